Source: an optimization exercise on an open RTL-to-GDS flow (aim: small area, a short achievable clock period and few clock cycles per item). Production flows keep margins and buffers that such runs may drop. Where RTL was checked, it was by simulation tests only, not by an equivalence proof against the original. Runs are listed by start time; runs that overlapped did not see each other's results, and the first one shown may already differ from the original design. Not every run is shown, and edits may drop behaviour that the tests do not exercise. For runs 2 to 12, only the layout was checked, not whether the RTL still works.

--- flow/design.v ---
module cordic_stage #(
  parameter int XW  = 18,
  parameter int AW  = 16,
  parameter int IDX = 0
) (
  input  logic                 clk,
  input  logic                 rst,
  input  logic                 en,
  input  logic                 mode,
  input  logic signed [XW-1:0] x,
  input  logic signed [XW-1:0] y,
  input  logic signed [AW-1:0] z,
  output logic                 mode_q,
  output logic signed [XW-1:0] x_q,
  output logic signed [XW-1:0] y_q,
  output logic signed [AW-1:0] z_q
);
  function automatic int atan_cdeg(input int i);
    case (i)
      0:  atan_cdeg = 4500;
      1:  atan_cdeg = 2657;
      2:  atan_cdeg = 1404;
      3:  atan_cdeg = 713;
      4:  atan_cdeg = 358;
      5:  atan_cdeg = 179;
      6:  atan_cdeg = 90;
      7:  atan_cdeg = 45;
      8:  atan_cdeg = 22;
      9:  atan_cdeg = 11;
      10: atan_cdeg = 6;
      11: atan_cdeg = 3;
      12: atan_cdeg = 1;
      13: atan_cdeg = 1;
      default: atan_cdeg = 0;
    endcase
  endfunction
  localparam logic signed [AW-1:0] ANG = AW'(atan_cdeg(IDX));
  logic                 d_pos;
  logic signed [XW-1:0] xs, ys;
  assign d_pos = mode ? y[XW-1] : !z[AW-1];
  assign xs    = x >>> IDX;
  assign ys    = y >>> IDX;
  always_ff @(posedge clk or posedge rst) begin
    if (rst) begin
      mode_q <= 1'b0;
      x_q    <= '0;
      y_q    <= '0;
      z_q    <= '0;
    end else if (en) begin
      mode_q <= mode;
      x_q    <= d_pos ? x - ys : x + ys;
      y_q    <= d_pos ? y + xs : y - xs;
      z_q    <= d_pos ? z - ANG : z + ANG;
    end
  end
endmodule
module cordic_pipe #(
  parameter int W         = 16,
  parameter int AW        = 16,
  parameter int ITER      = 12,
  parameter int GAIN_COMP = 1
) (
  input  logic          clk,
  input  logic          rst,
  input  logic          in_valid,
  output logic          in_ready,
  input  logic          in_mode,
  input  logic [W-1:0]  in_x,
  input  logic [W-1:0]  in_y,
  input  logic [AW-1:0] in_z,
  output logic          out_valid,
  input  logic          out_ready,
  output logic          out_mode,
  output logic [W-1:0]  out_x,
  output logic [W-1:0]  out_y,
  output logic [AW-1:0] out_z
);
  localparam int XW = W + 2;
  localparam logic signed [AW-1:0] Z90  = AW'(9000);
  localparam logic signed [AW-1:0] Z180 = AW'(18000);
  localparam logic signed [XW-1:0] VMAX = XW'((1 << (W-1)) - 1);
  localparam logic signed [XW-1:0] VMIN = XW'(-(1 << (W-1)));
  logic adv;
  logic [ITER+1:0] vld_pipe;
  assign adv       = !out_valid || out_ready;
  assign in_ready  = adv;
  assign out_valid = vld_pipe[ITER+1];
  always_ff @(posedge clk or posedge rst) begin
    if (rst) vld_pipe <= '0;
    else if (adv) vld_pipe <= {vld_pipe[ITER:0], in_valid};
  end
  logic signed [XW-1:0] ext_x, ext_y, px_n, py_n, p_x, p_y;
  logic signed [AW-1:0] zi, pz_n, p_z;
  logic                 p_mode;
  assign ext_x = {{2{in_x[W-1]}}, in_x};
  assign ext_y = {{2{in_y[W-1]}}, in_y};
  assign zi    = in_z;
  always_comb begin
    px_n = ext_x;
    py_n = ext_y;
    pz_n = zi;
    if (!in_mode) begin
      if (zi > Z90) begin
        px_n = -ext_x;
        py_n = -ext_y;
        pz_n = zi - Z180;
      end else if (zi < -Z90) begin
        px_n = -ext_x;
        py_n = -ext_y;
        pz_n = zi + Z180;
      end
    end else begin
      pz_n = '0;
      if (ext_x[XW-1]) begin
        px_n = -ext_x;
        py_n = -ext_y;
        pz_n = in_y[W-1] ? -Z180 : Z180;
      end
    end
  end
  always_ff @(posedge clk or posedge rst) begin
    if (rst) begin
      p_mode <= 1'b0;
      p_x    <= '0;
      p_y    <= '0;
      p_z    <= '0;
    end else if (adv) begin
      p_mode <= in_mode;
      p_x    <= px_n;
      p_y    <= py_n;
      p_z    <= pz_n;
    end
  end
  logic [ITER-1:0]          s_mode;
  logic [ITER-1:0][XW-1:0]  s_x, s_y;
  logic [ITER-1:0][AW-1:0]  s_z;
  for (genvar i = 0; i < ITER; i++) begin : g_stage
    if (i == 0) begin : g_first
      cordic_stage #(.XW(XW), .AW(AW), .IDX(i)) u_stage (
        .clk(clk), .rst(rst), .en(adv),
        .mode(p_mode), .x(p_x), .y(p_y), .z(p_z),
        .mode_q(s_mode[i]), .x_q(s_x[i]), .y_q(s_y[i]), .z_q(s_z[i])
      );
    end else begin : g_rest
      cordic_stage #(.XW(XW), .AW(AW), .IDX(i)) u_stage (
        .clk(clk), .rst(rst), .en(adv),
        .mode(s_mode[i-1]), .x(s_x[i-1]), .y(s_y[i-1]), .z(s_z[i-1]),
        .mode_q(s_mode[i]), .x_q(s_x[i]), .y_q(s_y[i]), .z_q(s_z[i])
      );
    end
  end
  logic signed [XW-1:0] l_x, l_y, g_x, g_y;
  assign l_x = s_x[ITER-1];
  assign l_y = s_y[ITER-1];
  assign g_x = (GAIN_COMP != 0) ? (l_x >>> 1) + (l_x >>> 3) - (l_x >>> 6) - (l_x >>> 9) : l_x;
  assign g_y = (GAIN_COMP != 0) ? (l_y >>> 1) + (l_y >>> 3) - (l_y >>> 6) - (l_y >>> 9) : l_y;
  function automatic logic [W-1:0] sat(input logic signed [XW-1:0] v);
    if (v > VMAX)      sat = VMAX[W-1:0];
    else if (v < VMIN) sat = VMIN[W-1:0];
    else               sat = v[W-1:0];
  endfunction
  always_ff @(posedge clk or posedge rst) begin
    if (rst) begin
      out_mode <= 1'b0;
      out_x    <= '0;
      out_y    <= '0;
      out_z    <= '0;
    end else if (adv) begin
      out_mode <= s_mode[ITER-1];
      out_x    <= sat(g_x);
      out_y    <= sat(g_y);
      out_z    <= s_z[ITER-1];
    end
  end
endmodule
--- flow/run.sh ---
#!/bin/bash
# synth_recipe.tcl (not shown) runs the flow's synth.tcl, then flattens the netlist and writes it again
# the make line also repeats each setting of config.mk as NAME=value (left out here)
make -C /OpenROAD-flow-scripts/flow DESIGN_CONFIG=/design/flow/config.mk WORK_HOME=/design/flow/orfs CLKGATE_MAP_FILE= SYNTH_SCRIPT=/design/flow/synth_recipe.tcl finish
--- flow/config.mk ---
export PLATFORM = sky130hd
export DESIGN_NAME = cordic_pipe
export DESIGN_NICKNAME = cordic_pipe
export VERILOG_FILES = /design/flow/design.v
export SDC_FILE = /design/flow/constraint.sdc
export NUM_CORES = 4
export LEC_CHECK = 0
export CAP_MARGIN = 20
export CORE_MARGIN = 2
export CORE_UTILIZATION = 40
export SLEW_MARGIN = 20
--- flow/constraint.sdc ---
create_clock -name core_clock -period 4.4 [get_ports {clk}]
set_input_delay 0.8800 -clock core_clock [delete_from_list [all_inputs] [get_ports {clk}]]
set_output_delay 0.8800 -clock core_clock [all_outputs]
set_load 0.01 [all_outputs]
==> results.sh, run 1 <==
export IMPL_run_status="complete, no violations"
export IMPL_clock_tree_from_tritoncts="built"
export IMPL_yosys_area_share_xor_xnor_pct=10.9
export IMPL_final_area_um2=69000
export IMPL_min_delay_path_depth=1
export IMPL_drtAntennaViolNets=0
export IMPL_number_of_core_rows=144
export IMPL_finalWeightedCongestion=0.872
export IMPL_grt_max_degree=218
export IMPL_path_cells="fa_1, inv_1, fa_1, inv_1, ha_2, fa_2, a211oi_2, o21a_1, o31ai_2, o41ai_2, o21ai_2, a31oi_4, a21oi_2, o2bb2ai_2, a21oi_4, clkbuf_16, a221o_1"
export IMPL_post_synth_top_area_cell="sky130_fd_sc_hd__dfrtp_1"
export IMPL_timing_max_cap_violations=0
export IMPL_postSynthRegisterBits=749
export IMPL_yosysSeqAreaShare_pct=30.2
export IMPL_cts_hold_buffers_added=0
export IMPL_floorplan_die_width_um=398
export IMPL_detail_route_first_pass_iterations=5
export IMPL_die_area_um2=158000
export IMPL_design_final_nets=8303
export IMPL_drt_drc_violations_left=0
export IMPL_cell_class_contributing_the_biggest_share_of_worst_path_delay="compound AO/OA/AOI/OAI gates"
export IMPL_insertedDiodeCount=0
export IMPL_post_drt_wl_per_cell_um=16.0
export IMPL_synth_mux_area_share_pct=0.672
export IMPL_synth_largest_type_area_fraction_pct=30.2
export IMPL_number_of_synthesized_flops_with_an_enable_pin=0
export IMPL_fin_crit_sh_pct=97.2
export IMPL_ff2ff_path_depth=17
export IMPL_min_from="g_stage[7].g_rest.u_stage.z_q[1]"
export IMPL_critical_path_max_stage_delay_ps=540
export IMPL_h_tree_depth=3
export IMPL_synth_main_ff_cell="sky130_fd_sc_hd__dfrtp_1"
export IMPL_hold_path_end="g_stage[8].g_rest.u_stage.z_q[1]"
export IMPL_port_buffers=103
export IMPL_avgViaCountPerCell=5.38
export IMPL_r2r_end="out_x[14]"
export IMPL_grt_antenna_before_repair=0
export IMPL_syn_area_per_cell_um2=8.33
export IMPL_grt_pass1_vias=50283
export IMPL_yosysMostFrequentCell="sky130_fd_sc_hd__nand2_1"
export IMPL_worstPathBufferInverterCount=3
export IMPL_routed_wl_um=154000
export IMPL_grt_pass1_wl_um=257000
export IMPL_ys_warnings_count=13
export IMPL_floorplan_core_area_um2=154000
export IMPL_timing_critical_path_fanout_max=7
export IMPL_arrival_ps=4860
export IMPL_cts_buffer_depth=3
export IMPL_global_route_overflow_total=0
export IMPL_postLayoutSetupSlackWorst_ps=123
export IMPL_synth_comb_area_leader="compound AO/OA/AOI/OAI gates"
export IMPL_worst_setup_path_end_kind="flip-flop"
export IMPL_tightest_slew_ps=955
export IMPL_hold_violations_final=0
export IMPL_final_setup_viol_count=0
export IMPL_cts_buffers=93
export IMPL_crit_path_top_delay_cell="sky130_fd_sc_hd__fa_1"
export IMPL_synthesis_nets=8254
export IMPL_timing_max_transition_violations_final=0
export IMPL_yosys_area_share_adder_pct=16.3
export IMPL_die_height_um=398
export IMPL_dp_final_hpwl_um=117000
export IMPL_flow_area_growth_from_synthesis_pct=11.3
export IMPL_initial_core_util_pct=40.2
export IMPL_cts_root_buffer_cell="sky130_fd_sc_hd__clkbuf_16"
export IMPL_critPathLaunchType="flip-flop"
export IMPL_hold_crit_path_type="flip-flop to flip-flop"
export IMPL_crit_path_start="g_stage[11].g_rest.u_stage.x_q[1]"
export IMPL_dr_total_vias=51743
export IMPL_yosys_cell_types_count=87
export IMPL_cts_sinks=749
export IMPL_max_clock_freq_ghz=0.234
export IMPL_regToRegSetupSlack_ps=120
export IMPL_worst_skew_pair_late_latency_ps=700
export IMPL_synth_compound_gate_area_share_pct=21.6
export IMPL_synth_top_cells_by_count="sky130_fd_sc_hd__nand2_1 (845), sky130_fd_sc_hd__a21oi_1 (802), sky130_fd_sc_hd__nor2_1 (754)"
export IMPL_count_of_mapped_cells_out_of_synthesis=7444
export IMPL_critPathKind="flip-flop to flip-flop"
export IMPL_relSlewSlack_pct=36.3
export IMPL_worst_setup_hold_path_clk_slew_ps=60
export IMPL_synthesized_cell_area_um2=62000
export IMPL_rr_startpoint="g_stage[11].g_rest.u_stage.x_q[1]"
export IMPL_period_needed_ps=4280
export IMPL_pre_cts_ws_ps=-124
export IMPL_share_of_final_layout_standard_cells_stronger_than_drive_strength_1_pct=4.98
export IMPL_dpl_instance_area_um2=65600
export IMPL_synthSimpleGateAreaFrac_pct=16.2
export IMPL_drtIter0Drc=2720
export IMPL_synth_async_sr_flop_share_pct=100
export IMPL_clock_skew_final_ps=47.4
export IMPL_required_time_reported_for_the_critical_path_endpoint_ps=4990
export IMPL_track_usage_pct=19.3
export IMPL_design_portCount=104
export IMPL_yosys_top_cells_area="sky130_fd_sc_hd__dfrtp_1 (30%), sky130_fd_sc_hd__ha_1 (14%), sky130_fd_sc_hd__a21oi_1 (6.5%)"
==> worst max path at each step <==
stage / endpoint / depth (start not counted) / slack, ps
5_1_grt: out_x[5] / 17 / -50
4_1_cts: out_x[8] / 16 / 20
6_report: out_x[14] / 17 / 120
3_3_place_gp: out_x[7] / 16 / -80
2_1_floorplan: g_stage[0].g_first.u_stage.mode_q / 1 / -6750
3_5_place_dp: out_x[7] / 16 / -120
==> flip-flops by register name, summed over array words and instances, names as in the netlist, 11 cells and up <==
register and count:
p_x 18, g_stage.g_rest.u_stage.y_q 197, out_z 16, g_stage.g_first.u_stage.y_q 18, out_x 16, out_y 16, g_stage.g_rest.u_stage.z_q 176, p_z 16
g_stage.g_first.u_stage.x_q 17, g_stage.g_rest.u_stage.x_q 197, g_stage.g_rest.u_stage.mode_q 11, g_stage.g_first.u_stage.z_q 16, p_y 18, vld_pipe 14
==> per-stage QoR <==
stage	hold WS (ps)	instances	TNS [ps]	util [%]
floorplan	430	7444	-5053780	-
global placement	444	9437	-884	42.6
detailed placement	445	9437	-2220	42.6
CTS	445	9607	0	44.7
global route	471	9612	-567	44.8
finish	452	9612	0	44.8
==> layout make-up <==
class                   instances  area [µm²]
well taps                    2044        2560
inverters                     421        1590
flip-flops and latches        749       18700
repair buffers                200        2010
fillers                     15318       85100
clock buffers                 128        2710
clock inverters                42         551
multi-input cells            6028       40800
==> layer usage <==
metal	GRT usage, %	vias to the layer above	wire (µm)
met2	33.4	627	74800
li1	-	26175	-
met5	0	-	0
met4	4.17	0	2460
met3	1.91	157	4430
met1	25.9	24784	72200
==> layout by cell type (no fill, tap or decap), drive strengths merged, types with 29 or more instances in the layout <==
cell type	instances
nand3	100
ha	670
fa	87
a211o	34
inv	422
a21oi	806
a31oi	80
nand2	845
and3	32
or3	48
xnor2	412
o21a	67
buf	96
clkbuf	129
nor3	206
nor2	754
nor2b	63
nand2b	57
a211oi	75
and2	35
xor2	360
o21ai	519
a221o	29
o21bai	77
o31ai	89
a21o	182
dfrtp	749
clkdlybuf4s50	103
==> cells by family (layout without fill, tap and decap cells) <==
| group | after synthesis | in the layout |
|---|---|---|
| AO/OA/AOI/OAI | 2172 | 2172 |
| XOR/XNOR | 772 | 772 |
| adder cells (fa/ha/maj) | 757 | 757 |
| buffers and inverters | 667 | 791 |
| flip-flops | 749 | 749 |
| multiplexers | 39 | 39 |
| AND/OR/NAND/NOR | 2288 | 2288 |
==> what timing repair did <==
action,in CTS,in global routing
cloned,0,2
pin swaps,1,10
gates resized for setup,2,14
setup endpoints to repair,30,33
setup buffers,0,3
Testbench counts, summed over its fixed seeds: cycles 8,112, items 8,000.
Power of run 1 is not shown: default switching activity piles up to over one toggle a cycle in this logic, so the estimate is an artifact.
==> inputs of run 2 (changes only) <==
==> flow/design.v (replaced) <==
module cordic_pipe #(
  parameter int W         = 16,
  parameter int AW        = 16,
  parameter int ITER      = 12,
  parameter int GAIN_COMP = 1,
  parameter int IN_REG    = 0,    
  parameter int IPS       = 2,    
  parameter int GSPLIT    = 0     
) (
  input  logic          clk,
  input  logic          rst,
  input  logic          in_valid,
  output logic          in_ready,
  input  logic          in_mode,
  input  logic [W-1:0]  in_x,
  input  logic [W-1:0]  in_y,
  input  logic [AW-1:0] in_z,
  output logic          out_valid,
  input  logic          out_ready,
  output logic          out_mode,
  output logic [W-1:0]  out_x,
  output logic [W-1:0]  out_y,
  output logic [AW-1:0] out_z
);
  localparam int XW = W + 2;
  localparam int BW = XW - 5;   
  localparam int NS = ITER / IPS;
  localparam logic signed [AW-1:0] Z90  = AW'(9000);
  localparam logic signed [AW-1:0] Z180 = AW'(18000);
  function automatic logic [AW-1:0] atan_cdeg(input int i);
    case (i)
      0:  atan_cdeg = 4500;
      1:  atan_cdeg = 2657;
      2:  atan_cdeg = 1404;
      3:  atan_cdeg = 713;
      4:  atan_cdeg = 358;
      5:  atan_cdeg = 179;
      6:  atan_cdeg = 90;
      7:  atan_cdeg = 45;
      8:  atan_cdeg = 22;
      9:  atan_cdeg = 11;
      10: atan_cdeg = 6;
      11: atan_cdeg = 3;
      12: atan_cdeg = 1;
      13: atan_cdeg = 1;
      default: atan_cdeg = 0;
    endcase
  endfunction
  function automatic logic [XW-1:0] addsub(input logic [XW-1:0] a, input logic [XW-1:0] b,
                                           input logic sub);
    logic [XW:0] s;
    s = {a, 1'b1} + {b ^ {XW{sub}}, sub};
    addsub = s[XW:1];
  endfunction
  localparam int NV = IN_REG + 1 + NS + GSPLIT + 1;   
  logic          en;              
  logic          o_v, s_v, rdy;   
  logic [NV-1:0] vld;
  assign en        = !s_v;
  assign in_ready  = rdy;
  assign out_valid = o_v;
  always_ff @(posedge clk or posedge rst) begin
    if (rst) vld <= '0;
    else if (en) vld <= {vld[NV-2:0], in_valid};
  end
  logic          i_mode;
  logic [W-1:0]  i_x, i_y;
  logic [AW-1:0] i_z;
  if (IN_REG != 0) begin : g_inreg
    always_ff @(posedge clk) begin
      if (en) begin
        i_mode <= in_mode;
        i_x    <= in_x;
        i_y    <= in_y;
        i_z    <= in_z;
      end
    end
  end else begin : g_noinreg
    assign i_mode = in_mode;
    assign i_x    = in_x;
    assign i_y    = in_y;
    assign i_z    = in_z;
  end
  logic signed [XW-1:0] ext_x, ext_y, px_n, py_n;
  logic signed [AW-1:0] zi, pz_n;
  logic                 fold;
  assign ext_x = {{2{i_x[W-1]}}, i_x};
  assign ext_y = {{2{i_y[W-1]}}, i_y};
  assign zi    = i_z;
  always_comb begin
    pz_n = zi;
    fold = 1'b0;
    if (!i_mode) begin
      if (zi > Z90) begin
        fold = 1'b1;
        pz_n = zi - Z180;
      end else if (zi < -Z90) begin
        fold = 1'b1;
        pz_n = zi + Z180;
      end
    end else begin
      pz_n = '0;
      if (ext_x[XW-1]) begin
        fold = 1'b1;
        pz_n = i_y[W-1] ? -Z180 : Z180;
      end
    end
    px_n = fold ? -ext_x : ext_x;
    py_n = fold ? -ext_y : ext_y;
  end
  logic [NS:0]           s_mode, s_dx, s_dy, s_dz;
  logic [NS:0][XW-1:0]   s_x, s_y;
  logic [NS:0][AW-1:0]   s_z;
  always_ff @(posedge clk) begin
    if (en) begin
      s_mode[0] <= i_mode;
      s_x[0]    <= px_n;
      s_y[0]    <= py_n;
      s_z[0]    <= pz_n;
      s_dx[0]   <= i_mode ? py_n[XW-1] : !pz_n[AW-1];
      s_dy[0]   <= i_mode ? py_n[XW-1] : !pz_n[AW-1];
      s_dz[0]   <= i_mode ? py_n[XW-1] : !pz_n[AW-1];
    end
  end
  localparam int NC = NS * (IPS + 1);
  logic [NC-1:0][XW-1:0] cx, cy;
  logic [NC-1:0][AW-1:0] cz;
  logic [NC-1:0]         cdx, cdy, cdz;
  for (genvar k = 0; k < NS; k++) begin : g_stage
    localparam int B = k * (IPS + 1);
    assign cx[B+0]  = s_x[k];
    assign cy[B+0]  = s_y[k];
    assign cz[B+0]  = s_z[k];
    assign cdx[B+0] = s_dx[k];
    assign cdy[B+0] = s_dy[k];
    assign cdz[B+0] = s_dz[k];
    for (genvar j = 0; j < IPS; j++) begin : g_rot
      localparam int I = k * IPS + j;
      localparam logic [AW-1:0] ANG = atan_cdeg(I);
      logic signed [XW-1:0] xs, ys;
      assign xs        = $signed(cx[B+j]) >>> I;
      assign ys        = $signed(cy[B+j]) >>> I;
      assign cx[B+j+1]   = addsub(cx[B+j], ys, cdx[B+j]);
      assign cy[B+j+1]   = addsub(cy[B+j], xs, !cdy[B+j]);
      assign cz[B+j+1]   = cz[B+j] + (cdz[B+j] ? -ANG : ANG);
      assign cdx[B+j+1]  = s_mode[k] ? cy[B+j+1][XW-1] : !cz[B+j+1][AW-1];
      assign cdy[B+j+1]  = cdx[B+j+1];
      assign cdz[B+j+1]  = cdx[B+j+1];
    end
    always_ff @(posedge clk) begin
      if (en) begin
        s_mode[k+1] <= s_mode[k];
        s_x[k+1]    <= cx[B+IPS];
        s_y[k+1]    <= cy[B+IPS];
        s_z[k+1]    <= cz[B+IPS];
        s_dx[k+1]   <= cdx[B+IPS];
        s_dy[k+1]   <= cdy[B+IPS];
        s_dz[k+1]   <= cdz[B+IPS];
      end
    end
  end
  logic signed [XW-1:0] l_x, l_y, g_x, g_y;
  logic          g_mode;
  logic [AW-1:0] g_z;
  assign l_x = s_x[NS];
  assign l_y = s_y[NS];
  if (GSPLIT != 0) begin : g_gain2
    logic signed [XW-1:0] ga_x, ga_y;
    logic signed [BW-1:0] gb_x, gb_y;
    logic          ga_mode;
    logic [AW-1:0] ga_z;
    always_ff @(posedge clk) begin
      if (en) begin
        ga_mode <= s_mode[NS];
        ga_z    <= s_z[NS];
        ga_x    <= (l_x >>> 1) + (l_x >>> 3);
        ga_y    <= (l_y >>> 1) + (l_y >>> 3);
        gb_x    <= BW'(l_x >>> 6) + BW'(l_x >>> 9);
        gb_y    <= BW'(l_y >>> 6) + BW'(l_y >>> 9);
        g_mode  <= ga_mode;
        g_z     <= ga_z;
        g_x     <= ga_x - XW'(gb_x);
        g_y     <= ga_y - XW'(gb_y);
      end
    end
  end else begin : g_gain1
    always_ff @(posedge clk) begin
      if (en) begin
        g_mode <= s_mode[NS];
        g_z    <= s_z[NS];
        g_x    <= (l_x >>> 1) + (l_x >>> 3) - (l_x >>> 6) - (l_x >>> 9);
        g_y    <= (l_y >>> 1) + (l_y >>> 3) - (l_y >>> 6) - (l_y >>> 9);
      end
    end
  end
  function automatic logic [W-1:0] sat(input logic signed [XW-1:0] v);
    if (v[XW-1:W-1] != {(XW-W+1){v[XW-1]}}) sat = {v[XW-1], {(W-1){!v[XW-1]}}};
    else                                    sat = v[W-1:0];
  endfunction
  logic [3*W:0] res, skid;
  assign res = GAIN_COMP != 0 ? {g_mode, sat(g_x), sat(g_y), g_z}
                              : {s_mode[NS], sat(l_x), sat(l_y), s_z[NS]};
  logic push, o_v_n, s_v_n;
  assign push  = en && vld[NV-1];
  assign o_v_n = s_v || push || (o_v && !out_ready);
  assign s_v_n = s_v ? !out_ready : (push && o_v && !out_ready);
  always_ff @(posedge clk or posedge rst) begin
    if (rst) begin
      o_v <= 1'b0;
      s_v <= 1'b0;
      rdy <= 1'b1;
    end else begin
      o_v <= o_v_n;
      s_v <= s_v_n;
      rdy <= !s_v_n;
    end
  end
  always_ff @(posedge clk) begin
    if (!s_v) skid <= res;
    if (!o_v || out_ready) {out_mode, out_x, out_y, out_z} <= s_v ? skid : res;
  end
endmodule
==> run 2 against run 1 <==
Effect of this change:
- the layout now fails its checks (setup timing)
- clock skew decreased by 9.8 ps
- register-to-register slack got worse by 1300 ps
- global-route usage increased by 2.2 points
- sequential share of layout area decreased by 7.5 points
- wire length decreased by 2.6%
- fmax decreased by 23%
- cell count decreased by 2.9%
- non-clock buffer count increased by 1990
- first-iteration DRC count decreased by 11%
- utilization increased by 18 points
- cell area increased by 15%
- hold slack got worse by 33 ps
- critical path type unchanged
- critical endpoint is now s_y[71]
- largest cell class unchanged
==> results.sh, run 2 <==
export IMPL_count_of_mapped_cells_out_of_synthesis=5510
export IMPL_synth_main_ff_cell="sky130_fd_sc_hd__edfxtp_1"
export IMPL_number_of_core_rows=130
export IMPL_synthSimpleGateAreaFrac_pct=12.8
export IMPL_ys_warnings_count=1
export IMPL_timing_max_cap_violations=0
export IMPL_synth_compound_gate_area_share_pct=20.1
export IMPL_grt_max_degree=99
export IMPL_floorplan_die_width_um=361
export IMPL_final_cell_count_no_fill=9337
export IMPL_grt_pass1_vias=48264
export IMPL_period_needed_ps=5570
export IMPL_leading_cell_types_in_the_layout_fill_and_taps_excluded="sky130_fd_sc_hd__buf_4 (1905), sky130_fd_sc_hd__xnor2_1 (521), sky130_fd_sc_hd__edfxtp_1 (477)"
export IMPL_worst_skew_pair_late_latency_ps=700
export IMPL_synthesis_nets=6196
export IMPL_fin_crit_sh_pct=127
export IMPL_timing_max_transition_violations_final=0
export IMPL_avgViaCountPerCell=5.20
export IMPL_routed_wl_um=150000
export IMPL_filler_cell_count=9875
export IMPL_dp_cells=8890
export IMPL_design_final_nets=8323
export IMPL_clock_tree_from_tritoncts="built"
export IMPL_setup_tns_final_ps=-88150
export IMPL_floorplan_core_area_um2=126000
export IMPL_synth_largest_type_area_fraction_pct=28.1
export IMPL_clock_skew_final_ps=37.6
export IMPL_yosysMostFrequentCell="sky130_fd_sc_hd__xnor2_1"
export IMPL_dp_final_hpwl_um=112000
export IMPL_pre_cts_ws_ps=-1270
export IMPL_min_delay_path_depth=0
export IMPL_arrival_ps=5980
export IMPL_insertedDiodeCount=0
export IMPL_relSlewSlack_pct=36.1
export IMPL_multi_input_comb_area_um2=40600
export IMPL_max_clock_freq_ghz=0.180
export IMPL_synth_mux_area_share_pct=1.18
export IMPL_grt_pass1_wl_um=234000
export IMPL_cts_sinks=537
export IMPL_hold_violations_final=0
export IMPL_postLayoutSetupSlackWorst_ps=-1170
export IMPL_design_portCount=104
export IMPL_port_buffers=103
export IMPL_detailroute_wirelength_met3_um=3690
export IMPL_final_setup_viol_count=218
export IMPL_timing_critical_path_fanout_max=5
export IMPL_tightest_slew_ps=952
export IMPL_critPathKind="flip-flop to flip-flop"
export IMPL_die_height_um=361
export IMPL_layout_commonest_cell="sky130_fd_sc_hd__buf_4"
export IMPL_worst_setup_hold_path_clk_slew_ps=60
export IMPL_share_of_final_layout_standard_cells_stronger_than_drive_strength_1_pct=41.4
export IMPL_met1Wirelength_um=62600
export IMPL_yosys_area_share_xor_xnor_pct=15.8
export IMPL_yosysSeqAreaShare_pct=30.6
export IMPL_rsz0062_at_grt="yes"
export IMPL_drt_drc_violations_left=0
export IMPL_initial_core_util_pct=40.4
export IMPL_top_layer="met4"
export IMPL_finalWeightedCongestion=0.880
export IMPL_critPathLaunchType="flip-flop"
export IMPL_synthesized_cell_area_um2=50900
export IMPL_required_time_reported_for_the_critical_path_endpoint_ps=4810
export IMPL_cts_buffers=61
export IMPL_fin_worst_hold_slack_ps=418
export IMPL_syn_area_per_cell_um2=9.24
export IMPL_cts_buffer_depth=3
export IMPL_h_tree_depth=2
export IMPL_synth_top_cells_by_count="sky130_fd_sc_hd__xnor2_1 (671), sky130_fd_sc_hd__ha_1 (577), sky130_fd_sc_hd__edfxtp_1 (477)"
export IMPL_flow_area_growth_from_synthesis_pct=55.8
export IMPL_drtAntennaViolNets=0
export IMPL_dr_total_vias=48546
export IMPL_post_drt_wl_per_cell_um=16.1
export IMPL_reg_top3="s_x: 125 flops, s_y: 125 flops, s_z: 112 flops"
export IMPL_final_seq_area_um2=15600
export IMPL_cts_root_buffer_cell="sky130_fd_sc_hd__clkbuf_16"
export IMPL_postSynthRegisterBits=537
export IMPL_post_synth_top_area_cell="sky130_fd_sc_hd__edfxtp_1"
export IMPL_number_of_synthesized_flops_with_an_enable_pin=477
export IMPL_run_status="finished with violations"
export IMPL_synth_async_sr_flop_share_pct=2.05
export IMPL_yosys_area_share_adder_pct=16.5
export IMPL_die_area_um2=130000
export IMPL_synth_comb_area_leader="compound AO/OA/AOI/OAI gates"
export IMPL_grt_antenna_before_repair=0
export IMPL_yosys_top_cells_area="sky130_fd_sc_hd__edfxtp_1 (28%), sky130_fd_sc_hd__ha_1 (14%), sky130_fd_sc_hd__xnor2_1 (12%)"
export IMPL_global_route_overflow_total=0
export IMPL_detail_route_first_pass_iterations=5
export IMPL_yosys_cell_types_count=95
export IMPL_drtIter0Drc=2428
export IMPL_hold_crit_path_type="flip-flop to flip-flop"
export IMPL_failed_checks="setup timing"
export IMPL_track_usage_pct=21.4
export IMPL_ff2ff_path_depth=25
export IMPL_worst_setup_path_end_kind="flip-flop"
export IMPL_detailroute_wirelength_met2_um=79500
[run 2: cell types whose count changed after synthesis, sizes merged, moves of 169 or more]
cell / delta
nand2: -511
xnor2: +259
a21oi: -364
edfxtp: +477
nor2: -343
o21ai: -169
dfrtp: -739
[run 2: path summary, 6_finish.rpt]
check,from,endpoint,slack [ps]
worst max-delay path,cdx[6],s_y[71],-1170
worst min-delay path,s_z[108],g_z[12],420
worst max register to register,cdx[6],s_y[71],-1170
worst min register to register,s_z[108],g_z[12],420
max in group asynchronous,rst,rdy,3600
min in group asynchronous,rst,vld[4],480
[run 2: metrics by stage]
| stage | util [%] | area [µm²] |
|---|---|---|
| 3_3_place_gp | 54.8 | 69000 |
| 2_1_floorplan | - | 53900 |
| 4_1_cts | 59.3 | 74700 |
| 5_1_grt | 63.0 | 79400 |
| 6_report | 63.0 | 79400 |
| 3_5_place_dp | 54.8 | 69000 |
[run 2: area by class of cell]
| type | instances | area share (%) |
|---|---|---|
| clock buffers | 81 | 2.16 |
| well taps | 1650 | 2.60 |
| clock inverters | 32 | 0.517 |
| repair buffers | 2190 | 22.6 |
| multi-input cells | 4574 | 51.1 |
| inverters | 270 | 1.35 |
| repair inverters | 3 | 0.0378 |
| flip-flops and latches | 537 | 19.6 |
[run 2: kinds of logic (layout without fill, tap and decap cells)]
family	after synthesis	count (layout)
muxes	56	56
and+or+nand+nor	1373	1373
DFF	537	537
xor gates and xnor gates	919	919
AOI/OAI and AO/OA	1588	1588
adders and majority gates	638	638
buffers and inverters	399	2576
[run 2: per-layer routing]
layer  vias up  GRT usage [%]
li1      24451              -
met1     23146           25.3
met2       696           41.1
met3       253           1.78
met4         0           5.97
met5         -              0
[run 2: timing repair]
| item | CTS | global route |
|---|---|---|
| hold buffers | 0 | 0 |
| pin swaps | 218 | 365 |
| setup endpoints to repair | 237 | 259 |
| setup buffers | 166 | 198 |
| resized for setup | 441 | 628 |
| cloned | 7 | 5 |
| endpoints found under the hold margin | 0 | 0 |
[run 2: critical path: stages (launching register included)]
cell and delay (ps):
sky130_fd_sc_hd__edfxtp_1 410, sky130_fd_sc_hd__buf_6 160, sky130_fd_sc_hd__buf_8 140, sky130_fd_sc_hd__xnor2_2 130
sky130_fd_sc_hd__ha_1 310, sky130_fd_sc_hd__inv_2 40, sky130_fd_sc_hd__o41a_1 340, sky130_fd_sc_hd__or3_4 360
sky130_fd_sc_hd__a21o_1 230, sky130_fd_sc_hd__a2111oi_4 390, sky130_fd_sc_hd__or2_4 220, sky130_fd_sc_hd__inv_6 50
sky130_fd_sc_hd__xnor2_2 120, sky130_fd_sc_hd__ha_1 290, sky130_fd_sc_hd__a21o_1 160, sky130_fd_sc_hd__a21o_1 150
sky130_fd_sc_hd__a21o_1 150, sky130_fd_sc_hd__a21o_1 150, sky130_fd_sc_hd__a21o_1 160, sky130_fd_sc_hd__a21oi_2 160
sky130_fd_sc_hd__nor2b_1 60, sky130_fd_sc_hd__a311o_1 310, sky130_fd_sc_hd__a221o_1 340, sky130_fd_sc_hd__a21o_1 210
sky130_fd_sc_hd__buf_4 140, sky130_fd_sc_hd__xnor2_1 110
Power of run 2 is left out for the same reason.
==> inputs of run 3 (changes only) <==
--- a/flow/design.v
+++ b/flow/design.v
@@ -3,9 +3,9 @@
   parameter int AW        = 16,
   parameter int ITER      = 12,
   parameter int GAIN_COMP = 1,
-  parameter int IN_REG    = 0,    
-  parameter int IPS       = 2,    
-  parameter int GSPLIT    = 0     
+  parameter int IN_REG    = 1,    
+  parameter int IPS       = 1,    
+  parameter int GSPLIT    = 1     
 ) (
   input  logic          clk,
   input  logic          rst,
==> run 3 against run 2 <==
Effect of this change:
- now clean on timing, DRC and antenna
- wire length shrank 14%
- critical path depth shrank 14
- clock skew grew 54 ps
- hold slack lost 19 ps
- setup slack gained 1800 ps
- area after synthesis grew 26%
- cell count shrank 12%
- sequential share of layout area grew 21 points
- clock-buffer cell count grew 51
- critical path type unchanged
- critical endpoint is now cdx[6]
- largest cell class unchanged
- highest routed layer unchanged
==> results.sh, run 3 <==
export IMPL_crit_path_frequent_cell="sky130_fd_sc_hd__nor4_1"
export IMPL_worst_setup_hold_path_clk_slew_ps=60
export IMPL_hold_crit_path_type="flip-flop to flip-flop"
export IMPL_final_area_um2=71600
export IMPL_timing_max_transition_violations_final=0
export IMPL_worst_skew_pair_late_latency_ps=760
export IMPL_cts_sinks=995
export IMPL_syn_area_per_cell_um2=11.0
export IMPL_avgViaCountPerCell=5.28
export IMPL_drt_drc_violations_left=0
export IMPL_yosysMostFrequentCell="sky130_fd_sc_hd__edfxtp_1"
export IMPL_number_of_synthesized_flops_with_an_enable_pin=927
export IMPL_worstPathBufferInverterCount=2
export IMPL_filler_cell_count=14598
export IMPL_grt_antenna_before_repair=0
export IMPL_die_area_um2=164000
export IMPL_rr_startpoint="cdx[4]"
export IMPL_relSlewSlack_pct=38.2
export IMPL_layout_commonest_cell="sky130_fd_sc_hd__edfxtp_1"
export IMPL_synth_top_cells_by_count="sky130_fd_sc_hd__edfxtp_1 (927), sky130_fd_sc_hd__ha_1 (658), sky130_fd_sc_hd__xnor2_1 (610)"
export IMPL_post_synth_top_area_cell="sky130_fd_sc_hd__edfxtp_1"
export IMPL_reg_top3="s_x: 233 flops, s_y: 233 flops, s_z: 208 flops"
export IMPL_dp_final_hpwl_um=99400
export IMPL_min_delay_path_depth=0
export IMPL_synth_async_sr_flop_share_pct=1.91
export IMPL_leading_cell_types_in_the_layout_fill_and_taps_excluded="sky130_fd_sc_hd__edfxtp_1 (927), sky130_fd_sc_hd__ha_1 (658), sky130_fd_sc_hd__xnor2_1 (610)"
export IMPL_final_seq_area_um2=29300
export IMPL_insertedDiodeCount=0
export IMPL_grt_pass1_vias=42757
export IMPL_drtIter0Drc=2330
export IMPL_critical_path_max_stage_delay_ps=560
export IMPL_detail_route_first_pass_iterations=5
export IMPL_synth_main_ff_cell="sky130_fd_sc_hd__edfxtp_1"
export IMPL_dr_total_vias=43228
export IMPL_setup_tns_final_ps=0
export IMPL_routed_wl_um=129000
export IMPL_ys_warnings_count=1
export IMPL_track_usage_pct=15.8
export IMPL_postSynthRegisterBits=995
export IMPL_tightest_slew_ps=901
export IMPL_design_portCount=104
export IMPL_finalWeightedCongestion=0.839
export IMPL_post_cts_resize_count=0
export IMPL_clock_skew_final_ps=91.2
export IMPL_period_needed_ps=3750
export IMPL_synth_largest_type_area_fraction_pct=43.4
export IMPL_floorplan_core_area_um2=159000
export IMPL_flow_area_growth_from_synthesis_pct=11.6
export IMPL_hold_path_end="s_z[80]"
export IMPL_port_buffers=103
export IMPL_grt_max_degree=75
export IMPL_cts_buffer_depth=3
export IMPL_final_setup_viol_count=0
export IMPL_busiest_layer="met2"
export IMPL_grt_pass1_wl_um=214000
export IMPL_drtAntennaViolNets=0
export IMPL_timing_max_cap_violations=0
export IMPL_synthesis_nets=6577
export IMPL_rsz0062_at_grt="no"
export IMPL_met2_usage_pct=29.0
export IMPL_multi_input_comb_area_um2=33500
export IMPL_critPathKind="flip-flop to flip-flop"
export IMPL_cts_buffers=112
export IMPL_max_clock_freq_ghz=0.267
export IMPL_fin_worst_hold_slack_ps=399
export IMPL_count_of_mapped_cells_out_of_synthesis=5848
export IMPL_path_cells="buf_12, xnor2_1, ha_1, a311oi_1, nor4_1, buf_4, nor4_1, o41ai_1, a21oi_1, xor2_1, mux2i_1"
export IMPL_globalRouteMet1Util_pct=18.8
export IMPL_post_drt_wl_per_cell_um=15.7
export IMPL_worst_setup_path_end_kind="flip-flop"
export IMPL_clock_tree_from_tritoncts="built"
export IMPL_hold_violations_final=0
export IMPL_arrival_ps=4150
export IMPL_dpl_instance_area_um2=68000
export IMPL_share_of_final_layout_standard_cells_stronger_than_drive_strength_1_pct=5.62
export IMPL_ff2ff_path_depth=11
export IMPL_initial_core_util_pct=40.4
export IMPL_floorplan_die_width_um=404
export IMPL_critPathLaunchType="flip-flop"
export IMPL_die_height_um=404
export IMPL_r2r_end="cdx[6]"
export IMPL_yosys_cell_types_count=86
export IMPL_required_time_reported_for_the_critical_path_endpoint_ps=4800
export IMPL_design_final_nets=6761
export IMPL_cts_hold_buffers_added=0
export IMPL_yosys_top_cells_area="sky130_fd_sc_hd__edfxtp_1 (43%), sky130_fd_sc_hd__ha_1 (13%), sky130_fd_sc_hd__xnor2_1 (8.3%)"
export IMPL_regToRegSetupSlack_ps=650
export IMPL_crit_path_top_delay_cell="sky130_fd_sc_hd__nor4_1"
export IMPL_yosysSeqAreaShare_pct=45.7
export IMPL_fin_crit_sh_pct=85.2
export IMPL_cell_class_contributing_the_biggest_share_of_worst_path_delay="compound AO/OA/AOI/OAI gates"
export IMPL_min_from="s_z[64]"
export IMPL_synthesized_cell_area_um2=64100
export IMPL_cts_setup_buffers=0
export IMPL_number_of_core_rows=146
export IMPL_run_status="complete, no violations"
export IMPL_cts_root_buffer_cell="sky130_fd_sc_hd__clkbuf_16"
export IMPL_global_route_overflow_total=0
export IMPL_gr_usage_met3_pct=2.06
export IMPL_timing_critical_path_fanout_max=46
export IMPL_h_tree_depth=3
-- run 3: cells by family after synthesis --
family | count (synthesis) | synth area share [%]
compound gates | 1477 | 14.9
xor+xnor | 927 | 12.7
fa+ha+maj | 676 | 13.4
buf+inv | 350 | 2.07
flops | 995 | 45.7
mux | 65 | 1.11
simple gates | 1358 | 10.2
-- run 3: final cells by class --
| class | count | share of cell area [%] |
|---|---|---|
| tap | 2072 | 3.62 |
| multi-input combinational | 4503 | 46.8 |
| clock inverter | 70 | 0.776 |
| sequential | 995 | 40.9 |
| timing repair buffer | 163 | 2.33 |
| inverter | 257 | 1.35 |
| clock buffer | 132 | 4.14 |
-- run 3: through the flow --
stage / setup WS (ps) / utilization [%] / cells
5_1_grt: 366 / 45.1 / 8192
3_5_place_dp: 653 / 42.9 / 7990
6_report: 651 / 45.1 / 8192
2_1_floorplan: -9990 / - / 5848
4_1_cts: 645 / 45.1 / 8192
3_3_place_gp: 661 / 42.9 / 7990
-- run 3: how the worst max path moves through the flow --
stage	from	to	depth (start not counted)
after floorplan	s_v	cdx[0]	4
after global placement	cdx[12]	cdx[14]	11
after detailed placement	cdx[12]	cdx[14]	11
after CTS	cdx[12]	cdx[14]	11
after global routing	cdx[4]	cdx[6]	11
final	cdx[4]	cdx[6]	11
-- run 3: per-layer routing --
layer,wire [µm],up-vias
li1,-,22058
met5,0,-
met4,4230,0
met1,55500,20329
met2,65400,607
met3,3670,234
Power of run 3 is left out for the same reason.
==> inputs of run 4 (changes only) <==
--- a/flow/config.mk
+++ b/flow/config.mk
@@ -8,4 +8,5 @@
 export CAP_MARGIN = 20
 export CORE_MARGIN = 2
 export CORE_UTILIZATION = 40
+export SETUP_SLACK_MARGIN = 1.2
 export SLEW_MARGIN = 20
==> run 4 against run 3 <==
Effect of this change:
- clock-buffer cell count increased by 10
- register-to-register slack improved by 540 ps
- hold slack improved by 5.9 ps
- synthesized cell count unchanged
- cell count increased by 1.5%
- clock skew decreased by 29 ps
- cell area increased by 3.4%
- utilization increased by 1.5 points
- area after synthesis unchanged
- setup slack improved by 540 ps
- sequential cell count unchanged
==> results.sh, run 4 <==
export IMPL_run_status="complete, no violations"
export IMPL_max_clock_freq_ghz=0.312
export IMPL_cts_buffers=113
export IMPL_grt_antenna_before_repair=1
export IMPL_grt_pass1_vias=43026
export IMPL_timing_max_transition_violations_final=0
export IMPL_setup_tns_final_ps=0
export IMPL_crit_path_top_delay_cell="sky130_fd_sc_hd__edfxtp_1"
export IMPL_clock_tree_from_tritoncts="built"
export IMPL_synthesis_nets=6577
export IMPL_design_portCount=104
export IMPL_drt_drc_violations_left=0
export IMPL_drtAntennaViolNets=0
export IMPL_ff2ff_path_depth=13
export IMPL_hold_path_end="s_z[176]"
export IMPL_number_of_synthesized_flops_with_an_enable_pin=927
export IMPL_cts_buffer_depth=3
export IMPL_postSynthRegisterBits=995
export IMPL_post_drt_wl_per_cell_um=16.3
export IMPL_finalWeightedCongestion=0.850
export IMPL_grt_pass1_wl_um=220000
export IMPL_hold_violations_final=0
export IMPL_drtIter0Drc=2348
export IMPL_rr_startpoint="cdx[6]"
export IMPL_synth_main_ff_cell="sky130_fd_sc_hd__edfxtp_1"
export IMPL_ys_warnings_count=1
export IMPL_hold_crit_path_type="flip-flop to flip-flop"
export IMPL_global_route_overflow_total=0
export IMPL_die_area_um2=164000
export IMPL_flow_area_growth_from_synthesis_pct=15.4
export IMPL_worst_setup_path_end_kind="flip-flop"
export IMPL_regToRegSetupSlack_ps=1200
export IMPL_final_setup_viol_count=0
export IMPL_timing_max_cap_violations=0
export IMPL_floorplan_die_width_um=404
export IMPL_critPathKind="flip-flop to flip-flop"
export IMPL_layout_commonest_cell="sky130_fd_sc_hd__edfxtp_1"
export IMPL_required_time_reported_for_the_critical_path_endpoint_ps=4830
export IMPL_r2r_end="cdx[8]"
export IMPL_number_of_core_rows=146
export IMPL_cts_root_buffer_cell="sky130_fd_sc_hd__clkbuf_16"
export IMPL_synth_top_cells_by_count="sky130_fd_sc_hd__edfxtp_1 (927), sky130_fd_sc_hd__ha_1 (658), sky130_fd_sc_hd__xnor2_1 (610)"
export IMPL_share_of_final_layout_standard_cells_stronger_than_drive_strength_1_pct=9.55
export IMPL_min_delay_path_depth=0
export IMPL_yosys_top_cells_area="sky130_fd_sc_hd__edfxtp_1 (43%), sky130_fd_sc_hd__ha_1 (13%), sky130_fd_sc_hd__xnor2_1 (8.3%)"
export IMPL_worstPathBufferInverterCount=3
export IMPL_die_height_um=404
export IMPL_count_of_mapped_cells_out_of_synthesis=5848
export IMPL_tightest_slew_ps=956
export IMPL_worst_setup_hold_path_clk_slew_ps=60
export IMPL_routed_wl_um=136000
export IMPL_min_from="s_z[160]"
export IMPL_yosysMostFrequentCell="sky130_fd_sc_hd__edfxtp_1"
export IMPL_path_cells="buf_4, buf_6, xnor2_1, ha_1, a21oi_2, nor2b_2, o211ai_1, a21oi_1, a211oi_2, o31ai_2, xnor2_2, buf_4, mux2i_1"
export IMPL_design_final_nets=6872
export IMPL_synthesized_cell_area_um2=64100
export IMPL_crit_path_frequent_cell="sky130_fd_sc_hd__buf_4"
export IMPL_reg_top3="s_x: 233 flops, s_y: 233 flops, s_z: 208 flops"
export IMPL_dp_final_hpwl_um=102000
export IMPL_syn_area_per_cell_um2=11.0
export IMPL_post_synth_top_area_cell="sky130_fd_sc_hd__edfxtp_1"
export IMPL_dr_total_vias=43895
export IMPL_cts_hold_buffers_added=0
export IMPL_cell_class_contributing_the_biggest_share_of_worst_path_delay="compound AO/OA/AOI/OAI gates"
export IMPL_avgViaCountPerCell=5.28
export IMPL_yosys_cell_types_count=86
export IMPL_fin_crit_sh_pct=72.8
export IMPL_synth_async_sr_flop_share_pct=1.91
export IMPL_cts_sinks=995
export IMPL_h_tree_depth=3
export IMPL_grt_max_degree=107
export IMPL_arrival_ps=3630
export IMPL_rsz0062_at_grt="yes"
export IMPL_clock_skew_final_ps=62.3
export IMPL_yosysSeqAreaShare_pct=45.7
export IMPL_leading_cell_types_in_the_layout_fill_and_taps_excluded="sky130_fd_sc_hd__edfxtp_1 (927), sky130_fd_sc_hd__ha_1 (648), sky130_fd_sc_hd__xnor2_1 (598)"
export IMPL_timing_critical_path_fanout_max=22
export IMPL_floorplan_core_area_um2=159000
export IMPL_track_usage_pct=16.3
export IMPL_period_needed_ps=3200
export IMPL_initial_core_util_pct=40.4
export IMPL_worst_skew_pair_late_latency_ps=750
export IMPL_port_buffers=103
export IMPL_detail_route_first_pass_iterations=5
export IMPL_critical_path_max_stage_delay_ps=450
export IMPL_relSlewSlack_pct=36.3
export IMPL_critPathLaunchType="flip-flop"
export IMPL_synth_largest_type_area_fraction_pct=43.4
-- run 4: changes by cell type in the layout (fill, tap and decap cells not counted), moves of 15 or more --
cell and delta:
sky130_fd_sc_hd__a21oi_1 -27, sky130_fd_sc_hd__clkinv_2 -16, sky130_fd_sc_hd__buf_4 +86, sky130_fd_sc_hd__o21ai_1 +15
sky130_fd_sc_hd__a21oi_2 +25, sky130_fd_sc_hd__o21ai_0 -23
-- run 4: worst reg2reg max path: cells and delay by family (launching register included) --
kind / cells / cell delay, ps
AOI/OAI and AO/OA: 5 / 870
and+or+nand+nor: 1 / 290
muxes: 1 / 70
adders and majority gates: 1 / 370
xor gates and xnor gates: 2 / 300
buffers and inverters: 3 / 540
DFF: 1 / 450
-- run 4: how the worst max path moves through the flow --
| stage | to | depth (start not counted) | slack [ps] | startpoint |
|---|---|---|---|---|
| after floorplan | cdx[0] | 4 | -9990 | s_v |
| after global placement | cdx[8] | 11 | 590 | cdx[6] |
| after detailed placement | cdx[8] | 11 | 570 | cdx[6] |
| after CTS | cdx[8] | 13 | 1050 | cdx[6] |
| after global routing | cdx[8] | 13 | 1050 | cdx[6] |
| final | cdx[8] | 13 | 1200 | cdx[6] |
-- run 4: metal layers --
metal / routed length, µm / vias up / GRT usage [%]
li1: - / 22259 / -
met1: 58600 / 20853 / 19.6
met2: 69800 / 564 / 30.0
met3: 3680 / 219 / 2.04
met4: 3860 / 0 / 4.79
met5: 0 / - / 0
-- run 4: stage by stage --
| stage | instance area, µm² | cells | utilization, % | hold slack [ps] | worst slack, ps |
|---|---|---|---|---|---|
| final | 74000 | 8313 | 46.6 | 405 | 1200 |
| after floorplan | 64600 | 5848 | - | 400 | -9990 |
| after detailed placement | 68200 | 7985 | 43.0 | 405 | 567 |
| after global routing | 74000 | 8313 | 46.6 | 407 | 1050 |
| after global placement | 68200 | 7985 | 43.0 | 401 | 595 |
| after CTS | 72700 | 8238 | 45.8 | 391 | 1050 |
-- run 4: repair_timing --
| action | CTS | global route |
|---|---|---|
| pin swaps | 21 | 61 |
| gates resized for setup | 56 | 135 |
| cloned | 1 | 5 |
| endpoints found under the setup margin | 97 | 125 |
| setup buffers | 40 | 69 |
-- run 4: area by class of cell --
class / count / area [µm²]
clock buffers: 142 / 3080
well taps: 2072 / 2590
fillers: 14515 / 84700
inverters: 257 / 977
repair buffers: 273 / 2750
multi-input cells: 4503 / 34500
flip-flops and latches: 995 / 29300
clock inverters: 70 / 811
diodes: 1 / 2.50
-- run 4: logic make-up after synthesis --
logic type               synth area share (%)
AND/OR/NAND/NOR                          10.2
adder cells (fa/ha/maj)                  13.4
buffers and inverters                    2.07
XOR/XNOR                                 12.7
flip-flops                               45.7
multiplexers                             1.11
AO/OA/AOI/OAI                            14.9
Power of run 4 is left out for the same reason.
==> inputs of run 5 (changes only) <==
--- a/flow/design.v
+++ b/flow/design.v
@@ -5,7 +5,8 @@
   parameter int GAIN_COMP = 1,
   parameter int IN_REG    = 1,    
   parameter int IPS       = 1,    
-  parameter int GSPLIT    = 1     
+  parameter int GSPLIT    = 1,    
+  parameter int SKID      = 0     
 ) (
   input  logic          clk,
   input  logic          rst,
@@ -56,8 +57,6 @@
   logic          en;              
   logic          o_v, s_v, rdy;   
   logic [NV-1:0] vld;
-  assign en        = !s_v;
-  assign in_ready  = rdy;
   assign out_valid = o_v;
   always_ff @(posedge clk or posedge rst) begin
     if (rst) vld <= '0;
@@ -200,23 +199,40 @@
   logic [3*W:0] res, skid;
   assign res = GAIN_COMP != 0 ? {g_mode, sat(g_x), sat(g_y), g_z}
                               : {s_mode[NS], sat(l_x), sat(l_y), s_z[NS]};
-  logic push, o_v_n, s_v_n;
-  assign push  = en && vld[NV-1];
-  assign o_v_n = s_v || push || (o_v && !out_ready);
-  assign s_v_n = s_v ? !out_ready : (push && o_v && !out_ready);
-  always_ff @(posedge clk or posedge rst) begin
-    if (rst) begin
-      o_v <= 1'b0;
-      s_v <= 1'b0;
-      rdy <= 1'b1;
-    end else begin
-      o_v <= o_v_n;
-      s_v <= s_v_n;
-      rdy <= !s_v_n;
-    end
-  end
-  always_ff @(posedge clk) begin
-    if (!s_v) skid <= res;
-    if (!o_v || out_ready) {out_mode, out_x, out_y, out_z} <= s_v ? skid : res;
+  if (SKID != 0) begin : g_skid
+    logic push, o_v_n, s_v_n;
+    assign en       = !s_v;
+    assign in_ready = rdy;
+    assign push     = en && vld[NV-1];
+    assign o_v_n    = s_v || push || (o_v && !out_ready);
+    assign s_v_n    = s_v ? !out_ready : (push && o_v && !out_ready);
+    always_ff @(posedge clk or posedge rst) begin
+      if (rst) begin
+        o_v <= 1'b0;
+        s_v <= 1'b0;
+        rdy <= 1'b1;
+      end else begin
+        o_v <= o_v_n;
+        s_v <= s_v_n;
+        rdy <= !s_v_n;
+      end
+    end
+    always_ff @(posedge clk) begin
+      if (!s_v) skid <= res;
+      if (!o_v || out_ready) {out_mode, out_x, out_y, out_z} <= s_v ? skid : res;
+    end
+  end else begin : g_noskid
+    assign en       = !o_v || out_ready;
+    assign in_ready = en;
+    assign s_v      = 1'b0;
+    assign rdy      = 1'b1;
+    assign skid     = '0;
+    always_ff @(posedge clk or posedge rst) begin
+      if (rst) o_v <= 1'b0;
+      else if (en) o_v <= vld[NV-1];
+    end
+    always_ff @(posedge clk) begin
+      if (en) {out_mode, out_x, out_y, out_z} <= res;
+    end
   end
 endmodule
==> run 5 against run 4 <==
Effect of this change:
- global-route usage decreased by 0.31 points
- still clean
- wire length decreased by 4.2%
- utilization decreased by 0.24 points
- register-to-register slack about the same
- cell count decreased by 1.7%
- cell area decreased by 2.3%
- sequential cell count decreased by 51
- sequential share of layout area decreased by 0.49 points
- synthesized cell count decreased by 2.0%
- setup slack got worse by 0.85 ps
==> results.sh, run 5 <==
export IMPL_run_status="complete, no violations"
export IMPL_post_drt_wl_per_cell_um=15.9
export IMPL_yosysSeqAreaShare_pct=45.2
export IMPL_critPathLaunchType="flip-flop"
export IMPL_drtAntennaViolNets=0
export IMPL_finalWeightedCongestion=0.863
export IMPL_filler_cell_count=14193
export IMPL_rsz0062_at_grt="yes"
export IMPL_dp_final_hpwl_um=96500
export IMPL_yosys_area_share_xor_xnor_pct=13.4
export IMPL_synthesis_nets=6458
export IMPL_required_time_reported_for_the_critical_path_endpoint_ps=4850
export IMPL_synthSimpleGateAreaFrac_pct=9.42
export IMPL_hold_crit_path_type="flip-flop to flip-flop"
export IMPL_routed_wl_um=130000
export IMPL_timing_max_transition_violations_final=0
export IMPL_arrival_ps=3660
export IMPL_cts_buffer_depth=3
export IMPL_yosysMostFrequentCell="sky130_fd_sc_hd__edfxtp_1"
export IMPL_synth_compound_gate_area_share_pct=15.4
export IMPL_number_of_core_rows=145
export IMPL_cts_hold_buffers_added=0
export IMPL_detail_route_first_pass_iterations=7
export IMPL_worst_setup_hold_path_clk_slew_ps=60
export IMPL_reg_top3="s_x: 233 flops, s_y: 233 flops, s_z: 208 flops"
export IMPL_design_portCount=104
export IMPL_grt_max_degree=188
export IMPL_die_area_um2=160000
export IMPL_cts_buffers=111
export IMPL_die_height_um=400
export IMPL_critPathKind="flip-flop to flip-flop"
export IMPL_worst_skew_pair_late_latency_ps=740
export IMPL_floorplan_core_area_um2=156000
export IMPL_flow_area_growth_from_synthesis_pct=15.5
export IMPL_number_of_synthesized_flops_with_an_enable_pin=927
export IMPL_initial_core_util_pct=40.2
export IMPL_timing_critical_path_fanout_max=6
export IMPL_count_of_mapped_cells_out_of_synthesis=5729
export IMPL_yosys_cell_types_count=88
export IMPL_synth_mux_area_share_pct=0.780
export IMPL_grt_pass1_vias=41892
export IMPL_dr_total_vias=42830
export IMPL_track_usage_pct=16.0
export IMPL_yosys_top_cells_area="sky130_fd_sc_hd__edfxtp_1 (44%), sky130_fd_sc_hd__ha_1 (13%), sky130_fd_sc_hd__xnor2_1 (8.6%)"
export IMPL_max_clock_freq_ghz=0.312
export IMPL_design_final_nets=6746
export IMPL_tightest_slew_ps=1150
export IMPL_rr_startpoint="cdx[6]"
export IMPL_share_of_final_layout_standard_cells_stronger_than_drive_strength_1_pct=9.54
export IMPL_avgViaCountPerCell=5.24
export IMPL_hold_violations_final=0
export IMPL_postSynthRegisterBits=944
export IMPL_fin_worst_hold_slack_ps=393
export IMPL_floorplan_die_width_um=400
export IMPL_final_setup_viol_count=0
export IMPL_crit_path_start="cdx[6]"
export IMPL_clock_skew_final_ps=36.9
export IMPL_leading_cell_types_in_the_layout_fill_and_taps_excluded="sky130_fd_sc_hd__edfxtp_1 (927), sky130_fd_sc_hd__ha_1 (637), sky130_fd_sc_hd__xnor2_1 (601)"
export IMPL_post_synth_top_area_cell="sky130_fd_sc_hd__edfxtp_1"
export IMPL_synth_largest_type_area_fraction_pct=44.5
export IMPL_period_needed_ps=3210
export IMPL_global_route_overflow_total=0
export IMPL_setup_tns_final_ps=0
export IMPL_fin_crit_sh_pct=72.8
export IMPL_synth_comb_area_leader="compound AO/OA/AOI/OAI gates"
export IMPL_layout_commonest_cell="sky130_fd_sc_hd__edfxtp_1"
export IMPL_port_buffers=103
export IMPL_synth_main_ff_cell="sky130_fd_sc_hd__edfxtp_1"
export IMPL_grt_antenna_before_repair=0
export IMPL_min_from="s_z[203]"
export IMPL_h_tree_depth=3
export IMPL_synth_top_cells_by_count="sky130_fd_sc_hd__edfxtp_1 (927), sky130_fd_sc_hd__ha_1 (658), sky130_fd_sc_hd__xnor2_1 (617)"
export IMPL_ys_warnings_count=1
export IMPL_grt_pass1_wl_um=210000
export IMPL_cts_root_buffer_cell="sky130_fd_sc_hd__clkbuf_16"
export IMPL_drt_drc_violations_left=0
export IMPL_yosys_area_share_adder_pct=13.7
export IMPL_synth_async_sr_flop_share_pct=1.80
export IMPL_relSlewSlack_pct=23.4
export IMPL_insertedDiodeCount=0
export IMPL_drtIter0Drc=2169
export IMPL_worst_setup_path_end_kind="flip-flop"
export IMPL_syn_area_per_cell_um2=10.9
export IMPL_timing_max_cap_violations=0
export IMPL_cts_sinks=944
export IMPL_clock_tree_from_tritoncts="built"
export IMPL_synthesized_cell_area_um2=62600
[run 5: changes by cell type in the layout (fill, tap and decap cells not counted), moves of 20 or more]
cell and change:
sky130_fd_sc_hd__o21ai_0 -62, sky130_fd_sc_hd__nor2_1 +97, sky130_fd_sc_hd__nand2_1 -60, sky130_fd_sc_hd__o21a_1 +28, sky130_fd_sc_hd__dfxtp_1 -49, sky130_fd_sc_hd__and3_1 -23, sky130_fd_sc_hd__mux2_2 -20, sky130_fd_sc_hd__a21oi_1 +68
sky130_fd_sc_hd__a211oi_1 -26, sky130_fd_sc_hd__nand3_1 -29
[run 5: critical path, cell delays in order, from the launching register on]
cell and delay (ps):
sky130_fd_sc_hd__edfxtp_1 520, sky130_fd_sc_hd__buf_6 190, sky130_fd_sc_hd__clkbuf_16 160, sky130_fd_sc_hd__xor2_1 190, sky130_fd_sc_hd__ha_1 230, sky130_fd_sc_hd__or3_1 400
sky130_fd_sc_hd__a21o_1 170, sky130_fd_sc_hd__a31o_2 270, sky130_fd_sc_hd__a2111oi_2 410, sky130_fd_sc_hd__o31ai_1 140, sky130_fd_sc_hd__a21oi_1 180, sky130_fd_sc_hd__xnor2_1 80
[run 5: timing repair]
action	4_1_cts	5_1_grt
setup buffers	49	57
gates cloned	1	4
gates resized for setup	48	219
pin swaps	8	92
setup endpoints to repair	125	142
endpoints found under the hold margin	0	0
[run 5: layer usage]
metal	track usage, %	wire [µm]
met1	19.5	57100
met2	29.0	65600
met3	2.17	3890
met4	4.63	3560
met5	0	0
[run 5: worst paths after layout]
check	end	slack [ps]	cells past startpoint
max	s_x[88]	1190	11
min reg2reg	g_gain2.ga_z[11]	390	0
min	g_gain2.ga_z[11]	390	0
max in group asynchronous	vld[2]	3470	2
min in group asynchronous	vld[1]	530	2
max reg2reg	s_x[88]	1190	11
[run 5: metrics by stage]
step,area [µm²],std cells,worst slack (ps),utilization (%)
global placement,66300,7851,803,42.6
floorplan,62800,5729,-11340,-
CTS,70800,8109,1170,45.5
finish,72300,8170,1190,46.4
detailed placement,66300,7851,732,42.6
global route,72300,8170,1060,46.4
[run 5: layout make-up]
type	count	area (µm²)	share of cell area (%)
Multi-Input combinational cell	4445	34100	47.2
Sequential cell	944	28300	39.1
Clock buffer	130	2920	4.04
Tap cell	2058	2570	3.56
Timing Repair Buffer	260	2530	3.50
Inverter	255	965	1.33
Clock inverter	78	913	1.26
[run 5: cell families (layout without fill, tap and decap cells)]
| logic type | Yosys count | count (layout) |
|---|---|---|
| XOR/XNOR | 957 | 957 |
| AO/OA/AOI/OAI | 1502 | 1502 |
| AND/OR/NAND/NOR | 1264 | 1264 |
| flip-flops | 944 | 944 |
| adder cells (fa/ha/maj) | 676 | 676 |
| buffers and inverters | 340 | 723 |
| multiplexers | 46 | 46 |
Power of run 5 is left out for the same reason.
==> inputs of run 6 (changes only) <==
--- a/flow/design.v
+++ b/flow/design.v
@@ -6,7 +6,7 @@
   parameter int IN_REG    = 1,    
   parameter int IPS       = 1,    
   parameter int GSPLIT    = 1,    
-  parameter int SKID      = 0     
+  parameter int SKID      = 1     
 ) (
   input  logic          clk,
   input  logic          rst,
--- a/flow/config.mk
+++ b/flow/config.mk
@@ -8,5 +8,5 @@
 export CAP_MARGIN = 20
 export CORE_MARGIN = 2
 export CORE_UTILIZATION = 40
-export SETUP_SLACK_MARGIN = 1.2
+export SETUP_SLACK_MARGIN = 1.7
 export SLEW_MARGIN = 20
==> run 6 against run 5 <==
Effect of this change:
- via count up 9.6%
- cell count up 8.3%
- die area up 2.4%
- critical endpoint is now s_x[123]
- fmax up 1.6%
- clock-buffer cell count up 18
- still clean
- register-to-register slack better by 50 ps
- global-route usage up 1.7 points
- largest cell class unchanged
- area after synthesis up 2.4%
- critical path depth up 1
- first-iteration DRC count up 17%
==> results.sh, run 6 <==
export IMPL_insertedDiodeCount=0
export IMPL_period_needed_ps=3150
export IMPL_critPathLaunchType="flip-flop"
export IMPL_worst_skew_pair_late_latency_ps=740
export IMPL_yosys_cell_types_count=92
export IMPL_postSynthRegisterBits=995
export IMPL_clock_skew_final_ps=34.4
export IMPL_synth_async_sr_flop_share_pct=1.91
export IMPL_grt_max_degree=155
export IMPL_die_area_um2=163000
export IMPL_final_setup_viol_count=0
export IMPL_fin_crit_sh_pct=71.7
export IMPL_dp_final_hpwl_um=98700
export IMPL_ys_warnings_count=1
export IMPL_share_of_final_layout_standard_cells_stronger_than_drive_strength_1_pct=28.8
export IMPL_finalWeightedCongestion=0.859
export IMPL_post_drt_wl_per_cell_um=17.4
export IMPL_timing_critical_path_fanout_max=5
export IMPL_track_usage_pct=17.7
export IMPL_detail_route_first_pass_iterations=5
export IMPL_number_of_core_rows=146
export IMPL_rsz0062_at_grt="yes"
export IMPL_floorplan_die_width_um=404
export IMPL_critPathKind="flip-flop to flip-flop"
export IMPL_dr_total_vias=46921
export IMPL_yosys_area_share_adder_pct=13.4
export IMPL_reg_top3="s_x: 233 flops, s_y: 233 flops, s_z: 208 flops"
export IMPL_fin_worst_hold_slack_ps=396
export IMPL_cts_buffer_depth=3
export IMPL_grt_pass1_wl_um=237000
export IMPL_grt_pass1_vias=46610
export IMPL_post_synth_top_area_cell="sky130_fd_sc_hd__edfxtp_1"
export IMPL_synth_comb_area_leader="compound AO/OA/AOI/OAI gates"
export IMPL_global_route_overflow_total=0
export IMPL_port_buffers=103
export IMPL_grt_antenna_before_repair=0
export IMPL_yosysSeqAreaShare_pct=45.7
export IMPL_timing_max_transition_violations_final=0
export IMPL_clock_tree_from_tritoncts="built"
export IMPL_number_of_synthesized_flops_with_an_enable_pin=927
export IMPL_synthesis_nets=6516
export IMPL_syn_area_per_cell_um2=11.1
export IMPL_yosys_area_share_xor_xnor_pct=13.2
export IMPL_count_of_mapped_cells_out_of_synthesis=5787
export IMPL_layout_commonest_cell="sky130_fd_sc_hd__edfxtp_1"
export IMPL_drtIter0Drc=2532
export IMPL_filler_cell_count=13179
export IMPL_yosys_top_cells_area="sky130_fd_sc_hd__edfxtp_1 (43%), sky130_fd_sc_hd__ha_1 (13%), sky130_fd_sc_hd__xnor2_1 (8.8%)"
export IMPL_routed_wl_um=154000
export IMPL_worst_setup_path_end_kind="flip-flop"
export IMPL_initial_core_util_pct=40.4
export IMPL_floorplan_core_area_um2=159000
export IMPL_cts_buffers=111
export IMPL_hold_crit_path_type="flip-flop to flip-flop"
export IMPL_synth_compound_gate_area_share_pct=16.0
export IMPL_tightest_slew_ps=994
export IMPL_yosysMostFrequentCell="sky130_fd_sc_hd__edfxtp_1"
export IMPL_die_height_um=404
export IMPL_synth_top_cells_by_count="sky130_fd_sc_hd__edfxtp_1 (927), sky130_fd_sc_hd__ha_1 (658), sky130_fd_sc_hd__xnor2_1 (644)"
export IMPL_avgViaCountPerCell=5.30
export IMPL_cts_sinks=995
export IMPL_required_time_reported_for_the_critical_path_endpoint_ps=4870
export IMPL_timing_max_cap_violations=0
export IMPL_cts_hold_buffers_added=0
export IMPL_synth_largest_type_area_fraction_pct=43.4
export IMPL_leading_cell_types_in_the_layout_fill_and_taps_excluded="sky130_fd_sc_hd__edfxtp_1 (927), sky130_fd_sc_hd__xnor2_1 (557), sky130_fd_sc_hd__buf_4 (532)"
export IMPL_synth_main_ff_cell="sky130_fd_sc_hd__edfxtp_1"
export IMPL_cts_root_buffer_cell="sky130_fd_sc_hd__clkbuf_16"
export IMPL_relSlewSlack_pct=33.8
export IMPL_run_status="complete, no violations"
export IMPL_design_final_nets=7408
export IMPL_synth_mux_area_share_pct=1.05
export IMPL_drt_drc_violations_left=0
export IMPL_flow_area_growth_from_synthesis_pct=32.6
export IMPL_max_clock_freq_ghz=0.317
export IMPL_synthesized_cell_area_um2=64100
export IMPL_design_portCount=104
export IMPL_arrival_ps=3620
export IMPL_worst_setup_hold_path_clk_slew_ps=60
export IMPL_drtAntennaViolNets=0
export IMPL_synthSimpleGateAreaFrac_pct=8.69
export IMPL_h_tree_depth=3
export IMPL_hold_violations_final=0
## run 6: worst paths after layout
path / start / to / slack [ps] / cells after the start
hold reg to reg: s_z[160] / s_z[176] / 400 / 0
setup reg to reg: cdx[10] / s_x[123] / 1250 / 12
hold / removal: s_z[160] / s_z[176] / 400 / 0
max in group asynchronous: rst / s_v / 3330 / 2
min in group asynchronous: rst / o_v / 570 / 2
setup / recovery: cdx[10] / s_x[123] / 1250 / 12
## run 6: critical path, stage by stage, from the launching register on
cell and delay [ps]:
sky130_fd_sc_hd__edfxtp_1 440, sky130_fd_sc_hd__buf_6 170, sky130_fd_sc_hd__buf_16 140, sky130_fd_sc_hd__xor2_1 250
sky130_fd_sc_hd__ha_4 270, sky130_fd_sc_hd__a2111oi_4 340, sky130_fd_sc_hd__o21a_1 280, sky130_fd_sc_hd__o31ai_4 90
sky130_fd_sc_hd__o31ai_2 270, sky130_fd_sc_hd__a21boi_1 110, sky130_fd_sc_hd__o21ai_1 240, sky130_fd_sc_hd__nor2b_4 210
sky130_fd_sc_hd__xnor2_2 70
## run 6: cells by family after synthesis
group           Yosys count
compound gates         1598
buf+inv                 325
mux                      62
fa+ha+maj               676
flops                   995
simple gates           1168
xor+xnor                963
## run 6: cell type report
| type | count | area, µm² | area share [%] |
|---|---|---|---|
| multi-input combinational | 4469 | 40100 | 47.2 |
| sequential | 995 | 29300 | 34.5 |
| timing repair buffer | 865 | 8460 | 9.95 |
| clock buffer | 148 | 3080 | 3.62 |
| tap | 2072 | 2590 | 3.05 |
| inverter | 236 | 942 | 1.11 |
| clock inverter | 61 | 534 | 0.629 |
| timing repair inverter | 1 | 5.00 | 0.00589 |
## run 6: layer usage
metal | share of wire (%) | vias up | global-route usage [%] | wire [µm]
li1 | - | 23263 | - | -
met1 | 40 | 22592 | 20.2 | 62100
met2 | 53 | 737 | 33.2 | 81600
met3 | 2.5 | 329 | 2.15 | 3910
met4 | 4.0 | 0 | 6.93 | 6100
met5 | 0 | - | 0 | 0
## run 6: through the flow
stage	utilization [%]	worst slack (ps)	TNS (ps)	cell area [µm²]	cells
final	53.5	1250	0	85000	8847
after global routing	53.5	1100	0	85000	8847
after CTS	50.2	1310	0	79700	8590
after detailed placement	42.9	478	0	68200	7928
after global placement	42.9	504	0	68200	7928
after floorplan	-	-9990	-8773500	64600	5787
## run 6: timing repair
item | 4_1_cts | 5_1_grt
setup buffers | 433 | 249
endpoints found under the setup margin | 857 | 794
pin swaps | 450 | 540
resized for setup | 880 | 650
gates cloned | 20 | 8
hold endpoints to repair | 0 | 0
Power of run 6 is left out for the same reason.
==> inputs of run 7 (changes only) <==
--- a/flow/design.v
+++ b/flow/design.v
@@ -3,10 +3,9 @@
   parameter int AW        = 16,
   parameter int ITER      = 12,
   parameter int GAIN_COMP = 1,
-  parameter int IN_REG    = 1,    
   parameter int IPS       = 1,    
   parameter int GSPLIT    = 1,    
-  parameter int SKID      = 1     
+  parameter int SKID      = 0     
 ) (
   input  logic          clk,
   input  logic          rst,
@@ -53,7 +52,7 @@
     s = {a, 1'b1} + {b ^ {XW{sub}}, sub};
     addsub = s[XW:1];
   endfunction
-  localparam int NV = IN_REG + 1 + NS + GSPLIT + 1;   
+  localparam int NV = 2 + NS + (GSPLIT == 1 ? 2 : 1);   
   logic          en;              
   logic          o_v, s_v, rdy;   
   logic [NV-1:0] vld;
@@ -62,51 +61,39 @@
     if (rst) vld <= '0;
     else if (en) vld <= {vld[NV-2:0], in_valid};
   end
-  logic          i_mode;
+  logic signed [AW-1:0] zi;
+  logic                 r_hi, r_lo, vfold, n_fold, n_kp, n_kn, n_d0;
+  assign zi     = in_z;
+  assign r_hi   = zi > Z90;             
+  assign r_lo   = zi < -Z90;            
+  assign vfold  = in_x[W-1];            
+  assign n_fold = in_mode ? vfold : (r_hi || r_lo);
+  assign n_kp   = in_mode ? (vfold && !in_y[W-1]) : r_lo;
+  assign n_kn   = in_mode ? (vfold && in_y[W-1]) : r_hi;
+  assign n_d0   = in_mode ? (vfold ? ($signed(in_y) > 0) : in_y[W-1])
+                          : (r_hi ? (zi >= Z180) : r_lo ? (zi >= -Z180) : !zi[AW-1]);
+  logic          i_mode, i_fold, i_kp, i_kn, i_d0;
   logic [W-1:0]  i_x, i_y;
-  logic [AW-1:0] i_z;
-  if (IN_REG != 0) begin : g_inreg
-    always_ff @(posedge clk) begin
-      if (en) begin
-        i_mode <= in_mode;
-        i_x    <= in_x;
-        i_y    <= in_y;
-        i_z    <= in_z;
-      end
-    end
-  end else begin : g_noinreg
-    assign i_mode = in_mode;
-    assign i_x    = in_x;
-    assign i_y    = in_y;
-    assign i_z    = in_z;
+  logic [AW-1:0] i_zm;
+  always_ff @(posedge clk) begin
+    if (en) begin
+      i_mode <= in_mode;
+      i_x    <= in_x;
+      i_y    <= in_y;
+      i_zm   <= in_mode ? '0 : in_z;
+      i_fold <= n_fold;
+      i_kp   <= n_kp;
+      i_kn   <= n_kn;
+      i_d0   <= n_d0;
+    end
   end
   logic signed [XW-1:0] ext_x, ext_y, px_n, py_n;
-  logic signed [AW-1:0] zi, pz_n;
-  logic                 fold;
+  logic signed [AW-1:0] pz_n;
   assign ext_x = {{2{i_x[W-1]}}, i_x};
   assign ext_y = {{2{i_y[W-1]}}, i_y};
-  assign zi    = i_z;
-  always_comb begin
-    pz_n = zi;
-    fold = 1'b0;
-    if (!i_mode) begin
-      if (zi > Z90) begin
-        fold = 1'b1;
-        pz_n = zi - Z180;
-      end else if (zi < -Z90) begin
-        fold = 1'b1;
-        pz_n = zi + Z180;
-      end
-    end else begin
-      pz_n = '0;
-      if (ext_x[XW-1]) begin
-        fold = 1'b1;
-        pz_n = i_y[W-1] ? -Z180 : Z180;
-      end
-    end
-    px_n = fold ? -ext_x : ext_x;
-    py_n = fold ? -ext_y : ext_y;
-  end
+  assign px_n  = i_fold ? -ext_x : ext_x;
+  assign py_n  = i_fold ? -ext_y : ext_y;
+  assign pz_n  = i_zm + (i_kp ? Z180 : i_kn ? -Z180 : AW'(0));
   logic [NS:0]           s_mode, s_dx, s_dy, s_dz;
   logic [NS:0][XW-1:0]   s_x, s_y;
   logic [NS:0][AW-1:0]   s_z;
@@ -116,9 +103,9 @@
       s_x[0]    <= px_n;
       s_y[0]    <= py_n;
       s_z[0]    <= pz_n;
-      s_dx[0]   <= i_mode ? py_n[XW-1] : !pz_n[AW-1];
-      s_dy[0]   <= i_mode ? py_n[XW-1] : !pz_n[AW-1];
-      s_dz[0]   <= i_mode ? py_n[XW-1] : !pz_n[AW-1];
+      s_dx[0]   <= i_d0;
+      s_dy[0]   <= i_d0;
+      s_dz[0]   <= i_d0;
     end
   end
   localparam int NC = NS * (IPS + 1);
@@ -163,7 +150,7 @@
   logic [AW-1:0] g_z;
   assign l_x = s_x[NS];
   assign l_y = s_y[NS];
-  if (GSPLIT != 0) begin : g_gain2
+  if (GSPLIT == 1) begin : g_gain2
     logic signed [XW-1:0] ga_x, ga_y;
     logic signed [BW-1:0] gb_x, gb_y;
     logic          ga_mode;
@@ -182,6 +169,21 @@
         g_y     <= ga_y - XW'(gb_y);
       end
     end
+  end else if (GSPLIT == 2) begin : g_gainh
+    logic signed [XW-1:0] ga_x, ga_y;
+    logic signed [BW-1:0] gb_x, gb_y;
+    always_ff @(posedge clk) begin
+      if (en) begin
+        g_mode <= s_mode[NS];
+        g_z    <= s_z[NS];
+        ga_x   <= (l_x >>> 1) + (l_x >>> 3);
+        ga_y   <= (l_y >>> 1) + (l_y >>> 3);
+        gb_x   <= BW'(l_x >>> 6) + BW'(l_x >>> 9);
+        gb_y   <= BW'(l_y >>> 6) + BW'(l_y >>> 9);
+      end
+    end
+    assign g_x = ga_x - XW'(gb_x);
+    assign g_y = ga_y - XW'(gb_y);
   end else begin : g_gain1
     always_ff @(posedge clk) begin
       if (en) begin
--- a/flow/config.mk
+++ b/flow/config.mk
@@ -8,5 +8,5 @@
 export CAP_MARGIN = 20
 export CORE_MARGIN = 2
 export CORE_UTILIZATION = 40
-export SETUP_SLACK_MARGIN = 1.7
+export SETUP_SLACK_MARGIN = 1.2
 export SLEW_MARGIN = 20
==> run 7 against run 6 <==
Effect of this change:
- setup slack worse by 22 ps
- critical endpoint is now s_x[179]
- synthesized cell count decreased by 2.2%
- via count is 10% lower
- critical path depth is the same
- hold slack better by 18 ps
==> results.sh, run 7 <==
export IMPL_run_status="complete, no violations"
export IMPL_layout_commonest_cell="sky130_fd_sc_hd__edfxtp_1"
export IMPL_synth_comb_area_leader="compound AO/OA/AOI/OAI gates"
export IMPL_track_usage_pct=15.6
export IMPL_yosys_area_share_xor_xnor_pct=13.5
export IMPL_routed_wl_um=129000
export IMPL_synthSimpleGateAreaFrac_pct=10.3
export IMPL_leading_cell_types_in_the_layout_fill_and_taps_excluded="sky130_fd_sc_hd__edfxtp_1 (931), sky130_fd_sc_hd__xnor2_1 (651), sky130_fd_sc_hd__ha_1 (644)"
export IMPL_share_of_final_layout_standard_cells_stronger_than_drive_strength_1_pct=9.91
export IMPL_number_of_synthesized_flops_with_an_enable_pin=931
export IMPL_synthesized_cell_area_um2=62500
export IMPL_cts_buffer_depth=3
export IMPL_hold_violations_final=0
export IMPL_initial_core_util_pct=40.1
export IMPL_yosysSeqAreaShare_pct=45.4
export IMPL_drtIter0Drc=2061
export IMPL_dp_final_hpwl_um=94900
export IMPL_grt_pass1_vias=41322
export IMPL_setup_tns_final_ps=0
export IMPL_die_height_um=399
export IMPL_layout_core_utilization_pct=46.4
export IMPL_required_time_reported_for_the_critical_path_endpoint_ps=4840
export IMPL_arrival_ps=3620
export IMPL_die_area_um2=159000
export IMPL_post_drt_wl_per_cell_um=15.9
export IMPL_hold_crit_path_type="flip-flop to flip-flop"
export IMPL_floorplan_die_width_um=399
export IMPL_final_setup_viol_count=0
export IMPL_drt_drc_violations_left=0
export IMPL_crit_path_frequent_cell="sky130_fd_sc_hd__buf_4"
export IMPL_port_buffers=103
export IMPL_final_seq_area_um2=28400
export IMPL_floorplan_core_area_um2=156000
export IMPL_worst_setup_hold_path_clk_slew_ps=60
export IMPL_critical_path_max_stage_delay_ps=430
export IMPL_synth_largest_type_area_fraction_pct=44.7
export IMPL_grt_max_degree=198
export IMPL_synthesis_nets=6395
export IMPL_yosys_cell_types_count=82
export IMPL_period_needed_ps=3180
export IMPL_synth_compound_gate_area_share_pct=14.5
export IMPL_global_route_overflow_total=0
export IMPL_timing_max_transition_violations_final=0
export IMPL_filler_cell_count=14146
export IMPL_avgViaCountPerCell=5.19
export IMPL_yosys_area_share_adder_pct=13.9
export IMPL_h_tree_depth=3
export IMPL_design_portCount=104
export IMPL_clock_tree_from_tritoncts="built"
export IMPL_cts_root_buffer_cell="sky130_fd_sc_hd__clkbuf_16"
export IMPL_grt_antenna_before_repair=0
export IMPL_yosysMostFrequentCell="sky130_fd_sc_hd__edfxtp_1"
export IMPL_grt_pass1_wl_um=206000
export IMPL_ys_warnings_count=1
export IMPL_syn_area_per_cell_um2=11.0
export IMPL_detail_route_first_pass_iterations=5
export IMPL_reg_top3="s_x: 233 flops, s_y: 233 flops, s_z: 208 flops"
export IMPL_rsz0062_at_grt="yes"
export IMPL_critPathLaunchType="flip-flop"
export IMPL_count_of_mapped_cells_out_of_synthesis=5658
export IMPL_relSlewSlack_pct=20.5
export IMPL_worst_setup_path_end_kind="flip-flop"
export IMPL_flow_area_growth_from_synthesis_pct=15.6
export IMPL_drtAntennaViolNets=0
export IMPL_timing_max_cap_violations=0
export IMPL_synth_mux_area_share_pct=0.627
export IMPL_multi_input_comb_area_um2=34300
export IMPL_tightest_slew_ps=1190
export IMPL_dr_total_vias=41998
export IMPL_post_synth_top_area_cell="sky130_fd_sc_hd__edfxtp_1"
export IMPL_path_cells="buf_4, clkbuf_16, xor2_1, ha_1, buf_4, a21o_1, o31ai_4, nand2b_1, a221o_1, a211oi_2, a21oi_2, xnor2_1"
export IMPL_yosys_top_cells_area="sky130_fd_sc_hd__edfxtp_1 (45%), sky130_fd_sc_hd__ha_1 (13%), sky130_fd_sc_hd__xnor2_1 (9.4%)"
export IMPL_timing_critical_path_fanout_max=7
export IMPL_worstPathBufferInverterCount=3
export IMPL_cell_class_contributing_the_biggest_share_of_worst_path_delay="compound AO/OA/AOI/OAI gates"
export IMPL_postSynthRegisterBits=948
export IMPL_clock_skew_final_ps=39.6
export IMPL_critPathKind="flip-flop to flip-flop"
export IMPL_design_final_nets=6684
export IMPL_insertedDiodeCount=0
export IMPL_max_clock_freq_ghz=0.315
export IMPL_number_of_core_rows=145
export IMPL_synth_async_sr_flop_share_pct=1.79
export IMPL_finalWeightedCongestion=0.844
export IMPL_worst_skew_pair_late_latency_ps=730
export IMPL_cts_sinks=948
export IMPL_synth_main_ff_cell="sky130_fd_sc_hd__edfxtp_1"
export IMPL_crit_path_top_delay_cell="sky130_fd_sc_hd__edfxtp_1"
export IMPL_fin_crit_sh_pct=72.2
export IMPL_synth_top_cells_by_count="sky130_fd_sc_hd__edfxtp_1 (931), sky130_fd_sc_hd__xnor2_1 (674), sky130_fd_sc_hd__ha_1 (665)"
export IMPL_cts_buffers=108
==> run 7: final cells by class <==
type	instances	share of cell area, %
clock inverter	64	0.953
tap	2058	3.57
multi-input combinational	4425	47.5
timing repair buffer	255	3.56
inverter	209	1.10
sequential	948	39.3
clock buffer	136	4.02
==> run 7: repair_timing <==
| item | CTS | global route |
|---|---|---|
| pin swaps | 6 | 93 |
| setup buffers | 20 | 72 |
| endpoints found under the setup margin | 126 | 107 |
| gates cloned | 0 | 10 |
| hold buffers | 0 | 0 |
| resized for setup | 48 | 207 |
==> run 7: path summary, 6_finish.rpt <==
check | startpoint | end | slack [ps] | cells after the start
worst max-delay path | cdx[16] | s_x[179] | 1220 | 12
worst min-delay path | g_gain2.ga_z[8] | g_z[8] | 410 | 0
worst max register to register | cdx[16] | s_x[179] | 1220 | 12
worst min register to register | g_gain2.ga_z[8] | g_z[8] | 410 | 0
max in group asynchronous | rst | vld[14] | 3450 | 2
min in group asynchronous | rst | vld[11] | 550 | 2
==> run 7: kinds of logic after synthesis <==
logic type                 Yosys count
AOI/OAI and AO/OA                 1414
and+or+nand+nor                   1331
xor gates and xnor gates           959
DFF                                948
adders and majority gates          684
buffers and inverters              285
muxes                               37
==> run 7: per-layer routing <==
metal	vias to the layer above	track usage (%)	share of wire [%]
met5	-	0	0
met4	0	4.49	2.4
met3	186	2.34	2.9
met2	504	29.3	52
met1	19782	18.3	42
li1	21526	-	-
==> run 7: stage by stage <==
| step | area [µm²] | worst slack [ps] | std cells | hold WS [ps] |
|---|---|---|---|---|
| 3_5_place_dp | 66400 | 774 | 7792 | 405 |
| 5_1_grt | 72200 | 1050 | 8095 | 417 |
| 6_report | 72200 | 1220 | 8095 | 414 |
| 4_1_cts | 70400 | 1140 | 8012 | 413 |
| 3_3_place_gp | 66400 | 819 | 7792 | 401 |
| 2_1_floorplan | 62900 | -11410 | 5658 | 400 |
==> run 7: worst reg2reg max path, stage by stage (launching register included) <==
cell	delay, ps
sky130_fd_sc_hd__edfxtp_1	430
sky130_fd_sc_hd__buf_4	190
sky130_fd_sc_hd__clkbuf_16	180
sky130_fd_sc_hd__xor2_1	170
sky130_fd_sc_hd__ha_1	340
sky130_fd_sc_hd__buf_4	160
sky130_fd_sc_hd__a21o_1	170
sky130_fd_sc_hd__o31ai_4	280
sky130_fd_sc_hd__nand2b_1	140
sky130_fd_sc_hd__a221o_1	350
sky130_fd_sc_hd__a211oi_2	300
sky130_fd_sc_hd__a21oi_2	100
sky130_fd_sc_hd__xnor2_1	120
Power of run 7 is left out for the same reason.
==> inputs of run 8 (changes only) <==
--- a/flow/config.mk
+++ b/flow/config.mk
@@ -8,5 +8,5 @@
 export CAP_MARGIN = 20
 export CORE_MARGIN = 2
 export CORE_UTILIZATION = 40
-export SETUP_SLACK_MARGIN = 1.2
+export SETUP_SLACK_MARGIN = 1.6
 export SLEW_MARGIN = 20
==> run 8 against run 7 <==
Effect of this change:
- clock-buffer cell count shrank 8
- area after synthesis did not move
- critical path depth grew 3
- cell count rose by 7.4%
- die area unchanged
- register-to-register slack got worse by 20 ps
- synthesized cell count stayed put
- first-iteration DRC count rose by 1.1%
- wire length grew 16%
- sequential share of layout area is 5.2 points lower
- non-clock buffer count up 586
==> results.sh, run 8 <==
export IMPL_multi_input_comb_area_um2=39300
export IMPL_grt_antenna_before_repair=0
export IMPL_reg_top3="s_x: 233 flops, s_y: 233 flops, s_z: 208 flops"
export IMPL_yosys_top_cells_area="sky130_fd_sc_hd__edfxtp_1 (45%), sky130_fd_sc_hd__ha_1 (13%), sky130_fd_sc_hd__xnor2_1 (9.4%)"
export IMPL_design_portCount=104
export IMPL_setup_tns_final_ps=0
export IMPL_worst_setup_hold_path_clk_slew_ps=60
export IMPL_crit_path_frequent_cell="sky130_fd_sc_hd__buf_12"
export IMPL_worstPathBufferInverterCount=4
export IMPL_floorplan_die_width_um=399
export IMPL_arrival_ps=3670
export IMPL_yosys_cell_types_count=82
export IMPL_grt_pass1_vias=44981
export IMPL_number_of_core_rows=145
export IMPL_timing_critical_path_fanout_max=4
export IMPL_finalWeightedCongestion=0.859
export IMPL_post_drt_wl_per_cell_um=17.1
export IMPL_grt_pass1_wl_um=228000
export IMPL_required_time_reported_for_the_critical_path_endpoint_ps=4870
export IMPL_filler_cell_count=12901
export IMPL_number_of_synthesized_flops_with_an_enable_pin=931
export IMPL_critPathLaunchType="flip-flop"
export IMPL_leading_cell_types_in_the_layout_fill_and_taps_excluded="sky130_fd_sc_hd__edfxtp_1 (931), sky130_fd_sc_hd__xnor2_1 (572), sky130_fd_sc_hd__ha_1 (519)"
export IMPL_worst_setup_path_end_kind="flip-flop"
export IMPL_worst_skew_pair_late_latency_ps=770
export IMPL_synth_top_cells_by_count="sky130_fd_sc_hd__edfxtp_1 (931), sky130_fd_sc_hd__xnor2_1 (674), sky130_fd_sc_hd__ha_1 (665)"
export IMPL_clock_skew_final_ps=74.6
export IMPL_max_clock_freq_ghz=0.313
export IMPL_routed_wl_um=149000
export IMPL_cts_buffer_depth=3
export IMPL_period_needed_ps=3200
export IMPL_avgViaCountPerCell=5.26
export IMPL_rsz0062_at_grt="yes"
export IMPL_critPathKind="flip-flop to flip-flop"
export IMPL_share_of_final_layout_standard_cells_stronger_than_drive_strength_1_pct=28.0
export IMPL_dr_total_vias=45718
export IMPL_die_area_um2=159000
export IMPL_cts_sinks=948
export IMPL_yosysMostFrequentCell="sky130_fd_sc_hd__edfxtp_1"
export IMPL_insertedDiodeCount=0
export IMPL_final_setup_viol_count=0
export IMPL_cell_class_contributing_the_biggest_share_of_worst_path_delay="compound AO/OA/AOI/OAI gates"
export IMPL_postSynthRegisterBits=948
export IMPL_track_usage_pct=17.4
export IMPL_fin_crit_sh_pct=72.7
export IMPL_synthesized_cell_area_um2=62500
export IMPL_synth_largest_type_area_fraction_pct=44.7
export IMPL_final_seq_area_um2=28400
export IMPL_path_cells="buf_12, buf_12, buf_12, xor2_1, ha_1, nand3_2, o22ai_4, o41ai_4, buf_4, o211ai_1, nand2_1, o21ai_2, o21ai_2, a21oi_1, a31oi_1"
export IMPL_synthesis_nets=6395
export IMPL_design_final_nets=7272
export IMPL_crit_path_top_delay_cell="sky130_fd_sc_hd__edfxtp_1"
export IMPL_critical_path_max_stage_delay_ps=410
export IMPL_hold_crit_path_type="flip-flop to flip-flop"
export IMPL_relSlewSlack_pct=35.7
export IMPL_die_height_um=399
export IMPL_synth_main_ff_cell="sky130_fd_sc_hd__edfxtp_1"
export IMPL_ys_warnings_count=1
export IMPL_cts_buffers=110
export IMPL_global_route_overflow_total=0
export IMPL_drt_drc_violations_left=0
export IMPL_dp_final_hpwl_um=94900
export IMPL_drtIter0Drc=2084
export IMPL_initial_core_util_pct=40.1
export IMPL_count_of_mapped_cells_out_of_synthesis=5658
export IMPL_tightest_slew_ps=965
export IMPL_post_synth_top_area_cell="sky130_fd_sc_hd__edfxtp_1"
export IMPL_grt_max_degree=155
export IMPL_floorplan_core_area_um2=156000
export IMPL_layout_commonest_cell="sky130_fd_sc_hd__edfxtp_1"
export IMPL_synth_async_sr_flop_share_pct=1.79
export IMPL_timing_max_cap_violations=0
export IMPL_flow_area_growth_from_synthesis_pct=33.2
export IMPL_h_tree_depth=3
export IMPL_syn_area_per_cell_um2=11.0
export IMPL_yosysSeqAreaShare_pct=45.4
export IMPL_cts_root_buffer_cell="sky130_fd_sc_hd__clkbuf_16"
export IMPL_timing_max_transition_violations_final=0
export IMPL_detail_route_first_pass_iterations=5
export IMPL_drtAntennaViolNets=0
export IMPL_clock_tree_from_tritoncts="built"
export IMPL_hold_violations_final=0
export IMPL_port_buffers=103
export IMPL_run_status="complete, no violations"
run 8: cell counts after synthesis:
No cell type changed its count.
run 8: path summary, 6_finish.rpt:
kind | endpoint | cells after the start | startpoint | slack, ps
worst max-delay path | s_x[53] | 15 | cdx[2] | 1200
worst min-delay path | g_z[2] | 0 | g_gain2.ga_z[2] | 390
worst max register to register | s_x[53] | 15 | cdx[2] | 1200
worst min register to register | g_z[2] | 0 | g_gain2.ga_z[2] | 390
max in group asynchronous | vld[11] | 2 | rst | 3420
min in group asynchronous | vld[1] | 2 | rst | 540
run 8: routing by layer:
metal / vias to the layer above / GRT usage (%) / wire length [µm]
met5: - / 0 / 0
met4: 0 / 5.51 / 5360
met2: 645 / 32.8 / 78500
li1: 22664 / - / -
met1: 22108 / 20.3 / 60900
met3: 301 / 2.35 / 4290
run 8: what timing repair did:
| action | CTS | global route |
|---|---|---|
| endpoints found under the setup margin | 289 | 277 |
| cloned | 20 | 7 |
| setup buffers | 399 | 268 |
| pin swaps | 415 | 598 |
| hold buffers | 0 | 0 |
| gates resized for setup | 680 | 740 |
run 8: area by class of cell:
class | count | area share (%)
Clock buffer | 128 | 3.42
Clock inverter | 81 | 1.08
Timing Repair Buffer | 841 | 10.0
Tap cell | 2058 | 3.09
Inverter | 209 | 1.01
Multi-Input combinational cell | 4425 | 47.3
Sequential cell | 948 | 34.1
run 8: cell families after synthesis:
family	share of synthesized area, %
xor gates and xnor gates	13.5
muxes	0.627
buffers and inverters	1.76
adders and majority gates	13.9
and+or+nand+nor	10.3
AOI/OAI and AO/OA	14.5
DFF	45.4
run 8: metrics by stage:
step / util [%] / hold WS (ps) / setup WS (ps) / cells / area, µm²
2_1_floorplan: - / 400 / -11410 / 5658 / 62900
4_1_cts: 49.5 / 402 / 1230 / 8414 / 77000
5_1_grt: 53.5 / 403 / 1070 / 8690 / 83200
3_3_place_gp: 42.7 / 401 / 707 / 7786 / 66400
6_report: 53.5 / 394 / 1200 / 8690 / 83200
3_5_place_dp: 42.7 / 405 / 712 / 7786 / 66400
run 8: worst reg2reg max path, delay by kind of cell (launching register included):
family                     cells  cell delay [ps]
DFF                            1              410
buffers and inverters          4              570
and+or+nand+nor                2              260
AOI/OAI and AO/OA              7             1130
adders and majority gates      1              370
xor gates and xnor gates       1              170
Power of run 8 is left out for the same reason.
==> inputs of run 9 (changes only) <==
--- a/flow/design.v
+++ b/flow/design.v
@@ -3,9 +3,10 @@
   parameter int AW        = 16,
   parameter int ITER      = 12,
   parameter int GAIN_COMP = 1,
+  parameter int IN_REG    = 0,    
   parameter int IPS       = 1,    
-  parameter int GSPLIT    = 1,    
-  parameter int SKID      = 0     
+  parameter int GSPLIT    = 0,    
+  parameter int SKID      = 2     
 ) (
   input  logic          clk,
   input  logic          rst,
@@ -52,7 +53,7 @@
     s = {a, 1'b1} + {b ^ {XW{sub}}, sub};
     addsub = s[XW:1];
   endfunction
-  localparam int NV = 2 + NS + (GSPLIT == 1 ? 2 : 1);   
+  localparam int NV = IN_REG + 1 + NS + (GSPLIT == 1 ? 2 : 1);   
   logic          en;              
   logic          o_v, s_v, rdy;   
   logic [NV-1:0] vld;
@@ -75,17 +76,28 @@
   logic          i_mode, i_fold, i_kp, i_kn, i_d0;
   logic [W-1:0]  i_x, i_y;
   logic [AW-1:0] i_zm;
-  always_ff @(posedge clk) begin
-    if (en) begin
-      i_mode <= in_mode;
-      i_x    <= in_x;
-      i_y    <= in_y;
-      i_zm   <= in_mode ? '0 : in_z;
-      i_fold <= n_fold;
-      i_kp   <= n_kp;
-      i_kn   <= n_kn;
-      i_d0   <= n_d0;
-    end
+  if (IN_REG != 0) begin : g_inreg
+    always_ff @(posedge clk) begin
+      if (en) begin
+        i_mode <= in_mode;
+        i_x    <= in_x;
+        i_y    <= in_y;
+        i_zm   <= in_mode ? '0 : in_z;
+        i_fold <= n_fold;
+        i_kp   <= n_kp;
+        i_kn   <= n_kn;
+        i_d0   <= n_d0;
+      end
+    end
+  end else begin : g_noinreg
+    assign i_mode = in_mode;
+    assign i_x    = in_x;
+    assign i_y    = in_y;
+    assign i_zm   = in_mode ? '0 : in_z;
+    assign i_fold = n_fold;
+    assign i_kp   = n_kp;
+    assign i_kn   = n_kn;
+    assign i_d0   = n_d0;
   end
   logic signed [XW-1:0] ext_x, ext_y, px_n, py_n;
   logic signed [AW-1:0] pz_n;
@@ -93,7 +105,14 @@
   assign ext_y = {{2{i_y[W-1]}}, i_y};
   assign px_n  = i_fold ? -ext_x : ext_x;
   assign py_n  = i_fold ? -ext_y : ext_y;
-  assign pz_n  = i_zm + (i_kp ? Z180 : i_kn ? -Z180 : AW'(0));
+  if (IN_REG != 0) begin : g_pz_sel
+    assign pz_n = i_zm + (i_kp ? Z180 : i_kn ? -Z180 : AW'(0));
+  end else begin : g_pz_mux
+    logic signed [AW-1:0] zp, zn;
+    assign zp   = i_zm + Z180;
+    assign zn   = i_zm - Z180;
+    assign pz_n = i_kp ? zp : i_kn ? zn : i_zm;
+  end
   logic [NS:0]           s_mode, s_dx, s_dy, s_dz;
   logic [NS:0][XW-1:0]   s_x, s_y;
   logic [NS:0][AW-1:0]   s_z;
@@ -201,7 +220,7 @@
   logic [3*W:0] res, skid;
   assign res = GAIN_COMP != 0 ? {g_mode, sat(g_x), sat(g_y), g_z}
                               : {s_mode[NS], sat(l_x), sat(l_y), s_z[NS]};
-  if (SKID != 0) begin : g_skid
+  if (SKID == 1) begin : g_skid
     logic push, o_v_n, s_v_n;
     assign en       = !s_v;
     assign in_ready = rdy;
@@ -223,6 +242,14 @@
       if (!s_v) skid <= res;
       if (!o_v || out_ready) {out_mode, out_x, out_y, out_z} <= s_v ? skid : res;
     end
+  end else if (SKID == 2) begin : g_noreg
+    assign en       = !o_v || out_ready;
+    assign in_ready = en;
+    assign s_v      = 1'b0;
+    assign rdy      = 1'b1;
+    assign skid     = '0;
+    assign o_v      = vld[NV-1];
+    assign {out_mode, out_x, out_y, out_z} = res;
   end else begin : g_noskid
     assign en       = !o_v || out_ready;
     assign in_ready = en;
--- a/flow/config.mk
+++ b/flow/config.mk
@@ -8,5 +8,5 @@
 export CAP_MARGIN = 20
 export CORE_MARGIN = 2
 export CORE_UTILIZATION = 40
-export SETUP_SLACK_MARGIN = 1.6
+export SETUP_SLACK_MARGIN = 1.2
 export SLEW_MARGIN = 20
==> run 9 against run 8 <==
Effect of this change:
- setup slack got worse by 630 ps
- global-route usage decreased by 0.83 points
- fmax decreased by 16%
- hold slack improved by 20 ps
- clock skew decreased by 47 ps
- synthesized cell count decreased by 2.4%
- sequential cell count decreased by 182
- non-clock buffer count decreased by 567
- register-to-register slack got worse by 630 ps
- critical endpoint is now g_x[16]
- largest cell class unchanged
==> results.sh, run 9 <==
export IMPL_h_tree_depth=3
export IMPL_worstPathBufferInverterCount=3
export IMPL_synth_top_cells_by_count="sky130_fd_sc_hd__edfxtp_1 (752), sky130_fd_sc_hd__ha_1 (617), sky130_fd_sc_hd__xnor2_1 (591)"
export IMPL_syn_area_per_cell_um2=10.4
export IMPL_hold_crit_path_type="flip-flop to flip-flop"
export IMPL_yosysSeqAreaShare_pct=40.1
export IMPL_critPathLaunchType="flip-flop"
export IMPL_rsz0062_at_grt="yes"
export IMPL_timing_max_transition_violations_final=0
export IMPL_floorplan_die_width_um=382
export IMPL_yosys_cell_types_count=86
export IMPL_track_usage_pct=16.6
export IMPL_worst_skew_pair_late_latency_ps=690
export IMPL_reg_top3="s_x: 233 flops, s_y: 233 flops, s_z: 208 flops"
export IMPL_synthesized_cell_area_um2=57200
export IMPL_critPathKind="flip-flop to flip-flop"
export IMPL_max_clock_freq_ghz=0.262
export IMPL_cts_sinks=766
export IMPL_count_of_mapped_cells_out_of_synthesis=5521
export IMPL_clock_skew_final_ps=27.5
export IMPL_drtIter0Drc=1810
export IMPL_floorplan_core_area_um2=142000
export IMPL_worst_setup_path_end_kind="flip-flop"
export IMPL_grt_pass1_wl_um=202000
export IMPL_finalWeightedCongestion=0.866
export IMPL_arrival_ps=4260
export IMPL_grt_antenna_before_repair=1
export IMPL_flow_area_growth_from_synthesis_pct=15.9
export IMPL_final_setup_viol_count=0
export IMPL_fin_crit_sh_pct=86.9
export IMPL_synth_main_ff_cell="sky130_fd_sc_hd__edfxtp_1"
export IMPL_clock_tree_from_tritoncts="built"
export IMPL_required_time_reported_for_the_critical_path_endpoint_ps=4840
export IMPL_port_buffers=103
export IMPL_leading_cell_types_in_the_layout_fill_and_taps_excluded="sky130_fd_sc_hd__edfxtp_1 (752), sky130_fd_sc_hd__ha_1 (600), sky130_fd_sc_hd__xnor2_1 (572)"
export IMPL_synth_largest_type_area_fraction_pct=39.5
export IMPL_dp_final_hpwl_um=92200
export IMPL_postSynthRegisterBits=766
export IMPL_grt_pass1_vias=40366
export IMPL_grt_max_degree=171
export IMPL_path_cells="fa_1, inv_1, fa_1, inv_2, ha_4, inv_2, fa_2, nor2b_1, o21ai_1, a21boi_1, o41a_1, or4b_1, a31oi_2, o21ai_1, xnor2_1"
export IMPL_layout_commonest_cell="sky130_fd_sc_hd__edfxtp_1"
export IMPL_postLayoutSetupSlackWorst_ps=576
export IMPL_synth_async_sr_flop_share_pct=1.83
export IMPL_cts_buffer_depth=3
export IMPL_cell_class_contributing_the_biggest_share_of_worst_path_delay="adder cells"
export IMPL_timing_critical_path_fanout_max=2
export IMPL_crit_path_top_delay_cell="sky130_fd_sc_hd__fa_1"
export IMPL_dr_total_vias=41085
export IMPL_min_delay_path_depth=0
export IMPL_cts_root_buffer_cell="sky130_fd_sc_hd__clkbuf_16"
export IMPL_global_route_overflow_total=0
export IMPL_run_status="complete, no violations"
export IMPL_routed_wl_um=125000
export IMPL_design_final_nets=6530
export IMPL_avgViaCountPerCell=5.29
export IMPL_yosys_top_cells_area="sky130_fd_sc_hd__edfxtp_1 (39%), sky130_fd_sc_hd__ha_1 (13%), sky130_fd_sc_hd__xnor2_1 (9.0%)"
export IMPL_hold_violations_final=0
export IMPL_cts_buffers=92
export IMPL_number_of_core_rows=138
export IMPL_ff2ff_path_depth=15
export IMPL_critical_path_max_stage_delay_ps=550
export IMPL_tightest_slew_ps=1020
export IMPL_drt_drc_violations_left=0
export IMPL_drtAntennaViolNets=0
export IMPL_initial_core_util_pct=40.3
export IMPL_die_height_um=382
export IMPL_relSlewSlack_pct=32.2
export IMPL_detail_route_first_pass_iterations=5
export IMPL_period_needed_ps=3820
export IMPL_timing_max_cap_violations=0
export IMPL_post_synth_top_area_cell="sky130_fd_sc_hd__edfxtp_1"
export IMPL_yosysMostFrequentCell="sky130_fd_sc_hd__edfxtp_1"
export IMPL_die_area_um2=146000
export IMPL_crit_cells=15
export IMPL_design_portCount=104
export IMPL_ys_warnings_count=1
export IMPL_synthesis_nets=6253
export IMPL_post_drt_wl_per_cell_um=16.0
export IMPL_insertedDiodeCount=0
export IMPL_number_of_synthesized_flops_with_an_enable_pin=752
export IMPL_pre_cts_ws_ps=492
export IMPL_share_of_final_layout_standard_cells_stronger_than_drive_strength_1_pct=9.84
export IMPL_worst_setup_hold_path_clk_slew_ps=60
==> run 9: area by class of cell <==
type / count / area, µm²
inverters: 323 / 1230
clock inverters: 63 / 741
well taps: 1890 / 2360
repair buffers: 274 / 2670
flip-flops and latches: 766 / 22900
clock buffers: 108 / 2460
fillers: 12978 / 75500
multi-input cells: 4341 / 33900
==> run 9: cells by family (layout without fill, tap and decap cells) <==
group / Yosys count / in the layout / synth area share [%]
mux: 34 / 35 / 0.634
simple gates: 1206 / 1206 / 10.0
compound gates: 1525 / 1525 / 17.1
fa+ha+maj: 679 / 679 / 15.7
flops: 766 / 766 / 40.1
buf+inv: 415 / 768 / 2.79
xor+xnor: 896 / 896 / 13.7
==> run 9: worst paths after layout <==
kind | start | end | slack [ps]
min | s_z[197] | g_z[5] | 410
max | s_x[217] | g_x[16] | 580
min reg2reg | s_z[197] | g_z[5] | 410
max reg2reg | s_x[217] | g_x[16] | 580
max in group asynchronous | rst | vld[0] | 3510
min in group asynchronous | rst | vld[13] | 540
==> run 9: what timing repair did <==
action | CTS | global route
setup endpoints to repair | 182 | 140
hold buffers | 0 | 0
resized for setup | 75 | 202
setup buffers | 51 | 64
cloned | 2 | 5
pin swaps | 30 | 86
==> run 9: layer usage <==
layer	global-route usage, %	vias up	part of all wire [%]
met5	0	-	0
met4	5.54	0	3.0
met3	1.96	199	2.7
met2	30.4	559	51
met1	20.0	19537	43
li1	-	20790	-
==> run 9: through the flow <==
step	hold slack, ps	utilization [%]	instances	setup TNS (ps)	instance area [µm²]
floorplan	400	-	5521	-6521930	57600
global placement	407	42.9	7472	0	60900
detailed placement	405	42.9	7472	0	60900
CTS	419	45.7	7696	0	64800
global route	424	46.8	7765	0	66300
finish	414	46.8	7765	0	66300
Power of run 9 is left out for the same reason.
==> inputs of run 10 (changes only) <==
--- a/flow/design.v
+++ b/flow/design.v
@@ -3,7 +3,7 @@
   parameter int AW        = 16,
   parameter int ITER      = 12,
   parameter int GAIN_COMP = 1,
-  parameter int IN_REG    = 0,    
+  parameter int IN_REG    = 1,    
   parameter int IPS       = 1,    
   parameter int GSPLIT    = 0,    
   parameter int SKID      = 2     
==> run 10 against run 9 <==
Effect of this change:
- global-route usage is 0.057 points lower
- sequential share of layout area is 0.92 points higher
- critical path depth is 1 higher
- sequential cell count is 54 higher
- non-clock buffer count is 53 higher
- critical endpoint is now g_y[16]
- highest routed layer unchanged
==> results.sh, run 10 <==
export IMPL_run_status="complete, no violations"
export IMPL_design_portCount=104
export IMPL_timing_max_transition_violations_final=0
export IMPL_reg_top3="s_x: 233 flops, s_y: 233 flops, s_z: 208 flops"
export IMPL_rr_startpoint="s_y[225]"
export IMPL_drtIter0Drc=2045
export IMPL_h_tree_depth=3
export IMPL_synth_top_cells_by_count="sky130_fd_sc_hd__edfxtp_1 (805), sky130_fd_sc_hd__ha_1 (623), sky130_fd_sc_hd__xnor2_1 (583)"
export IMPL_cts_buffer_depth=3
export IMPL_port_buffers=103
export IMPL_post_drt_wl_per_cell_um=16.1
export IMPL_hold_crit_path_type="flip-flop to flip-flop"
export IMPL_synthesized_cell_area_um2=59200
export IMPL_number_of_core_rows=141
export IMPL_cts_sinks=820
export IMPL_yosysSeqAreaShare_pct=41.5
export IMPL_post_synth_top_area_cell="sky130_fd_sc_hd__edfxtp_1"
export IMPL_worstPathBufferInverterCount=4
export IMPL_final_setup_viol_count=0
export IMPL_clock_tree_from_tritoncts="built"
export IMPL_filler_cell_count=13482
export IMPL_yosys_cell_types_count=75
export IMPL_crit_path_start="s_y[225]"
export IMPL_die_height_um=389
export IMPL_relSlewSlack_pct=23.0
export IMPL_final_area_um2=69100
export IMPL_synth_main_ff_cell="sky130_fd_sc_hd__edfxtp_1"
export IMPL_final_seq_area_um2=24500
export IMPL_routed_wl_um=129000
export IMPL_hold_violations_final=0
export IMPL_floorplan_core_area_um2=147000
export IMPL_dr_total_vias=42494
export IMPL_timing_max_cap_violations=0
export IMPL_layout_commonest_cell="sky130_fd_sc_hd__edfxtp_1"
export IMPL_crit_path_top_delay_cell="sky130_fd_sc_hd__fa_2"
export IMPL_dpl_instance_area_um2=63000
export IMPL_leading_cell_types_in_the_layout_fill_and_taps_excluded="sky130_fd_sc_hd__edfxtp_1 (805), sky130_fd_sc_hd__ha_1 (595), sky130_fd_sc_hd__xnor2_1 (567)"
export IMPL_critPathLaunchType="flip-flop"
export IMPL_synthesis_nets=6377
export IMPL_fin_crit_sh_pct=85.2
export IMPL_grt_pass1_vias=41337
export IMPL_die_area_um2=151000
export IMPL_rsz0062_at_grt="yes"
export IMPL_number_of_synthesized_flops_with_an_enable_pin=805
export IMPL_yosysMostFrequentCell="sky130_fd_sc_hd__edfxtp_1"
export IMPL_cell_class_contributing_the_biggest_share_of_worst_path_delay="compound AO/OA/AOI/OAI gates"
export IMPL_dp_final_hpwl_um=96000
export IMPL_dp_cells=7648
export IMPL_critPathKind="flip-flop to flip-flop"
export IMPL_avgViaCountPerCell=5.32
export IMPL_initial_core_util_pct=40.2
export IMPL_ys_warnings_count=1
export IMPL_syn_area_per_cell_um2=10.5
export IMPL_count_of_mapped_cells_out_of_synthesis=5638
export IMPL_postLayoutSetupSlackWorst_ps=651
export IMPL_worst_skew_pair_late_latency_ps=730
export IMPL_detail_route_first_pass_iterations=5
export IMPL_multi_input_comb_area_um2=34900
export IMPL_cts_root_buffer_cell="sky130_fd_sc_hd__clkbuf_16"
export IMPL_worst_setup_path_end_kind="flip-flop"
export IMPL_grt_antenna_before_repair=1
export IMPL_crit_path_frequent_cell="sky130_fd_sc_hd__inv_2"
export IMPL_floorplan_die_width_um=389
export IMPL_track_usage_pct=16.5
export IMPL_path_cells="inv_2, fa_1, inv_1, fa_2, inv_2, ha_4, inv_2, fa_2, nor2b_2, o21ai_2, a21boi_2, o21ai_2, a2111o_1, a31o_4, a2111oi_4, a311oi_1"
export IMPL_clock_skew_final_ps=50.6
export IMPL_share_of_final_layout_standard_cells_stronger_than_drive_strength_1_pct=11.2
export IMPL_design_final_nets=6726
export IMPL_synth_async_sr_flop_share_pct=1.83
export IMPL_flow_area_growth_from_synthesis_pct=16.8
export IMPL_pre_cts_ws_ps=442
export IMPL_drtAntennaViolNets=0
export IMPL_insertedDiodeCount=0
export IMPL_yosys_top_cells_area="sky130_fd_sc_hd__edfxtp_1 (41%), sky130_fd_sc_hd__ha_1 (13%), sky130_fd_sc_hd__xnor2_1 (8.6%)"
export IMPL_synth_largest_type_area_fraction_pct=40.9
export IMPL_worst_setup_hold_path_clk_slew_ps=60
export IMPL_min_from="i_zm[3]"
export IMPL_arrival_ps=4210
export IMPL_period_needed_ps=3750
export IMPL_critical_path_max_stage_delay_ps=430
export IMPL_grt_max_degree=186
export IMPL_global_route_overflow_total=0
export IMPL_drt_drc_violations_left=0
export IMPL_grt_pass1_wl_um=208000
export IMPL_tightest_slew_ps=1150
export IMPL_final_cell_count_no_fill=7990
export IMPL_timing_critical_path_fanout_max=3
export IMPL_finalWeightedCongestion=0.871
export IMPL_postSynthRegisterBits=820
export IMPL_max_clock_freq_ghz=0.267
export IMPL_setup_tns_final_ps=0
export IMPL_cts_buffers=96
export IMPL_required_time_reported_for_the_critical_path_endpoint_ps=4860
==> run 10: cell count changes in the layout (fill, tap and decap cells not counted), moves of 36 or more <==
cell,previous run,this run
sky130_fd_sc_hd__nor3_1,81,165
sky130_fd_sc_hd__a21o_1,198,158
sky130_fd_sc_hd__nand2_1,228,296
sky130_fd_sc_hd__nand3_1,68,104
sky130_fd_sc_hd__a21oi_1,442,360
sky130_fd_sc_hd__inv_1,307,260
sky130_fd_sc_hd__edfxtp_1,752,805
sky130_fd_sc_hd__buf_4,135,178
==> run 10: layout make-up <==
cell class | instances | share of cell area [%]
clock inverter | 54 | 0.787
tap | 1930 | 3.49
multi-input combinational | 4465 | 50.5
timing repair buffer | 327 | 4.59
clock buffer | 117 | 3.62
inverter | 277 | 1.53
sequential | 820 | 35.5
==> run 10: what timing repair did <==
action	in CTS	in global routing
gates cloned	2	3
endpoints found under the setup margin	173	151
hold buffers	0	0
resized for setup	95	262
pin swaps	32	151
setup buffers	57	108
==> run 10: stage by stage <==
step / utilization [%] / hold slack [ps]
2_1_floorplan: - / 400
4_1_cts: 45.6 / 419
5_1_grt: 46.9 / 430
6_report: 46.9 / 418
3_5_place_dp: 42.8 / 405
3_3_place_gp: 42.8 / 402
==> run 10: kinds of logic after synthesis <==
group	after synthesis	synth area share [%]
fa+ha+maj	686	15.3
xor+xnor	868	12.8
compound gates	1392	15.4
mux	41	0.725
buf+inv	354	2.28
flops	820	41.5
simple gates	1477	11.9
==> run 10: layer usage <==
metal	up-vias	global-route usage [%]	share of wire (%)
met2	533	31.0	52
met4	0	4.22	2.4
met3	193	2.29	3.0
met5	-	0	0
met1	20266	19.7	43
li1	21502	-	-
==> run 10: worst paths after layout <==
path                           end  slack (ps)  cells past startpoint
max in group asynchronous   vld[7]        3520                      2
min reg2reg                 s_z[3]         420                      0
min                         s_z[3]         420                      0
max reg2reg                g_y[16]         650                     16
min in group asynchronous   vld[3]         520                      2
max                        g_y[16]         650                     16
Power of run 10 is left out for the same reason.
==> inputs of run 11 (changes only) <==
--- a/flow/design.v
+++ b/flow/design.v
@@ -3,9 +3,9 @@
   parameter int AW        = 16,
   parameter int ITER      = 12,
   parameter int GAIN_COMP = 1,
-  parameter int IN_REG    = 1,    
+  parameter int IN_REG    = 0,    
   parameter int IPS       = 1,    
-  parameter int GSPLIT    = 0,    
+  parameter int GSPLIT    = 1,    
   parameter int SKID      = 2     
 ) (
   input  logic          clk,
==> run 11 against run 10 <==
Effect of this change:
- still clean on timing, DRC and antenna
- sequential share of layout area is 0.63 points higher
- utilization is 0.41 points lower
- die area is 2.6% higher
- synthesized cell count is 3.9% higher
- fmax is 15% higher
- via count is 3.4% higher
- clock skew is 22 ps lower
- setup slack better by 490 ps
- non-clock buffer count is 63 lower
- wire length is 2.3% higher
- critical path depth is 4 lower
- critical path type unchanged
==> results.sh, run 11 <==
export IMPL_yosysMostFrequentCell="sky130_fd_sc_hd__edfxtp_1"
export IMPL_synthesized_cell_area_um2=60700
export IMPL_dr_total_vias=43919
export IMPL_critPathKind="flip-flop to flip-flop"
export IMPL_syn_area_per_cell_um2=10.4
export IMPL_worst_setup_hold_path_clk_slew_ps=60
export IMPL_h_tree_depth=3
export IMPL_clock_skew_final_ps=29.0
export IMPL_relSlewSlack_pct=40.7
export IMPL_critPathLaunchType="flip-flop"
export IMPL_die_height_um=394
export IMPL_yosys_top_cells_area="sky130_fd_sc_hd__edfxtp_1 (41%), sky130_fd_sc_hd__ha_1 (14%), sky130_fd_sc_hd__xnor2_1 (8.4%)"
export IMPL_cts_buffer_depth=3
export IMPL_cts_sinks=844
export IMPL_grt_pass1_vias=42603
export IMPL_tightest_slew_ps=889
export IMPL_ys_warnings_count=1
export IMPL_grt_antenna_before_repair=0
export IMPL_grt_pass1_wl_um=212000
export IMPL_fin_worst_hold_slack_ps=411
export IMPL_routed_wl_um=132000
export IMPL_cts_buffers=97
export IMPL_postSynthRegisterBits=844
export IMPL_detail_route_first_pass_iterations=5
export IMPL_synthesis_nets=6585
export IMPL_design_final_nets=6851
export IMPL_finalWeightedCongestion=0.862
export IMPL_required_time_reported_for_the_critical_path_endpoint_ps=4950
export IMPL_synth_top_cells_by_count="sky130_fd_sc_hd__edfxtp_1 (829), sky130_fd_sc_hd__ha_1 (657), sky130_fd_sc_hd__xnor2_1 (581)"
export IMPL_synth_main_ff_cell="sky130_fd_sc_hd__edfxtp_1"
export IMPL_reg_top3="s_x: 233 flops, s_y: 233 flops, s_z: 208 flops"
export IMPL_yosysSeqAreaShare_pct=41.6
export IMPL_cts_root_buffer_cell="sky130_fd_sc_hd__clkbuf_16"
export IMPL_clock_tree_from_tritoncts="built"
export IMPL_yosys_cell_types_count=88
export IMPL_synth_mux_area_share_pct=0.783
export IMPL_number_of_synthesized_flops_with_an_enable_pin=829
export IMPL_period_needed_ps=3250
export IMPL_floorplan_die_width_um=394
export IMPL_fin_crit_sh_pct=74.0
export IMPL_hold_violations_final=0
export IMPL_post_synth_top_area_cell="sky130_fd_sc_hd__edfxtp_1"
export IMPL_final_setup_viol_count=0
export IMPL_cts_hold_buffers_added=0
export IMPL_hold_crit_path_type="flip-flop to flip-flop"
export IMPL_port_buffers=103
export IMPL_final_seq_area_um2=25300
export IMPL_synthSimpleGateAreaFrac_pct=11.9
export IMPL_rsz0062_at_grt="yes"
export IMPL_max_clock_freq_ghz=0.307
export IMPL_yosys_area_share_adder_pct=14.1
export IMPL_layout_commonest_cell="sky130_fd_sc_hd__edfxtp_1"
export IMPL_dp_final_hpwl_um=97900
export IMPL_insertedDiodeCount=0
export IMPL_die_area_um2=155000
export IMPL_count_of_mapped_cells_out_of_synthesis=5857
export IMPL_timing_critical_path_fanout_max=7
export IMPL_track_usage_pct=16.2
export IMPL_worst_setup_path_end_kind="flip-flop"
export IMPL_global_route_overflow_total=0
export IMPL_yosys_area_share_xor_xnor_pct=12.9
export IMPL_flow_area_growth_from_synthesis_pct=15.2
export IMPL_timing_max_transition_violations_final=0
export IMPL_number_of_core_rows=142
export IMPL_synth_async_sr_flop_share_pct=1.78
export IMPL_regToRegSetupSlack_ps=1150
export IMPL_floorplan_core_area_um2=150000
export IMPL_leading_cell_types_in_the_layout_fill_and_taps_excluded="sky130_fd_sc_hd__edfxtp_1 (829), sky130_fd_sc_hd__ha_1 (643), sky130_fd_sc_hd__xnor2_1 (564)"
export IMPL_worst_skew_pair_late_latency_ps=700
export IMPL_synth_comb_area_leader="compound AO/OA/AOI/OAI gates"
export IMPL_share_of_final_layout_standard_cells_stronger_than_drive_strength_1_pct=8.52
export IMPL_filler_cell_count=13935
export IMPL_initial_core_util_pct=40.4
export IMPL_post_drt_wl_per_cell_um=16.0
export IMPL_run_status="complete, no violations"
export IMPL_arrival_ps=3810
export IMPL_drtAntennaViolNets=0
export IMPL_grt_max_degree=145
export IMPL_timing_max_cap_violations=0
export IMPL_synth_compound_gate_area_share_pct=16.4
export IMPL_synth_largest_type_area_fraction_pct=41.0
export IMPL_multi_input_comb_area_um2=35300
export IMPL_avgViaCountPerCell=5.35
export IMPL_drtIter0Drc=2432
export IMPL_drt_drc_violations_left=0
export IMPL_design_portCount=104
run 11: layer usage:
metal	track usage, %	share of wire [%]
met1	19.0	42
met3	2.14	2.9
met4	4.65	3.1
met2	30.7	52
met5	0	0
run 11: final timing paths:
check                              start         endpoint  depth (start not counted)
worst max-delay path             cdx[14]          cdx[16]                         12
worst min-delay path            s_z[197]  g_gain2.ga_z[5]                          0
worst max register to register   cdx[14]          cdx[16]                         12
worst min register to register  s_z[197]  g_gain2.ga_z[5]                          0
max in group asynchronous            rst           vld[6]                          2
min in group asynchronous            rst          vld[12]                          2
run 11: critical path: stages, from the launching register on:
cell and delay [ps]:
sky130_fd_sc_hd__edfxtp_1 510, sky130_fd_sc_hd__buf_4 200, sky130_fd_sc_hd__xnor2_1 120, sky130_fd_sc_hd__ha_1 340, sky130_fd_sc_hd__o21a_1 140, sky130_fd_sc_hd__o21ai_0 120
sky130_fd_sc_hd__a31oi_2 360, sky130_fd_sc_hd__nor4b_4 100, sky130_fd_sc_hd__or3_1 400, sky130_fd_sc_hd__and3_1 200, sky130_fd_sc_hd__a2111oi_4 350, sky130_fd_sc_hd__buf_4 170
sky130_fd_sc_hd__o21bai_1 90
run 11: cell type report:
class                           instances  share of cell area, %
Clock buffer                          120                   3.66
Clock inverter                         54                  0.823
Inverter                              258                   1.40
Multi-Input combinational cell       4658                   50.5
Sequential cell                       844                   36.1
Tap cell                             2016                   3.61
Timing Repair Buffer                  264                   3.83
run 11: cells by family (layout without fill, tap and decap cells):
group,Yosys count,in the layout
buf+inv,356,696
fa+ha+maj,675,675
mux,44,45
compound gates,1529,1529
xor+xnor,892,892
flops,844,844
simple gates,1517,1517
run 11: timing repair:
item | 4_1_cts | 5_1_grt
gates cloned | 0 | 10
gates resized for setup | 55 | 195
setup buffers | 34 | 62
endpoints found under the setup margin | 144 | 148
pin swaps | 9 | 89
run 11: stage by stage:
step	setup TNS, ps	instance area [µm²]	util, %	instances	setup slack [ps]
6_report	0	69900	46.5	8214	1150
5_1_grt	0	69900	46.5	8214	990
4_1_cts	0	68300	45.4	8142	940
3_5_place_dp	0	64500	42.9	7934	425
3_3_place_gp	0	64500	42.9	7934	479
2_1_floorplan	-8164650	61100	-	5857	-9840
Power of run 11 is left out for the same reason.
==> inputs of run 12 (changes only) <==
--- a/flow/design.v
+++ b/flow/design.v
@@ -113,7 +113,7 @@
     assign zn   = i_zm - Z180;
     assign pz_n = i_kp ? zp : i_kn ? zn : i_zm;
   end
-  logic [NS:0]           s_mode, s_dx, s_dy, s_dz;
+  logic [NS:0]           s_mode, s_dx, s_dy;
   logic [NS:0][XW-1:0]   s_x, s_y;
   logic [NS:0][AW-1:0]   s_z;
   always_ff @(posedge clk) begin
@@ -123,14 +123,13 @@
       s_y[0]    <= py_n;
       s_z[0]    <= pz_n;
       s_dx[0]   <= i_d0;
-      s_dy[0]   <= i_d0;
-      s_dz[0]   <= i_d0;
+      s_dy[0]   <= !i_d0;
     end
   end
   localparam int NC = NS * (IPS + 1);
   logic [NC-1:0][XW-1:0] cx, cy;
   logic [NC-1:0][AW-1:0] cz;
-  logic [NC-1:0]         cdx, cdy, cdz;
+  logic [NC-1:0]         cdx, cdy;
   for (genvar k = 0; k < NS; k++) begin : g_stage
     localparam int B = k * (IPS + 1);
     assign cx[B+0]  = s_x[k];
@@ -138,7 +137,6 @@
     assign cz[B+0]  = s_z[k];
     assign cdx[B+0] = s_dx[k];
     assign cdy[B+0] = s_dy[k];
-    assign cdz[B+0] = s_dz[k];
     for (genvar j = 0; j < IPS; j++) begin : g_rot
       localparam int I = k * IPS + j;
       localparam logic [AW-1:0] ANG = atan_cdeg(I);
@@ -146,11 +144,10 @@
       assign xs        = $signed(cx[B+j]) >>> I;
       assign ys        = $signed(cy[B+j]) >>> I;
       assign cx[B+j+1]   = addsub(cx[B+j], ys, cdx[B+j]);
-      assign cy[B+j+1]   = addsub(cy[B+j], xs, !cdy[B+j]);
-      assign cz[B+j+1]   = cz[B+j] + (cdz[B+j] ? -ANG : ANG);
+      assign cy[B+j+1]   = addsub(cy[B+j], xs, cdy[B+j]);
+      assign cz[B+j+1]   = cz[B+j] + (cdx[B+j] ? -ANG : ANG);
       assign cdx[B+j+1]  = s_mode[k] ? cy[B+j+1][XW-1] : !cz[B+j+1][AW-1];
-      assign cdy[B+j+1]  = cdx[B+j+1];
-      assign cdz[B+j+1]  = cdx[B+j+1];
+      assign cdy[B+j+1]  = s_mode[k] ? !cy[B+j+1][XW-1] : cz[B+j+1][AW-1];
     end
     always_ff @(posedge clk) begin
       if (en) begin
@@ -160,7 +157,6 @@
         s_z[k+1]    <= cz[B+IPS];
         s_dx[k+1]   <= cdx[B+IPS];
         s_dy[k+1]   <= cdy[B+IPS];
-        s_dz[k+1]   <= cdz[B+IPS];
       end
     end
   end
==> run 12 against run 11 <==
Effect of this change:
- wire length increased by 3.6%
- still clean
- highest routed layer unchanged
- sequential cell count increased by 12
- synthesized cell count increased by 2.8%
- die area increased by 2.8%
- global-route usage increased by 0.63 points
- clock skew about the same
- cell area increased by 1.1%
- setup slack improved by 38 ps
- utilization decreased by 0.75 points
- non-clock buffer count decreased by 12
- critical path depth decreased by 2
- register-to-register slack improved by 40 ps
==> results.sh, run 12 <==
export IMPL_max_clock_freq_ghz=0.311
export IMPL_rr_startpoint="cdy[20]"
export IMPL_post_drt_wl_per_cell_um=16.3
export IMPL_syn_area_per_cell_um2=10.4
export IMPL_cts_hold_buffers_added=0
export IMPL_synthesized_cell_area_um2=62400
export IMPL_hold_violations_final=0
export IMPL_yosys_top_cells_area="sky130_fd_sc_hd__edfxtp_1 (40%), sky130_fd_sc_hd__ha_1 (13%), sky130_fd_sc_hd__xor2_1 (7.0%)"
export IMPL_period_needed_ps=3220
export IMPL_insertedDiodeCount=0
export IMPL_critPathLaunchType="flip-flop"
export IMPL_share_of_final_layout_standard_cells_stronger_than_drive_strength_1_pct=7.19
export IMPL_pre_cts_ws_ps=723
export IMPL_yosys_cell_types_count=88
export IMPL_worst_skew_pair_late_latency_ps=710
export IMPL_design_portCount=104
export IMPL_dr_total_vias=45180
export IMPL_yosysSeqAreaShare_pct=41.1
export IMPL_synthesis_nets=6750
export IMPL_initial_core_util_pct=40.4
export IMPL_design_final_nets=6988
export IMPL_grt_pass1_vias=43648
export IMPL_synth_top_cells_by_count="sky130_fd_sc_hd__edfxtp_1 (841), sky130_fd_sc_hd__ha_1 (657), sky130_fd_sc_hd__nor2_1 (520)"
export IMPL_finalWeightedCongestion=0.858
export IMPL_timing_max_cap_violations=0
export IMPL_run_status="complete, no violations"
export IMPL_ys_warnings_count=1
export IMPL_count_of_mapped_cells_out_of_synthesis=6022
export IMPL_arrival_ps=3670
export IMPL_required_time_reported_for_the_critical_path_endpoint_ps=4850
export IMPL_synth_largest_type_area_fraction_pct=40.5
export IMPL_hold_path_end="g_z[4]"
export IMPL_port_buffers=103
export IMPL_tightest_slew_ps=851
export IMPL_grt_antenna_before_repair=0
export IMPL_grt_max_degree=122
export IMPL_postSynthRegisterBits=856
export IMPL_fin_crit_sh_pct=73.1
export IMPL_track_usage_pct=16.9
export IMPL_dp_final_hpwl_um=105000
export IMPL_clock_tree_from_tritoncts="built"
export IMPL_timing_critical_path_fanout_max=7
export IMPL_cts_sinks=856
export IMPL_setup_tns_final_ps=0
export IMPL_rsz0062_at_grt="yes"
export IMPL_avgViaCountPerCell=5.39
export IMPL_min_from="g_gain2.ga_z[4]"
export IMPL_number_of_synthesized_flops_with_an_enable_pin=841
export IMPL_post_synth_top_area_cell="sky130_fd_sc_hd__edfxtp_1"
export IMPL_number_of_core_rows=144
export IMPL_drt_drc_violations_left=0
export IMPL_flow_area_growth_from_synthesis_pct=13.3
export IMPL_synth_async_sr_flop_share_pct=1.75
export IMPL_drtAntennaViolNets=0
export IMPL_floorplan_core_area_um2=154000
export IMPL_min_delay_path_depth=0
export IMPL_drtIter0Drc=2299
export IMPL_critPathKind="flip-flop to flip-flop"
export IMPL_r2r_end="cdy[22]"
export IMPL_cts_root_buffer_cell="sky130_fd_sc_hd__clkbuf_16"
export IMPL_ff2ff_path_depth=10
export IMPL_cts_buffers=98
export IMPL_timing_max_transition_violations_final=0
export IMPL_routed_wl_um=137000
export IMPL_hold_crit_path_type="flip-flop to flip-flop"
export IMPL_yosysMostFrequentCell="sky130_fd_sc_hd__edfxtp_1"
export IMPL_die_height_um=399
export IMPL_global_route_overflow_total=0
export IMPL_floorplan_die_width_um=399
export IMPL_h_tree_depth=3
export IMPL_clock_skew_final_ps=29.1
export IMPL_reg_top3="s_x: 233 flops, s_y: 233 flops, s_z: 208 flops"
export IMPL_layout_core_utilization_pct=45.8
export IMPL_die_area_um2=159000
export IMPL_final_setup_viol_count=0
export IMPL_filler_cell_count=14309
export IMPL_relSlewSlack_pct=43.3
export IMPL_worst_setup_path_end_kind="flip-flop"
export IMPL_grt_pass1_wl_um=222000
export IMPL_postLayoutSetupSlackWorst_ps=1180
export IMPL_leading_cell_types_in_the_layout_fill_and_taps_excluded="sky130_fd_sc_hd__edfxtp_1 (841), sky130_fd_sc_hd__ha_1 (655), sky130_fd_sc_hd__nor2_1 (520)"
export IMPL_regToRegSetupSlack_ps=1180
export IMPL_synth_main_ff_cell="sky130_fd_sc_hd__edfxtp_1"
export IMPL_layout_commonest_cell="sky130_fd_sc_hd__edfxtp_1"
export IMPL_detail_route_first_pass_iterations=5
export IMPL_cts_buffer_depth=3
export IMPL_worst_setup_hold_path_clk_slew_ps=60
-- run 12: cell types whose count changed after synthesis, sizes merged, moves of 23 or more --
cell	delta
nand3	-51
a211oi	+26
xnor2	-168
nand4	+24
xor2	+187
a21oi	+37
o21ai	+23
nor3	-41
a21o	+50
-- run 12: cell type report --
class | count | area (µm²) | share of cell area (%)
Multi-Input combinational cell | 4803 | 35900 | 50.8
Tap cell | 2044 | 2560 | 3.62
Inverter | 249 | 942 | 1.33
Clock buffer | 120 | 2680 | 3.80
Sequential cell | 856 | 25600 | 36.3
Clock inverter | 63 | 598 | 0.846
Timing Repair Buffer | 252 | 2390 | 3.38
-- run 12: per-layer routing --
metal	global-route usage (%)	vias to the layer above	wire [µm]
met1	20.5	21318	59400
met5	0	-	0
met3	2.39	247	3970
met2	30.6	610	68800
li1	-	23005	-
met4	5.38	0	4380
-- run 12: how the worst max path moves through the flow --
stage | cells after the start | from | to
final | 10 | cdy[20] | cdy[22]
after global routing | 11 | cdy[18] | cdy[20]
after CTS | 10 | cdy[20] | cdy[22]
after detailed placement | 9 | in_z[12] | s_x[8]
after global placement | 9 | in_z[12] | s_x[8]
after floorplan | 4 | out_ready | cdx[0]
-- run 12: critical path: stages (launching register included) --
cell                       delay [ps]
sky130_fd_sc_hd__edfxtp_1         510
sky130_fd_sc_hd__buf_12           190
sky130_fd_sc_hd__xor2_1           160
sky130_fd_sc_hd__ha_1             320
sky130_fd_sc_hd__a21o_1           240
sky130_fd_sc_hd__a221oi_4         320
sky130_fd_sc_hd__a221oi_2         110
sky130_fd_sc_hd__o21ba_4          230
sky130_fd_sc_hd__and4_4           140
sky130_fd_sc_hd__or4_4            480
sky130_fd_sc_hd__mux2_4           270
-- run 12: metrics by stage --
step | hold WS [ps] | area (µm²) | cells
floorplan | 400 | 62500 | 6022
global placement | 402 | 66100 | 8114
detailed placement | 405 | 66100 | 8114
CTS | 418 | 70100 | 8358
global route | 423 | 70700 | 8387
finish | 417 | 70700 | 8387
-- run 12: timing repair --
item                       CTS  global route
hold endpoints to repair     0             0
resized for setup           20            72
pin swaps                    9            20
setup buffers               61            29
setup endpoints to repair  110            78
-- run 12: logic make-up (layout without fill, tap and decap cells) --
logic type,count (synthesis),in the layout,synth area share [%]
mux,61,61,1.04
simple gates,1463,1463,11.3
compound gates,1693,1693,17.8
xor+xnor,911,911,12.8
flops,856,856,41.1
fa+ha+maj,675,675,13.8
buf+inv,363,684,2.21
Power of run 12 is left out for the same reason.
==> inputs of run 13 (changes only) <==
--- a/flow/design.v
+++ b/flow/design.v
@@ -71,7 +71,7 @@
   assign n_fold = in_mode ? vfold : (r_hi || r_lo);
   assign n_kp   = in_mode ? (vfold && !in_y[W-1]) : r_lo;
   assign n_kn   = in_mode ? (vfold && in_y[W-1]) : r_hi;
-  assign n_d0   = in_mode ? (vfold ? ($signed(in_y) > 0) : in_y[W-1])
+  assign n_d0   = in_mode ? (vfold ? (!in_y[W-1] && in_y != 0) : in_y[W-1])
                           : (r_hi ? (zi >= Z180) : r_lo ? (zi >= -Z180) : !zi[AW-1]);
   logic          i_mode, i_fold, i_kp, i_kn, i_d0;
   logic [W-1:0]  i_x, i_y;
@@ -113,7 +113,7 @@
     assign zn   = i_zm - Z180;
     assign pz_n = i_kp ? zp : i_kn ? zn : i_zm;
   end
-  logic [NS:0]           s_mode, s_dx, s_dy;
+  logic [NS:0]           s_mode, s_dx, s_dy, s_dz;
   logic [NS:0][XW-1:0]   s_x, s_y;
   logic [NS:0][AW-1:0]   s_z;
   always_ff @(posedge clk) begin
@@ -123,13 +123,14 @@
       s_y[0]    <= py_n;
       s_z[0]    <= pz_n;
       s_dx[0]   <= i_d0;
-      s_dy[0]   <= !i_d0;
+      s_dy[0]   <= i_d0;
+      s_dz[0]   <= i_d0;
     end
   end
   localparam int NC = NS * (IPS + 1);
   logic [NC-1:0][XW-1:0] cx, cy;
   logic [NC-1:0][AW-1:0] cz;
-  logic [NC-1:0]         cdx, cdy;
+  logic [NC-1:0]         cdx, cdy, cdz;
   for (genvar k = 0; k < NS; k++) begin : g_stage
     localparam int B = k * (IPS + 1);
     assign cx[B+0]  = s_x[k];
@@ -137,17 +138,21 @@
     assign cz[B+0]  = s_z[k];
     assign cdx[B+0] = s_dx[k];
     assign cdy[B+0] = s_dy[k];
+    assign cdz[B+0] = s_dz[k];
     for (genvar j = 0; j < IPS; j++) begin : g_rot
       localparam int I = k * IPS + j;
       localparam logic [AW-1:0] ANG = atan_cdeg(I);
-      logic signed [XW-1:0] xs, ys;
-      assign xs        = $signed(cx[B+j]) >>> I;
-      assign ys        = $signed(cy[B+j]) >>> I;
+      logic signed [XW-1:0] xv, yv, xs, ys;
+      assign xv        = cx[B+j];
+      assign yv        = cy[B+j];
+      assign xs        = xv >>> I;
+      assign ys        = yv >>> I;
       assign cx[B+j+1]   = addsub(cx[B+j], ys, cdx[B+j]);
-      assign cy[B+j+1]   = addsub(cy[B+j], xs, cdy[B+j]);
-      assign cz[B+j+1]   = cz[B+j] + (cdx[B+j] ? -ANG : ANG);
+      assign cy[B+j+1]   = addsub(cy[B+j], xs, !cdy[B+j]);
+      assign cz[B+j+1]   = cz[B+j] + (cdz[B+j] ? -ANG : ANG);
       assign cdx[B+j+1]  = s_mode[k] ? cy[B+j+1][XW-1] : !cz[B+j+1][AW-1];
-      assign cdy[B+j+1]  = s_mode[k] ? !cy[B+j+1][XW-1] : cz[B+j+1][AW-1];
+      assign cdy[B+j+1]  = cdx[B+j+1];
+      assign cdz[B+j+1]  = cdx[B+j+1];
     end
     always_ff @(posedge clk) begin
       if (en) begin
@@ -157,6 +162,7 @@
         s_z[k+1]    <= cz[B+IPS];
         s_dx[k+1]   <= cdx[B+IPS];
         s_dy[k+1]   <= cdy[B+IPS];
+        s_dz[k+1]   <= cdz[B+IPS];
       end
     end
   end
==> run 13 against run 12 <==
Effect of this change:
- wire length is 2.7% lower
- still clean
- die area is 3.1% lower
- hold slack worse by 3.9 ps
- global-route usage is 0.20 points lower
- cell area is 0.86% lower
- setup slack worse by 84 ps
- utilization is 0.95 points higher
==> results.sh, run 13 <==
export IMPL_flow_area_growth_from_synthesis_pct=15.9
export IMPL_synthSimpleGateAreaFrac_pct=12.0
export IMPL_synth_main_ff_cell="sky130_fd_sc_hd__edfxtp_1"
export IMPL_fin_crit_sh_pct=75.0
export IMPL_ff2ff_path_depth=11
export IMPL_max_clock_freq_ghz=0.303
export IMPL_leading_cell_types_in_the_layout_fill_and_taps_excluded="sky130_fd_sc_hd__edfxtp_1 (829), sky130_fd_sc_hd__ha_1 (647), sky130_fd_sc_hd__xnor2_1 (593)"
export IMPL_clock_tree_from_tritoncts="built"
export IMPL_timing_max_transition_violations_final=0
export IMPL_synth_top_cells_by_count="sky130_fd_sc_hd__edfxtp_1 (829), sky130_fd_sc_hd__ha_1 (657), sky130_fd_sc_hd__xnor2_1 (609)"
export IMPL_port_buffers=103
export IMPL_yosys_top_cells_area="sky130_fd_sc_hd__edfxtp_1 (41%), sky130_fd_sc_hd__ha_1 (14%), sky130_fd_sc_hd__xnor2_1 (8.8%)"
export IMPL_grt_max_degree=150
export IMPL_critPathKind="flip-flop to flip-flop"
export IMPL_clock_skew_final_ps=41.7
export IMPL_hold_crit_path_type="flip-flop to flip-flop"
export IMPL_r2r_end="s_x[53]"
export IMPL_relSlewSlack_pct=31.1
export IMPL_drtIter0Drc=2034
export IMPL_rsz0062_at_grt="yes"
export IMPL_synthesized_cell_area_um2=60400
export IMPL_worst_setup_path_end_kind="flip-flop"
export IMPL_crit_path_start="cdx[2]"
export IMPL_yosys_area_share_xor_xnor_pct=13.1
export IMPL_met1Wirelength_um=58400
export IMPL_initial_core_util_pct=40.3
export IMPL_global_route_overflow_total=0
export IMPL_avgViaCountPerCell=5.27
export IMPL_synth_async_sr_flop_share_pct=1.78
export IMPL_number_of_synthesized_flops_with_an_enable_pin=829
export IMPL_count_of_mapped_cells_out_of_synthesis=5815
export IMPL_floorplan_die_width_um=393
export IMPL_synthesis_nets=6543
export IMPL_timing_critical_path_fanout_max=6
export IMPL_detailroute_wirelength_met3_um=3880
export IMPL_grt_antenna_before_repair=2
export IMPL_reg_top3="s_x: 233 flops, s_y: 233 flops, s_z: 208 flops"
export IMPL_yosysSeqAreaShare_pct=41.8
export IMPL_multi_input_comb_area_um2=35100
export IMPL_routed_wl_um=133000
export IMPL_run_status="complete, no violations"
export IMPL_grt_pass1_wl_um=212000
export IMPL_required_time_reported_for_the_critical_path_endpoint_ps=4840
export IMPL_cts_hold_buffers_added=0
export IMPL_worst_skew_pair_late_latency_ps=720
export IMPL_drtAntennaViolNets=0
export IMPL_rr_startpoint="cdx[2]"
export IMPL_layout_commonest_cell="sky130_fd_sc_hd__edfxtp_1"
export IMPL_floorplan_core_area_um2=150000
export IMPL_detailroute_wirelength_met2_um=66100
export IMPL_post_synth_top_area_cell="sky130_fd_sc_hd__edfxtp_1"
export IMPL_endpoint="s_x[53]"
export IMPL_top_layer="met4"
export IMPL_h_tree_depth=3
export IMPL_postSynthRegisterBits=844
export IMPL_yosys_cell_types_count=92
export IMPL_dp_final_hpwl_um=98400
export IMPL_final_setup_viol_count=0
export IMPL_timing_max_cap_violations=0
export IMPL_design_final_nets=6831
export IMPL_hold_violations_final=0
export IMPL_dr_total_vias=43220
export IMPL_ys_warnings_count=1
export IMPL_design_portCount=104
export IMPL_share_of_final_layout_standard_cells_stronger_than_drive_strength_1_pct=9.34
export IMPL_detail_route_first_pass_iterations=5
export IMPL_period_needed_ps=3300
export IMPL_fin_worst_hold_slack_ps=413
export IMPL_synth_comb_area_leader="compound AO/OA/AOI/OAI gates"
export IMPL_syn_area_per_cell_um2=10.4
export IMPL_arrival_ps=3740
export IMPL_regToRegSetupSlack_ps=1100
export IMPL_cts_sinks=844
export IMPL_number_of_core_rows=142
export IMPL_track_usage_pct=16.7
export IMPL_synth_mux_area_share_pct=0.706
export IMPL_die_area_um2=154000
export IMPL_cts_buffer_depth=3
export IMPL_final_seq_area_um2=25300
export IMPL_yosys_area_share_adder_pct=14.2
export IMPL_worst_setup_hold_path_clk_slew_ps=60
export IMPL_cts_buffers=100
export IMPL_filler_cell_count=13964
export IMPL_finalWeightedCongestion=0.865
export IMPL_synth_largest_type_area_fraction_pct=41.2
export IMPL_yosysMostFrequentCell="sky130_fd_sc_hd__edfxtp_1"
export IMPL_post_drt_wl_per_cell_um=16.2
export IMPL_cts_root_buffer_cell="sky130_fd_sc_hd__clkbuf_16"
export IMPL_synth_compound_gate_area_share_pct=16.1
export IMPL_tightest_slew_ps=1030
export IMPL_drt_drc_violations_left=0
export IMPL_critPathLaunchType="flip-flop"
export IMPL_die_height_um=393
export IMPL_grt_pass1_vias=42046
[run 13: area by class of cell]
class                           count  share of cell area (%)
Multi-Input combinational cell   4647                    50.1
Sequential cell                   844                    36.1
Timing Repair Buffer              275                    4.03
Clock buffer                      114                    3.66
Tap cell                         2016                    3.60
Clock inverter                     74                    1.30
Inverter                          235                    1.28
Antenna cell                        2                 0.00714
[run 13: worst max-delay path, stage by stage (launching register included)]
cell                        delay [ps]
sky130_fd_sc_hd__edfxtp_1          460
sky130_fd_sc_hd__buf_12            190
sky130_fd_sc_hd__xor2_1            160
sky130_fd_sc_hd__ha_1              370
sky130_fd_sc_hd__nand3_2           120
sky130_fd_sc_hd__o211ai_4           90
sky130_fd_sc_hd__o41a_1            420
sky130_fd_sc_hd__a211o_1           370
sky130_fd_sc_hd__and3b_2           230
sky130_fd_sc_hd__a2111oi_4         350
sky130_fd_sc_hd__a21oi_2           110
sky130_fd_sc_hd__xor2_1            150
[run 13: how the worst min path moves through the flow]
stage                           from         endpoint  cells past startpoint
CTS                          s_z[33]          s_z[49]                      0
detailed placement          s_z[193]  g_gain2.ga_z[1]                      0
global route         g_gain2.ga_z[0]           g_z[0]                      0
floorplan                 s_mode[12]  g_gain2.ga_mode                      0
finish               g_gain2.ga_z[0]           g_z[0]                      0
global placement    g_gain2.ga_z[11]          g_z[11]                      0
[run 13: logic make-up (layout without fill, tap and decap cells)]
kind of cell / Yosys count / in the layout
adders and majority gates: 675 / 675
muxes: 40 / 40
other: 0 / 2
xor gates and xnor gates: 903 / 903
buffers and inverters: 324 / 698
AOI/OAI and AO/OA: 1503 / 1503
DFF: 844 / 844
and+or+nand+nor: 1526 / 1526
[run 13: timing repair]
item                                    in CTS  in global routing
pin swaps                                   14                 84
endpoints found under the setup margin     129                138
gates cloned                                 1                  8
endpoints found under the hold margin        0                  0
resized for setup                           35                196
setup buffers                               36                 60
[run 13: routing by layer]
metal | up-vias | GRT usage [%]
met5 | - | 0
met4 | 0 | 5.38
met3 | 241 | 2.36
met2 | 576 | 29.8
met1 | 20238 | 20.5
li1 | 22165 | -
[run 13: per-stage QoR]
stage | setup TNS [ps] | std cells | utilization (%) | instance area (µm²) | setup WS (ps)
4_1_cts | 0 | 8137 | 45.7 | 68500 | 1080
5_1_grt | 0 | 8205 | 46.7 | 70100 | 1010
3_5_place_dp | 0 | 7912 | 43.0 | 64500 | 395
6_report | 0 | 8207 | 46.7 | 70100 | 1100
3_3_place_gp | 0 | 7912 | 43.0 | 64500 | 512
2_1_floorplan | -8164650 | 5815 | - | 60800 | -9840
Testbench counts for the RTL of run 13, summed over its fixed seeds: cycles 8,120, items 8,000.
Power of run 13 is left out for the same reason.
==> inputs of run 14 (changes only) <==
--- a/flow/config.mk
+++ b/flow/config.mk
@@ -7,6 +7,6 @@
 export LEC_CHECK = 0
 export CAP_MARGIN = 20
 export CORE_MARGIN = 2
-export CORE_UTILIZATION = 40
+export CORE_UTILIZATION = 60
 export SETUP_SLACK_MARGIN = 1.2
 export SLEW_MARGIN = 20
==> run 14 against run 13 <==
Effect of this change:
- still clean
- global-route usage grew 8.2 points
- fmax rose by 2.6%
- area after synthesis stayed put
- via count increased by 1.7%
- wire length down 0.91%
- critical path type unchanged
- cell area down 1.8%
- largest cell class unchanged
- sequential cell count unchanged
==> results.sh, run 14 <==
export IMPL_globalRouteMet1Util_pct=31.2
export IMPL_crit_cells=12
export IMPL_post_drt_wl_per_cell_um=17.6
export IMPL_floorplan_core_area_um2=100000
export IMPL_post_synth_top_area_cell="sky130_fd_sc_hd__edfxtp_1"
export IMPL_met2_usage_pct=45.4
export IMPL_period_needed_ps=3220
export IMPL_critPathLaunchType="flip-flop"
export IMPL_relSlewSlack_pct=27.0
export IMPL_drtAntennaViolNets=0
export IMPL_global_route_overflow_total=0
export IMPL_avgViaCountPerCell=5.88
export IMPL_rsz0062_at_grt="yes"
export IMPL_fin_crit_sh_pct=73.2
export IMPL_die_height_um=321
export IMPL_hold_crit_path_type="flip-flop to flip-flop"
export IMPL_initial_core_util_pct=60.4
export IMPL_drtIter0Drc=2677
export IMPL_ff2ff_path_depth=12
export IMPL_reg_top3="s_x: 233 flops, s_y: 233 flops, s_z: 208 flops"
export IMPL_grt_antenna_before_repair=0
export IMPL_busiest_layer="met2"
export IMPL_grt_max_degree=185
export IMPL_multi_input_comb_area_um2=35100
export IMPL_clock_tree_from_tritoncts="built"
export IMPL_worstPathBufferInverterCount=2
export IMPL_final_seq_area_um2=25300
export IMPL_synthesis_nets=6543
export IMPL_cts_hold_buffers_added=0
export IMPL_die_area_um2=103000
export IMPL_count_of_mapped_cells_out_of_synthesis=5815
export IMPL_number_of_synthesized_flops_with_an_enable_pin=829
export IMPL_regToRegSetupSlack_ps=1180
export IMPL_cts_sinks=844
export IMPL_insertedDiodeCount=0
export IMPL_run_status="complete, no violations"
export IMPL_layout_commonest_cell="sky130_fd_sc_hd__edfxtp_1"
export IMPL_routed_wl_um=132000
export IMPL_share_of_final_layout_standard_cells_stronger_than_drive_strength_1_pct=9.14
export IMPL_yosysSeqAreaShare_pct=41.8
export IMPL_timing_max_cap_violations=0
export IMPL_setup_tns_final_ps=0
export IMPL_synth_top_cells_by_count="sky130_fd_sc_hd__edfxtp_1 (829), sky130_fd_sc_hd__ha_1 (657), sky130_fd_sc_hd__xnor2_1 (609)"
export IMPL_gr_usage_met3_pct=2.78
export IMPL_final_setup_viol_count=0
export IMPL_port_buffers=103
export IMPL_grt_pass1_vias=41939
export IMPL_cts_buffers=97
export IMPL_h_tree_depth=3
export IMPL_clock_skew_final_ps=28.7
export IMPL_postLayoutSetupSlackWorst_ps=1180
export IMPL_track_usage_pct=24.9
export IMPL_synth_async_sr_flop_share_pct=1.78
export IMPL_dpl_instance_area_um2=63500
export IMPL_detail_route_first_pass_iterations=7
export IMPL_critical_path_max_stage_delay_ps=480
export IMPL_fin_worst_hold_slack_ps=416
export IMPL_final_area_um2=68800
export IMPL_finalWeightedCongestion=0.886
export IMPL_drt_drc_violations_left=0
export IMPL_hold_path_end="g_gain2.ga_z[14]"
export IMPL_arrival_ps=3630
export IMPL_synthesized_cell_area_um2=60400
export IMPL_cts_buffer_depth=3
export IMPL_ys_warnings_count=1
export IMPL_critPathKind="flip-flop to flip-flop"
export IMPL_dp_final_hpwl_um=96500
export IMPL_filler_cell_count=7567
export IMPL_min_from="s_z[206]"
export IMPL_tightest_slew_ps=1090
export IMPL_flow_area_growth_from_synthesis_pct=13.9
export IMPL_syn_area_per_cell_um2=10.4
export IMPL_postSynthRegisterBits=844
export IMPL_leading_cell_types_in_the_layout_fill_and_taps_excluded="sky130_fd_sc_hd__edfxtp_1 (829), sky130_fd_sc_hd__ha_1 (641), sky130_fd_sc_hd__xnor2_1 (594)"
export IMPL_cts_root_buffer_cell="sky130_fd_sc_hd__clkbuf_16"
export IMPL_yosys_cell_types_count=92
export IMPL_synth_main_ff_cell="sky130_fd_sc_hd__edfxtp_1"
export IMPL_cell_class_contributing_the_biggest_share_of_worst_path_delay="compound AO/OA/AOI/OAI gates"
export IMPL_yosysMostFrequentCell="sky130_fd_sc_hd__edfxtp_1"
export IMPL_timing_max_transition_violations_final=0
export IMPL_grt_pass1_wl_um=211000
export IMPL_crit_path_top_delay_cell="sky130_fd_sc_hd__o41a_1"
export IMPL_dr_total_vias=43975
export IMPL_synth_largest_type_area_fraction_pct=41.2
export IMPL_rr_startpoint="cdx[14]"
export IMPL_yosys_top_cells_area="sky130_fd_sc_hd__edfxtp_1 (41%), sky130_fd_sc_hd__ha_1 (14%), sky130_fd_sc_hd__xnor2_1 (8.8%)"
export IMPL_worst_skew_pair_late_latency_ps=680
export IMPL_min_delay_path_depth=0
export IMPL_path_cells="buf_12, buf_6, xor2_1, ha_1, nand2_1, o211ai_1, o41a_1, a211oi_4, nor3_2, a2111oi_4, a21oi_2, xnor2_1"
export IMPL_hold_violations_final=0
export IMPL_worst_setup_hold_path_clk_slew_ps=60
export IMPL_timing_critical_path_fanout_max=11
export IMPL_design_final_nets=6828
export IMPL_pre_cts_ws_ps=599
export IMPL_design_portCount=104
export IMPL_number_of_core_rows=116
export IMPL_floorplan_die_width_um=321
export IMPL_worst_setup_path_end_kind="flip-flop"
export IMPL_r2r_end="s_x[161]"
export IMPL_max_clock_freq_ghz=0.311
export IMPL_required_time_reported_for_the_critical_path_endpoint_ps=4810
## run 14: cell types whose count changed in the layout (fill, tap and decap cells not counted), sizes merged
cell           previous run  this run
clkdlybuf4s50            93       102
buf                     163       167
clkdlybuf4s15             0         1
clkinvlp                  7         9
diode                     2         0
bufbuf                    1         2
clkinv                   46        40
bufinv                   17         9
dlymetal6s2s             10         0
inv                     239       237
## run 14: timing repair
action | in CTS | in global routing
endpoints found under the setup margin | 163 | 138
pin swaps | 12 | 89
gates resized for setup | 38 | 204
setup buffers | 42 | 61
gates cloned | 2 | 3
## run 14: worst max-delay path by stage
stage | from | endpoint
6_report | cdx[14] | s_x[161]
3_3_place_gp | in_z[6] | s_y[17]
5_1_grt | cdx[14] | s_x[161]
3_5_place_dp | in_z[6] | s_y[17]
4_1_cts | cdx[8] | cdx[10]
2_1_floorplan | out_ready | cdx[0]
## run 14: area by class of cell
| cell class | count | area share [%] |
|---|---|---|
| inverter | 235 | 1.30 |
| clock inverter | 60 | 0.831 |
| tap | 1298 | 2.36 |
| multi-input combinational | 4647 | 51.1 |
| clock buffer | 119 | 3.69 |
| timing repair buffer | 275 | 4.04 |
| sequential | 844 | 36.7 |
## run 14: logic make-up after synthesis
kind of cell | synth area share (%)
xor gates and xnor gates | 13.1
and+or+nand+nor | 12.0
buffers and inverters | 2.06
adders and majority gates | 14.2
muxes | 0.706
AOI/OAI and AO/OA | 16.1
DFF | 41.8
## run 14: routing by layer
layer | wire, µm | vias to the layer above | part of all wire (%)
li1 | - | 22144 | -
met1 | 57000 | 20885 | 43
met2 | 67200 | 751 | 51
met3 | 4500 | 195 | 3.4
met4 | 2910 | 0 | 2.2
met5 | 0 | - | 0
## run 14: stage by stage
stage | util, % | cells
2_1_floorplan | - | 5815
3_3_place_gp | 63.5 | 7191
3_5_place_dp | 63.5 | 7191
4_1_cts | 67.3 | 7414
5_1_grt | 68.8 | 7478
6_report | 68.8 | 7478
Power of run 14 is left out for the same reason.
==> inputs of run 15 (changes only) <==
--- a/flow/config.mk
+++ b/flow/config.mk
@@ -8,5 +8,8 @@
 export CAP_MARGIN = 20
 export CORE_MARGIN = 2
 export CORE_UTILIZATION = 60
+export CTS_BUF_LIST = sky130_fd_sc_hd__clkbuf_8 sky130_fd_sc_hd__clkbuf_4
+export CTS_CLUSTER_DIAMETER = 60
+export CTS_CLUSTER_SIZE = 30
 export SETUP_SLACK_MARGIN = 1.2
 export SLEW_MARGIN = 20
==> run 15 against run 14 <==
Effect of this change:
- global-route usage down 0.12 points
- cell area fell by 0.27%
- critical path depth unchanged
- area after synthesis did not move
- utilization down 0.18 points
- clock skew increased by 27 ps
- sequential share of layout area up 0.098 points
- die area unchanged
- non-clock buffer count up 53
- clock-buffer cell count fell by 27
- synthesized cell count unchanged
- via count grew 0.10%
- highest routed layer unchanged
==> results.sh, run 15 <==
export IMPL_run_status="complete, no violations"
export IMPL_finalWeightedCongestion=0.886
export IMPL_required_time_reported_for_the_critical_path_endpoint_ps=4930
export IMPL_min_delay_path_depth=0
export IMPL_hold_path_end="g_gain2.ga_z[14]"
export IMPL_port_buffers=103
export IMPL_regToRegSetupSlack_ps=1110
export IMPL_dr_total_vias=44020
export IMPL_number_of_core_rows=116
export IMPL_grt_pass1_vias=41678
export IMPL_share_of_final_layout_standard_cells_stronger_than_drive_strength_1_pct=10.8
export IMPL_flow_area_growth_from_synthesis_pct=13.6
export IMPL_die_area_um2=103000
export IMPL_cts_buffers=88
export IMPL_yosysSeqAreaShare_pct=41.8
export IMPL_yosys_cell_types_count=92
export IMPL_avgViaCountPerCell=5.85
export IMPL_cts_buffer_depth=3
export IMPL_ff2ff_path_depth=12
export IMPL_worst_setup_hold_path_clk_slew_ps=110
export IMPL_synthesis_nets=6543
export IMPL_yosys_top_cells_area="sky130_fd_sc_hd__edfxtp_1 (41%), sky130_fd_sc_hd__ha_1 (14%), sky130_fd_sc_hd__xnor2_1 (8.8%)"
export IMPL_h_tree_depth=3
export IMPL_design_final_nets=6872
export IMPL_min_from="s_z[206]"
export IMPL_timing_max_cap_violations=0
export IMPL_layout_core_utilization_pct=68.6
export IMPL_fin_crit_sh_pct=74.8
export IMPL_postSynthRegisterBits=844
export IMPL_number_of_synthesized_flops_with_an_enable_pin=829
export IMPL_post_drt_wl_per_cell_um=17.6
export IMPL_floorplan_core_area_um2=100000
export IMPL_timing_critical_path_fanout_max=5
export IMPL_worst_setup_path_end_kind="flip-flop"
export IMPL_hold_crit_path_type="flip-flop to flip-flop"
export IMPL_layout_commonest_cell="sky130_fd_sc_hd__edfxtp_1"
export IMPL_drtIter0Drc=2706
export IMPL_ys_warnings_count=1
export IMPL_post_synth_top_area_cell="sky130_fd_sc_hd__edfxtp_1"
export IMPL_design_portCount=104
export IMPL_initial_core_util_pct=60.4
export IMPL_grt_pass1_wl_um=209000
export IMPL_period_needed_ps=3290
export IMPL_synth_main_ff_cell="sky130_fd_sc_hd__edfxtp_1"
export IMPL_rsz0062_at_grt="yes"
export IMPL_detail_route_first_pass_iterations=6
export IMPL_routed_wl_um=132000
export IMPL_synth_top_cells_by_count="sky130_fd_sc_hd__edfxtp_1 (829), sky130_fd_sc_hd__ha_1 (657), sky130_fd_sc_hd__xnor2_1 (609)"
export IMPL_hold_violations_final=0
export IMPL_gr_usage_met3_pct=2.72
export IMPL_synthesized_cell_area_um2=60400
export IMPL_final_setup_viol_count=0
export IMPL_grt_antenna_before_repair=1
export IMPL_dp_final_hpwl_um=96500
export IMPL_tightest_slew_ps=1120
export IMPL_count_of_mapped_cells_out_of_synthesis=5815
export IMPL_floorplan_die_width_um=321
export IMPL_drtAntennaViolNets=0
export IMPL_globalRouteMet1Util_pct=31.1
export IMPL_reg_top3="s_x: 233 flops, s_y: 233 flops, s_z: 208 flops"
export IMPL_dp_cells=7191
export IMPL_r2r_end="s_x[71]"
export IMPL_timing_max_transition_violations_final=0
export IMPL_final_cell_count_no_fill=7519
export IMPL_syn_area_per_cell_um2=10.4
export IMPL_worst_skew_pair_late_latency_ps=790
export IMPL_critPathLaunchType="flip-flop"
export IMPL_dpl_instance_area_um2=63500
export IMPL_track_usage_pct=24.7
export IMPL_synth_largest_type_area_fraction_pct=41.2
export IMPL_global_route_overflow_total=0
export IMPL_clock_tree_from_tritoncts="built"
export IMPL_final_area_um2=68600
export IMPL_grt_max_degree=185
export IMPL_leading_cell_types_in_the_layout_fill_and_taps_excluded="sky130_fd_sc_hd__edfxtp_1 (829), sky130_fd_sc_hd__ha_1 (636), sky130_fd_sc_hd__xnor2_1 (587)"
export IMPL_critPathKind="flip-flop to flip-flop"
export IMPL_arrival_ps=3820
export IMPL_rr_startpoint="cdx[4]"
export IMPL_drt_drc_violations_left=0
export IMPL_yosysMostFrequentCell="sky130_fd_sc_hd__edfxtp_1"
export IMPL_synth_async_sr_flop_share_pct=1.78
export IMPL_cts_sinks=844
export IMPL_busiest_layer="met2"
export IMPL_max_clock_freq_ghz=0.304
export IMPL_die_height_um=321
export IMPL_clock_skew_final_ps=56.0
export IMPL_met2_usage_pct=44.9
export IMPL_cts_root_buffer_cell="sky130_fd_sc_hd__clkbuf_8"
export IMPL_relSlewSlack_pct=24.7
[run 15: cell count changes in the layout (fill, tap and decap cells not counted), sizes merged]
cell	change
buf	+53
dlygate4sd2	+15
clkinvlp	+3
diode	+1
clkinv	-20
bufbuf	-2
dlymetal6s2s	+15
clkbuf	-25
inv	+34
bufinv	-3
clkdlybuf4s50	-30
[run 15: timing repair]
item / CTS / global route
setup buffers: 51 / 103
resized for setup: 63 / 272
setup endpoints to repair: 173 / 138
pin swaps: 19 / 141
hold buffers: 0 / 0
gates cloned: 2 / 5
[run 15: per-stage QoR]
stage | hold WS, ps | setup TNS, ps | worst slack (ps)
floorplan | 400 | -8164650 | -9840
global placement | 400 | 0 | 553
detailed placement | 406 | 0 | 599
CTS | 382 | 0 | 1150
global route | 395 | 0 | 965
finish | 397 | 0 | 1110
[run 15: worst max-delay path by stage]
stage,cells after the start,end,from,slack (ps)
floorplan,4,cdx[0],out_ready,-9840
global placement,10,s_y[17],in_z[6],550
detailed placement,10,s_y[17],in_z[6],600
CTS,12,cdx[10],cdx[8],1150
global route,12,s_x[71],cdx[4],970
finish,12,s_x[71],cdx[4],1110
[run 15: cell type report]
class | count | area [µm²]
Antenna cell | 1 | 2.50
Clock buffer | 92 | 1250
Clock inverter | 74 | 910
Fill cell | 7597 | 31400
Inverter | 235 | 893
Multi-Input combinational cell | 4647 | 35400
Sequential cell | 844 | 25300
Tap cell | 1298 | 1620
Timing Repair Buffer | 328 | 3310
[run 15: kinds of logic after synthesis]
group | Yosys count | synth area share, %
AO/OA/AOI/OAI | 1503 | 16.1
AND/OR/NAND/NOR | 1526 | 12.0
adder cells (fa/ha/maj) | 675 | 14.2
flip-flops | 844 | 41.8
multiplexers | 40 | 0.706
buffers and inverters | 324 | 2.06
XOR/XNOR | 903 | 13.1
[run 15: layer usage]
layer	routed length [µm]	vias to the layer above	share of wire [%]
met3	4360	200	3.3
met5	0	-	0
met2	67200	699	51
met4	3320	0	2.5
met1	57200	20892	43
li1	-	22229	-
[run 15: critical path: stages (launching register included)]
cell                        delay (ps)
sky130_fd_sc_hd__edfxtp_1          440
sky130_fd_sc_hd__buf_6             160
sky130_fd_sc_hd__buf_6             120
sky130_fd_sc_hd__xor2_1            150
sky130_fd_sc_hd__ha_1              360
sky130_fd_sc_hd__nand2_1           120
sky130_fd_sc_hd__o211ai_2          120
sky130_fd_sc_hd__o41a_1            410
sky130_fd_sc_hd__a211o_1           370
sky130_fd_sc_hd__and3b_2           250
sky130_fd_sc_hd__a2111oi_4         320
sky130_fd_sc_hd__a21oi_2           100
sky130_fd_sc_hd__xnor2_1           140
Power of run 15 is left out for the same reason.
==> inputs of run 16 (changes only) <==
--- a/flow/design.v
+++ b/flow/design.v
@@ -2,11 +2,7 @@
   parameter int W         = 16,
   parameter int AW        = 16,
   parameter int ITER      = 12,
-  parameter int GAIN_COMP = 1,
-  parameter int IN_REG    = 0,    
-  parameter int IPS       = 1,    
-  parameter int GSPLIT    = 1,    
-  parameter int SKID      = 2     
+  parameter int GAIN_COMP = 1
 ) (
   input  logic          clk,
   input  logic          rst,
@@ -23,6 +19,10 @@
   output logic [W-1:0]  out_y,
   output logic [AW-1:0] out_z
 );
+  localparam int IN_REG = 0;   
+  localparam int IPS    = 1;   
+  localparam int GSPLIT = 1;   
+  localparam int SKID   = 2;   
   localparam int XW = W + 2;
   localparam int BW = XW - 5;   
   localparam int NS = ITER / IPS;
@@ -113,7 +113,7 @@
     assign zn   = i_zm - Z180;
     assign pz_n = i_kp ? zp : i_kn ? zn : i_zm;
   end
-  logic [NS:0]           s_mode, s_dx, s_dy, s_dz;
+  logic [NS:0]           s_mode, s_dx, s_dy;
   logic [NS:0][XW-1:0]   s_x, s_y;
   logic [NS:0][AW-1:0]   s_z;
   always_ff @(posedge clk) begin
@@ -123,14 +123,13 @@
       s_y[0]    <= py_n;
       s_z[0]    <= pz_n;
       s_dx[0]   <= i_d0;
-      s_dy[0]   <= i_d0;
-      s_dz[0]   <= i_d0;
+      s_dy[0]   <= !i_d0;
     end
   end
   localparam int NC = NS * (IPS + 1);
   logic [NC-1:0][XW-1:0] cx, cy;
   logic [NC-1:0][AW-1:0] cz;
-  logic [NC-1:0]         cdx, cdy, cdz;
+  logic [NC-1:0]         cdx, cdy;
   for (genvar k = 0; k < NS; k++) begin : g_stage
     localparam int B = k * (IPS + 1);
     assign cx[B+0]  = s_x[k];
@@ -138,7 +137,6 @@
     assign cz[B+0]  = s_z[k];
     assign cdx[B+0] = s_dx[k];
     assign cdy[B+0] = s_dy[k];
-    assign cdz[B+0] = s_dz[k];
     for (genvar j = 0; j < IPS; j++) begin : g_rot
       localparam int I = k * IPS + j;
       localparam logic [AW-1:0] ANG = atan_cdeg(I);
@@ -148,11 +146,10 @@
       assign xs        = xv >>> I;
       assign ys        = yv >>> I;
       assign cx[B+j+1]   = addsub(cx[B+j], ys, cdx[B+j]);
-      assign cy[B+j+1]   = addsub(cy[B+j], xs, !cdy[B+j]);
-      assign cz[B+j+1]   = cz[B+j] + (cdz[B+j] ? -ANG : ANG);
+      assign cy[B+j+1]   = addsub(cy[B+j], xs, cdy[B+j]);
+      assign cz[B+j+1]   = cz[B+j] + (cdx[B+j] ? -ANG : ANG);
       assign cdx[B+j+1]  = s_mode[k] ? cy[B+j+1][XW-1] : !cz[B+j+1][AW-1];
-      assign cdy[B+j+1]  = cdx[B+j+1];
-      assign cdz[B+j+1]  = cdx[B+j+1];
+      assign cdy[B+j+1]  = s_mode[k] ? !cy[B+j+1][XW-1] : cz[B+j+1][AW-1];
     end
     always_ff @(posedge clk) begin
       if (en) begin
@@ -162,7 +159,6 @@
         s_z[k+1]    <= cz[B+IPS];
         s_dx[k+1]   <= cdx[B+IPS];
         s_dy[k+1]   <= cdy[B+IPS];
-        s_dz[k+1]   <= cdz[B+IPS];
       end
     end
   end
--- a/flow/config.mk
+++ b/flow/config.mk
@@ -8,8 +8,5 @@
 export CAP_MARGIN = 20
 export CORE_MARGIN = 2
 export CORE_UTILIZATION = 60
-export CTS_BUF_LIST = sky130_fd_sc_hd__clkbuf_8 sky130_fd_sc_hd__clkbuf_4
-export CTS_CLUSTER_DIAMETER = 60
-export CTS_CLUSTER_SIZE = 30
 export SETUP_SLACK_MARGIN = 1.2
 export SLEW_MARGIN = 20
==> run 16 against run 15 <==
Effect of this change:
- sequential share of layout area increased by 0.71 points
- critical path depth unchanged
- area after synthesis decreased by 1.3%
- die area decreased by 1.3%
==> results.sh, run 16 <==
export IMPL_run_status="complete, no violations"
export IMPL_detail_route_first_pass_iterations=6
export IMPL_fin_worst_hold_slack_ps=417
export IMPL_cts_buffer_depth=3
export IMPL_dp_final_hpwl_um=94400
export IMPL_yosys_top_cells_area="sky130_fd_sc_hd__edfxtp_1 (42%), sky130_fd_sc_hd__ha_1 (14%), sky130_fd_sc_hd__xnor2_1 (7.3%)"
export IMPL_worst_skew_pair_late_latency_ps=680
export IMPL_critPathKind="flip-flop to flip-flop"
export IMPL_rsz0062_at_grt="yes"
export IMPL_number_of_synthesized_flops_with_an_enable_pin=841
export IMPL_floorplan_die_width_um=319
export IMPL_layout_core_utilization_pct=69.4
export IMPL_cts_sinks=856
export IMPL_avgViaCountPerCell=5.77
export IMPL_flow_area_growth_from_synthesis_pct=14.5
export IMPL_worst_setup_path_end_kind="flip-flop"
export IMPL_critPathLaunchType="flip-flop"
export IMPL_design_portCount=104
export IMPL_dr_total_vias=41845
export IMPL_clock_tree_from_tritoncts="built"
export IMPL_port_buffers=103
export IMPL_crit_path_top_delay_cell="sky130_fd_sc_hd__edfxtp_1"
export IMPL_count_of_mapped_cells_out_of_synthesis=5565
export IMPL_synth_async_sr_flop_share_pct=1.75
export IMPL_die_height_um=319
export IMPL_design_final_nets=6608
export IMPL_cts_hold_buffers_added=0
export IMPL_final_setup_viol_count=0
export IMPL_final_area_um2=68300
export IMPL_drt_drc_violations_left=0
export IMPL_synth_largest_type_area_fraction_pct=42.3
export IMPL_ff2ff_path_depth=12
export IMPL_hold_violations_final=0
export IMPL_die_area_um2=102000
export IMPL_arrival_ps=3640
export IMPL_hold_crit_path_type="flip-flop to flip-flop"
export IMPL_critical_path_max_stage_delay_ps=430
export IMPL_filler_cell_count=7458
export IMPL_timing_max_cap_violations=0
export IMPL_share_of_final_layout_standard_cells_stronger_than_drive_strength_1_pct=10.7
export IMPL_initial_core_util_pct=60.6
export IMPL_floorplan_core_area_um2=98400
export IMPL_yosys_cell_types_count=98
export IMPL_yosysSeqAreaShare_pct=43.0
export IMPL_post_synth_top_area_cell="sky130_fd_sc_hd__edfxtp_1"
export IMPL_syn_area_per_cell_um2=10.7
export IMPL_relSlewSlack_pct=34.7
export IMPL_routed_wl_um=128000
export IMPL_yosysMostFrequentCell="sky130_fd_sc_hd__edfxtp_1"
export IMPL_global_route_overflow_total=0
export IMPL_drtAntennaViolNets=0
export IMPL_timing_max_transition_violations_final=0
export IMPL_final_cell_count_no_fill=7252
export IMPL_cell_class_contributing_the_biggest_share_of_worst_path_delay="compound AO/OA/AOI/OAI gates"
export IMPL_grt_pass1_wl_um=204000
export IMPL_cts_buffers=95
export IMPL_worst_setup_hold_path_clk_slew_ps=70
export IMPL_postSynthRegisterBits=856
export IMPL_required_time_reported_for_the_critical_path_endpoint_ps=4830
export IMPL_ys_warnings_count=1
export IMPL_synthesized_cell_area_um2=59700
export IMPL_reg_top3="s_x: 233 flops, s_y: 233 flops, s_z: 208 flops"
export IMPL_h_tree_depth=3
export IMPL_layout_commonest_cell="sky130_fd_sc_hd__edfxtp_1"
export IMPL_grt_max_degree=172
export IMPL_finalWeightedCongestion=0.872
export IMPL_dpl_instance_area_um2=62500
export IMPL_synth_top_cells_by_count="sky130_fd_sc_hd__edfxtp_1 (841), sky130_fd_sc_hd__ha_1 (657), sky130_fd_sc_hd__xnor2_1 (495)"
export IMPL_path_cells="buf_12, xor2_1, ha_1, a21o_1, or3b_1, a41oi_2, o21ai_2, nand3_1, a21oi_1, a211o_1, xnor2_1, mux2_2"
export IMPL_min_delay_path_depth=0
export IMPL_max_clock_freq_ghz=0.311
export IMPL_clock_skew_final_ps=24.8
export IMPL_synthesis_nets=6293
export IMPL_grt_pass1_vias=40171
export IMPL_dp_cells=6921
export IMPL_number_of_core_rows=115
export IMPL_drtIter0Drc=2242
export IMPL_hold_path_end="g_z[9]"
export IMPL_r2r_end="cdy[18]"
export IMPL_rr_startpoint="cdy[16]"
export IMPL_tightest_slew_ps=980
export IMPL_grt_antenna_before_repair=3
export IMPL_post_drt_wl_per_cell_um=17.6
export IMPL_track_usage_pct=24.4
export IMPL_min_from="g_gain2.ga_z[9]"
export IMPL_leading_cell_types_in_the_layout_fill_and_taps_excluded="sky130_fd_sc_hd__edfxtp_1 (841), sky130_fd_sc_hd__ha_1 (644), sky130_fd_sc_hd__xnor2_1 (483)"
export IMPL_worstPathBufferInverterCount=1
export IMPL_synth_main_ff_cell="sky130_fd_sc_hd__edfxtp_1"
export IMPL_period_needed_ps=3220
export IMPL_cts_root_buffer_cell="sky130_fd_sc_hd__clkbuf_16"
export IMPL_fin_crit_sh_pct=73.2
export IMPL_regToRegSetupSlack_ps=1180
export IMPL_timing_critical_path_fanout_max=10
[run 16: cell types whose count changed in the layout (fill, tap and decap cells not counted), moves of 24 or more]
cell / delta
sky130_fd_sc_hd__nor3_1: -24
sky130_fd_sc_hd__xor2_1: +190
sky130_fd_sc_hd__nand2b_1: -24
sky130_fd_sc_hd__o21ai_0: -119
sky130_fd_sc_hd__o21ai_1: +42
sky130_fd_sc_hd__nor2_1: -96
sky130_fd_sc_hd__clkbuf_8: -89
sky130_fd_sc_hd__clkbuf_16: +92
sky130_fd_sc_hd__xnor2_1: -104
[run 16: logic make-up (layout without fill, tap and decap cells)]
group                      after synthesis  in the layout  share of synthesized area, %
other                                    0              4                             0
muxes                                   50             50                         0.904
xor gates and xnor gates               977            977                          14.3
DFF                                    856            856                          43.0
buffers and inverters                  335            731                          2.16
AOI/OAI and AO/OA                     1398           1398                          15.2
and+or+nand+nor                       1274           1274                          10.1
adders and majority gates              675            675                          14.4
[run 16: worst max path at each step]
stage / start / to / slack, ps / depth (start not counted)
after floorplan: out_ready / cdx[0] / -10020 / 4
after global placement: in_z[5] / s_y[17] / 720 / 9
after detailed placement: cdy[2] / cdy[4] / 680 / 11
after global routing: cdx[16] / cdy[18] / 1040 / 13
after CTS: cdx[8] / cdy[10] / 1170 / 11
final: cdy[16] / cdy[18] / 1180 / 12
[run 16: metal layers]
metal	global-route usage (%)	vias up	part of all wire, %
met5	0	-	0
met4	6.37	0	2.5
met3	2.81	199	2.8
met2	43.7	618	51
met1	31.2	19862	44
li1	-	21166	-
[run 16: metrics by stage]
stage / setup TNS (ps) / worst slack (ps)
after floorplan: -8435600 / -10020
after global placement: 0 / 718
after detailed placement: 0 / 679
after CTS: 0 / 1170
after global routing: 0 / 1040
final: 0 / 1180
[run 16: repair_timing]
action / CTS / global route
pin swaps: 29 / 110
setup buffers: 73 / 73
resized for setup: 77 / 207
cloned: 1 / 2
endpoints found under the setup margin: 132 / 137
[run 16: layout make-up]
cell class	instances	area (µm²)	share of cell area [%]
Multi-Input combinational cell	4374	34000	49.8
Sequential cell	856	25600	37.5
Timing Repair Buffer	302	2880	4.21
Clock buffer	110	2450	3.59
Tap cell	1287	1610	2.36
Inverter	251	958	1.40
Clock inverter	68	747	1.09
Antenna cell	4	10.0	0.0147
[run 16: worst register-to-register path, cell delays in order (launching register included)]
cell and delay, ps:
sky130_fd_sc_hd__edfxtp_1 430, sky130_fd_sc_hd__buf_12 180, sky130_fd_sc_hd__xor2_1 160, sky130_fd_sc_hd__ha_1 330
sky130_fd_sc_hd__a21o_1 210, sky130_fd_sc_hd__or3b_1 380, sky130_fd_sc_hd__a41oi_2 230, sky130_fd_sc_hd__o21ai_2 140
sky130_fd_sc_hd__nand3_1 110, sky130_fd_sc_hd__a21oi_1 70, sky130_fd_sc_hd__a211o_1 280, sky130_fd_sc_hd__xnor2_1 160
sky130_fd_sc_hd__mux2_2 280
Testbench counts for the RTL of run 16, summed over its fixed seeds: cycles 8,120, items 8,000.
Power of run 16 is left out for the same reason.

static timing again, ports no longer ideal:
Ports are ideal in the flow. The routed layouts listed here were re-timed in OpenROAD. Step 1 sets driving cells, clkbuf_16 on the clock port and buf_2 on the other inputs (assumed; they add their load-dependent delay and slew). Step 2 adds t to the input delays and takes it off the output delays; t is the mean of the earliest and latest rising clock arrival at the registers after step 1. Input paths then give back, and output paths get back, about the clock's delay inside the block. a / b / c = ideal ports / drivers / drivers and shift; a / b = the first two.
| run | shift t [ns] | setup slack, ns | clock arrival spread, ns | slew at the worst register clock pin (ns) |
|---|---|---|---|---|
| run 1 | 0.756 | 0.123 / 0.123 / 0.123 | 0.050 / 0.050 | 0.06 / 0.06 |
| run 2 | 0.755 | -1.167 / -1.167 / -1.167 | 0.058 / 0.058 | 0.07 / 0.07 |
| run 3 | 0.795 | 0.651 / 0.651 / 0.651 | 0.094 / 0.094 | 0.06 / 0.06 |
| run 4 | 0.799 | 1.195 / 1.195 / 1.195 | 0.074 / 0.074 | 0.07 / 0.07 |
| run 5 | 0.790 | 1.195 / 1.195 / 0.998 | 0.042 / 0.043 | 0.06 / 0.06 |
| run 6 | 0.808 | 1.245 / 1.245 / 1.245 | 0.043 / 0.043 | 0.06 / 0.06 |
| run 7 | 0.785 | 1.223 / 1.223 / 0.991 | 0.049 / 0.048 | 0.06 / 0.06 |
| run 8 | 0.810 | 1.203 / 1.203 / 0.935 | 0.075 / 0.076 | 0.07 / 0.07 |
| run 9 | 0.751 | 0.576 / 0.576 / 0.576 | 0.031 / 0.032 | 0.07 / 0.07 |
| run 10 | 0.773 | 0.651 / 0.651 / 0.651 | 0.051 / 0.052 | 0.06 / 0.06 |
| run 11 | 0.761 | 1.145 / 1.145 / 0.574 | 0.029 / 0.030 | 0.07 / 0.07 |
| run 12 | 0.773 | 1.183 / 1.183 / 0.716 | 0.044 / 0.044 | 0.06 / 0.06 |
| run 13 | 0.773 | 1.098 / 1.098 / 0.709 | 0.051 / 0.050 | 0.06 / 0.06 |
| run 14 | 0.743 | 1.181 / 1.181 / 0.746 | 0.031 / 0.030 | 0.06 / 0.06 |
| run 15 | 0.828 | 1.110 / 1.110 / 0.657 | 0.057 / 0.058 | 0.12 / 0.12 |
| run 16 | 0.736 | 1.181 / 1.181 / 0.743 | 0.031 / 0.031 | 0.07 / 0.07 |
For run 11, which loses most, drivers alone change the setup slack by 0.000 ns; drivers and shift together by -0.571 ns.
